This design comes from an exercise in tuning for small area, a short achievable clock period and few clock cycles per item on the open sky130 flow, not from production work.
Only simulation tests tie the RTL to the original design; equivalence was not proved.
Runs are listed by start time; runs that overlapped did not see each other's results, and the first one shown may already differ from the original design.
Some runs may be left out. An edit can pass the tests and still lose a function that they never use.
Power figures rest on the tool's default switching activity, not on a simulated workload.

`flow/run.sh`:
```
#!/bin/bash
# synth_recipe.tcl (not shown) runs the flow's synth.tcl, then flattens the netlist and writes it again
# the make line also repeats each setting of config.mk as NAME=value (left out here)
make -C /OpenROAD-flow-scripts/flow DESIGN_CONFIG=/design/flow/config.mk WORK_HOME=/design/flow/orfs CLKGATE_MAP_FILE= SYNTH_SCRIPT=/design/flow/synth_recipe.tcl finish
```
`flow/config.mk`:
```
export PLATFORM = sky130hd
export DESIGN_NAME = mul_pipe
export DESIGN_NICKNAME = mul_pipe
export VERILOG_FILES = /design/flow/design.v
export SDC_FILE = /design/flow/constraint.sdc
export NUM_CORES = 4
export LEC_CHECK = 0
export CAP_MARGIN = 20
export CORE_MARGIN = 2
export CORE_UTILIZATION = 40
export SLEW_MARGIN = 20
```
`flow/constraint.sdc`:
```
create_clock -name core_clock -period 12.0 [get_ports {clk}]
set_input_delay 2.4000 -clock core_clock [delete_from_list [all_inputs] [get_ports {clk}]]
set_output_delay 2.4000 -clock core_clock [all_outputs]
set_load 0.01 [all_outputs]
```
`flow/design.v`:
```
module mul_pipe #(
  parameter int WIDTH  = 32,
  parameter int STAGES = 3,
  parameter int TAG_W  = 5
) (
  input  logic             clk,
  input  logic             resetn,
  input  logic             in_valid,
  output logic             in_ready,
  input  logic [WIDTH-1:0] a,
  input  logic [WIDTH-1:0] b,
  input  logic [1:0]       mul_type,
  input  logic [TAG_W-1:0] in_tag,
  input  logic             flush,
  output logic             out_valid,
  input  logic             out_ready,
  output logic [WIDTH-1:0] out_res,
  output logic [TAG_W-1:0] out_tag,
  output logic             busy
);
  localparam int PW = 2 * WIDTH;
  logic              s_a;
  logic              s_b;
  logic              lo;
  logic [PW-1:0]     a_ext;
  logic [PW-1:0]     b_ext;
  logic [PW-1:0]     prod;
  logic [STAGES-1:0] valid;
  logic [STAGES-1:0] move;
  logic [WIDTH-1:0]  res_q;
  logic [TAG_W-1:0]  tag_q;
  assign s_a   = (mul_type != 2'b11);
  assign s_b   = !mul_type[1];
  assign lo    = (mul_type == 2'b00);
  assign a_ext = {{WIDTH{a[WIDTH-1] & s_a}}, a};
  assign b_ext = {{WIDTH{b[WIDTH-1] & s_b}}, b};
  assign prod  = a_ext * b_ext;
  for (genvar g = 0; g < STAGES; g++) begin : g_move
    assign move[g] = out_ready || !(&valid[STAGES-1:g]);
  end
  assign in_ready  = move[0] && !flush;
  assign out_valid = valid[STAGES-1];
  assign busy      = |valid;
  assign out_res   = res_q;
  assign out_tag   = tag_q;
  always_ff @(posedge clk or negedge resetn) begin
    if (!resetn) begin
      valid <= '0;
    end else if (flush) begin
      valid <= '0;
    end else begin
      if (move[0]) valid[0] <= in_valid;
      for (int i = 1; i < STAGES; i++) begin
        if (move[i]) valid[i] <= valid[i-1];
      end
    end
  end
  if (STAGES == 1) begin : g_one
    always_ff @(posedge clk or negedge resetn) begin
      if (!resetn) begin
        res_q <= '0;
        tag_q <= '0;
      end else if (in_valid && in_ready) begin
        res_q <= lo ? prod[WIDTH-1:0] : prod[PW-1:WIDTH];
        tag_q <= in_tag;
      end
    end
  end else begin : g_multi
    logic [PW-1:0]    p_q  [STAGES-1];
    logic [TAG_W-1:0] t_q  [STAGES-1];
    logic [STAGES-2:0] lo_q;
    always_ff @(posedge clk) begin
      if (in_valid && in_ready) begin
        p_q[0]  <= prod;
        t_q[0]  <= in_tag;
        lo_q[0] <= lo;
      end
      for (int i = 1; i < STAGES - 1; i++) begin
        if (move[i] && valid[i-1]) begin
          p_q[i]  <= p_q[i-1];
          t_q[i]  <= t_q[i-1];
          lo_q[i] <= lo_q[i-1];
        end
      end
    end
    always_ff @(posedge clk or negedge resetn) begin
      if (!resetn) begin
        res_q <= '0;
        tag_q <= '0;
      end else if (move[STAGES-1] && valid[STAGES-2]) begin
        res_q <= lo_q[STAGES-2] ? p_q[STAGES-2][WIDTH-1:0]
                                : p_q[STAGES-2][PW-1:WIDTH];
        tag_q <= t_q[STAGES-2];
      end
    end
  end
endmodule
```
==> notes.md, run 1 <==
result of the run=timing/DRC/antenna clean; number of hold violations in the final report=0; share of the synthesized area in the top cell type=51.13%; highest routed metal layer=met4; count of mapped cells out of synthesis=4,481; antenna diode count=0; leading area contributor after synthesis=sky130_fd_sc_hd__fa_1; met1 routed wirelength after detailed routing=47,900 um; start of the worst register-to-register path=valid[1]; final weighted congestion in routability-driven placement=0.8774; final global-route overflow total=0; number of antenna violations at the first check in global routing=3; Longest Clk Path Bufs=2; placeable core region=109,000 um^2; cts bufs inserted=17; ratio of cells with drive above 1 in the final layout=3.915%; hold-critical path depth=0; number of remaining DRC errors=0; clock tree from TritonCTS=built; DIE AREA=112,800 um^2; FFs w/ async S/R, synth=22.22%; sequential-to-total area share from yosys stat=11.82%; mean routed wirelength per cell=18.98 um; number of vias in the routed layout=29,410; Layout Area Growth over Synthesis=7.590%; post-detail-place hpwl=95,960 um; top-level port count=116; GRT Overall Usage=20.90%; Util after Layout=43.48%; max-capacitance violation count=0; number of fill cells in the layout=10,600; Synthesis Warnings=3; flip-flop and latch count after synthesis=180; endpoint of the worst-slack reg-to-reg timing path=g_multi.p_q[0][54]; Setup Viol. Count Final=0; worst-margin pin slew=1.168 ns; most frequent standard cell in the layout excluding fill and tap cells=sky130_fd_sc_hd__fa_1; maximum level of the CTS H-tree=4; via count of the first global-routing pass=32,410; Met3 Wirelength=4641 um; Root Buffer Master=sky130_fd_sc_hd__clkbuf_16; distinct cell type count after synthesis=74; Sink Count=180; R2R cell count=3; Detailed Route Iter0 Violations=1,564; worst-case register-to-register setup slack=9.82 ns; CP required=12.22 ns; DR pass1 iterations=5; worst hold endpoint=g_multi.p_q[1][34]; Total Routed Length=112,200 um; setup TNS=0 ns; top library cells by usage in the layout, fill and taps aside=sky130_fd_sc_hd__fa_1 (1,125), sky130_fd_sc_hd__inv_1 (1,101), sky130_fd_sc_hd__nand2_1 (763), sky130_fd_sc_hd__and2_1 (364), sky130_fd_sc_hd__ha_1 (212); syn_area_per_cell=9.830 um^2; sum of met2 wire segment lengths after detailed routing=56,970 um; setup fix buffers added after clock tree synthesis=0; Worst Setup Start Kind=input port; Post-CTS Hold Fix Bufs=0; post-route clock skew=0.009071 ns; Post-Route Hold Slack=0.4154 ns; top achievable clock speed=0.09185 GHz; data arrival time of the critical path=11.11 ns; number of core rows=121; number of nets with antenna violations after detailed routing=0; clock transition at the registers of the reported paths=0.07 ns; Final min period=10.89 ns; number of gates resized after CTS=0; Post-Syn Area=44,050 um^2; net count of the finished layout=5,896; worst hold path type=flop to flop; Post-synth EDFFs=140; Worst Hold Launch=g_multi.p_q[0][34]; height of the chip=335.9 um; initial core utilization=40.41%; RSZ-0062 raised after global routing=false; critical path start-end classification=input port to flop; global-route wire length before repair=183,500 um; Inst Count DP=5,878; largest net degree at the start of global routing=71; # port buffers=115; final critical-path share of the clock period=90.72%; Die Span X=335.9 um; top cells by area in the synthesized netlist=sky130_fd_sc_hd__fa_1 (51%), sky130_fd_sc_hd__edfxtp_1 (9.5%), sky130_fd_sc_hd__inv_1 (9.4%); relative slew slack=21.92%; number of vias per cell=4.976; number of max-slew violations in the final report=0; dominant register cell in the synthesized netlist=sky130_fd_sc_hd__edfxtp_1; clock latency on the worst-skew pair=0.43 ns; crit path capture type=flop; critical-path maximum fanout=13; fin cells=5,910
## critical path, stage by stage
cell	delay, ns
sky130_fd_sc_hd__clkdlybuf4s50_1	0.96
sky130_fd_sc_hd__buf_4	0.47
sky130_fd_sc_hd__and2_1	0.19
sky130_fd_sc_hd__fa_1	0.53
sky130_fd_sc_hd__inv_1	0.05
sky130_fd_sc_hd__fa_1	0.40
sky130_fd_sc_hd__inv_1	0.07
sky130_fd_sc_hd__fa_1	0.41
sky130_fd_sc_hd__inv_1	0.10
sky130_fd_sc_hd__fa_1	0.44
sky130_fd_sc_hd__fa_1	0.52
sky130_fd_sc_hd__inv_1	0.06
sky130_fd_sc_hd__fa_1	0.51
sky130_fd_sc_hd__fa_1	0.49
sky130_fd_sc_hd__inv_1	0.05
sky130_fd_sc_hd__fa_1	0.53
sky130_fd_sc_hd__inv_1	0.06
sky130_fd_sc_hd__ha_1	0.40
sky130_fd_sc_hd__a21oi_1	0.23
sky130_fd_sc_hd__o21ai_0	0.18
sky130_fd_sc_hd__a221oi_1	0.41
sky130_fd_sc_hd__a211oi_1	0.13
sky130_fd_sc_hd__a211oi_1	0.59
sky130_fd_sc_hd__o21a_1	0.28
sky130_fd_sc_hd__o21a_4	0.18
sky130_fd_sc_hd__mux2i_1	0.08
sky130_fd_sc_hd__a2111oi_2	0.36
## sequential cells by signal, summed over array words and instances, names as in the netlist
signal / count
tag_q: 5
g_multi.lo_q: 2
g_multi.t_q: 10
g_multi.p_q: 128
res_q: 32
valid: 3
## synthesized netlist by cell type (all sizes together), types with 34 or more instances
library cell and count:
nor2 61, clkbuf 219, dfrtp 40, and2 365
a21o 37, o21ai 62, ha 212, inv 1101
fa 1125, a21oi 64, nand2 765, mux2i 34
edfxtp 140, xnor2 54
## per-layer routing
metal,track usage [%],up-vias
li1,-,12960
met1,28.32,15610
met2,36.57,682
met3,1.840,152
met4,4.570,0
met5,0,-
## stage by stage
stage | setup slack, ns | instance area [um^2]
6_report | 1.113 | 47390
5_1_grt | 0.7272 | 47390
4_1_cts | 1.098 | 47400
3_5_place_dp | 0.6670 | 46840
3_3_place_gp | 0.7017 | 46840
2_1_floorplan | 1.713 | 44050
## area by class of cell
cell class / instances / area [um^2] / area share, %
clock buffer: 22 / 485.5 / 1.024
clock inverter: 10 / 72.57 / 0.1531
inverter: 1101 / 4133 / 8.720
multi-input combinational: 2967 / 33820 / 71.36
sequential: 180 / 5205 / 10.98
tap: 1414 / 1769 / 3.733
timing repair buffer: 216 / 1907 / 4.023
## how the worst max path moves through the flow
stage / end / from / cells past startpoint
5_1_grt: g_multi.p_q[0][61] / b[0] / 27
2_1_floorplan: g_multi.p_q[0][57] / a[31] / 27
3_5_place_dp: g_multi.p_q[0][61] / b[0] / 27
3_3_place_gp: g_multi.p_q[0][57] / b[9] / 27
4_1_cts: g_multi.p_q[0][61] / b[0] / 27
6_report: g_multi.p_q[0][61] / b[9] / 27
## kinds of logic (layout without fill, tap and decap cells)
logic type	Yosys count	in the layout	share of synthesized area [%]
flip-flops	180	180	11.82
multiplexers	39	39	0.9004
buffers and inverters	1334	1349	11.46
XOR/XNOR	75	75	1.491
AO/OA/AOI/OAI	238	238	3.582
AND/OR/NAND/NOR	1278	1278	13.60
adder cells (fa/ha/maj)	1337	1337	57.15
Testbench counts, summed over its fixed seeds: cycles 9,432, items 4,800.
Power of run 1 is not shown: default switching activity piles up to over one toggle a cycle in this logic, so the estimate is an artifact.
==> run 2, diff against run 1 <==
==> flow/design.v (replaced) <==
module mul_pipe #(
  parameter int WIDTH  = 32,
  parameter int STAGES = 3,
  parameter int TAG_W  = 5
) (
  input  logic             clk,
  input  logic             resetn,
  input  logic             in_valid,
  output logic             in_ready,
  input  logic [WIDTH-1:0] a,
  input  logic [WIDTH-1:0] b,
  input  logic [1:0]       mul_type,
  input  logic [TAG_W-1:0] in_tag,
  input  logic             flush,
  output logic             out_valid,
  input  logic             out_ready,
  output logic [WIDTH-1:0] out_res,
  output logic [TAG_W-1:0] out_tag,
  output logic             busy
);
  logic                      valid;
  logic                      en;
  logic signed [WIDTH:0]     a_x;
  logic signed [WIDTH:0]     b_x;
  logic signed [2*WIDTH+1:0] prod;
  logic [WIDTH-1:0]          res_q;
  logic [TAG_W-1:0]          tag_q;
  assign a_x  = {a[WIDTH-1] & (mul_type != 2'b11), a};
  assign b_x  = {b[WIDTH-1] & !mul_type[1], b};
  assign prod = a_x * b_x;
  assign en        = out_ready || !valid;
  assign in_ready  = en && !flush;
  assign out_valid = valid;
  assign busy      = valid;
  assign out_res   = res_q;
  assign out_tag   = tag_q;
  always_ff @(posedge clk or negedge resetn) begin
    if (!resetn)    valid <= 1'b0;
    else if (flush) valid <= 1'b0;
    else if (en)    valid <= in_valid;
  end
  always_ff @(posedge clk) begin
    if (en) begin
      res_q <= (mul_type == 2'b00) ? prod[WIDTH-1:0] : prod[2*WIDTH-1:WIDTH];
      tag_q <= in_tag;
    end
  end
endmodule
==> notes.md, run 2 <==
result of the run=timing/DRC/antenna clean (unchanged); maximum level of the CTS H-tree=2 (was 4); via count of the first global-routing pass=30,800 (was 32,410); number of vias in the routed layout=28,140 (was 29,410); Inst Count DP=5,573 (was 5,878); worst-case register-to-register setup slack=10.55 ns (was 9.82 ns); Total Routed Length=105,300 um (was 112,200 um); count of mapped cells out of synthesis=4,308 (was 4,481); max-capacitance violation count=0 (unchanged); Sink Count=38 (was 180); Post-CTS Hold Fix Bufs=0 (unchanged); dominant register cell in the synthesized netlist=sky130_fd_sc_hd__edfxtp_1 (unchanged); number of max-slew violations in the final report=0 (unchanged); number of core rows=115 (was 121); critical path start-end classification=input port to flop (unchanged); number of antenna violations at the first check in global routing=5 (was 3); cts bufs inserted=5 (was 17); final critical-path share of the clock period=92.21% (was 90.72%); number of gates resized after CTS=0 (unchanged); most numerous cell in the Yosys netlist=sky130_fd_sc_hd__fa_1 (unchanged); Die Span X=318.2 um (was 335.9 um); flip-flop and latch count after synthesis=38 (was 180); post-detail-place hpwl=93,440 um (was 95,960 um); initial core utilization=40.23% (was 40.41%); top library cells by usage in the layout, fill and taps aside=sky130_fd_sc_hd__fa_1 (1,124), sky130_fd_sc_hd__inv_1 (1,094), sky130_fd_sc_hd__nand2_1 (752), sky130_fd_sc_hd__and2_1 (366), sky130_fd_sc_hd__ha_1 (212) (was sky130_fd_sc_hd__fa_1 (1,125), sky130_fd_sc_hd__inv_1 (1,101), sky130_fd_sc_hd__nand2_1 (763), sky130_fd_sc_hd__and2_1 (364), sky130_fd_sc_hd__ha_1 (212)); number of hold violations in the final report=0 (unchanged); global-route wire length before repair=171,900 um (was 183,500 um); worst-margin pin slew=1.063 ns (was 1.168 ns); Post-synth EDFFs=37 (was 140); Largest Register=res_q (was g_multi.p_q); final weighted congestion in routability-driven placement=0.8641 (was 0.8774); R2R cell count=3 (unchanged); ratio of cells with drive above 1 in the final layout=2.887% (was 3.915%); start of the worst register-to-register path=valid (was valid[1]); top achievable clock speed=0.09037 GHz (was 0.09185 GHz); number of fill cells in the layout=9,722 (was 10,600); Final min period=11.07 ns (was 10.89 ns); height of the chip=318.2 um (was 335.9 um); clock latency on the worst-skew pair=0.28 ns (was 0.43 ns); distinct cell type count after synthesis=64 (was 74); Worst Hold Launch=valid (was g_multi.p_q[0][34]); RSZ-0062 raised after global routing=false (unchanged); top-level port count=116 (unchanged); Adder-Cell Fraction of Synth Area=63.76% (was 57.15%); DIE AREA=101,200 um^2 (was 112,800 um^2); Setup Viol. Count Final=0 (unchanged); share of synthesized area spent on multiplexers=0.1299% (was 0.9004%); largest family of logic cells by synthesized area=adder cells (unchanged); net count of the finished layout=5,707 (was 5,896); Post-Syn Area=39,480 um^2 (was 44,050 um^2); Worst Setup Start Kind=input port (unchanged); critical-path maximum fanout=24 (was 13); Compound-Gate Fraction of Synth Area=3.974% (was 3.582%); most frequent standard cell in the layout excluding fill and tap cells=sky130_fd_sc_hd__fa_1 (unchanged); data arrival time of the critical path=11.06 ns (was 11.11 ns); hold-critical path depth=3 (was 0); syn_area_per_cell=9.165 um^2 (was 9.830 um^2); setup fix buffers added after clock tree synthesis=0 (unchanged); clock tree from TritonCTS=built (unchanged); post-placement setup slack=0.6371 ns (was 0.6670 ns); post-route clock skew=0.005801 ns (was 0.009071 ns); Layout Area Growth over Synthesis=6.981% (was 7.590%); largest registers=res_q x32, tag_q x5, valid x1 (was g_multi.p_q x128, res_q x32, g_multi.t_q x10); number of remaining DRC errors=0 (unchanged); sequential-to-total area share from yosys stat=2.877% (was 11.82%); flip-flop count of the largest register, all copies and words added=32 (was 128); worst hold path type=flop to flop (unchanged); worst hold endpoint=valid (was g_multi.p_q[1][34]); final global-route overflow total=0 (unchanged); Detailed Route Iter0 Violations=1,575 (was 1,564); Longest Clk Path Bufs=2 (unchanged); CP required=12.00 ns (was 12.22 ns); post-synthesis share of cell area spent on and, or, nand and nor gates=15.07% (was 13.60%); mean routed wirelength per cell=18.87 um (was 18.98 um); setup TNS=0 ns (unchanged); Commonest cells post-synth=sky130_fd_sc_hd__fa_1 (1,125), sky130_fd_sc_hd__inv_1 (1,094), sky130_fd_sc_hd__nand2_1 (752) (was sky130_fd_sc_hd__fa_1 (1,125), sky130_fd_sc_hd__inv_1 (1,101), sky130_fd_sc_hd__nand2_1 (763)); Synthesis Warnings=1 (was 3); fin cells=5,583 (was 5,910); clock transition at the registers of the reported paths=0.06 ns (was 0.07 ns); number of vias per cell=5.039 (was 4.976); Util after Layout=43.04% (was 43.48%); leading area contributor after synthesis=sky130_fd_sc_hd__fa_1 (unchanged); Root Buffer Master=sky130_fd_sc_hd__clkbuf_16 (unchanged); DR pass1 iterations=6 (was 5); # port buffers=115 (unchanged); synthesized-area fraction occupied by xor and xnor cells=1.597% (was 1.491%); relative slew slack=28.94% (was 21.92%); GRT Overall Usage=21.55% (was 20.90%); number of nets with antenna violations after detailed routing=0 (unchanged); crit path capture type=flop (unchanged); worst path setup slack after routing=0.9348 ns (was 1.113 ns); FFs w/ async S/R, synth=2.632% (was 22.22%); top cells by area in the synthesized netlist=sky130_fd_sc_hd__fa_1 (57%), sky130_fd_sc_hd__inv_1 (10%), sky130_fd_sc_hd__nand2_1 (7.1%) (was sky130_fd_sc_hd__fa_1 (51%), sky130_fd_sc_hd__edfxtp_1 (9.5%), sky130_fd_sc_hd__inv_1 (9.4%)); share of the synthesized area in the top cell type=57.04% (was 51.13%); placeable core region=98,130 um^2 (was 109,000 um^2); endpoint of the worst-slack reg-to-reg timing path=res_q[1] (was g_multi.p_q[0][54]); largest net degree at the start of global routing=45 (was 71)
-- run 2: cell count changes after synthesis, moves of 8 or more --
cell                       change
sky130_fd_sc_hd__o21ai_0      -11
sky130_fd_sc_hd__mux2i_1      -30
sky130_fd_sc_hd__a21oi_1      +17
sky130_fd_sc_hd__nor2_1       +15
sky130_fd_sc_hd__nand2_1      -11
sky130_fd_sc_hd__dfrtp_1      -39
sky130_fd_sc_hd__nand3_1       +8
sky130_fd_sc_hd__edfxtp_1    -103
sky130_fd_sc_hd__a21o_1       -10
-- run 2: through the flow --
| stage | hold WS (ns) | cell area [um^2] |
|---|---|---|
| 5_1_grt | 0.7538 | 42240 |
| 2_1_floorplan | 0.7125 | 39480 |
| 4_1_cts | 0.7063 | 42220 |
| 3_5_place_dp | 0.6954 | 42070 |
| 6_report | 0.7044 | 42240 |
| 3_3_place_gp | 0.7007 | 42070 |
-- run 2: kinds of logic (layout without fill, tap and decap cells) --
family | count (synthesis) | in the layout
fa+ha+maj | 1337 | 1337
xor+xnor | 72 | 72
simple gates | 1285 | 1285
buf+inv | 1323 | 1310
flops | 38 | 38
mux | 5 | 5
other cells | 0 | 1
compound gates | 248 | 248
-- run 2: layout make-up --
class	instances	area (um^2)	share of cell area (%)
diodes	1	2.502	0.005924
clock buffers	6	138.9	0.3288
clock inverters	2	12.51	0.02962
inverters	1094	4106	9.722
multi-input cells	2947	33380	79.03
flip-flops and latches	38	1136	2.690
well taps	1287	1610	3.812
repair buffers	208	1852	4.384
-- run 2: worst max path at each step --
stage | startpoint | endpoint | slack, ns | cells past startpoint
final | a[31] | res_q[28] | 0.93 | 26
after global routing | a[31] | res_q[28] | 0.44 | 26
after CTS | a[31] | res_q[28] | 0.93 | 26
after detailed placement | a[31] | res_q[28] | 0.64 | 26
after global placement | b[7] | res_q[16] | 0.50 | 25
after floorplan | a[31] | res_q[28] | 1.48 | 27
-- run 2: critical path, stage by stage --
cell	delay, ns
sky130_fd_sc_hd__clkdlybuf4s50_1	0.54
sky130_fd_sc_hd__a21boi_2	0.51
sky130_fd_sc_hd__buf_4	0.38
sky130_fd_sc_hd__nand2_1	0.16
sky130_fd_sc_hd__fa_1	0.61
sky130_fd_sc_hd__fa_1	0.68
sky130_fd_sc_hd__fa_1	0.49
sky130_fd_sc_hd__fa_1	0.72
sky130_fd_sc_hd__inv_1	0.07
sky130_fd_sc_hd__buf_4	0.21
sky130_fd_sc_hd__fa_1	0.48
sky130_fd_sc_hd__fa_1	0.50
sky130_fd_sc_hd__fa_1	0.49
sky130_fd_sc_hd__inv_1	0.05
sky130_fd_sc_hd__fa_1	0.47
sky130_fd_sc_hd__inv_1	0.04
sky130_fd_sc_hd__ha_1	0.35
sky130_fd_sc_hd__and2_1	0.21
sky130_fd_sc_hd__and4_1	0.22
sky130_fd_sc_hd__a221o_1	0.29
sky130_fd_sc_hd__a211oi_1	0.33
sky130_fd_sc_hd__o2111ai_1	0.24
sky130_fd_sc_hd__a311oi_1	0.32
sky130_fd_sc_hd__xnor2_1	0.12
sky130_fd_sc_hd__nand2_1	0.07
sky130_fd_sc_hd__o21ai_1	0.07
-- run 2: per-layer routing --
layer  wire length [um]  share of wire, %  track usage, %  vias to the layer above
met3               4810               4.6           1.870                      157
met1              43700                41           28.77                    15020
met2              53940                51           38.04                      687
met5                 24             0.023               0                        -
met4               2868               2.7           5.076                        4
li1                   -                 -               -                    12270
Testbench counts for the RTL of run 2, summed over its fixed seeds: cycles 4,808, items 4,800.
Power of run 2 is left out for the same reason.
--- run 3: outline of the changes from run 2 ---
flow/design.v: 48 -> 4042 lines; modules unchanged: 0
  mul_pipe: edited, 48 -> 3993 lines, shown in part
  mp_fa: new, 10 lines
  mp_ha: new, 9 lines
  mp_ao22: new, 9 lines
  mp_and2: new, 7 lines
  mp_xnor2: new, 7 lines
  mp_xor2: new, 7 lines
==> module mul_pipe, changes in run 3, first 91 of 3990 lines <==
@@ -18,22 +18,3962 @@
   output logic [TAG_W-1:0] out_tag,
   output logic             busy
 );
-  logic                      valid;
-  logic                      en;
-  logic signed [WIDTH:0]     a_x;
-  logic signed [WIDTH:0]     b_x;
-  logic signed [2*WIDTH+1:0] prod;
-  logic [WIDTH-1:0]          res_q;
-  logic [TAG_W-1:0]          tag_q;
-  assign a_x  = {a[WIDTH-1] & (mul_type != 2'b11), a};
-  assign b_x  = {b[WIDTH-1] & !mul_type[1], b};
-  assign prod = a_x * b_x;
+  logic valid;
+  logic en;
+  logic sx;
+  logic sy;
+  logic lo_q;
+  logic [TAG_W-1:0] tag_q;
+  logic [16:0] neg;
+  logic [16:0] one;
+  logic [16:0] two;
+  logic [63:0] sum;
+  logic [63:0] t0, r0_q;
+  logic [63:0] t1, r1_q;
+  logic pp0_0;
+  logic ps0_0;
+  logic pp0_1;
+  logic ps0_1;
+  logic pp0_2;
+  logic ps0_2;
+  logic pp0_3;
+  logic ps0_3;
+  logic pp0_4;
+  logic ps0_4;
+  logic pp0_5;
+  logic ps0_5;
+  logic pp0_6;
+  logic ps0_6;
+  logic pp0_7;
+  logic ps0_7;
+  logic pp0_8;
+  logic ps0_8;
+  logic pp0_9;
+  logic ps0_9;
+  logic pp0_10;
+  logic ps0_10;
+  logic pp0_11;
+  logic ps0_11;
+  logic pp0_12;
+  logic ps0_12;
+  logic pp0_13;
+  logic ps0_13;
+  logic pp0_14;
+  logic ps0_14;
+  logic pp0_15;
+  logic ps0_15;
+  logic pp0_16;
+  logic ps0_16;
+  logic pp0_17;
+  logic ps0_17;
+  logic pp0_18;
+  logic ps0_18;
+  logic pp0_19;
+  logic ps0_19;
+  logic pp0_20;
+  logic ps0_20;
+  logic pp0_21;
+  logic ps0_21;
+  logic pp0_22;
+  logic ps0_22;
+  logic pp0_23;
+  logic ps0_23;
+  logic pp0_24;
+  logic ps0_24;
+  logic pp0_25;
+  logic ps0_25;
+  logic pp0_26;
+  logic ps0_26;
+  logic pp0_27;
+  logic ps0_27;
+  logic pp0_28;
+  logic ps0_28;
+  logic pp0_29;
+  logic ps0_29;
+  logic pp0_30;
+  logic ps0_30;
+  logic pp0_31;
+  logic ps0_31;
+  logic pp0_32;
==> module mp_fa as of run 3 <==
module mp_fa (
  input  logic x,
  input  logic y,
  input  logic z,
  output logic s,
  output logic c
);
  assign s = x ^ y ^ z;
  assign c = (x & y) | (x & z) | (y & z);
endmodule
==> module mp_ha as of run 3 <==
module mp_ha (
  input  logic x,
  input  logic y,
  output logic s,
  output logic c
);
  assign s = x ^ y;
  assign c = x & y;
endmodule
==> module mp_ao22 as of run 3 <==
module mp_ao22 (
  input  logic x1,
  input  logic x0,
  input  logic one,
  input  logic two,
  output logic p
);
  assign p = (one & x1) | (two & x0);
endmodule
==> module mp_and2 as of run 3 <==
module mp_and2 (
  input  logic x,
  input  logic y,
  output logic p
);
  assign p = x & y;
endmodule
==> module mp_xnor2 as of run 3 <==
module mp_xnor2 (
  input  logic x,
  input  logic y,
  output logic p
);
  assign p = ~(x ^ y);
endmodule
==> module mp_xor2 as of run 3 <==
module mp_xor2 (
  input  logic x,
  input  logic y,
  output logic p
);
  assign p = x ^ y;
endmodule
--- a/flow/config.mk
+++ b/flow/config.mk
@@ -9,3 +9,4 @@
 export CORE_MARGIN = 2
 export CORE_UTILIZATION = 40
 export SLEW_MARGIN = 20
+export SYNTH_HIERARCHICAL = 1
==> notes.md, run 3 <==
count of mapped cells out of synthesis=2,529 (was 4,308); R2R cell count=3 (unchanged); FFs w/ async S/R, synth=0.7463% (was 2.632%); Post-Syn Area=29,010 um^2 (was 39,480 um^2); dominant register cell in the synthesized netlist=sky130_fd_sc_hd__edfxtp_1 (unchanged); share of the synthesized area in the top cell type=33.20% (was 57.04%); combined flip-flop and latch cell area=4019 um^2 (was 1136 um^2); GRT Overall Usage=30.61% (was 21.55%); largest net degree at the start of global routing=71 (was 45); top cells by area in the synthesized netlist=sky130_fd_sc_hd__fa_1 (33%), sky130_fd_sc_hd__xor2_1 (18%), sky130_fd_sc_hd__a22o_1 (17%) (was sky130_fd_sc_hd__fa_1 (57%), sky130_fd_sc_hd__inv_1 (10%), sky130_fd_sc_hd__nand2_1 (7.1%)); cts bufs inserted=17 (was 5); # port buffers=115 (unchanged); endpoint of the worst-slack reg-to-reg timing path=r0_q[12] (was res_q[1]); critical path start-end classification=input port to flop (unchanged); setup fix buffers added after clock tree synthesis=0 (unchanged); number of core rows=98 (was 115); leading area contributor after synthesis=sky130_fd_sc_hd__fa_1 (unchanged); via count of the first global-routing pass=26,050 (was 30,800); met3 GRT Util=7.921% (was 1.870%); syn_area_per_cell=11.47 um^2 (was 9.165 um^2); Worst Setup SP=b[17] (was a[31]); largest registers=r0_q x64, r1_q x63, tag_q x5 (was res_q x32, tag_q x5, valid x1); top library cells by usage in the layout, fill and taps aside=sky130_fd_sc_hd__xor2_1 (573), sky130_fd_sc_hd__a22o_1 (559), sky130_fd_sc_hd__fa_1 (481), sky130_fd_sc_hd__edfxtp_1 (133), sky130_fd_sc_hd__ha_1 (109) (was sky130_fd_sc_hd__fa_1 (1,124), sky130_fd_sc_hd__inv_1 (1,094), sky130_fd_sc_hd__nand2_1 (752), sky130_fd_sc_hd__and2_1 (366), sky130_fd_sc_hd__ha_1 (212)); critical-path maximum fanout=40 (was 24); Total Routed Length=114,800 um (was 105,300 um); Largest Register=r0_q (was res_q); Sink Count=134 (was 38); Die Span X=273.3 um (was 318.2 um); placeable core region=71,610 um^2 (was 98,130 um^2); top-level port count=116 (unchanged); DIE AREA=74,680 um^2 (was 101,200 um^2); worst-margin pin slew=0.9114 ns (was 1.063 ns); number of antenna violations at the first check in global routing=4 (was 5); Setup Viol. Count Final=0 (unchanged); flip-flop and latch count after synthesis=134 (was 38); most frequent standard cell in the layout excluding fill and tap cells=sky130_fd_sc_hd__xor2_1 (was sky130_fd_sc_hd__fa_1); distinct cell type count after synthesis=70 (was 64); number of gates resized after CTS=0 (unchanged); footprint of the multi-input gates=25,120 um^2 (was 33,380 um^2); data arrival time of the critical path=7.63 ns (was 11.06 ns); height of the chip=273.3 um (was 318.2 um); maximum level of the CTS H-tree=4 (was 2); post-route clock skew=0.007484 ns (was 0.005801 ns); number of fill cells in the layout=6,612 (was 9,722); clock tree from TritonCTS=built (unchanged); global-route wire length before repair=169,700 um (was 171,900 um); crit path capture type=flop (unchanged); number of nets with antenna violations after detailed routing=0 (unchanged); Post-synth EDFFs=133 (was 37); max-capacitance violation count=0 (unchanged); Post-Route Hold Slack=0.7498 ns (was 0.7044 ns); met2 track demand over resource=47.98% (was 38.04%); net count of the finished layout=3,430 (was 5,707); start of the worst register-to-register path=valid (unchanged); ratio of cells with drive above 1 in the final layout=6.590% (was 2.887%); Detailed Route Iter0 Violations=2,843 (was 1,575); Top Usage Layer GRT=met2 (unchanged); Root Buffer Master=sky130_fd_sc_hd__clkbuf_16 (unchanged); final weighted congestion in routability-driven placement=0.9035 (was 0.8641); most numerous cell in the Yosys netlist=sky130_fd_sc_hd__xor2_1 (was sky130_fd_sc_hd__fa_1); number of vias in the routed layout=24,420 (was 28,140); Longest Clk Path Bufs=2 (unchanged); CP required=12.19 ns (was 12.00 ns); sequential-to-total area share from yosys stat=13.86% (was 2.877%); Layout Area Growth over Synthesis=13.02% (was 6.981%); Worst setup endpoint=r1_q[36] (was res_q[28]); initial core utilization=40.51% (was 40.23%); number of vias per cell=6.546 (was 5.039); clock latency on the worst-skew pair=0.45 ns (was 0.28 ns); Final min period=7.442 ns (was 11.07 ns); Post-CTS Hold Fix Bufs=0 (unchanged); final global-route overflow total=0 (unchanged); number of hold violations in the final report=0 (unchanged); result of the run=timing/DRC/antenna clean (unchanged); RSZ-0062 raised after global routing=false (unchanged); worst-case register-to-register setup slack=9.49 ns (was 10.55 ns); top achievable clock speed=0.1344 GHz (was 0.09037 GHz); number of max-slew violations in the final report=0 (unchanged); Synthesis Warnings=7 (was 1); Commonest cells post-synth=sky130_fd_sc_hd__xor2_1 (588), sky130_fd_sc_hd__a22o_1 (559), sky130_fd_sc_hd__fa_1 (481) (was sky130_fd_sc_hd__fa_1 (1,125), sky130_fd_sc_hd__inv_1 (1,094), sky130_fd_sc_hd__nand2_1 (752)); number of remaining DRC errors=0 (unchanged); DR pass1 iterations=6 (unchanged); clock transition at the registers of the reported paths=0.07 ns (was 0.06 ns); worst hold path type=flop to flop (unchanged); setup TNS=0 ns (unchanged); Worst Setup Start Kind=input port (unchanged); mean routed wirelength per cell=30.79 um (was 18.87 um); global routing usage on met1=39.48% (was 28.77%); final critical-path share of the clock period=62.02% (was 92.21%); post-detail-place hpwl=72,910 um (was 93,440 um); flip-flop count of the largest register, all copies and words added=64 (was 32); relative slew slack=39.24% (was 28.94%)
==> run 3: through the flow <==
stage | area, um^2 | utilization (%) | instances | setup WS (ns)
3_3_place_gp | 32170 | 44.92 | 3695 | 4.244
2_1_floorplan | 29170 | - | 2574 | 3.259
6_report | 32780 | 45.78 | 3730 | 4.558
5_1_grt | 32770 | 45.77 | 3727 | 4.471
3_5_place_dp | 32170 | 44.92 | 3695 | 4.189
4_1_cts | 32770 | 45.77 | 3727 | 4.678
==> run 3: layout make-up <==
type,count,share of cell area [%]
clock buffers,18,1.309
multi-input cells,2379,76.64
flip-flops and latches,134,12.26
clock inverters,14,0.5344
well taps,950,3.626
inverters,30,0.3511
diodes,3,0.02290
repair buffers,202,5.260
==> run 3: critical path: stages <==
cell and delay (ns):
sky130_fd_sc_hd__buf_2 0.08, sky130_fd_sc_hd__buf_4 0.68, sky130_fd_sc_hd__xor2_4 0.57, sky130_fd_sc_hd__buf_4 0.46
sky130_fd_sc_hd__a22o_1 0.22, sky130_fd_sc_hd__xor2_1 0.19, sky130_fd_sc_hd__fa_1 0.49, sky130_fd_sc_hd__fa_1 0.50
sky130_fd_sc_hd__fa_1 0.51, sky130_fd_sc_hd__fa_1 0.45, sky130_fd_sc_hd__fa_1 0.58, sky130_fd_sc_hd__fa_1 0.44
==> run 3: worst min path at each step <==
| stage | endpoint | depth (start not counted) | from |
|---|---|---|---|
| after floorplan | valid | 3 | valid |
| after global placement | valid | 3 | valid |
| after detailed placement | valid | 3 | valid |
| after CTS | valid | 3 | valid |
| after global routing | valid | 3 | valid |
| final | valid | 3 | valid |
==> run 3: logic make-up after synthesis <==
kind of cell,Yosys count,share of synthesized area (%)
multiplexers,4,0.1467
adder cells (fa/ha/maj),590,37.90
flip-flops,134,13.86
buffers and inverters,61,0.8454
AND/OR/NAND/NOR,254,4.603
other,2,0.02589
AO/OA/AOI/OAI,848,23.42
XOR/XNOR,636,19.20
==> run 3: modules after synthesis (local to each module, per instance) <==
module	area [um^2]	flops+latches	times used
mp_ha	12.51	0	46
mp_fa	20.02	0	481
mp_xor2	8.758	0	560
mp_xnor2	8.758	0	16
mul_pipe	8753	134	1
mp_ao22	8.758	0	559
mp_and2	6.256	0	17
==> run 3: layer usage <==
metal / share of wire [%] / up-vias
li1: - / 9859
met1: 39 / 12470
met2: 45 / 1728
met3: 11 / 353
met4: 4.9 / 6
met5: 0.040 / -
Testbench counts for the RTL of run 3, summed over its fixed seeds: cycles 4,808, items 4,800.
Power of run 3 is not shown: the default activity estimate is doubtful for this run.
==> run 4, diff against run 3 <==
--- a/flow/design.v
+++ b/flow/design.v
@@ -30,6 +30,7 @@
   logic [63:0] sum;
   logic [63:0] t0, r0_q;
   logic [63:0] t1, r1_q;
+  logic [63:0] t2, r2_q;
   logic pp0_0;
   logic ps0_0;
   logic pp0_1;
@@ -2112,130 +2113,6 @@
   logic c928;
   logic s929;
   logic c930;
-  logic s931;
-  logic c932;
-  logic s933;
-  logic c934;
-  logic s935;
-  logic c936;
-  logic s937;
-  logic c938;
-  logic s939;
-  logic c940;
-  logic s941;
-  logic c942;
-  logic s943;
-  logic c944;
-  logic s945;
-  logic c946;
-  logic s947;
-  logic c948;
-  logic s949;
-  logic c950;
-  logic s951;
-  logic c952;
-  logic s953;
-  logic c954;
-  logic s955;
-  logic c956;
-  logic s957;
-  logic c958;
-  logic s959;
-  logic c960;
-  logic s961;
-  logic c962;
-  logic s963;
-  logic c964;
-  logic s965;
-  logic c966;
-  logic s967;
-  logic c968;
-  logic s969;
-  logic c970;
-  logic s971;
-  logic c972;
-  logic s973;
-  logic c974;
-  logic s975;
-  logic c976;
-  logic s977;
-  logic c978;
-  logic s979;
-  logic c980;
-  logic s981;
-  logic c982;
-  logic s983;
-  logic c984;
-  logic s985;
-  logic c986;
-  logic s987;
-  logic c988;
-  logic s989;
-  logic c990;
-  logic s991;
-  logic c992;
-  logic s993;
-  logic c994;
-  logic s995;
-  logic c996;
-  logic s997;
-  logic c998;
-  logic s999;
-  logic c1000;
-  logic s1001;
-  logic c1002;
-  logic s1003;
-  logic c1004;
-  logic s1005;
-  logic c1006;
-  logic s1007;
-  logic c1008;
-  logic s1009;
-  logic c1010;
-  logic s1011;
-  logic c1012;
-  logic s1013;
-  logic c1014;
-  logic s1015;
-  logic c1016;
-  logic s1017;
-  logic c1018;
-  logic s1019;
-  logic c1020;
-  logic s1021;
-  logic c1022;
-  logic s1023;
-  logic c1024;
-  logic s1025;
-  logic c1026;
-  logic s1027;
-  logic c1028;
-  logic s1029;
-  logic c1030;
-  logic s1031;
-  logic c1032;
-  logic s1033;
-  logic c1034;
-  logic s1035;
-  logic c1036;
-  logic s1037;
-  logic c1038;
-  logic s1039;
-  logic c1040;
-  logic s1041;
-  logic c1042;
-  logic s1043;
-  logic c1044;
-  logic s1045;
-  logic c1046;
-  logic s1047;
-  logic c1048;
-  logic s1049;
-  logic c1050;
-  logic s1051;
-  logic c1052;
-  logic s1053;
-  logic c1054;
   assign sx = a[31] & (mul_type != 2'b11);
   assign sy = b[31] & !mul_type[1];
   assign neg[0] = b[1];
@@ -3906,70 +3783,9 @@
   mp_fa u_s925 (.x(pp15_30), .y(pp16_28), .z(c810), .s(s925), .c(c926));
   mp_fa u_s927 (.x(pp14_33), .y(pp15_31), .z(pp16_29), .s(s927), .c(c928));
   mp_ha u_s929 (.x(1'b1), .y(pp15_32), .s(s929), .c(c930));
-  mp_ha u_s931 (.x(neg[1]), .y(pp0_2), .s(s931), .c(c932));
-  mp_ha u_s933 (.x(pp0_3), .y(pp1_1), .s(s933), .c(c934));
-  mp_fa u_s935 (.x(pp1_2), .y(pp2_0), .z(s813), .s(s935), .c(c936));
-  mp_fa u_s937 (.x(pp2_1), .y(c814), .z(s815), .s(s937), .c(c938));
-  mp_fa u_s939 (.x(c816), .y(s817), .z(s601), .s(s939), .c(c940));
-  mp_fa u_s941 (.x(c818), .y(s603), .z(s819), .s(s941), .c(c942));
-  mp_fa u_s943 (.x(s607), .y(c820), .z(s821), .s(s943), .c(c944));
-  mp_fa u_s945 (.x(s611), .y(c822), .z(s823), .s(s945), .c(c946));
-  mp_fa u_s947 (.x(c824), .y(s825), .z(s615), .s(s947), .c(c948));
-  mp_fa u_s949 (.x(c826), .y(s619), .z(s827), .s(s949), .c(c950));
-  mp_fa u_s951 (.x(s623), .y(c828), .z(s829), .s(s951), .c(c952));
-  mp_fa u_s953 (.x(s627), .y(c830), .z(s831), .s(s953), .c(c954));
-  mp_fa u_s955 (.x(s631), .y(c832), .z(s833), .s(s955), .c(c956));
-  mp_fa u_s957 (.x(s635), .y(c834), .z(s835), .s(s957), .c(c958));
-  mp_fa u_s959 (.x(c836), .y(s837), .z(s639), .s(s959), .c(c960));
-  mp_fa u_s961 (.x(c838), .y(s643), .z(s839), .s(s961), .c(c962));
-  mp_fa u_s963 (.x(s647), .y(c840), .z(s841), .s(s963), .c(c964));
-  mp_fa u_s965 (.x(s651), .y(c842), .z(s843), .s(s965), .c(c966));
-  mp_fa u_s967 (.x(s655), .y(c844), .z(s845), .s(s967), .c(c968));
-  mp_fa u_s969 (.x(s659), .y(c846), .z(s847), .s(s969), .c(c970));
-  mp_fa u_s971 (.x(s663), .y(c848), .z(s849), .s(s971), .c(c972));
-  mp_fa u_s973 (.x(s667), .y(c850), .z(s851), .s(s973), .c(c974));
-  mp_fa u_s975 (.x(s671), .y(c852), .z(s853), .s(s975), .c(c976));
-  mp_fa u_s977 (.x(c854), .y(s855), .z(s675), .s(s977), .c(c978));
-  mp_fa u_s979 (.x(c856), .y(s679), .z(s857), .s(s979), .c(c980));
-  mp_fa u_s981 (.x(s683), .y(c858), .z(s859), .s(s981), .c(c982));
-  mp_fa u_s983 (.x(s687), .y(c860), .z(s861), .s(s983), .c(c984));
-  mp_fa u_s985 (.x(s691), .y(c862), .z(s863), .s(s985), .c(c986));
-  mp_fa u_s987 (.x(s695), .y(c864), .z(s865), .s(s987), .c(c988));
-  mp_fa u_s989 (.x(s699), .y(c866), .z(s867), .s(s989), .c(c990));
-  mp_fa u_s991 (.x(s703), .y(c868), .z(s869), .s(s991), .c(c992));
-  mp_fa u_s993 (.x(s707), .y(c870), .z(s871), .s(s993), .c(c994));
-  mp_fa u_s995 (.x(s711), .y(c872), .z(s873), .s(s995), .c(c996));
-  mp_fa u_s997 (.x(s715), .y(c874), .z(s875), .s(s997), .c(c998));
-  mp_fa u_s999 (.x(s719), .y(c876), .z(s877), .s(s999), .c(c1000));
-  mp_fa u_s1001 (.x(s723), .y(c878), .z(s879), .s(s1001), .c(c1002));
-  mp_fa u_s1003 (.x(s727), .y(c880), .z(s881), .s(s1003), .c(c1004));
-  mp_fa u_s1005 (.x(s731), .y(c882), .z(s883), .s(s1005), .c(c1006));
-  mp_fa u_s1007 (.x(s735), .y(c884), .z(s885), .s(s1007), .c(c1008));
-  mp_fa u_s1009 (.x(s739), .y(c886), .z(s887), .s(s1009), .c(c1010));
-  mp_fa u_s1011 (.x(s743), .y(c888), .z(s889), .s(s1011), .c(c1012));
-  mp_fa u_s1013 (.x(s747), .y(c890), .z(s891), .s(s1013), .c(c1014));
-  mp_fa u_s1015 (.x(s751), .y(c892), .z(s893), .s(s1015), .c(c1016));
-  mp_fa u_s1017 (.x(s895), .y(c752), .z(c894), .s(s1017), .c(c1018));
-  mp_fa u_s1019 (.x(s759), .y(c896), .z(s897), .s(s1019), .c(c1020));
-  mp_fa u_s1021 (.x(s763), .y(c898), .z(s899), .s(s1021), .c(c1022));
-  mp_fa u_s1023 (.x(s767), .y(c900), .z(s901), .s(s1023), .c(c1024));
-  mp_fa u_s1025 (.x(s771), .y(c902), .z(s903), .s(s1025), .c(c1026));
-  mp_fa u_s1027 (.x(s775), .y(c904), .z(s905), .s(s1027), .c(c1028));
-  mp_fa u_s1029 (.x(s779), .y(c906), .z(s907), .s(s1029), .c(c1030));
-  mp_fa u_s1031 (.x(s783), .y(c908), .z(s909), .s(s1031), .c(c1032));
-  mp_fa u_s1033 (.x(s911), .y(c784), .z(c910), .s(s1033), .c(c1034));
-  mp_fa u_s1035 (.x(s791), .y(c912), .z(s913), .s(s1035), .c(c1036));
-  mp_fa u_s1037 (.x(s795), .y(c914), .z(s915), .s(s1037), .c(c1038));
-  mp_fa u_s1039 (.x(s799), .y(c916), .z(s917), .s(s1039), .c(c1040));
-  mp_fa u_s1041 (.x(s803), .y(c918), .z(s919), .s(s1041), .c(c1042));
-  mp_fa u_s1043 (.x(s921), .y(c804), .z(c920), .s(s1043), .c(c1044));
-  mp_fa u_s1045 (.x(s809), .y(c922), .z(s923), .s(s1045), .c(c1046));
-  mp_fa u_s1047 (.x(s811), .y(c924), .z(s925), .s(s1047), .c(c1048));
-  mp_fa u_s1049 (.x(s927), .y(c812), .z(c926), .s(s1049), .c(c1050));
-  mp_fa u_s1051 (.x(pp16_30), .y(c928), .z(s929), .s(s1051), .c(c1052));
-  mp_fa u_s1053 (.x(pp15_33), .y(pp16_31), .z(c930), .s(s1053), .c(c1054));
-  assign t0 = {c1052, c1050, c1048, c1046, c1044, c1042, c1040, c1038, c1036, c1034, c1032, c1030, c1028, c1026, c1024, c1022, c1020, c1018, c1016, c1014, c1012, c1010, c1008, c1006, c1004, c1002, c1000, c998, c996, c994, c992, c990, c988, c986, c984, c982, c980, c978, c976, c974, c972, c970, c968, c966, c964, c962, c960, c958, c956, c954, c952, c950, c948, c946, c944, c942, c940, c938, c936, c934, c932, s931, pp0_1, neg[0]};
-  assign t1 = {s1053, s1051, s1049, s1047, s1045, s1043, s1041, s1039, s1037, s1035, s1033, s1031, s1029, s1027, s1025, s1023, s1021, s1019, s1017, s1015, s1013, s1011, s1009, s1007, s1005, s1003, s1001, s999, s997, s995, s993, s991, s989, s987, s985, s983, s981, s979, s977, s975, s973, s971, s969, s967, s965, s963, s961, s959, s957, s955, s953, s951, s949, s947, s945, s943, s941, s939, s937, s935, s933, pp1_0, 1'b0, pp0_0};
+  assign t0 = {c930, c928, c926, c924, c922, c920, c918, c916, c914, c912, c910, c908, c906, c904, c902, c900, c898, c896, c894, c892, c890, c888, c886, c884, c882, c880, c878, c876, c874, c872, c870, c868, c866, c864, c862, c860, c858, c856, c854, c852, c850, c848, c846, c844, c842, c840, c838, c836, c834, c832, c830, c828, c826, c824, c822, c820, c818, c816, c814, s813, pp0_3, neg[1], pp0_1, neg[0]};
+  assign t1 = {pp15_33, s929, s927, s925, s923, s921, s919, s917, s915, s913, s911, s909, s907, s905, s903, s901, s899, s897, s895, s893, s891, s889, s887, s885, s883, s881, s879, s877, s875, s873, s871, s869, s867, s865, s863, s861, s859, s857, s855, s853, s851, s849, s847, s845, s843, s841, s839, s837, s835, s833, s831, s829, s827, s825, s823, s821, s819, s817, s815, pp1_2, pp1_1, pp0_2, 1'b0, pp0_0};
+  assign t2 = {pp16_31, pp16_30, c812, s811, s809, c804, s803, s799, s795, s791, c784, s783, s779, s775, s771, s767, s763, s759, c752, s751, s747, s743, s739, s735, s731, s727, s723, s719, s715, s711, s707, s703, s699, s695, s691, s687, s683, s679, s675, s671, s667, s663, s659, s655, s651, s647, s643, s639, s635, s631, s627, s623, s619, s615, s611, s607, s603, s601, pp2_1, pp2_0, 1'b0, pp1_0, 1'b0, 1'b0};
   assign en        = out_ready || !valid;
   assign in_ready  = en && !flush;
   assign out_valid = valid;
@@ -3983,11 +3799,12 @@
     if (en) begin
       r0_q <= t0;
       r1_q <= t1;
+      r2_q <= t2;
       lo_q  <= (mul_type == 2'b00);
       tag_q <= in_tag;
     end
   end
-  assign sum     = r0_q + r1_q;
+  assign sum     = r0_q + r1_q + r2_q;
   assign out_res = lo_q ? sum[31:0] : sum[63:32];
   assign out_tag = tag_q;
 endmodule
==> notes.md, run 4 <==
kind of cell with the highest combined delay on the critical path=compound AO/OA/AOI/OAI gates (was adder cells); Post-CTS Hold Fix Bufs=0 (unchanged); worst-margin pin slew=1.053 ns (was 0.9114 ns); critical-path maximum fanout=9 (was 40); Layout Area Growth over Synthesis=12.43% (was 13.02%); number of vias in the routed layout=25,000 (was 24,420); data arrival time of the critical path=4.98 ns (was 7.63 ns); placeable core region=76,200 um^2 (was 71,610 um^2); flip-flop and latch count after synthesis=195 (was 134); GRT Overall Usage=30.50% (was 30.61%); ratio of cells with drive above 1 in the final layout=7.034% (was 6.590%); Post-synth EDFFs=194 (was 133); worst hold path type=flop to flop (unchanged); mean routed wirelength per cell=31.08 um (was 30.79 um); number of antenna violations at the first check in global routing=2 (was 4); clock tree from TritonCTS=built (unchanged); Die Span X=281.7 um (was 273.3 um); DR pass1 iterations=6 (unchanged); clock latency on the worst-skew pair=0.51 ns (was 0.45 ns); setup fix buffers added after clock tree synthesis=0 (unchanged); top achievable clock speed=0.1355 GHz (was 0.1344 GHz); Critical Path Max Stage Delay=0.63 ns (was 0.68 ns); result of the run=timing/DRC/antenna clean (unchanged); post-detail-place hpwl=76,960 um (was 72,910 um); crit path capture type=output port (was flop); global-route wire length before repair=175,800 um (was 169,700 um); Largest Register=r0_q (unchanged); Post-Syn Area=30,860 um^2 (was 29,010 um^2); clock transition at the registers of the reported paths=0.08 ns (was 0.07 ns); top library cells by usage in the layout, fill and taps aside=sky130_fd_sc_hd__xor2_1 (583), sky130_fd_sc_hd__a22o_1 (559), sky130_fd_sc_hd__fa_1 (481), sky130_fd_sc_hd__edfxtp_1 (194), sky130_fd_sc_hd__ha_1 (108) (was sky130_fd_sc_hd__xor2_1 (573), sky130_fd_sc_hd__a22o_1 (559), sky130_fd_sc_hd__fa_1 (481), sky130_fd_sc_hd__edfxtp_1 (133), sky130_fd_sc_hd__ha_1 (109)); Worst Setup Start Kind=flop (was input port); number of gates resized after CTS=0 (unchanged); CP required=9.60 ns (was 12.19 ns); height of the chip=281.7 um (was 273.3 um); cts bufs inserted=17 (unchanged); # port buffers=115 (unchanged); top-level port count=116 (unchanged); initial core utilization=40.49% (was 40.51%); number of fill cells in the layout=6,994 (was 6,612); FFs w/ async S/R, synth=0.5128% (was 0.7463%); Final min period=7.380 ns (was 7.442 ns); final weighted congestion in routability-driven placement=0.9457 (was 0.9035); fin cells=3,859 (was 3,730); Synthesis Warnings=7 (unchanged); cell at the slowest stage of the critical path=sky130_fd_sc_hd__fa_1 (was sky130_fd_sc_hd__buf_4); sequential-to-total area share from yosys stat=18.96% (was 13.86%); largest net degree at the start of global routing=135 (was 71); Sink Count=195 (was 134); via count of the first global-routing pass=26,440 (was 26,050); largest registers=r0_q x64, r1_q x63, r2_q x61 (was r0_q x64, r1_q x63, tag_q x5); Longest Clk Path Bufs=2 (unchanged); count of mapped cells out of synthesis=2,588 (was 2,529); worst path setup slack after routing=4.620 ns (was 4.558 ns); number of remaining DRC errors=0 (unchanged); Inst Count DP=3,827 (was 3,695); Root Buffer Master=sky130_fd_sc_hd__clkbuf_16 (unchanged); number of hold violations in the final report=0 (unchanged); number of core rows=101 (was 98); Commonest cells post-synth=sky130_fd_sc_hd__xor2_1 (598), sky130_fd_sc_hd__a22o_1 (559), sky130_fd_sc_hd__fa_1 (481) (was sky130_fd_sc_hd__xor2_1 (588), sky130_fd_sc_hd__a22o_1 (559), sky130_fd_sc_hd__fa_1 (481)); Detailed Route Iter0 Violations=3,267 (was 2,843); Total Routed Length=120,000 um (was 114,800 um); number of vias per cell=6.478 (was 6.546); most numerous cell in the Yosys netlist=sky130_fd_sc_hd__xor2_1 (unchanged); worst-case register-to-register setup slack=9.53 ns (was 9.49 ns); most frequent standard cell in the layout excluding fill and tap cells=sky130_fd_sc_hd__xor2_1 (unchanged); critical path start-end classification=flop to output port (was input port to flop); DIE AREA=79,380 um^2 (was 74,680 um^2); antenna diode count=0 (was 3); leading area contributor after synthesis=sky130_fd_sc_hd__fa_1 (unchanged); syn_area_per_cell=11.92 um^2 (was 11.47 um^2); RSZ-0062 raised after global routing=false (unchanged); top cells by area in the synthesized netlist=sky130_fd_sc_hd__fa_1 (31%), sky130_fd_sc_hd__edfxtp_1 (19%), sky130_fd_sc_hd__xor2_1 (17%) (was sky130_fd_sc_hd__fa_1 (33%), sky130_fd_sc_hd__xor2_1 (18%), sky130_fd_sc_hd__a22o_1 (17%)); distinct cell type count after synthesis=81 (was 70); net count of the finished layout=3,481 (was 3,430); relative slew slack=29.80% (was 39.24%); cell-by-cell listing of the critical path=fa_1 > ha_1 > nand4_1 > nor4_1 > o21ai_0 > nand3_1 > o2bb2ai_1 > o21ai_1 > o21ai_1 > nor4_1 > a311oi_1 > clkdlybuf4s50_1 (was buf_2 > buf_4 > xor2_4 > buf_4 > a22o_1 > xor2_1 > fa_1 > fa_1 > fa_1 > fa_1 > fa_1 > fa_1); share of the synthesized area in the top cell type=31.21% (was 33.20%); setup TNS=0 ns (unchanged); final global-route overflow total=0 (unchanged); max-capacitance violation count=0 (unchanged); flip-flop count of the largest register, all copies and words added=64 (unchanged); post-route clock skew=0.01672 ns (was 0.007484 ns); post-placement setup slack=4.735 ns (was 4.189 ns); Setup Viol. Count Final=0 (unchanged); number of nets with antenna violations after detailed routing=0 (unchanged); dominant register cell in the synthesized netlist=sky130_fd_sc_hd__edfxtp_1 (unchanged); number of max-slew violations in the final report=0 (unchanged); Util after Layout=45.53% (was 45.78%); final critical-path share of the clock period=61.50% (was 62.02%); Buf/Inv on CP=1 (was 3); maximum level of the CTS H-tree=4 (unchanged)
-- run 4: cell types whose count changed in the layout (fill, tap and decap cells not counted), sizes merged, moves of 4 or more --
cell,before,now
edfxtp,133,194
nor2,46,37
a221oi,9,3
o21bai,12,16
a21o,47,28
nand2b,17,23
a21oi,82,70
a2111oi,6,2
xor2,588,598
nand2,63,76
nor4,2,9
-- run 4: cell type report --
type                    count  area (um^2)  area share (%)
multi-input cells        2377        25120           72.40
flip-flops and latches    195         5851           16.86
repair buffers            203         1732           4.992
well taps                1030         1289           3.715
clock buffers              18        439.2           1.266
clock inverters            14        175.2          0.5049
inverters                  22        90.09          0.2597
-- run 4: cell families (layout without fill, tap and decap cells) --
| group | Yosys count | in the layout | synth area share (%) |
|---|---|---|---|
| mux | 2 | 2 | 0.06488 |
| simple gates | 269 | 269 | 4.566 |
| fa+ha+maj | 589 | 589 | 35.59 |
| buf+inv | 61 | 257 | 0.8029 |
| flops | 195 | 195 | 18.96 |
| xor+xnor | 644 | 644 | 18.28 |
| compound gates | 826 | 826 | 21.71 |
| other cells | 2 | 47 | 0.02434 |
-- run 4: Yosys stat by module, one instance, submodules excluded --
module    cells inside  flops+latches  area (um^2)  times used
mp_and2              1              0        6.256          17
mp_ao22              1              0        8.758         559
mp_fa                1              0        20.02         421
mp_ha                1              0        12.51          44
mp_xnor2             1              0        8.758          16
mp_xor2              1              0        8.758         560
mul_pipe           971            195        11830           1
-- run 4: metal layers --
metal	GRT usage, %	wire length [um]	up-vias
li1	-	-	10070
met1	40.45	47510	12720
met2	46.77	53140	1846
met3	8.485	14050	362
met4	13.26	5243	2
met5	0	13	-
-- run 4: stage by stage --
step	hold slack, ns	area [um^2]
floorplan	0.7125	31020
global placement	0.7621	34080
detailed placement	0.7739	34080
CTS	0.7874	34690
global route	0.8445	34690
finish	0.7812	34690
-- run 4: final timing paths --
kind                                from     endpoint  depth (start not counted)
worst max-delay path            r0_q[26]  out_res[26]                         12
worst min-delay path               valid        valid                          3
worst max register to register     valid     r2_q[47]                          3
worst min register to register     valid        valid                          3
max in group asynchronous         resetn        valid                          1
min in group asynchronous         resetn        valid                          1
-- run 4: tightest hold or removal path, delay by kind of cell (launching register included) --
kind	cells	cell delay, ns
and+or+nand+nor	3	0.36
DFF	1	0.40
Testbench counts for the RTL of run 4, summed over its fixed seeds: cycles 4,808, items 4,800.
Power of run 4 is not shown: the default activity estimate is doubtful for this run.
==> run 5, diff against run 4 <==
==> flow/design.v: back to that of run 3 <==
--- a/flow/config.mk
+++ b/flow/config.mk
@@ -5,6 +5,7 @@
 export SDC_FILE = /design/flow/constraint.sdc
 export NUM_CORES = 4
 export LEC_CHECK = 0
+export ABC_CLOCK_PERIOD_IN_PS = 4000
 export CAP_MARGIN = 20
 export CORE_MARGIN = 2
 export CORE_UTILIZATION = 40
==> notes.md, run 5 <==
result of the run=timing/DRC/antenna clean (unchanged); crit path capture type=flop (was output port); number of max-slew violations in the final report=0 (unchanged); largest net degree at the start of global routing=71 (was 135); Post-Route Hold Slack=0.7498 ns (was 0.7812 ns); post-detail-place hpwl=72,910 um (was 76,960 um); critical-path maximum fanout=40 (was 9); Sink Count=134 (was 195); R2R cell count=3 (unchanged); final global-route overflow total=0 (unchanged); Total Routed Length=114,800 um (was 120,000 um); most frequent standard cell in the layout excluding fill and tap cells=sky130_fd_sc_hd__xor2_1 (unchanged); GRT Overall Usage=30.61% (was 30.50%); largest registers=r0_q x64, r1_q x63, tag_q x5 (was r0_q x64, r1_q x63, r2_q x61); Longest Clk Path Bufs=2 (unchanged); CP required=12.19 ns (was 9.60 ns); sequential-to-total area share from yosys stat=13.86% (was 18.96%); number of vias in the routed layout=24,420 (was 25,000); worst hold endpoint=valid (unchanged); Die Span X=273.3 um (was 281.7 um); Detailed Route Iter0 Violations=2,843 (was 3,267); DR pass1 iterations=6 (unchanged); most numerous cell in the Yosys netlist=sky130_fd_sc_hd__xor2_1 (unchanged); Critical Path Most Common Cell=sky130_fd_sc_hd__fa_1; worst-case register-to-register setup slack=9.49 ns (was 9.53 ns); Final min period=7.442 ns (was 7.380 ns); number of hold violations in the final report=0 (unchanged); syn_area_per_cell=11.47 um^2 (was 11.92 um^2); flip-flop and latch count after synthesis=134 (was 195); Buf/Inv on CP=3 (was 1); DIE AREA=74,680 um^2 (was 79,380 um^2); endpoint of the worst-slack reg-to-reg timing path=r0_q[12] (was r2_q[47]); Synthesis Warnings=7 (unchanged); global routing usage on met1=39.48% (was 40.45%); post-route clock skew=0.007484 ns (was 0.01672 ns); cts bufs inserted=17 (unchanged); Util after Layout=45.78% (was 45.53%); share of the synthesized area in the top cell type=33.20% (was 31.21%); hold-critical path depth=3 (unchanged); setup TNS=0 ns (unchanged); ratio of cells with drive above 1 in the final layout=6.590% (was 7.034%); top library cells by usage in the layout, fill and taps aside=sky130_fd_sc_hd__xor2_1 (573), sky130_fd_sc_hd__a22o_1 (559), sky130_fd_sc_hd__fa_1 (481), sky130_fd_sc_hd__edfxtp_1 (133), sky130_fd_sc_hd__ha_1 (109) (was sky130_fd_sc_hd__xor2_1 (583), sky130_fd_sc_hd__a22o_1 (559), sky130_fd_sc_hd__fa_1 (481), sky130_fd_sc_hd__edfxtp_1 (194), sky130_fd_sc_hd__ha_1 (108)); distinct cell type count after synthesis=70 (was 81); flip-flop count of the largest register, all copies and words added=64 (unchanged); Largest Register=r0_q (unchanged); Root Buffer Master=sky130_fd_sc_hd__clkbuf_16 (unchanged); initial core utilization=40.51% (was 40.49%); placeable core region=71,610 um^2 (was 76,200 um^2); footprint of the multi-input gates=25,120 um^2 (about the same); number of gates resized after CTS=0 (unchanged); Commonest cells post-synth=sky130_fd_sc_hd__xor2_1 (588), sky130_fd_sc_hd__a22o_1 (559), sky130_fd_sc_hd__fa_1 (481) (was sky130_fd_sc_hd__xor2_1 (598), sky130_fd_sc_hd__a22o_1 (559), sky130_fd_sc_hd__fa_1 (481)); global-route wire length before repair=169,700 um (was 175,800 um); cell-by-cell listing of the critical path=buf_2 > buf_4 > xor2_4 > buf_4 > a22o_1 > xor2_1 > fa_1 > fa_1 > fa_1 > fa_1 > fa_1 > fa_1 (was fa_1 > ha_1 > nand4_1 > nor4_1 > o21ai_0 > nand3_1 > o2bb2ai_1 > o21ai_1 > o21ai_1 > nor4_1 > a311oi_1 > clkdlybuf4s50_1); Top Usage Layer GRT=met2 (unchanged); net count of the finished layout=3,430 (was 3,481); Layout Area Growth over Synthesis=13.02% (was 12.43%); final critical-path share of the clock period=62.02% (was 61.50%); number of antenna violations at the first check in global routing=4 (was 2); height of the chip=273.3 um (was 281.7 um); leading area contributor after synthesis=sky130_fd_sc_hd__fa_1 (unchanged); # port buffers=115 (unchanged); top-level port count=116 (unchanged); number of remaining DRC errors=0 (unchanged); number of core rows=98 (was 101); critical path start-end classification=input port to flop (was flop to output port); combined flip-flop and latch cell area=4019 um^2 (was 5851 um^2); final weighted congestion in routability-driven placement=0.9035 (was 0.9457); worst-margin pin slew=0.9114 ns (was 1.053 ns); maximum level of the CTS H-tree=4 (unchanged); via count of the first global-routing pass=26,050 (was 26,440); met2 track demand over resource=47.98% (was 46.77%); setup fix buffers added after clock tree synthesis=0 (unchanged); worst hold path type=flop to flop (unchanged); Post-Syn Area=29,010 um^2 (was 30,860 um^2); clock tree from TritonCTS=built (unchanged); Setup Viol. Count Final=0 (unchanged); relative slew slack=39.24% (was 29.80%); cell at the slowest stage of the critical path=sky130_fd_sc_hd__buf_4 (was sky130_fd_sc_hd__fa_1); start of the worst register-to-register path=valid (unchanged); Worst Hold Launch=valid (unchanged); Post-CTS Hold Fix Bufs=0 (unchanged); number of vias per cell=6.546 (was 6.478); Worst Setup Start Kind=input port (was flop); FFs w/ async S/R, synth=0.7463% (was 0.5128%); met3 GRT Util=7.921% (was 8.485%); kind of cell with the highest combined delay on the critical path=adder cells (was compound AO/OA/AOI/OAI gates); clock transition at the registers of the reported paths=0.07 ns (was 0.08 ns); RSZ-0062 raised after global routing=false (unchanged); clock latency on the worst-skew pair=0.45 ns (was 0.51 ns); count of mapped cells out of synthesis=2,529 (was 2,588); max-capacitance violation count=0 (unchanged); mean routed wirelength per cell=30.79 um (was 31.08 um); dominant register cell in the synthesized netlist=sky130_fd_sc_hd__edfxtp_1 (unchanged); Critical Path Max Stage Delay=0.68 ns (was 0.63 ns); top achievable clock speed=0.1344 GHz (was 0.1355 GHz); number of fill cells in the layout=6,612 (was 6,994); Post-synth EDFFs=133 (was 194); data arrival time of the critical path=7.63 ns (was 4.98 ns); top cells by area in the synthesized netlist=sky130_fd_sc_hd__fa_1 (33%), sky130_fd_sc_hd__xor2_1 (18%), sky130_fd_sc_hd__a22o_1 (17%) (was sky130_fd_sc_hd__fa_1 (31%), sky130_fd_sc_hd__edfxtp_1 (19%), sky130_fd_sc_hd__xor2_1 (17%)); number of nets with antenna violations after detailed routing=0 (unchanged)
run 5: changes by cell type after synthesis, sizes merged, moves of 9 or more:
cell	delta
nor2	+9
a21o	+19
xor2	-10
a21oi	+12
edfxtp	-61
nand2	-13
run 5: worst max-delay path by stage:
| stage | slack (ns) | end | from | cells past startpoint |
|---|---|---|---|---|
| 2_1_floorplan | 3.26 | r1_q[39] | a[31] | 9 |
| 3_3_place_gp | 4.24 | r1_q[36] | b[17] | 12 |
| 3_5_place_dp | 4.19 | r1_q[36] | b[17] | 12 |
| 4_1_cts | 4.68 | r1_q[36] | b[17] | 12 |
| 5_1_grt | 4.47 | r1_q[33] | a[31] | 12 |
| 6_report | 4.56 | r1_q[36] | b[17] | 12 |
run 5: logic make-up after synthesis:
| family | count (synthesis) | share of synthesized area, % |
|---|---|---|
| AOI/OAI and AO/OA | 848 | 23.42 |
| xor gates and xnor gates | 636 | 19.20 |
| adders and majority gates | 590 | 37.90 |
| buffers and inverters | 61 | 0.8454 |
| DFF | 134 | 13.86 |
| muxes | 4 | 0.1467 |
| other | 2 | 0.02589 |
| and+or+nand+nor | 254 | 4.603 |
run 5: modules after synthesis, one instance, submodules excluded:
| module | cells | area (um^2) | copies in the design | flops+latches |
|---|---|---|---|---|
| mp_and2 | 1 | 6.256 | 17 | 0 |
| mp_ao22 | 1 | 8.758 | 559 | 0 |
| mp_fa | 1 | 20.02 | 481 | 0 |
| mp_ha | 1 | 12.51 | 46 | 0 |
| mp_xnor2 | 1 | 8.758 | 16 | 0 |
| mp_xor2 | 1 | 8.758 | 560 | 0 |
| mul_pipe | 850 | 8753 | 1 | 134 |
run 5: stage by stage:
step           area, um^2  setup slack, ns  cells
3_5_place_dp        32170            4.189   3695
4_1_cts             32770            4.678   3727
2_1_floorplan       29170            3.259   2574
5_1_grt             32770            4.471   3727
6_report            32780            4.558   3730
3_3_place_gp        32170            4.244   3695
run 5: layout make-up:
class,count,area share (%)
clock inverters,14,0.5344
repair buffers,202,5.260
well taps,950,3.626
diodes,3,0.02290
clock buffers,18,1.309
inverters,30,0.3511
flip-flops and latches,134,12.26
multi-input cells,2379,76.64
run 5: routing by layer:
layer	share of wire, %	routed length (um)	up-vias
met5	0.040	46	-
met4	4.9	5648	6
met3	11	12070	353
met2	45	52020	1728
met1	39	45070	12470
li1	-	-	9859
run 5: worst min-delay path: stages (launching register included):
cell,delay (ns)
sky130_fd_sc_hd__dfrtp_1,0.39
sky130_fd_sc_hd__nor2b_1,0.18
sky130_fd_sc_hd__nor2_1,0.10
sky130_fd_sc_hd__nor2_1,0.05
Testbench counts for the RTL of run 5, summed over its fixed seeds: cycles 4,808, items 4,800.
Power of run 5 is not shown: the default activity estimate is doubtful for this run.
==> run 6, diff against run 5 <==
--- a/flow/config.mk
+++ b/flow/config.mk
@@ -9,5 +9,6 @@
 export CAP_MARGIN = 20
 export CORE_MARGIN = 2
 export CORE_UTILIZATION = 40
+export SETUP_SLACK_MARGIN = 5
 export SLEW_MARGIN = 20
 export SYNTH_HIERARCHICAL = 1
==> notes.md, run 6 <==
Sink Count=134 (unchanged); worst-margin pin slew=0.8830 ns (was 0.9114 ns); Worst Setup Start Kind=input port (unchanged); DR pass1 iterations=5 (was 6); share of the synthesized area in the top cell type=33.20% (unchanged); Largest Register=r0_q (unchanged); final global-route overflow total=0 (unchanged); Post-CTS Hold Fix Bufs=0 (unchanged); Detailed Route Iter0 Violations=2,685 (was 2,843); number of max-slew violations in the final report=0 (unchanged); FFs w/ async S/R, synth=0.7463% (unchanged); post-route clock skew=0.009758 ns (was 0.007484 ns); syn_area_per_cell=11.47 um^2 (unchanged); final critical-path share of the clock period=57.94% (was 62.02%); Post-Syn Area=29,010 um^2 (unchanged); cts bufs inserted=17 (unchanged); GRT Overall Usage=30.73% (was 30.61%); distinct cell type count after synthesis=70 (unchanged); clock transition at the registers of the reported paths=0.06 ns (was 0.07 ns); worst path setup slack after routing=5.048 ns (was 4.558 ns); # port buffers=115 (unchanged); height of the chip=273.3 um (unchanged); critical-path maximum fanout=33 (was 40); most numerous cell in the Yosys netlist=sky130_fd_sc_hd__xor2_1 (unchanged); sequential-to-total area share from yosys stat=13.86% (unchanged); max-capacitance violation count=0 (unchanged); DIE AREA=74,680 um^2 (unchanged); data arrival time of the critical path=7.12 ns (was 7.63 ns); Compound-Gate Fraction of Synth Area=23.42% (unchanged); largest net degree at the start of global routing=71 (unchanged); dominant register cell in the synthesized netlist=sky130_fd_sc_hd__edfxtp_1 (unchanged); number of core rows=98 (unchanged); top achievable clock speed=0.1438 GHz (was 0.1344 GHz); Commonest cells post-synth=sky130_fd_sc_hd__xor2_1 (588), sky130_fd_sc_hd__a22o_1 (559), sky130_fd_sc_hd__fa_1 (481) (unchanged); worst hold path type=flop to flop (unchanged); net count of the finished layout=3,433 (was 3,430); leading area contributor after synthesis=sky130_fd_sc_hd__fa_1 (unchanged); final weighted congestion in routability-driven placement=0.9241 (was 0.9035); number of remaining DRC errors=0 (unchanged); fin cells=3,730 (unchanged); post-placement setup slack=4.212 ns (was 4.189 ns); number of antenna violations at the first check in global routing=1 (was 4); number of vias per cell=6.519 (was 6.546); number of nets with antenna violations after detailed routing=0 (unchanged); post-detail-place hpwl=73,060 um (was 72,910 um); global-route wire length before repair=170,000 um (was 169,700 um); maximum level of the CTS H-tree=4 (unchanged); Longest Clk Path Bufs=2 (unchanged); RSZ-0062 raised after global routing=true (was false); top-level port count=116 (unchanged); Inst Count DP=3,695 (unchanged); most frequent standard cell in the layout excluding fill and tap cells=sky130_fd_sc_hd__xor2_1 (unchanged); highest routed metal layer=met5 (unchanged); setup TNS=0 ns (unchanged); Root Buffer Master=sky130_fd_sc_hd__clkbuf_16 (unchanged); largest registers=r0_q x64, r1_q x63, tag_q x5 (unchanged); top library cells by usage in the layout, fill and taps aside=sky130_fd_sc_hd__xor2_1 (573), sky130_fd_sc_hd__a22o_1 (559), sky130_fd_sc_hd__fa_1 (480), sky130_fd_sc_hd__edfxtp_1 (133), sky130_fd_sc_hd__ha_1 (109) (was sky130_fd_sc_hd__xor2_1 (573), sky130_fd_sc_hd__a22o_1 (559), sky130_fd_sc_hd__fa_1 (481), sky130_fd_sc_hd__edfxtp_1 (133), sky130_fd_sc_hd__ha_1 (109)); Met3 Wirelength=12,300 um (was 12,070 um); Post-synth EDFFs=133 (unchanged); top cells by area in the synthesized netlist=sky130_fd_sc_hd__fa_1 (33%), sky130_fd_sc_hd__xor2_1 (18%), sky130_fd_sc_hd__a22o_1 (17%) (unchanged); crit path capture type=flop (unchanged); number of fill cells in the layout=6,685 (was 6,612); critical path start-end classification=input port to flop (unchanged); Layout Area Growth over Synthesis=13.73% (was 13.02%); placeable core region=71,610 um^2 (unchanged); clock tree from TritonCTS=built (unchanged); number of vias in the routed layout=24,320 (was 24,420); initial core utilization=40.51% (unchanged); Setup Viol. Count Final=0 (unchanged); relative slew slack=41.13% (was 39.24%); share of synthesized area spent on multiplexers=0.1467% (unchanged); number of hold violations in the final report=0 (unchanged); largest family of logic cells by synthesized area=adder cells (unchanged); CP required=12.17 ns (was 12.19 ns); count of mapped cells out of synthesis=2,529 (unchanged); synthesized-area fraction occupied by xor and xnor cells=19.20% (unchanged); Adder-Cell Fraction of Synth Area=37.90% (unchanged); Die Span X=273.3 um (unchanged); post-synthesis share of cell area spent on and, or, nand and nor gates=4.603% (unchanged); flip-flop count of the largest register, all copies and words added=64 (unchanged); antenna diode count=0 (was 3); clock latency on the worst-skew pair=0.46 ns (was 0.45 ns); flip-flop and latch count after synthesis=134 (unchanged); mean routed wirelength per cell=30.94 um (was 30.79 um); Total Routed Length=115,400 um (was 114,800 um); Final min period=6.953 ns (was 7.442 ns); ratio of cells with drive above 1 in the final layout=6.799% (was 6.590%); sum of met2 wire segment lengths after detailed routing=52,690 um (was 52,020 um); Post-Route Hold Slack=0.7372 ns (was 0.7498 ns); Synthesis Warnings=7 (unchanged); via count of the first global-routing pass=26,160 (was 26,050); met1 routed wirelength after detailed routing=44,770 um (was 45,070 um); result of the run=timing/DRC/antenna clean (unchanged)
run 6: changes by cell type in the layout (fill, tap and decap cells not counted), sizes merged:
cell           before  now
clkinv              6    5
buf               103  100
inv                33   32
clkbuf             18   25
dlymetal6s2s        0    1
bufinv              3    4
clkdlybuf4s50      99   98
diode               3    0
run 6: worst paths after layout:
path                              from       end  slack, ns  cells after the start
max in group asynchronous       resetn     valid       9.83                      1
worst max-delay path              b[4]  r1_q[28]       5.05                     12
min in group asynchronous       resetn     valid       2.08                      1
worst min-delay path             valid     valid       0.74                      3
worst max register to register   valid  r0_q[13]       9.52                      3
worst min register to register   valid     valid       0.74                      3
run 6: cell families (layout without fill, tap and decap cells):
| logic type | count (synthesis) | in the layout |
|---|---|---|
| compound gates | 848 | 848 |
| xor+xnor | 636 | 636 |
| fa+ha+maj | 590 | 590 |
| buf+inv | 61 | 267 |
| flops | 134 | 134 |
| mux | 4 | 4 |
| other cells | 2 | 47 |
| simple gates | 254 | 254 |
run 6: Yosys stat by module (local to each module, per instance), excerpt:
module / times used / cell area, um^2 / flops+latches
mul_pipe: 1 / 8753 / 134
mp_xor2: 560 / 8.758 / 0
mp_ha: 46 / 12.51 / 0
mp_fa: 481 / 20.02 / 0
mp_xnor2: 16 / 8.758 / 0
mp_ao22: 559 / 8.758 / 0
run 6: area by class of cell:
class / count / area (um^2) / share of cell area [%]
multi-input cells: 2379 / 25120 / 76.14
well taps: 950 / 1189 / 3.603
inverters: 30 / 115.1 / 0.3489
clock inverters: 13 / 196.4 / 0.5955
flip-flops and latches: 134 / 4019 / 12.18
clock buffers: 19 / 432.9 / 1.312
repair buffers: 205 / 1919 / 5.818
run 6: timing repair:
item                       4_1_cts  5_1_grt
resized for setup               10       34
setup endpoints to repair       30       34
gates cloned                     0        2
setup buffers                    0        1
pin swaps                        0        1
run 6: layer usage:
| layer | global-route usage [%] | up-vias |
|---|---|---|
| li1 | - | 9852 |
| met1 | 38.74 | 12410 |
| met2 | 48.79 | 1684 |
| met3 | 8.307 | 365 |
| met4 | 15.00 | 2 |
| met5 | 0 | - |
run 6: metrics by stage:
step / instance area (um^2) / util (%)
after global routing: 32990 / 46.07
after floorplan: 29340 / -
after global placement: 32150 / 44.89
after detailed placement: 32150 / 44.89
after CTS: 32810 / 45.82
final: 32990 / 46.07
run 6: worst max-delay path: stages:
cell and delay, ns:
sky130_fd_sc_hd__clkdlybuf4s50_1 0.47, sky130_fd_sc_hd__nand2b_1 0.20, sky130_fd_sc_hd__o21ai_2 0.16, sky130_fd_sc_hd__buf_8 0.32, sky130_fd_sc_hd__a22o_1 0.20, sky130_fd_sc_hd__xor2_1 0.20, sky130_fd_sc_hd__fa_1 0.48, sky130_fd_sc_hd__fa_1 0.51
sky130_fd_sc_hd__fa_1 0.54, sky130_fd_sc_hd__fa_1 0.44, sky130_fd_sc_hd__fa_1 0.64, sky130_fd_sc_hd__fa_1 0.52
Power of run 6 is not shown: the default activity estimate is doubtful for this run.
## Run 7: large edit since run 6, in outline
flow/design.v: 4042 -> 4228 lines; modules unchanged: 6
  mul_pipe: edited, 3993 -> 4144 lines, shown in part
  mp_benc: new, 10 lines
  mp_benc0: new, 9 lines
  mp_benc1: new, 7 lines
  mp_fa1: new, 9 lines
==> module mul_pipe as of run 7, first 104 of 4144 lines <==
module mul_pipe #(
  parameter int WIDTH  = 32,
  parameter int STAGES = 3,
  parameter int TAG_W  = 5
) (
  input  logic             clk,
  input  logic             resetn,
  input  logic             in_valid,
  output logic             in_ready,
  input  logic [WIDTH-1:0] a,
  input  logic [WIDTH-1:0] b,
  input  logic [1:0]       mul_type,
  input  logic [TAG_W-1:0] in_tag,
  input  logic             flush,
  output logic             out_valid,
  input  logic             out_ready,
  output logic [WIDTH-1:0] out_res,
  output logic [TAG_W-1:0] out_tag,
  output logic             busy
);
  logic valid;
  logic en;
  logic sx;
  logic sy;
  logic lo_q;
  logic [TAG_W-1:0] tag_q;
  logic [63:0] sum;
  logic [63:0] r0_q;
  logic [63:0] r1_q;
  logic one1;
  logic two2;
  logic neg3;
  logic ps4;
  logic pp5;
  logic ps6;
  logic pp7;
  logic ps8;
  logic pp9;
  logic ps10;
  logic pp11;
  logic ps12;
  logic pp13;
  logic ps14;
  logic pp15;
  logic ps16;
  logic pp17;
  logic ps18;
  logic pp19;
  logic ps20;
  logic pp21;
  logic ps22;
  logic pp23;
  logic ps24;
  logic pp25;
  logic ps26;
  logic pp27;
  logic ps28;
  logic pp29;
  logic ps30;
  logic pp31;
  logic ps32;
  logic pp33;
  logic ps34;
  logic pp35;
  logic ps36;
  logic pp37;
  logic ps38;
  logic pp39;
  logic ps40;
  logic pp41;
  logic ps42;
  logic pp43;
  logic ps44;
  logic pp45;
  logic ps46;
  logic pp47;
  logic ps48;
  logic pp49;
  logic ps50;
  logic pp51;
  logic ps52;
  logic pp53;
  logic ps54;
  logic pp55;
  logic ps56;
  logic pp57;
  logic ps58;
  logic pp59;
  logic ps60;
  logic pp61;
  logic ps62;
  logic pp63;
  logic ps64;
  logic pp65;
  logic ps66;
  logic pp67;
  logic ps68;
  logic pp69;
  logic ps70;
  logic pp71;
  logic one72;
  logic two73;
  logic neg74;
  logic ps75;
==> module mp_benc as of run 7 <==
module mp_benc (
  input  logic y2,
  input  logic y1,
  input  logic y0,
  output logic one,
  output logic two
);
  assign one = y1 ^ y0;
  assign two = (y2 & ~y1 & ~y0) | (~y2 & y1 & y0);
endmodule
==> module mp_benc0 as of run 7 <==
module mp_benc0 (
  input  logic y2,
  input  logic y1,
  output logic one,
  output logic two
);
  assign one = y1;
  assign two = y2 & ~y1;
endmodule
==> module mp_benc1 as of run 7 <==
module mp_benc1 (
  input  logic y1,
  input  logic y0,
  output logic one
);
  assign one = y1 ^ y0;
endmodule
==> module mp_fa1 as of run 7 <==
module mp_fa1 (
  input  logic x,
  input  logic y,
  output logic s,
  output logic c
);
  assign s = ~(x ^ y);
  assign c = x | y;
endmodule
==> flow/config.mk (replaced) <==
export PLATFORM = sky130hd
export DESIGN_NAME = mul_pipe
export DESIGN_NICKNAME = mul_pipe
export VERILOG_FILES = /design/flow/design.v
export SDC_FILE = /design/flow/constraint.sdc
export NUM_CORES = 4
export LEC_CHECK = 0
export CAP_MARGIN = 50
export CORE_MARGIN = 2
export CORE_UTILIZATION = 40
export SETUP_SLACK_MARGIN = 5
export SLEW_MARGIN = 70
export SYNTH_HIERARCHICAL = 1
==> notes.md, run 7 <==
# port buffers=115 (unchanged); number of vias per cell=6.459 (was 6.519); Inst Count DP=3,696 (was 3,695); Worst Setup Start Kind=input port (unchanged); via count of the first global-routing pass=26,040 (was 26,160); result of the run=timing/DRC/antenna clean (unchanged); largest registers=r0_q x64, r1_q x63, tag_q x5 (unchanged); number of core rows=98 (unchanged); share of the synthesized area in the top cell type=32.41% (was 33.20%); relative slew slack=67.52% (was 41.13%); worst hold path type=flop to flop (unchanged); CP required=12.18 ns (was 12.17 ns); Root Buffer Master=sky130_fd_sc_hd__clkbuf_16 (unchanged); Worst Hold Launch=valid (unchanged); post-route clock skew=0.01529 ns (was 0.009758 ns); top cells by area in the synthesized netlist=sky130_fd_sc_hd__fa_1 (32%), sky130_fd_sc_hd__xor2_1 (18%), sky130_fd_sc_hd__a22o_1 (16%) (was sky130_fd_sc_hd__fa_1 (33%), sky130_fd_sc_hd__xor2_1 (18%), sky130_fd_sc_hd__a22o_1 (17%)); most frequent standard cell in the layout excluding fill and tap cells=sky130_fd_sc_hd__xor2_1 (unchanged); RSZ-0062 raised after global routing=false (was true); worst-case register-to-register setup slack=10.17 ns (was 9.52 ns); initial core utilization=40.48% (was 40.51%); FFs w/ async S/R, synth=0.7463% (unchanged); count of mapped cells out of synthesis=2,571 (was 2,529); number of nets with antenna violations after detailed routing=0 (unchanged); most numerous cell in the Yosys netlist=sky130_fd_sc_hd__xor2_1 (unchanged); sequential-to-total area share from yosys stat=13.84% (was 13.86%); Post-Route Hold Slack=0.7767 ns (was 0.7372 ns); critical-path maximum fanout=48 (was 33); top-level port count=116 (unchanged); distinct cell type count after synthesis=71 (was 70); Largest Register=r0_q (unchanged); number of vias in the routed layout=24,140 (was 24,320); Synthesis Warnings=8 (was 7); cts bufs inserted=17 (unchanged); top library cells by usage in the layout, fill and taps aside=sky130_fd_sc_hd__xor2_1 (571), sky130_fd_sc_hd__a22o_1 (528), sky130_fd_sc_hd__fa_1 (469), sky130_fd_sc_hd__edfxtp_1 (133), sky130_fd_sc_hd__ha_1 (115) (was sky130_fd_sc_hd__xor2_1 (573), sky130_fd_sc_hd__a22o_1 (559), sky130_fd_sc_hd__fa_1 (480), sky130_fd_sc_hd__edfxtp_1 (133), sky130_fd_sc_hd__ha_1 (109)); R2R cell count=4 (was 3); Post-Syn Area=29,040 um^2 (was 29,010 um^2); top achievable clock speed=0.1445 GHz (was 0.1438 GHz); Final min period=6.919 ns (was 6.953 ns); Layout Area Growth over Synthesis=15.16% (was 13.73%); final critical-path share of the clock period=57.66% (was 57.94%); mean routed wirelength per cell=30.67 um (was 30.94 um); clock transition at the registers of the reported paths=0.06 ns (about the same); Die Span X=273.4 um (was 273.3 um); height of the chip=273.4 um (was 273.3 um); setup TNS=0 ns (unchanged); Sink Count=134 (unchanged); DIE AREA=74,760 um^2 (was 74,680 um^2); Total Routed Length=114,600 um (was 115,400 um); critical path start-end classification=input port to flop (unchanged); Setup Viol. Count Final=0 (unchanged); footprint of the multi-input gates=24,900 um^2 (was 25,120 um^2); syn_area_per_cell=11.29 um^2 (was 11.47 um^2); worst hold endpoint=valid (unchanged); Post-synth EDFFs=133 (unchanged); clock latency on the worst-skew pair=0.46 ns (about the same); combined flip-flop and latch cell area=4019 um^2 (unchanged); post-detail-place hpwl=75,020 um (was 73,060 um); Detailed Route Iter0 Violations=2,511 (was 2,685); data arrival time of the critical path=7.10 ns (was 7.12 ns); leading area contributor after synthesis=sky130_fd_sc_hd__fa_1 (unchanged); number of max-slew violations in the final report=0 (unchanged); ratio of cells with drive above 1 in the final layout=7.968% (was 6.799%); clock tree from TritonCTS=built (unchanged); start of the worst register-to-register path=valid (unchanged); Util after Layout=46.61% (was 46.07%); dominant register cell in the synthesized netlist=sky130_fd_sc_hd__edfxtp_1 (unchanged); net count of the finished layout=3,434 (was 3,433); number of fill cells in the layout=6,547 (was 6,685); final weighted congestion in routability-driven placement=0.9631 (was 0.9241); crit path capture type=flop (unchanged); number of hold violations in the final report=0 (unchanged); GRT Overall Usage=30.55% (was 30.73%); Commonest cells post-synth=sky130_fd_sc_hd__xor2_1 (589), sky130_fd_sc_hd__a22o_1 (528), sky130_fd_sc_hd__fa_1 (470) (was sky130_fd_sc_hd__xor2_1 (588), sky130_fd_sc_hd__a22o_1 (559), sky130_fd_sc_hd__fa_1 (481)); largest net degree at the start of global routing=65 (was 71); number of antenna violations at the first check in global routing=2 (was 1); flip-flop count of the largest register, all copies and words added=64 (unchanged); endpoint of the worst-slack reg-to-reg timing path=r0_q[25] (was r0_q[13]); fin cells=3,737 (was 3,730); worst-margin pin slew=0.4872 ns (was 0.8830 ns); hold-critical path depth=3 (unchanged); number of remaining DRC errors=0 (unchanged); flip-flop and latch count after synthesis=134 (unchanged); Post-CTS Hold Fix Bufs=0 (unchanged); global-route wire length before repair=169,600 um (was 170,000 um); DR pass1 iterations=12 (was 5); final global-route overflow total=0 (unchanged); placeable core region=71,730 um^2 (was 71,610 um^2); maximum level of the CTS H-tree=4 (unchanged); max-capacitance violation count=0 (unchanged); Longest Clk Path Bufs=2 (unchanged)
[run 7: worst max path at each step]
stage	startpoint	endpoint	cells past startpoint
after floorplan	b[30]	r1_q[35]	8
after global placement	b[5]	r1_q[31]	13
after detailed placement	b[8]	r1_q[37]	12
after CTS	b[8]	r1_q[37]	11
after global routing	b[11]	r1_q[37]	14
final	a[31]	r1_q[33]	12
[run 7: stage by stage]
step	instance area [um^2]	setup WS, ns
after floorplan	29160	5.172
after CTS	33180	4.986
final	33440	5.081
after global placement	31930	4.136
after detailed placement	32550	4.389
after global routing	33430	4.999
[run 7: logic make-up after synthesis]
kind of cell | count (synthesis) | share of synthesized area (%)
flip-flops | 134 | 13.84
XOR/XNOR | 637 | 19.21
multiplexers | 4 | 0.1465
AO/OA/AOI/OAI | 817 | 22.85
buffers and inverters | 111 | 1.504
AND/OR/NAND/NOR | 283 | 5.085
adder cells (fa/ha/maj) | 585 | 37.36
[run 7: Yosys stat by module (local to each module, per instance), excerpt]
module,cells inside,flip-flops and latches
mp_benc,4,0
mp_fa1,5,0
mp_fa,1,0
mp_ha,1,0
mp_benc1,1,0
mp_xnor2,1,0
mp_xor2,1,0
mp_and2,1,0
[run 7: final cells by class]
| type | count | area share, % |
|---|---|---|
| Antenna cell | 1 | 0.007484 |
| Clock buffer | 19 | 1.295 |
| Timing Repair Buffer | 215 | 7.230 |
| Tap cell | 950 | 3.555 |
| Sequential cell | 134 | 12.02 |
| Inverter | 79 | 0.9280 |
| Multi-Input combinational cell | 2326 | 74.47 |
| Clock inverter | 13 | 0.4977 |
[run 7: what timing repair did]
| item | 4_1_cts | 5_1_grt |
|---|---|---|
| setup buffers | 0 | 5 |
| hold endpoints to repair | 0 | 0 |
| gates resized for setup | 6 | 31 |
| pin swaps | 0 | 2 |
| endpoints found under the setup margin | 20 | 31 |
[run 7: worst max-delay path, stage by stage]
cell and delay [ns]:
sky130_fd_sc_hd__clkdlybuf4s50_1 0.46, sky130_fd_sc_hd__clkbuf_8 0.33, sky130_fd_sc_hd__a21boi_4 0.26, sky130_fd_sc_hd__buf_12 0.26
sky130_fd_sc_hd__a22o_1 0.20, sky130_fd_sc_hd__xor2_1 0.21, sky130_fd_sc_hd__fa_1 0.47, sky130_fd_sc_hd__fa_1 0.50
sky130_fd_sc_hd__fa_1 0.52, sky130_fd_sc_hd__fa_1 0.45, sky130_fd_sc_hd__fa_1 0.57, sky130_fd_sc_hd__fa_1 0.41
[run 7: routing by layer]
| metal | wire, um | GRT usage [%] | vias up |
|---|---|---|---|
| met5 | 87 | 0 | - |
| met4 | 5928 | 15.16 | 6 |
| met3 | 12290 | 8.211 | 386 |
| met2 | 51820 | 47.99 | 1648 |
| met1 | 44480 | 38.87 | 12240 |
| li1 | - | - | 9858 |
Testbench counts for the RTL of run 7, summed over its fixed seeds: cycles 4,808, items 4,800.
Power of run 7 is not shown: the default activity estimate is doubtful for this run.
==> run 8, diff against run 7 <==
--- a/flow/design.v
+++ b/flow/design.v
@@ -25,8 +25,8 @@
   logic lo_q;
   logic [TAG_W-1:0] tag_q;
   logic [63:0] sum;
-  logic [63:0] r0_q;
-  logic [63:0] r1_q;
+  logic [63:0] q0;
+  logic [63:0] q1;
   logic one1;
   logic two2;
   logic neg3;
@@ -4006,139 +4006,139 @@
   end
   always_ff @(posedge clk) begin
     if (en) begin
-      r0_q[0] <= neg3;
-      r0_q[1] <= pp7;
-      r0_q[2] <= s2129;
-      r0_q[3] <= c2130;
-      r0_q[4] <= c2132;
-      r0_q[5] <= c2134;
-      r0_q[6] <= c2136;
-      r0_q[7] <= c2138;
-      r0_q[8] <= c2140;
-      r0_q[9] <= c2142;
-      r0_q[10] <= c2144;
-      r0_q[11] <= c2146;
-      r0_q[12] <= c2148;
-      r0_q[13] <= c2150;
-      r0_q[14] <= c2152;
-      r0_q[15] <= c2154;
-      r0_q[16] <= c2156;
-      r0_q[17] <= c2158;
-      r0_q[18] <= c2160;
-      r0_q[19] <= c2162;
-      r0_q[20] <= c2164;
-      r0_q[21] <= c2166;
-      r0_q[22] <= c2168;
-      r0_q[23] <= c2170;
-      r0_q[24] <= c2172;
-      r0_q[25] <= c2174;
-      r0_q[26] <= c2176;
-      r0_q[27] <= c2178;
-      r0_q[28] <= c2180;
-      r0_q[29] <= c2182;
-      r0_q[30] <= c2184;
-      r0_q[31] <= c2186;
-      r0_q[32] <= c2188;
-      r0_q[33] <= c2190;
-      r0_q[34] <= c2192;
-      r0_q[35] <= c2194;
-      r0_q[36] <= c2196;
-      r0_q[37] <= c2198;
-      r0_q[38] <= c2200;
-      r0_q[39] <= c2202;
-      r0_q[40] <= c2204;
-      r0_q[41] <= c2206;
-      r0_q[42] <= c2208;
-      r0_q[43] <= c2210;
-      r0_q[44] <= c2212;
-      r0_q[45] <= c2214;
-      r0_q[46] <= c2216;
-      r0_q[47] <= c2218;
-      r0_q[48] <= c2220;
-      r0_q[49] <= c2222;
-      r0_q[50] <= c2224;
-      r0_q[51] <= c2226;
-      r0_q[52] <= c2228;
-      r0_q[53] <= c2230;
-      r0_q[54] <= c2232;
-      r0_q[55] <= c2234;
-      r0_q[56] <= c2236;
-      r0_q[57] <= c2238;
-      r0_q[58] <= c2240;
-      r0_q[59] <= c2242;
-      r0_q[60] <= c2244;
-      r0_q[61] <= c2246;
-      r0_q[62] <= c2248;
-      r0_q[63] <= c2250;
-      r1_q[0] <= pp5;
-      r1_q[2] <= pp76;
-      r1_q[3] <= s2131;
-      r1_q[4] <= s2133;
-      r1_q[5] <= s2135;
-      r1_q[6] <= s2137;
-      r1_q[7] <= s2139;
-      r1_q[8] <= s2141;
-      r1_q[9] <= s2143;
-      r1_q[10] <= s2145;
-      r1_q[11] <= s2147;
-      r1_q[12] <= s2149;
-      r1_q[13] <= s2151;
-      r1_q[14] <= s2153;
-      r1_q[15] <= s2155;
-      r1_q[16] <= s2157;
-      r1_q[17] <= s2159;
-      r1_q[18] <= s2161;
-      r1_q[19] <= s2163;
-      r1_q[20] <= s2165;
-      r1_q[21] <= s2167;
-      r1_q[22] <= s2169;
-      r1_q[23] <= s2171;
-      r1_q[24] <= s2173;
-      r1_q[25] <= s2175;
-      r1_q[26] <= s2177;
-      r1_q[27] <= s2179;
-      r1_q[28] <= s2181;
-      r1_q[29] <= s2183;
-      r1_q[30] <= s2185;
-      r1_q[31] <= s2187;
-      r1_q[32] <= s2189;
-      r1_q[33] <= s2191;
-      r1_q[34] <= s2193;
-      r1_q[35] <= s2195;
-      r1_q[36] <= s2197;
-      r1_q[37] <= s2199;
-      r1_q[38] <= s2201;
-      r1_q[39] <= s2203;
-      r1_q[40] <= s2205;
-      r1_q[41] <= s2207;
-      r1_q[42] <= s2209;
-      r1_q[43] <= s2211;
-      r1_q[44] <= s2213;
-      r1_q[45] <= s2215;
-      r1_q[46] <= s2217;
-      r1_q[47] <= s2219;
-      r1_q[48] <= s2221;
-      r1_q[49] <= s2223;
-      r1_q[50] <= s2225;
-      r1_q[51] <= s2227;
-      r1_q[52] <= s2229;
-      r1_q[53] <= s2231;
-      r1_q[54] <= s2233;
-      r1_q[55] <= s2235;
-      r1_q[56] <= s2237;
-      r1_q[57] <= s2239;
-      r1_q[58] <= s2241;
-      r1_q[59] <= s2243;
-      r1_q[60] <= s2245;
-      r1_q[61] <= s2247;
-      r1_q[62] <= s2249;
-      r1_q[63] <= s2251;
+      q0[0] <= neg3;
+      q1[0] <= pp5;
+      q0[1] <= pp7;
+      q0[2] <= s2129;
+      q1[2] <= pp76;
+      q0[3] <= c2130;
+      q1[3] <= s2131;
+      q0[4] <= c2132;
+      q1[4] <= s2133;
+      q0[5] <= c2134;
+      q1[5] <= s2135;
+      q0[6] <= c2136;
+      q1[6] <= s2137;
+      q0[7] <= c2138;
+      q1[7] <= s2139;
+      q0[8] <= c2140;
+      q1[8] <= s2141;
+      q0[9] <= c2142;
+      q1[9] <= s2143;
+      q0[10] <= c2144;
+      q1[10] <= s2145;
+      q0[11] <= c2146;
+      q1[11] <= s2147;
+      q0[12] <= c2148;
+      q1[12] <= s2149;
+      q0[13] <= c2150;
+      q1[13] <= s2151;
+      q0[14] <= c2152;
+      q1[14] <= s2153;
+      q0[15] <= c2154;
+      q1[15] <= s2155;
+      q0[16] <= c2156;
+      q1[16] <= s2157;
+      q0[17] <= c2158;
+      q1[17] <= s2159;
+      q0[18] <= c2160;
+      q1[18] <= s2161;
+      q0[19] <= c2162;
+      q1[19] <= s2163;
+      q0[20] <= c2164;
+      q1[20] <= s2165;
+      q0[21] <= c2166;
+      q1[21] <= s2167;
+      q0[22] <= c2168;
+      q1[22] <= s2169;
+      q0[23] <= c2170;
+      q1[23] <= s2171;
+      q0[24] <= c2172;
+      q1[24] <= s2173;
+      q0[25] <= c2174;
+      q1[25] <= s2175;
+      q0[26] <= c2176;
+      q1[26] <= s2177;
+      q0[27] <= c2178;
+      q1[27] <= s2179;
+      q0[28] <= c2180;
+      q1[28] <= s2181;
+      q0[29] <= c2182;
+      q1[29] <= s2183;
+      q0[30] <= c2184;
+      q1[30] <= s2185;
+      q0[31] <= c2186;
+      q1[31] <= s2187;
+      q0[32] <= c2188;
+      q1[32] <= s2189;
+      q0[33] <= c2190;
+      q1[33] <= s2191;
+      q0[34] <= c2192;
+      q1[34] <= s2193;
+      q0[35] <= c2194;
+      q1[35] <= s2195;
+      q0[36] <= c2196;
+      q1[36] <= s2197;
+      q0[37] <= c2198;
+      q1[37] <= s2199;
+      q0[38] <= c2200;
+      q1[38] <= s2201;
+      q0[39] <= c2202;
+      q1[39] <= s2203;
+      q0[40] <= c2204;
+      q1[40] <= s2205;
+      q0[41] <= c2206;
+      q1[41] <= s2207;
+      q0[42] <= c2208;
+      q1[42] <= s2209;
+      q0[43] <= c2210;
+      q1[43] <= s2211;
+      q0[44] <= c2212;
+      q1[44] <= s2213;
+      q0[45] <= c2214;
+      q1[45] <= s2215;
+      q0[46] <= c2216;
+      q1[46] <= s2217;
+      q0[47] <= c2218;
+      q1[47] <= s2219;
+      q0[48] <= c2220;
+      q1[48] <= s2221;
+      q0[49] <= c2222;
+      q1[49] <= s2223;
+      q0[50] <= c2224;
+      q1[50] <= s2225;
+      q0[51] <= c2226;
+      q1[51] <= s2227;
+      q0[52] <= c2228;
+      q1[52] <= s2229;
+      q0[53] <= c2230;
+      q1[53] <= s2231;
+      q0[54] <= c2232;
+      q1[54] <= s2233;
+      q0[55] <= c2234;
+      q1[55] <= s2235;
+      q0[56] <= c2236;
+      q1[56] <= s2237;
+      q0[57] <= c2238;
+      q1[57] <= s2239;
+      q0[58] <= c2240;
+      q1[58] <= s2241;
+      q0[59] <= c2242;
+      q1[59] <= s2243;
+      q0[60] <= c2244;
+      q1[60] <= s2245;
+      q0[61] <= c2246;
+      q1[61] <= s2247;
+      q0[62] <= c2248;
+      q1[62] <= s2249;
+      q0[63] <= c2250;
+      q1[63] <= s2251;
       lo_q  <= (mul_type == 2'b00);
       tag_q <= in_tag;
     end
   end
-  assign r1_q[1] = 1'b0;
-  assign sum     = r0_q + r1_q;
+  assign q1[1] = 1'b0;
+  assign sum = {q0[63], q0[62], q0[61], q0[60], q0[59], q0[58], q0[57], q0[56], q0[55], q0[54], q0[53], q0[52], q0[51], q0[50], q0[49], q0[48], q0[47], q0[46], q0[45], q0[44], q0[43], q0[42], q0[41], q0[40], q0[39], q0[38], q0[37], q0[36], q0[35], q0[34], q0[33], q0[32], q0[31], q0[30], q0[29], q0[28], q0[27], q0[26], q0[25], q0[24], q0[23], q0[22], q0[21], q0[20], q0[19], q0[18], q0[17], q0[16], q0[15], q0[14], q0[13], q0[12], q0[11], q0[10], q0[9], q0[8], q0[7], q0[6], q0[5], q0[4], q0[3], q0[2], q0[1], q0[0]} + {q1[63], q1[62], q1[61], q1[60], q1[59], q1[58], q1[57], q1[56], q1[55], q1[54], q1[53], q1[52], q1[51], q1[50], q1[49], q1[48], q1[47], q1[46], q1[45], q1[44], q1[43], q1[42], q1[41], q1[40], q1[39], q1[38], q1[37], q1[36], q1[35], q1[34], q1[33], q1[32], q1[31], q1[30], q1[29], q1[28], q1[27], q1[26], q1[25], q1[24], q1[23], q1[22], q1[21], q1[20], q1[19], q1[18], q1[17], q1[16], q1[15], q1[14], q1[13], q1[12], q1[11], q1[10], q1[9], q1[8], q1[7], q1[6], q1[5], q1[4], q1[3], q1[2], 1'b0, q1[0]};
   assign out_res = lo_q ? sum[31:0] : sum[63:32];
   assign out_tag = tag_q;
 endmodule
@@ -4217,6 +4217,25 @@
   assign s = ~(x ^ y);
   assign c = x | y;
 endmodule
+module mp_gc (
+  input  logic gh,
+  input  logic ph,
+  input  logic gl,
+  output logic g
+);
+  assign g = gh | (ph & gl);
+endmodule
+module mp_bc (
+  input  logic gh,
+  input  logic ph,
+  input  logic gl,
+  input  logic pl,
+  output logic g,
+  output logic p
+);
+  assign g = gh | (ph & gl);
+  assign p = ph & pl;
+endmodule
 module mp_ha (
   input  logic x,
   input  logic y,
==> flow/flow/run.sh (new file) <==
#!/bin/bash
# Standard layout, with timing repair aiming 5.5 ns below the clock period
# (the constraints themselves are unchanged).
set -euo pipefail
export SETUP_SLACK_MARGIN=5.5
bash standard.sh finish > standard.log 2>&1
==> flow/standard.sh (new file) <==
#!/bin/bash
# synth_recipe.tcl (not shown) runs the flow's synth.tcl, then flattens the netlist and writes it again
# the make line also repeats each setting of config.mk as NAME=value (left out here)
make -C /OpenROAD-flow-scripts/flow DESIGN_CONFIG=/design/flow/config.mk WORK_HOME=/design/flow/orfs CLKGATE_MAP_FILE= SYNTH_SCRIPT=/design/flow/synth_recipe.tcl "${@:-finish}"
==> flow/config.mk (replaced) <==
export PLATFORM = sky130hd
export DESIGN_NAME = mul_pipe
export DESIGN_NICKNAME = mul_pipe
export VERILOG_FILES = /design/flow/design.v
export SDC_FILE = /design/flow/constraint.sdc
export NUM_CORES = 4
export LEC_CHECK = 0
export CAP_MARGIN = 20
export CORE_MARGIN = 2
export CORE_UTILIZATION = 40
export SLEW_MARGIN = 20
export SYNTH_HIERARCHICAL = 1
removed: flow/run.sh
==> notes.md, run 8 <==
critical-path maximum fanout=34 (was 48); initial core utilization=40.48% (unchanged); number of core rows=98 (unchanged); final weighted congestion in routability-driven placement=0.9381 (was 0.9631); net count of the finished layout=3,483 (was 3,434); start of the worst register-to-register path=valid (unchanged); DIE AREA=74,760 um^2 (unchanged); most numerous cell in the Yosys netlist=sky130_fd_sc_hd__xor2_1 (unchanged); Longest Clk Path Bufs=2 (unchanged); flip-flop and latch count after synthesis=134 (unchanged); maximum level of the CTS H-tree=4 (unchanged); DR pass1 iterations=6 (was 12); FFs w/ async S/R, synth=0.7463% (unchanged); cts bufs inserted=17 (unchanged); number of antenna violations at the first check in global routing=2 (unchanged); ratio of cells with drive above 1 in the final layout=11.36% (was 7.968%); Layout Area Growth over Synthesis=19.73% (was 15.16%); global-route wire length before repair=173,700 um (was 169,600 um); flip-flop count of the largest register, all copies and words added=64 (unchanged); number of vias in the routed layout=24,920 (was 24,140); count of mapped cells out of synthesis=2,571 (unchanged); antenna diode count=0 (was 1); via count of the first global-routing pass=25,840 (was 26,040); Worst Hold Launch=valid (unchanged); post-route clock skew=0.01309 ns (was 0.01529 ns); Detailed Route Iter0 Violations=3,076 (was 2,511); number of remaining DRC errors=0 (unchanged); number of vias per cell=6.584 (was 6.459); worst path setup slack after routing=5.471 ns (was 5.081 ns); number of nets with antenna violations after detailed routing=0 (unchanged); max-capacitance violation count=0 (unchanged); setup TNS=0 ns (unchanged); top achievable clock speed=0.1532 GHz (was 0.1445 GHz); share of the synthesized area in the top cell type=32.41% (unchanged); critical path start-end classification=input port to flop (unchanged); RSZ-0062 raised after global routing=true (was false); Largest Register=q0 (was r0_q); crit path capture type=flop (unchanged); dominant register cell in the synthesized netlist=sky130_fd_sc_hd__edfxtp_1 (unchanged); final global-route overflow total=0 (unchanged); R2R cell count=3 (was 4); top-level port count=116 (unchanged); height of the chip=273.4 um (unchanged); number of fill cells in the layout=6,478 (was 6,547); most frequent standard cell in the layout excluding fill and tap cells=sky130_fd_sc_hd__xor2_1 (unchanged); Post-Route Hold Slack=0.7406 ns (was 0.7767 ns); Setup Viol. Count Final=0 (unchanged); CP required=12.22 ns (was 12.18 ns); leading area contributor after synthesis=sky130_fd_sc_hd__fa_1 (unchanged); Synthesis Warnings=8 (unchanged); clock transition at the registers of the reported paths=0.07 ns (was 0.06 ns); clock tree from TritonCTS=built (unchanged); Die Span X=273.4 um (unchanged); Post-Syn Area=29,040 um^2 (unchanged); top library cells by usage in the layout, fill and taps aside=sky130_fd_sc_hd__xor2_1 (562), sky130_fd_sc_hd__a22o_1 (528), sky130_fd_sc_hd__fa_1 (453), sky130_fd_sc_hd__edfxtp_1 (133), sky130_fd_sc_hd__ha_1 (105) (was sky130_fd_sc_hd__xor2_1 (571), sky130_fd_sc_hd__a22o_1 (528), sky130_fd_sc_hd__fa_1 (469), sky130_fd_sc_hd__edfxtp_1 (133), sky130_fd_sc_hd__ha_1 (115)); final critical-path share of the clock period=54.41% (was 57.66%); worst-margin pin slew=0.9378 ns (was 0.4872 ns); largest registers=q0 x64, q1 x63, tag_q x5 (was r0_q x64, r1_q x63, tag_q x5); clock latency on the worst-skew pair=0.47 ns (was 0.46 ns); Total Routed Length=122,100 um (was 114,600 um); # port buffers=115 (unchanged); number of hold violations in the final report=0 (unchanged); Final min period=6.529 ns (was 6.919 ns); worst hold path type=flop to flop (unchanged); footprint of the multi-input gates=25,320 um^2 (was 24,900 um^2); data arrival time of the critical path=6.75 ns (was 7.10 ns); top cells by area in the synthesized netlist=sky130_fd_sc_hd__fa_1 (32%), sky130_fd_sc_hd__xor2_1 (18%), sky130_fd_sc_hd__a22o_1 (16%) (unchanged); Worst Setup SP=b[7] (was a[31]); post-placement setup slack=4.287 ns (was 4.389 ns); relative slew slack=37.48% (was 67.52%); Worst Setup Start Kind=input port (unchanged); Post-CTS Hold Fix Bufs=0 (unchanged); combined flip-flop and latch cell area=4019 um^2 (unchanged); number of max-slew violations in the final report=0 (unchanged); Root Buffer Master=sky130_fd_sc_hd__clkbuf_16 (unchanged); sequential-to-total area share from yosys stat=13.84% (unchanged); largest net degree at the start of global routing=72 (was 65); Post-synth EDFFs=133 (unchanged); result of the run=timing/DRC/antenna clean (unchanged); mean routed wirelength per cell=32.25 um (was 30.67 um); Commonest cells post-synth=sky130_fd_sc_hd__xor2_1 (589), sky130_fd_sc_hd__a22o_1 (528), sky130_fd_sc_hd__fa_1 (470) (unchanged); hold-critical path depth=3 (unchanged); GRT Overall Usage=31.55% (was 30.55%); Sink Count=134 (unchanged); distinct cell type count after synthesis=71 (unchanged); post-detail-place hpwl=74,070 um (was 75,020 um); syn_area_per_cell=11.29 um^2 (unchanged); placeable core region=71,730 um^2 (unchanged)
## run 8: cell counts after synthesis
No cell type changed its count.
## run 8: repair_timing
item | 4_1_cts | 5_1_grt
setup endpoints to repair | 90 | 60
pin swaps | 15 | 14
cloned | 12 | 15
setup buffers | 15 | 21
gates resized for setup | 148 | 116
## run 8: kinds of logic (layout without fill, tap and decap cells)
logic type | count (synthesis) | in the layout | share of synthesized area, %
DFF | 134 | 134 | 13.84
AOI/OAI and AO/OA | 817 | 817 | 22.85
adders and majority gates | 585 | 585 | 37.36
xor gates and xnor gates | 637 | 637 | 19.21
buffers and inverters | 111 | 375 | 1.504
muxes | 4 | 4 | 0.1465
and+or+nand+nor | 283 | 283 | 5.085
## run 8: per-stage QoR
| step | area, um^2 | util [%] | cells |
|---|---|---|---|
| 2_1_floorplan | 29480 | - | 2571 |
| 3_5_place_dp | 32250 | 44.96 | 3690 |
| 5_1_grt | 34760 | 48.46 | 3785 |
| 3_3_place_gp | 32250 | 44.96 | 3690 |
| 4_1_cts | 33800 | 47.12 | 3749 |
| 6_report | 34760 | 48.46 | 3785 |
## run 8: layer usage
layer | share of wire [%] | global-route usage (%) | up-vias
met2 | 44 | 48.26 | 1833
met1 | 38 | 41.25 | 12760
met3 | 12 | 8.789 | 373
met5 | 0 | 0 | -
li1 | - | - | 9960
met4 | 5.3 | 15.19 | 0
## run 8: layout make-up
type	instances	area share (%)
Timing Repair Buffer	264	9.793
Sequential cell	134	11.56
Tap cell	950	3.419
Multi-Input combinational cell	2326	72.84
Inverter	79	0.8602
Clock buffer	18	1.235
Clock inverter	14	0.2951
## run 8: worst max-delay path, cell delays in order
cell and delay (ns):
sky130_fd_sc_hd__clkbuf_4 0.20, sky130_fd_sc_hd__buf_16 0.20, sky130_fd_sc_hd__xor2_4 0.16, sky130_fd_sc_hd__buf_12 0.17, sky130_fd_sc_hd__a22o_1 0.31, sky130_fd_sc_hd__xor2_2 0.19
sky130_fd_sc_hd__fa_1 0.53, sky130_fd_sc_hd__fa_1 0.62, sky130_fd_sc_hd__fa_1 0.48, sky130_fd_sc_hd__fa_2 0.39, sky130_fd_sc_hd__fa_1 0.59, sky130_fd_sc_hd__fa_1 0.43
## run 8: worst paths after layout
| path | end | slack, ns |
|---|---|---|
| worst min register to register | valid | 0.74 |
| max in group asynchronous | valid | 9.84 |
| worst max register to register | q1[8] | 9.45 |
| worst min-delay path | valid | 0.74 |
| min in group asynchronous | valid | 2.06 |
| worst max-delay path | q1[37] | 5.47 |
## run 8: modules after synthesis, one instance, submodules excluded
| module | copies in the design | flops+latches | area (um^2) | cells inside |
|---|---|---|---|---|
| mul_pipe | 1 | 134 | 8342 | 790 |
| mp_fa1 | 11 | 0 | 27.53 | 5 |
| mp_and2 | 48 | 0 | 6.256 | 1 |
| mp_ha | 41 | 0 | 12.51 | 1 |
| mp_ao22 | 528 | 0 | 8.758 | 1 |
| mp_benc0 | 1 | 0 | 21.27 | 2 |
| mp_fa | 470 | 0 | 20.02 | 1 |
| mp_xnor2 | 16 | 0 | 8.758 | 1 |
| mp_benc | 15 | 0 | 31.28 | 4 |
| mp_benc1 | 1 | 0 | 8.758 | 1 |
| mp_xor2 | 560 | 0 | 8.758 | 1 |
Testbench counts for the RTL of run 8, summed over its fixed seeds: cycles 4,808, items 4,800.
Power of run 8 is not shown: the default activity estimate is doubtful for this run.
==> run 9, diff against run 8 <==
==> flow/flow/run.sh (replaced) <==
#!/bin/bash
# Standard layout, with timing repair aiming 6.0 ns below the clock period
# (the constraints themselves are unchanged).
set -euo pipefail
export SETUP_SLACK_MARGIN=6.0
bash standard.sh finish > standard.log 2>&1
==> notes.md, run 9 <==
result of the run=timing/DRC/antenna clean (unchanged); Compound-Gate Fraction of Synth Area=22.85% (unchanged); DIE AREA=74,760 um^2 (unchanged); largest family of logic cells by synthesized area=adder cells (unchanged); relative slew slack=37.79% (was 37.48%); Detailed Route Iter0 Violations=3,871 (was 3,076); clock transition at the registers of the reported paths=0.08 ns (was 0.07 ns); number of antenna violations at the first check in global routing=5 (was 2); number of hold violations in the final report=0 (unchanged); number of fill cells in the layout=5,889 (was 6,478); number of vias per cell=6.831 (was 6.584); mean routed wirelength per cell=36.02 um (was 32.25 um); final weighted congestion in routability-driven placement=0.9051 (was 0.9381); Commonest cells post-synth=sky130_fd_sc_hd__xor2_1 (589), sky130_fd_sc_hd__a22o_1 (528), sky130_fd_sc_hd__fa_1 (470) (unchanged); critical-path maximum fanout=6 (was 34); clock latency on the worst-skew pair=0.48 ns (was 0.47 ns); GRT Overall Usage=37.17% (was 31.55%); post-detail-place hpwl=73,190 um (was 74,070 um); share of the synthesized area in the top cell type=32.41% (unchanged); Post-Syn Area=29,040 um^2 (unchanged); Post-synth EDFFs=133 (unchanged); kind of cell with the highest combined delay on the critical path=adder cells (unchanged); Final min period=6.265 ns (was 6.529 ns); flip-flop count of the largest register, all copies and words added=64 (unchanged); worst-margin pin slew=0.9332 ns (was 0.9378 ns); met3 GRT Util=14.75% (was 8.789%); Critical Path Most Common Cell=sky130_fd_sc_hd__fa_2 (was sky130_fd_sc_hd__fa_1); post-route clock skew=0.01276 ns (was 0.01309 ns); largest net degree at the start of global routing=71 (was 72); Critical Path Max Stage Delay=0.56 ns (was 0.62 ns); number of core rows=98 (unchanged); critical path start-end classification=input port to flop (unchanged); Top Usage Layer GRT=met2 (unchanged); placeable core region=71,730 um^2 (unchanged); Die Span X=273.4 um (unchanged); syn_area_per_cell=11.29 um^2 (unchanged); setup TNS=0 ns (unchanged); number of nets with antenna violations after detailed routing=0 (unchanged); Adder-Cell Fraction of Synth Area=37.36% (unchanged); Root Buffer Master=sky130_fd_sc_hd__clkbuf_16 (unchanged); top cells by area in the synthesized netlist=sky130_fd_sc_hd__fa_1 (32%), sky130_fd_sc_hd__xor2_1 (18%), sky130_fd_sc_hd__a22o_1 (16%) (unchanged); ratio of cells with drive above 1 in the final layout=27.02% (was 11.36%); global routing usage on met1=45.16% (was 41.25%); number of vias in the routed layout=27,050 (was 24,920); max-capacitance violation count=0 (unchanged); cell-by-cell listing of the critical path=buf_12 > buf_16 > nand2b_4 > o22ai_4 > buf_12 > buf_4 > a22o_1 > xor2_1 > fa_2 > fa_2 > fa_2 > fa_2 > fa_2 > fa_2 (was clkbuf_4 > buf_16 > xor2_4 > buf_12 > a22o_1 > xor2_2 > fa_1 > fa_1 > fa_1 > fa_2 > fa_1 > fa_1); leakage dissipation=16.57 nW; net count of the finished layout=3,657 (was 3,483); most numerous cell in the Yosys netlist=sky130_fd_sc_hd__xor2_1 (unchanged); Synthesis Warnings=8 (unchanged); final critical-path share of the clock period=52.20% (was 54.41%); final global-route overflow total=0 (unchanged); clock tree from TritonCTS=built (unchanged); Longest Clk Path Bufs=2 (unchanged); RSZ-0062 raised after global routing=true (unchanged); leading area contributor after synthesis=sky130_fd_sc_hd__fa_1 (unchanged); top library cells by usage in the layout, fill and taps aside=sky130_fd_sc_hd__a22o_1 (520), sky130_fd_sc_hd__xor2_1 (517), sky130_fd_sc_hd__fa_1 (328), sky130_fd_sc_hd__fa_2 (142), sky130_fd_sc_hd__edfxtp_1 (133) (was sky130_fd_sc_hd__xor2_1 (562), sky130_fd_sc_hd__a22o_1 (528), sky130_fd_sc_hd__fa_1 (453), sky130_fd_sc_hd__edfxtp_1 (133), sky130_fd_sc_hd__ha_1 (105)); crit path capture type=flop (unchanged); Largest Register=q0 (unchanged); synthesized-area fraction occupied by xor and xnor cells=19.21% (unchanged); largest registers=q0 x64, q1 x63, tag_q x5 (unchanged); maximum level of the CTS H-tree=4 (unchanged); top-level port count=116 (unchanged); most frequent standard cell in the layout excluding fill and tap cells=sky130_fd_sc_hd__a22o_1 (was sky130_fd_sc_hd__xor2_1); Setup Viol. Count Final=0 (unchanged); CP required=12.22 ns (about the same); Sink Count=134 (unchanged); initial core utilization=40.48% (unchanged); number of remaining DRC errors=0 (unchanged); cell at the slowest stage of the critical path=sky130_fd_sc_hd__fa_2 (was sky130_fd_sc_hd__fa_1); Layout Area Growth over Synthesis=36.66% (was 19.73%); # port buffers=115 (unchanged); Total Power Consumption=12.29 mW; share of synthesized area spent on multiplexers=0.1465% (unchanged); met2 track demand over resource=54.63% (was 48.26%); count of mapped cells out of synthesis=2,571 (unchanged); VDD IR max=0.2702 mV; via count of the first global-routing pass=27,690 (was 25,840); post-synthesis share of cell area spent on and, or, nand and nor gates=5.085% (unchanged); Worst Setup Start Kind=input port (unchanged); Buf/Inv on CP=4 (was 3); global-route wire length before repair=199,000 um (was 173,700 um); distinct cell type count after synthesis=71 (unchanged); dominant register cell in the synthesized netlist=sky130_fd_sc_hd__edfxtp_1 (unchanged); pwr dens=309.7 nW/um^2; sequential-to-total area share from yosys stat=13.84% (unchanged); top achievable clock speed=0.1596 GHz (was 0.1532 GHz); height of the chip=273.4 um (unchanged); worst hold path type=flop to flop (unchanged); DR pass1 iterations=9 (was 6); FFs w/ async S/R, synth=0.7463% (unchanged); Total Routed Length=142,600 um (was 122,100 um); flip-flop and latch count after synthesis=134 (unchanged); data arrival time of the critical path=6.48 ns (was 6.75 ns); number of max-slew violations in the final report=0 (unchanged); cts bufs inserted=17 (unchanged)
==> run 9: cell counts after synthesis <==
Identical to the previous run, type by type.
==> run 9: repair_timing <==
item,in CTS,in global routing
resized for setup,631,218
setup buffers,114,42
hold endpoints to repair,0,0
setup endpoints to repair,123,91
cloned,76,6
pin swaps,130,161
hold buffers,0,0
==> run 9: area by class of cell <==
cell class | count | area, um^2 | area share (%)
multi-input cells | 2326 | 26970 | 67.96
flip-flops and latches | 134 | 4019 | 10.13
clock inverters | 15 | 147.6 | 0.3721
repair buffers | 438 | 6628 | 16.70
well taps | 950 | 1189 | 2.996
clock buffers | 17 | 425.4 | 1.072
inverters | 79 | 302.8 | 0.7631
diodes | 1 | 2.502 | 0.006306
==> run 9: cells by family after synthesis <==
logic type / count (synthesis)
XOR/XNOR: 637
multiplexers: 4
flip-flops: 134
adder cells (fa/ha/maj): 585
buffers and inverters: 111
AND/OR/NAND/NOR: 283
AO/OA/AOI/OAI: 817
==> run 9: per-module statistics from Yosys (local to each module, per instance), excerpt <==
module    area (um^2)  cells inside  flip-flops and latches
mp_fa1          27.53             5                       0
mp_xnor2        8.758             1                       0
mp_ha           12.51             1                       0
mp_benc         31.28             4                       0
mp_xor2         8.758             1                       0
mp_and2         6.256             1                       0
==> run 9: worst paths after layout <==
check	startpoint	endpoint	slack (ns)	cells after the start
max	b[9]	q1[36]	5.74	14
min	valid	valid	0.71	3
max reg2reg	valid	q1[5]	9.50	3
min reg2reg	valid	valid	0.71	3
max in group asynchronous	resetn	valid	9.85	1
min in group asynchronous	resetn	valid	2.05	1
==> run 9: worst reg2reg max path, delay by kind of cell (launching register included) <==
| kind | cells | cell delay [ns] |
|---|---|---|
| buffers and inverters | 2 | 1.49 |
| and+or+nand+nor | 1 | 0.15 |
| DFF | 1 | 0.40 |
==> run 9: through the flow <==
stage | instance area (um^2) | utilization, % | hold slack [ns] | worst slack (ns) | std cells
finish | 39680 | 55.32 | 0.7072 | 5.735 | 3960
floorplan | 29640 | - | 0.7125 | 5.420 | 2571
global placement | 32400 | 45.17 | 0.7200 | 4.323 | 3689
global route | 39680 | 55.31 | 0.7770 | 5.737 | 3959
CTS | 38360 | 53.48 | 0.7548 | 5.792 | 3911
detailed placement | 32400 | 45.17 | 0.7546 | 4.252 | 3689
==> run 9: power by group <==
group          switching (mW)  internal (mW)
registers               0.196           1.34
logic                    5.64           4.58
clock network           0.251          0.289
==> run 9: layer usage <==
| layer | part of all wire [%] | wire (um) |
|---|---|---|
| met1 | 35 | 49570 |
| met2 | 42 | 59810 |
| met3 | 15 | 20980 |
| met4 | 8.5 | 12070 |
| met5 | 0.14 | 201 |
## Run 10: large edit since run 9, in outline
flow/design.v: 4247 -> 4758 lines; modules unchanged: 9
  mul_pipe: edited, 4144 -> 4645 lines, shown in part
  mp_benc: edited, 10 -> 12 lines
  mp_benc0: edited, 9 -> 7 lines
  mp_benc1: edited, 7 -> 9 lines
  mp_oai21: new, 8 lines
==> module mul_pipe, changes in run 10, first 122 of 6548 lines <==
@@ -30,1206 +30,1206 @@
   logic one1;
   logic two2;
   logic neg3;
-  logic ps4;
-  logic pp5;
-  logic ps6;
-  logic pp7;
-  logic ps8;
-  logic pp9;
-  logic ps10;
-  logic pp11;
-  logic ps12;
-  logic pp13;
-  logic ps14;
-  logic pp15;
-  logic ps16;
-  logic pp17;
-  logic ps18;
-  logic pp19;
-  logic ps20;
-  logic pp21;
-  logic ps22;
-  logic pp23;
-  logic ps24;
-  logic pp25;
-  logic ps26;
-  logic pp27;
-  logic ps28;
-  logic pp29;
-  logic ps30;
-  logic pp31;
-  logic ps32;
-  logic pp33;
-  logic ps34;
-  logic pp35;
-  logic ps36;
+  logic u4;
+  logic u5;
+  logic u6;
+  logic u7;
+  logic u8;
+  logic u9;
+  logic u10;
+  logic u11;
+  logic u12;
+  logic u13;
+  logic u14;
+  logic u15;
+  logic u16;
+  logic u17;
+  logic u18;
+  logic u19;
+  logic u20;
+  logic u21;
+  logic u22;
+  logic u23;
+  logic u24;
+  logic u25;
+  logic u26;
+  logic u27;
+  logic u28;
+  logic u29;
+  logic u30;
+  logic u31;
+  logic u32;
+  logic u33;
+  logic u34;
+  logic u35;
+  logic u36;
   logic pp37;
-  logic ps38;
+  logic pp38;
   logic pp39;
-  logic ps40;
+  logic pp40;
   logic pp41;
-  logic ps42;
+  logic pp42;
   logic pp43;
-  logic ps44;
+  logic pp44;
   logic pp45;
-  logic ps46;
+  logic pp46;
   logic pp47;
-  logic ps48;
+  logic pp48;
   logic pp49;
-  logic ps50;
+  logic pp50;
   logic pp51;
-  logic ps52;
+  logic pp52;
   logic pp53;
-  logic ps54;
+  logic pp54;
   logic pp55;
-  logic ps56;
+  logic pp56;
   logic pp57;
-  logic ps58;
+  logic pp58;
   logic pp59;
-  logic ps60;
+  logic pp60;
   logic pp61;
-  logic ps62;
+  logic pp62;
   logic pp63;
-  logic ps64;
+  logic pp64;
   logic pp65;
-  logic ps66;
+  logic pp66;
   logic pp67;
-  logic ps68;
+  logic pp68;
   logic pp69;
-  logic ps70;
-  logic pp71;
-  logic one72;
==> module mp_benc as of run 10 <==
module mp_benc (
  input  logic y2,
  input  logic y1,
  input  logic y0,
  output logic one,
  output logic two,
  output logic neg
);
  assign one = y1 ^ y0;
  assign two = (y2 & ~y1 & ~y0) | (~y2 & y1 & y0);
  assign neg = y2 & ~(y1 & y0);
endmodule
==> module mp_benc0 as of run 10 <==
module mp_benc0 (
  input  logic y2,
  input  logic y1,
  output logic two
);
  assign two = y2 & ~y1;
endmodule
==> module mp_benc1 as of run 10 <==
module mp_benc1 (
  input  logic y1,
  input  logic y0,
  output logic one,
  output logic neg
);
  assign one = y1 ^ y0;
  assign neg = y1 & ~y0;
endmodule
==> module mp_oai21 as of run 10 <==
module mp_oai21 (
  input  logic x,
  input  logic y,
  input  logic z,
  output logic p
);
  assign p = ~((x | y) & z);
endmodule
removed: flow/flow/run.sh
removed: flow/standard.sh
==> flow/run.sh (new file) <==
#!/bin/bash
# synth_recipe.tcl (not shown) runs the flow's synth.tcl, then flattens the netlist and writes it again
# the make line also repeats each setting of config.mk as NAME=value (left out here)
make -C /OpenROAD-flow-scripts/flow DESIGN_CONFIG=/design/flow/config.mk WORK_HOME=/design/flow/orfs CLKGATE_MAP_FILE= SYNTH_SCRIPT=/design/flow/synth_recipe.tcl finish
--- a/flow/config.mk
+++ b/flow/config.mk
@@ -8,5 +8,6 @@
 export CAP_MARGIN = 20
 export CORE_MARGIN = 2
 export CORE_UTILIZATION = 40
+export SETUP_SLACK_MARGIN = 5
 export SLEW_MARGIN = 20
 export SYNTH_HIERARCHICAL = 1
==> notes.md, run 10 <==
Commonest cells post-synth=sky130_fd_sc_hd__xor2_1 (623), sky130_fd_sc_hd__a22o_1 (528), sky130_fd_sc_hd__fa_1 (470) (was sky130_fd_sc_hd__xor2_1 (589), sky130_fd_sc_hd__a22o_1 (528), sky130_fd_sc_hd__fa_1 (470)); largest registers=q0 x64, q1 x63, tag_q x5 (unchanged); post-placement setup slack=4.266 ns (was 4.252 ns); net count of the finished layout=3,167 (was 3,657); number of core rows=96 (was 98); VDD IR max=0.2379 mV (was 0.2702 mV); sequential-to-total area share from yosys stat=14.44% (was 13.84%); height of the chip=267.8 um (was 273.4 um); count of mapped cells out of synthesis=2,257 (was 2,571); number of nets with antenna violations after detailed routing=0 (unchanged); Post-Syn Area=27,840 um^2 (was 29,040 um^2); cts bufs inserted=17 (unchanged); final global-route overflow total=0 (unchanged); critical-path maximum fanout=18 (was 6); sum of met2 wire segment lengths after detailed routing=44,380 um (was 59,810 um); flip-flop and latch count after synthesis=134 (unchanged); Post-synth EDFFs=133 (unchanged); Critical Path Max Stage Delay=0.58 ns (was 0.56 ns); clock network power share=5.8% (was 4.4%); critical path start-end classification=input port to flop (unchanged); DR pass1 iterations=6 (was 9); Inst Count DP=3,380 (was 3,689); Post-CTS Hold Fix Bufs=0 (unchanged); placeable core region=68,710 um^2 (was 71,730 um^2); switching part of the total=47.49% (was 49.52%); CP required=12.15 ns (was 12.22 ns); Net Sw Power=4.741 mW (was 6.086 mW); Largest Register=q0 (unchanged); number of hold violations in the final report=0 (unchanged); R2R cell count=3 (unchanged); dominant register cell in the synthesized netlist=sky130_fd_sc_hd__edfxtp_1 (unchanged); Setup Viol. Count Final=0 (unchanged); number of remaining DRC errors=0 (unchanged); clock latency on the worst-skew pair=0.46 ns (was 0.48 ns); Detailed Route Iter0 Violations=2,575 (was 3,871); number of max-slew violations in the final report=0 (unchanged); Combinational Power Share=80.8% (was 83.1%); worst path setup slack after routing=5.048 ns (was 5.735 ns); pwr dens=311.6 nW/um^2 (was 309.7 nW/um^2); top achievable clock speed=0.1438 GHz (was 0.1596 GHz); worst hold path type=flop to flop (unchanged); Root Buffer Master=sky130_fd_sc_hd__clkbuf_16 (unchanged); Synthesis Warnings=8 (unchanged); largest net degree at the start of global routing=66 (was 71); flip-flop count of the largest register, all copies and words added=64 (unchanged); setup TNS=0 ns (unchanged); data arrival time of the critical path=7.10 ns (was 6.48 ns); Die Span X=267.8 um (was 273.4 um); # port buffers=115 (unchanged); Post-Layout Inst Area=32,040 um^2 (was 39,680 um^2); share of power burned in registers=13.4% (was 12.5%); FFs w/ async S/R, synth=0.7463% (unchanged); most frequent standard cell in the layout excluding fill and tap cells=sky130_fd_sc_hd__xor2_1 (was sky130_fd_sc_hd__a22o_1); distinct cell type count after synthesis=24 (was 71); GRT Overall Usage=27.76% (was 37.17%); Worst Setup Start Kind=input port (unchanged); ratio of cells with drive above 1 in the final layout=8.789% (was 27.02%); cell area after placement=30,790 um^2 (was 32,400 um^2); final critical-path share of the clock period=57.94% (was 52.20%); antenna diode count=0 (was 1); Sink Count=134 (unchanged); clock tree from TritonCTS=built (unchanged); leading area contributor after synthesis=sky130_fd_sc_hd__fa_1 (unchanged); result of the run=timing/DRC/antenna clean (unchanged); max-capacitance violation count=0 (unchanged); crit path capture type=flop (unchanged); Critical Path Most Common Cell=sky130_fd_sc_hd__fa_1 (was sky130_fd_sc_hd__fa_2); share of the synthesized area in the top cell type=33.80% (was 32.41%); via count of the first global-routing pass=22,490 (was 27,690); final weighted congestion in routability-driven placement=0.9397 (was 0.9051); global-route wire length before repair=146,000 um (was 199,000 um); highest routed metal layer=met4 (was met5); fin cells=3,434 (was 3,960); relative slew slack=39.24% (was 37.79%); post-detail-place hpwl=70,840 um (was 73,190 um); cell-by-cell listing of the critical path=clkdlybuf4s50_1 > buf_8 > a21boi_2 > buf_12 > xor2_1 > o21ai_1 > fa_1 > fa_1 > fa_1 > fa_1 > fa_1 > fa_1 (was buf_12 > buf_16 > nand2b_4 > o22ai_4 > buf_12 > buf_4 > a22o_1 > xor2_1 > fa_2 > fa_2 > fa_2 > fa_2 > fa_2 > fa_2); leakage dissipation=14.71 nW (was 16.57 nW); clock transition at the registers of the reported paths=0.06 ns (was 0.08 ns); worst-margin pin slew=0.9114 ns (was 0.9332 ns); met1 routed wirelength after detailed routing=40,230 um (was 49,570 um); number of antenna violations at the first check in global routing=2 (was 5); Total Routed Length=100,900 um (was 142,600 um); DIE AREA=71,730 um^2 (was 74,760 um^2); post-route clock skew=0.01024 ns (was 0.01276 ns); RSZ-0062 raised after global routing=true (unchanged); number of vias per cell=6.267 (was 6.831); top cells by area in the synthesized netlist=sky130_fd_sc_hd__fa_1 (34%), sky130_fd_sc_hd__xor2_1 (20%), sky130_fd_sc_hd__a22o_1 (17%) (was sky130_fd_sc_hd__fa_1 (32%), sky130_fd_sc_hd__xor2_1 (18%), sky130_fd_sc_hd__a22o_1 (16%)); top-level port count=116 (unchanged); mean routed wirelength per cell=29.37 um (was 36.02 um); hold-critical path depth=1 (was 3); syn_area_per_cell=12.34 um^2 (was 11.29 um^2); initial core utilization=40.52% (was 40.48%); Longest Clk Path Bufs=2 (unchanged); maximum level of the CTS H-tree=4 (unchanged); Final min period=6.952 ns (was 6.265 ns); Met3 Wirelength=11,550 um (was 20,980 um); Power Internal=5.242 mW (was 6.204 mW); number of vias in the routed layout=21,520 (was 27,050); cell at the slowest stage of the critical path=sky130_fd_sc_hd__fa_1 (was sky130_fd_sc_hd__fa_2); top library cells by usage in the layout, fill and taps aside=sky130_fd_sc_hd__xor2_1 (615), sky130_fd_sc_hd__a22o_1 (528), sky130_fd_sc_hd__fa_1 (470), sky130_fd_sc_hd__edfxtp_1 (133), sky130_fd_sc_hd__ha_1 (128) (was sky130_fd_sc_hd__a22o_1 (520), sky130_fd_sc_hd__xor2_1 (517), sky130_fd_sc_hd__fa_1 (328), sky130_fd_sc_hd__fa_2 (142), sky130_fd_sc_hd__edfxtp_1 (133)); Layout Area Growth over Synthesis=15.09% (was 36.66%); most numerous cell in the Yosys netlist=sky130_fd_sc_hd__xor2_1 (unchanged)
run 10: per-layer routing:
metal / vias up / GRT usage [%]
met4: 0 / 11.66
li1: 8758 / -
met5: - / 0
met3: 235 / 7.138
met2: 1415 / 42.67
met1: 11110 / 37.25
run 10: metrics by stage:
step	power, mW	hold WS, ns	util, %
6_report	9.983	0.9909	46.63
5_1_grt	10.79	1.063	46.63
4_1_cts	9.912	1.009	45.89
3_5_place_dp	9.312	0.9933	44.82
3_3_place_gp	9.087	0.9746	44.82
2_1_floorplan	6.052	2.104	-
run 10: path summary, 6_finish.rpt:
kind                              from       end  slack [ns]
worst max-delay path             a[31]    q1[40]        5.05
worst min-delay path             valid  tag_q[2]        0.99
worst max register to register   valid    q1[27]        9.34
worst min register to register   valid  tag_q[2]        0.99
max in group asynchronous       resetn     valid        9.81
min in group asynchronous       resetn     valid        2.09
run 10: layout make-up:
| cell class | instances | area, um^2 |
|---|---|---|
| clock buffer | 18 | 429.2 |
| clock inverter | 14 | 201.4 |
| fill | 6311 | 36670 |
| inverter | 52 | 195.2 |
| multi-input combinational | 2066 | 23760 |
| sequential | 134 | 4019 |
| tap | 931 | 1165 |
| timing repair buffer | 219 | 2272 |
run 10: power groups by stage:
stage          registers, mW  clock network (mW)  logic, mW
6_report                1.34               0.575       8.07
5_1_grt                 1.36               0.598       8.83
4_1_cts                 1.33               0.586       7.99
3_5_place_dp            1.34                   0       7.97
3_3_place_gp            1.34                   0       7.75
2_1_floorplan           1.29                   0       4.77
run 10: timing repair:
action / 4_1_cts / 5_1_grt
cloned: 0 / 9
gates resized for setup: 27 / 44
setup buffers: 0 / 13
endpoints found under the setup margin: 33 / 30
run 10: worst max-delay path: cells and delay by family:
kind	cells	cell delay, ns
fa+ha+maj	6	3.03
xor+xnor	1	0.23
compound gates	2	0.42
buf+inv	3	1.00
run 10: logic make-up (layout without fill, tap and decap cells):
| logic type | Yosys count | count (layout) | synth area share (%) |
|---|---|---|---|
| simple gates | 134 | 134 | 2.894 |
| other cells | 1 | 1 | 0.01347 |
| fa+ha+maj | 601 | 601 | 39.68 |
| buf+inv | 57 | 303 | 0.9843 |
| mux | 32 | 32 | 1.699 |
| xor+xnor | 623 | 623 | 19.60 |
| compound gates | 675 | 675 | 20.69 |
| flops | 134 | 134 | 14.44 |
run 10: per-module statistics from Yosys (local to each module, per instance), a selection:
module	flip-flops and latches	area [um^2]
mp_and2	0	6.256
mp_ao22	0	8.758
mp_benc	0	41.29
mp_benc0	0	13.76
mp_benc1	0	20.02
mp_fa	0	20.02
mp_gc	0	7.507
mp_ha	0	12.51
mp_oai21	0	5.005
mp_xor2	0	8.758
mul_pipe	134	4632
Testbench counts for the RTL of run 10, summed over its fixed seeds: cycles 4,808, items 4,800.
==> run 11, diff against run 10 <==
==> flow/flow/run.sh (new file) <==
#!/bin/bash
# Standard layout, with timing repair aiming 5.5 ns below the clock period
# (the constraints themselves are unchanged), and every port buffered with
# buf_2 instead of the default port buffer.
set -euo pipefail
export SETUP_SLACK_MARGIN=5.5
export BUFFER_PORTS_ARGS="-buffer_cell sky130_fd_sc_hd__buf_2"
bash standard.sh finish > standard.log 2>&1
==> flow/standard.sh (new file) <==
#!/bin/bash
# synth_recipe.tcl (not shown) runs the flow's synth.tcl, then flattens the netlist and writes it again
# the make line also repeats each setting of config.mk as NAME=value (left out here)
make -C /OpenROAD-flow-scripts/flow DESIGN_CONFIG=/design/flow/config.mk WORK_HOME=/design/flow/orfs CLKGATE_MAP_FILE= SYNTH_SCRIPT=/design/flow/synth_recipe.tcl "${@:-finish}"
--- a/flow/config.mk
+++ b/flow/config.mk
@@ -8,6 +8,5 @@
 export CAP_MARGIN = 20
 export CORE_MARGIN = 2
 export CORE_UTILIZATION = 40
-export SETUP_SLACK_MARGIN = 5
 export SLEW_MARGIN = 20
 export SYNTH_HIERARCHICAL = 1
removed: flow/run.sh
==> notes.md, run 11 <==
flip-flop and latch count after synthesis=134 (unchanged); CP required=12.18 ns (was 12.15 ns); post-detail-place hpwl=70,410 um (was 70,840 um); number of vias per cell=6.291 (was 6.267); cts bufs inserted=17 (unchanged); cell at the slowest stage of the critical path=sky130_fd_sc_hd__fa_2 (was sky130_fd_sc_hd__fa_1); Final min period=6.472 ns (was 6.952 ns); # port buffers=115 (unchanged); top cells by area in the synthesized netlist=sky130_fd_sc_hd__fa_1 (34%), sky130_fd_sc_hd__xor2_1 (20%), sky130_fd_sc_hd__a22o_1 (17%) (unchanged); relative slew slack=31.15% (was 39.24%); Synthesis Warnings=8 (unchanged); clock tree from TritonCTS=built (unchanged); distinct cell type count after synthesis=24 (unchanged); most frequent standard cell in the layout excluding fill and tap cells=sky130_fd_sc_hd__xor2_1 (unchanged); leading area contributor after synthesis=sky130_fd_sc_hd__fa_1 (unchanged); top achievable clock speed=0.1545 GHz (was 0.1438 GHz); final weighted congestion in routability-driven placement=0.9246 (was 0.9397); result of the run=timing/DRC/antenna clean (unchanged); number of vias in the routed layout=21,280 (was 21,520); share of the synthesized area in the top cell type=33.80% (unchanged); number of core rows=96 (unchanged); Post-Layout Inst Area=31,020 um^2 (was 32,040 um^2); number of nets with antenna violations after detailed routing=0 (unchanged); Critical Path Max Stage Delay=0.60 ns (was 0.58 ns); clock transition at the registers of the reported paths=0.06 ns (about the same); Layout Area Growth over Synthesis=11.43% (was 15.09%); Detailed Route Iter0 Violations=2,581 (was 2,575); flip-flop count of the largest register, all copies and words added=64 (unchanged); Root Buffer Master=sky130_fd_sc_hd__clkbuf_16 (unchanged); syn_area_per_cell=12.34 um^2 (unchanged); Worst Setup Start Kind=input port (unchanged); critical-path maximum fanout=35 (was 18); number of max-slew violations in the final report=0 (unchanged); cell area after placement=30,320 um^2 (was 30,790 um^2); dominant register cell in the synthesized netlist=sky130_fd_sc_hd__edfxtp_1 (unchanged); ratio of cells with drive above 1 in the final layout=14.49% (was 8.789%); sequential-to-total area share from yosys stat=14.44% (unchanged); FFs w/ async S/R, synth=0.7463% (unchanged); start of the worst register-to-register path=valid (unchanged); Longest Clk Path Bufs=2 (unchanged); largest net degree at the start of global routing=79 (was 66); worst hold endpoint=valid (was tag_q[2]); R2R cell count=2 (was 3); hold-critical path depth=2 (was 1); mean routed wirelength per cell=29.09 um (was 29.37 um); number of remaining DRC errors=0 (unchanged); clock latency on the worst-skew pair=0.45 ns (was 0.46 ns); Setup Viol. Count Final=0 (unchanged); most numerous cell in the Yosys netlist=sky130_fd_sc_hd__xor2_1 (unchanged); number of fill cells in the layout=6,399 (was 6,311); Buf/Inv on CP=2 (was 3); post-route clock skew=0.009236 ns (was 0.01024 ns); net count of the finished layout=3,115 (was 3,167); worst hold path type=flop to flop (unchanged); Largest Register=q0 (unchanged); via count of the first global-routing pass=22,340 (was 22,490); GRT Overall Usage=27.73% (was 27.76%); global-route wire length before repair=146,500 um (was 146,000 um); top-level port count=116 (unchanged); cell-by-cell listing of the critical path=buf_2 > ha_4 > nor2b_4 > clkbuf_8 > xor2_1 > a22o_1 > fa_1 > fa_2 > fa_1 > fa_2 > fa_2 > fa_2 (was clkdlybuf4s50_1 > buf_8 > a21boi_2 > buf_12 > xor2_1 > o21ai_1 > fa_1 > fa_1 > fa_1 > fa_1 > fa_1 > fa_1); number of antenna violations at the first check in global routing=1 (was 2); DR pass1 iterations=6 (unchanged); Commonest cells post-synth=sky130_fd_sc_hd__xor2_1 (623), sky130_fd_sc_hd__a22o_1 (528), sky130_fd_sc_hd__fa_1 (470) (unchanged); Total Routed Length=98,380 um (was 100,900 um); critical path start-end classification=input port to flop (unchanged); maximum level of the CTS H-tree=4 (unchanged); Critical Path Most Common Cell=sky130_fd_sc_hd__fa_2 (was sky130_fd_sc_hd__fa_1); top library cells by usage in the layout, fill and taps aside=sky130_fd_sc_hd__xor2_1 (622), sky130_fd_sc_hd__a22o_1 (528), sky130_fd_sc_hd__fa_1 (393), sky130_fd_sc_hd__edfxtp_1 (133), sky130_fd_sc_hd__ha_1 (120) (was sky130_fd_sc_hd__xor2_1 (615), sky130_fd_sc_hd__a22o_1 (528), sky130_fd_sc_hd__fa_1 (470), sky130_fd_sc_hd__edfxtp_1 (133), sky130_fd_sc_hd__ha_1 (128)); Post-synth EDFFs=133 (unchanged); RSZ-0062 raised after global routing=true (unchanged); height of the chip=267.8 um (unchanged); max-capacitance violation count=0 (unchanged); setup TNS=0 ns (unchanged); worst-margin pin slew=1.033 ns (was 0.9114 ns); DIE AREA=71,730 um^2 (unchanged); endpoint of the worst-slack reg-to-reg timing path=q1[24] (was q1[27]); Sink Count=134 (unchanged); largest registers=q0 x64, q1 x63, tag_q x5 (unchanged); Worst Hold Launch=valid (unchanged); data arrival time of the critical path=6.66 ns (was 7.10 ns); kind of cell with the highest combined delay on the critical path=adder cells (unchanged); final critical-path share of the clock period=53.94% (was 57.94%); number of hold violations in the final report=0 (unchanged); Post-Syn Area=27,840 um^2 (unchanged); placeable core region=68,710 um^2 (unchanged); final global-route overflow total=0 (unchanged); worst-case register-to-register setup slack=9.59 ns (was 9.34 ns); Post-CTS Hold Fix Bufs=0 (unchanged); crit path capture type=flop (unchanged); Die Span X=267.8 um (unchanged); initial core utilization=40.52% (unchanged); count of mapped cells out of synthesis=2,257 (unchanged)
[run 11: metal layers]
metal / global-route usage [%] / vias to the layer above / part of all wire [%] / wire length, um
met5: 0 / - / 0 / 0
met4: 14.37 / 0 / 5.9 / 5853
met3: 7.486 / 239 / 11 / 11030
met2: 40.46 / 1457 / 42 / 41390
met1: 37.73 / 10930 / 41 / 40120
li1: - / 8654 / - / -
[run 11: worst max-delay path by stage]
stage | startpoint | end | slack, ns | cells past startpoint
final | b[9] | q1[35] | 5.53 | 12
after global routing | q0[3] | out_res[31] | 5.47 | 14
after CTS | q1[3] | out_res[31] | 5.43 | 14
after detailed placement | b[11] | q1[35] | 4.96 | 12
after global placement | b[1] | q1[36] | 4.97 | 12
after floorplan | b[6] | q1[33] | 5.22 | 10
[run 11: worst register-to-register path, stage by stage, from the launching register on]
cell and delay (ns):
sky130_fd_sc_hd__dfrtp_1 0.41, sky130_fd_sc_hd__nand2b_4 0.61, sky130_fd_sc_hd__buf_4 0.94
[run 11: what timing repair did]
| action | CTS | global route |
|---|---|---|
| endpoints found under the setup margin | 16 | 16 |
| gates resized for setup | 16 | 25 |
| gates cloned | 0 | 0 |
| setup buffers | 0 | 2 |
| pin swaps | 0 | 2 |
[run 11: stage by stage]
step / setup slack (ns) / instances / util [%] / hold slack, ns
floorplan: 5.224 / 2257 / - / 1.522
global placement: 4.973 / 3348 / 44.13 / 1.186
detailed placement: 4.955 / 3348 / 44.13 / 1.227
CTS: 5.434 / 3379 / 45.00 / 1.242
global route: 5.470 / 3382 / 45.15 / 1.290
finish: 5.528 / 3382 / 45.15 / 1.185
[run 11: kinds of logic after synthesis]
family	synth area share (%)
buffers and inverters	0.9843
other	0.01347
AO/OA/AOI/OAI	20.69
flip-flops	14.44
multiplexers	1.699
adder cells (fa/ha/maj)	39.68
AND/OR/NAND/NOR	2.894
XOR/XNOR	19.60
[run 11: area by class of cell]
class                   instances  area, um^2  area share [%]
multi-input cells            2066       24040           77.48
clock buffers                  18       429.2           1.383
inverters                      52       195.2          0.6292
clock inverters                13       111.4          0.3589
flip-flops and latches        134        4019           12.95
well taps                     931        1165           3.755
repair buffers                167        1065           3.432
diodes                          1       2.502        0.008066
[run 11: Yosys stat by module (local to each module, per instance), excerpt]
module	flip-flops and latches	area, um^2	cells
mp_xor2	0	8.758	1
mp_gc	0	7.507	1
mp_ao22	0	8.758	1
mp_fa	0	20.02	1
mp_benc0	0	13.76	1
mp_oai21	0	5.005	1
mp_ha	0	12.51	1
mp_bc	0	13.76	2
Power of run 11 is not shown: the default activity estimate is doubtful for this run.
==> run 12, diff against run 11 <==
--- a/flow/config.mk
+++ b/flow/config.mk
@@ -8,5 +8,6 @@
 export CAP_MARGIN = 20
 export CORE_MARGIN = 2
 export CORE_UTILIZATION = 40
+export CTS_BUF_LIST = sky130_fd_sc_hd__clkbuf_4 sky130_fd_sc_hd__clkbuf_8
 export SLEW_MARGIN = 20
 export SYNTH_HIERARCHICAL = 1
==> notes.md, run 12 <==
largest registers=q0 x64, q1 x63, tag_q x5 (unchanged); most frequent standard cell in the layout excluding fill and tap cells=sky130_fd_sc_hd__xor2_1 (unchanged); data arrival time of the critical path=6.75 ns (was 6.66 ns); top library cells by usage in the layout, fill and taps aside=sky130_fd_sc_hd__xor2_1 (623), sky130_fd_sc_hd__a22o_1 (528), sky130_fd_sc_hd__fa_1 (393), sky130_fd_sc_hd__edfxtp_1 (133), sky130_fd_sc_hd__ha_1 (119) (was sky130_fd_sc_hd__xor2_1 (622), sky130_fd_sc_hd__a22o_1 (528), sky130_fd_sc_hd__fa_1 (393), sky130_fd_sc_hd__edfxtp_1 (133), sky130_fd_sc_hd__ha_1 (120)); fin cells=3,384 (was 3,382); sequential-to-total area share from yosys stat=14.44% (unchanged); maximum level of the CTS H-tree=4 (unchanged); Root Buffer Master=sky130_fd_sc_hd__clkbuf_8 (was sky130_fd_sc_hd__clkbuf_16); worst-margin pin slew=1.036 ns (was 1.033 ns); crit path capture type=flop (unchanged); number of vias in the routed layout=21,360 (was 21,280); number of hold violations in the final report=0 (unchanged); cell area after placement=30,320 um^2 (unchanged); relative slew slack=30.90% (was 31.15%); Commonest cells post-synth=sky130_fd_sc_hd__xor2_1 (623), sky130_fd_sc_hd__a22o_1 (528), sky130_fd_sc_hd__fa_1 (470) (unchanged); flip-flop and latch count after synthesis=134 (unchanged); height of the chip=267.8 um (unchanged); placeable core region=68,710 um^2 (unchanged); cell at the slowest stage of the critical path=sky130_fd_sc_hd__fa_2 (unchanged); cell-by-cell listing of the critical path=buf_2 > ha_4 > nor2b_4 > buf_6 > xor2_1 > a22o_1 > fa_1 > fa_2 > fa_1 > fa_2 > fa_1 > fa_2 (was buf_2 > ha_4 > nor2b_4 > clkbuf_8 > xor2_1 > a22o_1 > fa_1 > fa_2 > fa_1 > fa_2 > fa_2 > fa_2); setup TNS=0 ns (unchanged); number of remaining DRC errors=0 (unchanged); post-route clock skew=0.01139 ns (was 0.009236 ns); Worst Setup Start Kind=input port (unchanged); final weighted congestion in routability-driven placement=0.9246 (unchanged); distinct cell type count after synthesis=24 (unchanged); clock tree from TritonCTS=built (unchanged); number of max-slew violations in the final report=0 (unchanged); top cells by area in the synthesized netlist=sky130_fd_sc_hd__fa_1 (34%), sky130_fd_sc_hd__xor2_1 (20%), sky130_fd_sc_hd__a22o_1 (17%) (unchanged); DIE AREA=71,730 um^2 (unchanged); number of vias per cell=6.312 (was 6.291); # port buffers=115 (unchanged); Post-Syn Area=27,840 um^2 (unchanged); Post-CTS Hold Fix Bufs=0 (unchanged); initial core utilization=40.52% (unchanged); critical-path maximum fanout=35 (unchanged); Layout Area Growth over Synthesis=10.64% (was 11.43%); top achievable clock speed=0.1533 GHz (was 0.1545 GHz); Setup Viol. Count Final=0 (unchanged); result of the run=timing/DRC/antenna clean (unchanged); max-capacitance violation count=0 (unchanged); Largest Register=q0 (unchanged); global-route wire length before repair=146,500 um (about the same); top-level port count=116 (unchanged); leading area contributor after synthesis=sky130_fd_sc_hd__fa_1 (unchanged); number of core rows=96 (unchanged); net count of the finished layout=3,116 (was 3,115); most numerous cell in the Yosys netlist=sky130_fd_sc_hd__xor2_1 (unchanged); number of antenna violations at the first check in global routing=3 (was 1); Detailed Route Iter0 Violations=2,513 (was 2,581); critical path start-end classification=input port to flop (unchanged); CP required=12.22 ns (was 12.18 ns); number of nets with antenna violations after detailed routing=0 (unchanged); RSZ-0062 raised after global routing=true (unchanged); ratio of cells with drive above 1 in the final layout=14.52% (was 14.49%); Final min period=6.525 ns (was 6.472 ns); count of mapped cells out of synthesis=2,257 (unchanged); dominant register cell in the synthesized netlist=sky130_fd_sc_hd__edfxtp_1 (unchanged); share of the synthesized area in the top cell type=33.80% (unchanged); final global-route overflow total=0 (unchanged); clock transition at the registers of the reported paths=0.08 ns (was 0.06 ns); worst hold path type=flop to flop (unchanged); Total Routed Length=98,620 um (was 98,380 um); mean routed wirelength per cell=29.14 um (was 29.09 um); largest net degree at the start of global routing=79 (unchanged); Longest Clk Path Bufs=2 (unchanged); Post-synth EDFFs=133 (unchanged); syn_area_per_cell=12.34 um^2 (unchanged); Die Span X=267.8 um (unchanged); final critical-path share of the clock period=54.38% (was 53.94%); Post-Layout Inst Area=30,800 um^2 (was 31,020 um^2); Inst Count DP=3,348 (unchanged); flip-flop count of the largest register, all copies and words added=64 (unchanged); Critical Path Max Stage Delay=0.60 ns (about the same); Sink Count=134 (unchanged); GRT Overall Usage=27.70% (was 27.73%); Synthesis Warnings=8 (unchanged); via count of the first global-routing pass=22,400 (was 22,340); post-detail-place hpwl=70,410 um (unchanged); DR pass1 iterations=5 (was 6); cts bufs inserted=17 (unchanged); clock latency on the worst-skew pair=0.47 ns (was 0.45 ns); FFs w/ async S/R, synth=0.7463% (unchanged)
run 12: logic make-up (layout without fill, tap and decap cells):
group | count (synthesis) | in the layout | share of synthesized area, %
XOR/XNOR | 623 | 623 | 19.60
buffers and inverters | 57 | 251 | 0.9843
flip-flops | 134 | 134 | 14.44
other | 1 | 3 | 0.01347
AO/OA/AOI/OAI | 675 | 675 | 20.69
adder cells (fa/ha/maj) | 601 | 601 | 39.68
AND/OR/NAND/NOR | 134 | 134 | 2.894
multiplexers | 32 | 32 | 1.699
run 12: path summary, 6_finish.rpt:
kind	startpoint	end	slack [ns]	depth (start not counted)
max	b[7]	q1[34]	5.47	12
min	valid	valid	1.20	2
max reg2reg	valid	q1[24]	9.56	2
min reg2reg	valid	valid	1.20	2
max in group asynchronous	resetn	valid	10.24	1
min in group asynchronous	resetn	valid	1.68	1
run 12: modules after synthesis, one instance, submodules excluded, a selection:
| module | area (um^2) | copies in the design | cells |
|---|---|---|---|
| mp_and2 | 6.256 | 32 | 1 |
| mp_ao22 | 8.758 | 528 | 1 |
| mp_bc | 13.76 | 52 | 2 |
| mp_benc | 41.29 | 15 | 5 |
| mp_benc1 | 20.02 | 1 | 3 |
| mp_fa | 20.02 | 470 | 1 |
| mp_gc | 7.507 | 62 | 1 |
| mp_ha | 12.51 | 104 | 1 |
| mp_oai21 | 5.005 | 16 | 1 |
| mp_xor2 | 8.758 | 623 | 1 |
run 12: timing repair:
action | in CTS | in global routing
setup buffers | 3 | 0
endpoints found under the hold margin | 0 | 0
endpoints found under the setup margin | 7 | 32
cloned | 0 | 0
gates resized for setup | 9 | 15
pin swaps | 3 | 1
run 12: critical path, delay by kind of cell:
kind,cells,cell delay [ns]
adders and majority gates,7,3.02
AOI/OAI and AO/OA,1,0.24
and+or+nand+nor,1,0.10
xor gates and xnor gates,1,0.38
buffers and inverters,2,0.57
run 12: layout make-up:
| cell class | instances | area [um^2] |
|---|---|---|
| sequential | 134 | 4019 |
| tap | 931 | 1165 |
| multi-input combinational | 2066 | 24030 |
| inverter | 52 | 195.2 |
| antenna | 2 | 5.005 |
| clock buffer | 18 | 241.5 |
| fill | 6418 | 37900 |
| clock inverter | 13 | 111.4 |
| timing repair buffer | 168 | 1032 |
run 12: per-stage QoR:
stage	hold slack [ns]	util [%]	setup WS, ns
2_1_floorplan	1.522	-	5.224
3_5_place_dp	1.227	44.13	4.955
6_report	1.196	44.83	5.475
4_1_cts	1.249	44.73	5.502
5_1_grt	1.300	44.83	5.475
3_3_place_gp	1.186	44.13	4.973
run 12: metal layers:
layer / vias up / wire length, um / GRT usage [%]
li1: 8662 / - / -
met1: 10990 / 39970 / 37.47
met2: 1464 / 41900 / 40.74
met3: 238 / 11160 / 7.624
met4: 2 / 5572 / 13.95
met5: - / 13 / 0
Power of run 12 is not shown: the default activity estimate is doubtful for this run.
## Run 13: large edit since run 12, in outline
flow/design.v: 4758 -> 4758 lines; modules unchanged: 13
  mul_pipe: edited, 4645 -> 4645 lines, shown in part
==> module mul_pipe, changes in run 13, first 26 of 1002 lines <==
@@ -3725,531 +3725,531 @@
   mp_and2 u_pp1187 (.x(u1155), .y(one1121), .p(pp1187));
   mp_ha u_s1188 (.x(neg843), .y(pp61), .s(s1188), .c(c1189));
   mp_ha u_s1190 (.x(pp62), .y(pp130), .s(s1190), .c(c1191));
-  mp_fa u_s1192 (.x(neg913), .y(pp63), .z(pp131), .s(s1192), .c(c1193));
+  mp_fa u_s1192 (.x(pp131), .y(neg913), .z(pp63), .s(s1192), .c(c1193));
   mp_ha u_s1194 (.x(pp199), .y(pp267), .s(s1194), .c(c1195));
-  mp_fa u_s1196 (.x(pp64), .y(pp132), .z(pp200), .s(s1196), .c(c1197));
+  mp_fa u_s1196 (.x(pp200), .y(pp64), .z(pp132), .s(s1196), .c(c1197));
   mp_ha u_s1198 (.x(pp268), .y(pp336), .s(s1198), .c(c1199));
-  mp_fa u_s1200 (.x(neg983), .y(pp65), .z(pp133), .s(s1200), .c(c1201));
-  mp_fa u_s1202 (.x(pp201), .y(pp269), .z(pp337), .s(s1202), .c(c1203));
+  mp_fa u_s1200 (.x(pp133), .y(neg983), .z(pp65), .s(s1200), .c(c1201));
+  mp_fa u_s1202 (.x(pp337), .y(pp201), .z(pp269), .s(s1202), .c(c1203));
   mp_ha u_s1204 (.x(pp405), .y(pp473), .s(s1204), .c(c1205));
-  mp_fa u_s1206 (.x(pp66), .y(pp134), .z(pp202), .s(s1206), .c(c1207));
-  mp_fa u_s1208 (.x(pp270), .y(pp338), .z(pp406), .s(s1208), .c(c1209));
+  mp_fa u_s1206 (.x(pp202), .y(pp66), .z(pp134), .s(s1206), .c(c1207));
+  mp_fa u_s1208 (.x(pp406), .y(pp270), .z(pp338), .s(s1208), .c(c1209));
   mp_ha u_s1210 (.x(pp474), .y(pp542), .s(s1210), .c(c1211));
-  mp_fa u_s1212 (.x(neg1053), .y(pp67), .z(pp135), .s(s1212), .c(c1213));
-  mp_fa u_s1214 (.x(pp203), .y(pp271), .z(pp339), .s(s1214), .c(c1215));
-  mp_fa u_s1216 (.x(pp407), .y(pp475), .z(pp543), .s(s1216), .c(c1217));
+  mp_fa u_s1212 (.x(pp135), .y(neg1053), .z(pp67), .s(s1212), .c(c1213));
+  mp_fa u_s1214 (.x(pp339), .y(pp203), .z(pp271), .s(s1214), .c(c1215));
+  mp_fa u_s1216 (.x(pp543), .y(pp407), .z(pp475), .s(s1216), .c(c1217));
removed: flow/flow/run.sh
removed: flow/standard.sh
==> flow/run.sh (new file) <==
#!/bin/bash
# synth_recipe.tcl (not shown) runs the flow's synth.tcl, then flattens the netlist and writes it again
# the make line also repeats each setting of config.mk as NAME=value (left out here)
make -C /OpenROAD-flow-scripts/flow DESIGN_CONFIG=/design/flow/config.mk WORK_HOME=/design/flow/orfs CLKGATE_MAP_FILE= SYNTH_SCRIPT=/design/flow/synth_recipe.tcl finish
--- a/flow/config.mk
+++ b/flow/config.mk
@@ -8,6 +8,6 @@
 export CAP_MARGIN = 20
 export CORE_MARGIN = 2
 export CORE_UTILIZATION = 40
-export CTS_BUF_LIST = sky130_fd_sc_hd__clkbuf_4 sky130_fd_sc_hd__clkbuf_8
+export SETUP_SLACK_MARGIN = 5
 export SLEW_MARGIN = 20
 export SYNTH_HIERARCHICAL = 1
==> notes.md, run 13 <==
result of the run=timing/DRC/antenna clean (unchanged); clock transition at the registers of the reported paths=0.07 ns (was 0.08 ns); final critical-path share of the clock period=57.68% (was 54.38%); largest net degree at the start of global routing=85 (was 79); FFs w/ async S/R, synth=0.7463% (unchanged); CP required=12.15 ns (was 12.22 ns); ratio of cells with drive above 1 in the final layout=7.621% (was 14.52%); Worst Hold Launch=valid (unchanged); max-capacitance violation count=0 (unchanged); dominant register cell in the synthesized netlist=sky130_fd_sc_hd__edfxtp_1 (unchanged); Critical Path Most Common Cell=sky130_fd_sc_hd__fa_1; Commonest cells post-synth=sky130_fd_sc_hd__xor2_1 (623), sky130_fd_sc_hd__a22o_1 (528), sky130_fd_sc_hd__fa_1 (470) (unchanged); worst hold path type=flop to flop (unchanged); cts bufs inserted=17 (unchanged); # port buffers=115 (unchanged); placeable core region=68,710 um^2 (unchanged); Longest Clk Path Bufs=2 (unchanged); cell-by-cell listing of the critical path=clkdlybuf4s50_1 > ha_1 > nor2b_4 > buf_8 > xor2_1 > a22o_1 > fa_1 > fa_1 > fa_1 > fa_1 > fa_1 > fa_1 (was buf_2 > ha_4 > nor2b_4 > buf_6 > xor2_1 > a22o_1 > fa_1 > fa_2 > fa_1 > fa_2 > fa_1 > fa_2); crit path capture type=flop (unchanged); antenna diode count=0 (was 2); number of hold violations in the final report=0 (unchanged); Setup Viol. Count Final=0 (unchanged); kind of cell with the highest combined delay on the critical path=adder cells (unchanged); top achievable clock speed=0.1445 GHz (was 0.1533 GHz); sequential-to-total area share from yosys stat=14.44% (unchanged); syn_area_per_cell=12.34 um^2 (unchanged); cell area after placement=30,790 um^2 (was 30,320 um^2); mean routed wirelength per cell=28.71 um (was 29.14 um); Buf/Inv on CP=2 (unchanged); top cells by area in the synthesized netlist=sky130_fd_sc_hd__fa_1 (34%), sky130_fd_sc_hd__xor2_1 (20%), sky130_fd_sc_hd__a22o_1 (17%) (unchanged); initial core utilization=40.52% (unchanged); count of mapped cells out of synthesis=2,257 (unchanged); setup TNS=0 ns (unchanged); critical path start-end classification=input port to flop (unchanged); post-detail-place hpwl=71,070 um (was 70,410 um); most frequent standard cell in the layout excluding fill and tap cells=sky130_fd_sc_hd__xor2_1 (unchanged); setup fix buffers added after clock tree synthesis=0 (was 3); data arrival time of the critical path=7.07 ns (was 6.75 ns); worst-case register-to-register setup slack=9.85 ns (was 9.56 ns); largest registers=q0 x64, q1 x63, tag_q x5 (unchanged); number of nets with antenna violations after detailed routing=0 (unchanged); start of the worst register-to-register path=valid (unchanged); Worst Setup Start Kind=input port (unchanged); share of the synthesized area in the top cell type=33.80% (unchanged); DR pass1 iterations=8 (was 5); clock tree from TritonCTS=built (unchanged); post-route clock skew=0.01219 ns (was 0.01139 ns); Total Routed Length=97,920 um (was 98,620 um); clock latency on the worst-skew pair=0.45 ns (was 0.47 ns); relative slew slack=40.35% (was 30.90%); Root Buffer Master=sky130_fd_sc_hd__clkbuf_16 (was sky130_fd_sc_hd__clkbuf_8); height of the chip=267.8 um (unchanged); Detailed Route Iter0 Violations=2,405 (was 2,513); flip-flop count of the largest register, all copies and words added=64 (unchanged); Layout Area Growth over Synthesis=13.24% (was 10.64%); RSZ-0062 raised after global routing=false (was true); Post-Layout Inst Area=31,530 um^2 (was 30,800 um^2); distinct cell type count after synthesis=24 (unchanged); final weighted congestion in routability-driven placement=0.9521 (was 0.9246); GRT Overall Usage=27.62% (was 27.70%); global-route wire length before repair=145,400 um (was 146,500 um); R2R cell count=2 (unchanged); final global-route overflow total=0 (unchanged); leading area contributor after synthesis=sky130_fd_sc_hd__fa_1 (unchanged); top library cells by usage in the layout, fill and taps aside=sky130_fd_sc_hd__xor2_1 (622), sky130_fd_sc_hd__a22o_1 (528), sky130_fd_sc_hd__fa_1 (470), sky130_fd_sc_hd__edfxtp_1 (133), sky130_fd_sc_hd__ha_1 (129) (was sky130_fd_sc_hd__xor2_1 (623), sky130_fd_sc_hd__a22o_1 (528), sky130_fd_sc_hd__fa_1 (393), sky130_fd_sc_hd__edfxtp_1 (133), sky130_fd_sc_hd__ha_1 (119)); top-level port count=116 (unchanged); flip-flop and latch count after synthesis=134 (unchanged); number of antenna violations at the first check in global routing=2 (was 3); critical-path maximum fanout=35 (unchanged); Post-synth EDFFs=133 (unchanged); worst hold endpoint=tag_q[1] (was valid); Die Span X=267.8 um (unchanged); Sink Count=134 (unchanged); worst-margin pin slew=0.8948 ns (was 1.036 ns); number of core rows=96 (unchanged); Largest Register=q0 (unchanged); endpoint of the worst-slack reg-to-reg timing path=q1[15] (was q1[24]); DIE AREA=71,730 um^2 (unchanged); Post-Syn Area=27,840 um^2 (unchanged); cell at the slowest stage of the critical path=sky130_fd_sc_hd__fa_1 (was sky130_fd_sc_hd__fa_2); number of vias in the routed layout=21,080 (was 21,360); number of vias per cell=6.179 (was 6.312); maximum level of the CTS H-tree=4 (unchanged); Final min period=6.921 ns (was 6.525 ns); Critical Path Max Stage Delay=0.55 ns (was 0.60 ns); via count of the first global-routing pass=22,140 (was 22,400); Synthesis Warnings=8 (unchanged); most numerous cell in the Yosys netlist=sky130_fd_sc_hd__xor2_1 (unchanged); hold-critical path depth=1 (was 2); number of max-slew violations in the final report=0 (unchanged); net count of the finished layout=3,144 (was 3,116); number of remaining DRC errors=0 (unchanged)
[run 13: repair_timing]
| item | in CTS | in global routing |
|---|---|---|
| resized for setup | 9 | 36 |
| pin swaps | 0 | 1 |
| setup endpoints to repair | 14 | 34 |
| hold buffers | 0 | 0 |
[run 13: cell families after synthesis]
family / count (synthesis) / share of synthesized area (%)
AOI/OAI and AO/OA: 675 / 20.69
xor gates and xnor gates: 623 / 19.60
adders and majority gates: 601 / 39.68
buffers and inverters: 57 / 0.9843
DFF: 134 / 14.44
muxes: 32 / 1.699
other: 1 / 0.01347
and+or+nand+nor: 134 / 2.894
[run 13: worst max-delay path by stage]
stage / start / to / cells past startpoint
3_5_place_dp: b[23] / q1[36] / 12
3_3_place_gp: b[23] / q1[36] / 12
6_report: b[7] / q1[41] / 12
5_1_grt: b[17] / q1[35] / 12
2_1_floorplan: b[28] / q1[38] / 9
4_1_cts: q1[3] / out_res[31] / 14
[run 13: area by class of cell]
class	count	area, um^2
clock buffers	17	425.4
fillers	6370	37180
inverters	52	195.2
repair buffers	196	1858
multi-input cells	2066	23700
well taps	931	1165
clock inverters	15	162.7
flip-flops and latches	134	4019
[run 13: through the flow]
| stage | cells | util [%] | hold slack, ns | setup WS, ns |
|---|---|---|---|---|
| 6_report | 3411 | 45.89 | 1.133 | 5.079 |
| 5_1_grt | 3411 | 45.89 | 1.213 | 5.000 |
| 4_1_cts | 3411 | 45.72 | 1.167 | 4.965 |
| 3_5_place_dp | 3379 | 44.82 | 1.147 | 4.424 |
| 3_3_place_gp | 3379 | 44.82 | 1.101 | 4.425 |
| 2_1_floorplan | 2257 | - | 2.104 | 5.008 |
[run 13: Yosys stat by module, one instance, submodules excluded, a selection]
| module | copies in the design | cells inside |
|---|---|---|
| mp_gc | 62 | 1 |
| mp_fa | 470 | 1 |
| mp_and2 | 32 | 1 |
| mp_benc1 | 1 | 3 |
| mp_ao22 | 528 | 1 |
| mp_benc | 15 | 5 |
| mp_benc0 | 1 | 1 |
| mp_xor2 | 623 | 1 |
| mul_pipe | 1 | 184 |
[run 13: per-layer routing]
layer	vias up	routed length [um]	global-route usage (%)
met2	1254	43740	42.63
met4	0	3728	9.890
met5	-	0	0
li1	8709	-	-
met1	10950	39720	37.04
met3	163	10720	7.926
Testbench counts for the RTL of run 13, summed over its fixed seeds: cycles 4,808, items 4,800.
Power of run 13 is not shown: the default activity estimate is doubtful for this run.
==> run 14, diff against run 13 <==
--- a/flow/design.v
+++ b/flow/design.v
@@ -4251,7 +4251,7 @@
   mp_fa u_s2233 (.x(c2111), .y(s2112), .z(pp1186), .s(s2233), .c(c2234));
   mp_fa u_s2235 (.x(pp1187), .y(pp1119), .z(pp1120), .s(s2235), .c(c2236));
   assign en        = out_ready || !valid;
-  assign in_ready  = en && !flush;
+  mp_rdy u_rdy (.v(valid), .r(out_ready), .f(flush), .p(in_ready));
   assign out_valid = valid;
   assign busy      = valid;
   always_ff @(posedge clk or negedge resetn) begin
@@ -4640,7 +4640,9 @@
   mp_xor2 u_sum61 (.x(p2358), .y(G2538), .p(sum[61]));
   mp_xor2 u_sum62 (.x(p2360), .y(G2508), .p(sum[62]));
   mp_xor2 u_sum63 (.x(p2362), .y(G2539), .p(sum[63]));
-  assign out_res = lo_q ? sum[31:0] : sum[63:32];
+  for (genvar i = 0; i < 32; i++) begin : g_out
+    mp_mux2 u_mux (.s(lo_q), .x1(sum[i]), .x0(sum[i+32]), .p(out_res[i]));
+  end
   assign out_tag = tag_q;
 endmodule
 module mp_benc (
@@ -4709,6 +4711,22 @@
 );
   assign p = ~(x ^ y);
 endmodule
+module mp_mux2 (
+  input  logic s,
+  input  logic x1,
+  input  logic x0,
+  output logic p
+);
+  assign p = s ? x1 : x0;
+endmodule
+module mp_rdy (
+  input  logic v,
+  input  logic r,
+  input  logic f,
+  output logic p
+);
+  assign p = !f && (r || !v);
+endmodule
 module mp_fa (
   input  logic x,
   input  logic y,
==> flow/flow/run.sh (new file) <==
#!/bin/bash
# Standard layout, with timing repair aiming 5.5 ns below the clock period
# (the constraints themselves are unchanged), and every port buffered with
# buf_2 instead of the default port buffer.
set -euo pipefail
export SETUP_SLACK_MARGIN=5.5
export BUFFER_PORTS_ARGS="-buffer_cell sky130_fd_sc_hd__buf_2"
bash standard.sh finish > standard.log 2>&1
==> flow/standard.sh (new file) <==
#!/bin/bash
# synth_recipe.tcl (not shown) runs the flow's synth.tcl, then flattens the netlist and writes it again
# the make line also repeats each setting of config.mk as NAME=value (left out here)
make -C /OpenROAD-flow-scripts/flow DESIGN_CONFIG=/design/flow/config.mk WORK_HOME=/design/flow/orfs CLKGATE_MAP_FILE= SYNTH_SCRIPT=/design/flow/synth_recipe.tcl "${@:-finish}"
--- a/flow/config.mk
+++ b/flow/config.mk
@@ -8,6 +8,5 @@
 export CAP_MARGIN = 20
 export CORE_MARGIN = 2
 export CORE_UTILIZATION = 40
-export SETUP_SLACK_MARGIN = 5
 export SLEW_MARGIN = 20
 export SYNTH_HIERARCHICAL = 1
removed: flow/run.sh
==> notes.md, run 14 <==
result of the run=timing/DRC/antenna clean (unchanged); FFs w/ async S/R, synth=0.7463% (unchanged); Post-synth EDFFs=133 (unchanged); global-route wire length before repair=145,100 um (was 145,400 um); placeable core region=68,710 um^2 (unchanged); Longest Clk Path Bufs=2 (unchanged); height of the chip=267.6 um (was 267.8 um); DIE AREA=71,610 um^2 (was 71,730 um^2); Die Span X=267.6 um (was 267.8 um); setup TNS=0 ns (unchanged); Largest Register=q0 (unchanged); Sink Count=134 (unchanged); number of nets with antenna violations after detailed routing=0 (unchanged); net count of the finished layout=3,114 (was 3,144); critical-path maximum fanout=35 (unchanged); number of vias per cell=6.243 (was 6.179); number of core rows=96 (unchanged); Buf/Inv on CP=2 (unchanged); Total Routed Length=98,190 um (was 97,920 um); GRT Overall Usage=27.60% (was 27.62%); top-level port count=116 (unchanged); top cells by area in the synthesized netlist=sky130_fd_sc_hd__fa_1 (34%), sky130_fd_sc_hd__xor2_1 (20%), sky130_fd_sc_hd__a22o_1 (17%) (unchanged); cts bufs inserted=17 (unchanged); number of max-slew violations in the final report=0 (unchanged); number of vias in the routed layout=21,100 (was 21,080); ratio of cells with drive above 1 in the final layout=13.07% (was 7.621%); flip-flop and latch count after synthesis=134 (unchanged); share of the synthesized area in the top cell type=33.85% (was 33.80%); sequential-to-total area share from yosys stat=14.46% (was 14.44%); R2R cell count=2 (unchanged); endpoint of the worst-slack reg-to-reg timing path=q0[19] (was q1[15]); kind of cell with the highest combined delay on the critical path=adder cells (unchanged); Critical Path Most Common Cell=sky130_fd_sc_hd__fa_2 (was sky130_fd_sc_hd__fa_1); Synthesis Warnings=8 (unchanged); final critical-path share of the clock period=54.05% (was 57.68%); most frequent standard cell in the layout excluding fill and tap cells=sky130_fd_sc_hd__xor2_1 (unchanged); cell-by-cell listing of the critical path=buf_2 > ha_4 > nor2b_4 > buf_8 > xor2_1 > a22o_1 > fa_2 > fa_1 > fa_2 > fa_2 > fa_2 > fa_2 (was clkdlybuf4s50_1 > ha_1 > nor2b_4 > buf_8 > xor2_1 > a22o_1 > fa_1 > fa_1 > fa_1 > fa_1 > fa_1 > fa_1); Root Buffer Master=sky130_fd_sc_hd__clkbuf_16 (unchanged); distinct cell type count after synthesis=22 (was 24); dominant register cell in the synthesized netlist=sky130_fd_sc_hd__edfxtp_1 (unchanged); start of the worst register-to-register path=valid (unchanged); number of remaining DRC errors=0 (unchanged); final global-route overflow total=0 (unchanged); Worst Setup Start Kind=input port (unchanged); final weighted congestion in routability-driven placement=0.9091 (was 0.9521); flip-flop count of the largest register, all copies and words added=64 (unchanged); Layout Area Growth over Synthesis=11.78% (was 13.24%); post-detail-place hpwl=70,940 um (was 71,070 um); maximum level of the CTS H-tree=4 (unchanged); mean routed wirelength per cell=29.05 um (was 28.71 um); worst-margin pin slew=0.9542 ns (was 0.8948 ns); relative slew slack=36.39% (was 40.35%); number of antenna violations at the first check in global routing=2 (unchanged); Critical Path Max Stage Delay=0.57 ns (was 0.55 ns); crit path capture type=flop (unchanged); data arrival time of the critical path=6.68 ns (was 7.07 ns); largest registers=q0 x64, q1 x63, tag_q x5 (unchanged); via count of the first global-routing pass=22,030 (was 22,140); Compound-Gate Fraction of Synth Area=20.77% (was 20.69%); Post-CTS Hold Fix Bufs=0 (unchanged); max-capacitance violation count=0 (unchanged); antenna diode count=0 (unchanged); cell at the slowest stage of the critical path=sky130_fd_sc_hd__fa_1 (unchanged); top achievable clock speed=0.1542 GHz (was 0.1445 GHz); DR pass1 iterations=6 (was 8); Setup Viol. Count Final=0 (unchanged); RSZ-0062 raised after global routing=true (was false); hold-critical path depth=2 (was 1); share of synthesized area spent on multiplexers=1.729% (was 1.699%); worst hold path type=flop to flop (unchanged); Worst Hold Launch=valid (unchanged); largest net degree at the start of global routing=70 (was 85); number of hold violations in the final report=0 (unchanged); clock tree from TritonCTS=built (unchanged); clock latency on the worst-skew pair=0.46 ns (was 0.45 ns); worst hold endpoint=valid (was tag_q[1]); count of mapped cells out of synthesis=2,254 (was 2,257); post-synthesis share of cell area spent on and, or, nand and nor gates=2.904% (was 2.894%); most numerous cell in the Yosys netlist=sky130_fd_sc_hd__xor2_1 (unchanged); Adder-Cell Fraction of Synth Area=39.75% (was 39.68%); critical path start-end classification=input port to flop (unchanged); Detailed Route Iter0 Violations=2,484 (was 2,405); clock transition at the registers of the reported paths=0.06 ns (was 0.07 ns); CP required=12.19 ns (was 12.15 ns); synthesized-area fraction occupied by xor and xnor cells=19.63% (was 19.60%); Post-Syn Area=27,790 um^2 (was 27,840 um^2); worst-case register-to-register setup slack=9.59 ns (was 9.85 ns); post-route clock skew=0.01003 ns (was 0.01219 ns); initial core utilization=40.45% (was 40.52%); leading area contributor after synthesis=sky130_fd_sc_hd__fa_1 (unchanged); # port buffers=115 (unchanged); Final min period=6.487 ns (was 6.921 ns); top library cells by usage in the layout, fill and taps aside=sky130_fd_sc_hd__xor2_1 (623), sky130_fd_sc_hd__a22o_1 (528), sky130_fd_sc_hd__fa_1 (429), sky130_fd_sc_hd__edfxtp_1 (133), sky130_fd_sc_hd__ha_1 (118) (was sky130_fd_sc_hd__xor2_1 (622), sky130_fd_sc_hd__a22o_1 (528), sky130_fd_sc_hd__fa_1 (470), sky130_fd_sc_hd__edfxtp_1 (133), sky130_fd_sc_hd__ha_1 (129)); Commonest cells post-synth=sky130_fd_sc_hd__xor2_1 (623), sky130_fd_sc_hd__a22o_1 (528), sky130_fd_sc_hd__fa_1 (470) (unchanged); syn_area_per_cell=12.33 um^2 (was 12.34 um^2); largest family of logic cells by synthesized area=adder cells (unchanged)
run 14: changes by cell type after synthesis, sizes merged:
cell | before | now
inv | 52 | 53
nor2b | 18 | 17
buf | 5 | 1
a21oi | 1 | 2
run 14: area by class of cell:
class	count	area, um^2
Fill cell	6380	37640
Clock inverter	13	251.5
Multi-Input combinational cell	2066	23960
Timing Repair Buffer	165	1047
Sequential cell	134	4019
Clock buffer	18	429.2
Inverter	53	198.9
Tap cell	931	1165
run 14: modules after synthesis, one instance, submodules excluded:
module	flip-flops and latches	times used	cells inside	cell area, um^2
mp_and2	0	32	1	6.256
mp_ao22	0	528	1	8.758
mp_bc	0	52	2	13.76
mp_benc	0	15	5	41.29
mp_benc0	0	1	1	13.76
mp_benc1	0	1	3	20.02
mp_fa	0	470	1	20.02
mp_fa1	0	11	5	27.53
mp_gc	0	62	1	7.507
mp_ha	0	104	1	12.51
mp_mux2	0	32	1	15.01
mp_oai21	0	16	1	5.005
mp_rdy	0	1	2	12.51
mp_xor2	0	623	1	8.758
mul_pipe	134	1	147	4093
run 14: layer usage:
metal  up-vias  GRT usage, %  routed length (um)
met5         -             0                   0
met4         0         12.68                4702
met3       202         7.558               10980
met2      1279         41.25               42330
met1     10970         37.22               40190
li1       8654             -                   -
run 14: kinds of logic after synthesis:
kind of cell	after synthesis
mux	32
buf+inv	54
compound gates	676
simple gates	133
other cells	1
xor+xnor	623
flops	134
fa+ha+maj	601
run 14: repair_timing:
item                       4_1_cts  5_1_grt
pin swaps                        0        2
gates resized for setup         18       16
setup buffers                    0        2
setup endpoints to repair       24       14
hold endpoints to repair         0        0
gates cloned                     0        1
run 14: tightest hold or removal path: stages (launching register included):
cell and delay (ns):
sky130_fd_sc_hd__dfrtp_1 0.44, sky130_fd_sc_hd__nand2b_4 0.70, sky130_fd_sc_hd__a21oi_2 0.11
run 14: worst max-delay path by stage:
| stage | end | startpoint | cells past startpoint |
|---|---|---|---|
| 2_1_floorplan | q1[34] | b[16] | 10 |
| 4_1_cts | out_res[31] | q1[3] | 14 |
| 3_5_place_dp | q1[29] | b[1] | 13 |
| 6_report | q1[36] | b[3] | 12 |
| 3_3_place_gp | q1[33] | b[1] | 13 |
| 5_1_grt | q1[36] | b[1] | 13 |
run 14: through the flow:
stage | area (um^2) | setup WS (ns) | hold slack, ns | cells | util, %
2_1_floorplan | 28120 | 5.263 | 1.563 | 2254 | -
3_3_place_gp | 30210 | 4.871 | 1.290 | 3346 | 43.97
3_5_place_dp | 30210 | 4.811 | 1.337 | 3346 | 43.97
4_1_cts | 30960 | 5.487 | 1.347 | 3377 | 45.06
5_1_grt | 31070 | 5.495 | 1.399 | 3380 | 45.22
6_report | 31070 | 5.513 | 1.301 | 3380 | 45.22
Testbench counts for the RTL of run 14, summed over its fixed seeds: cycles 4,808, items 4,800.
Power of run 14 is not shown: the default activity estimate is doubtful for this run.
==> run 15, diff against run 14 <==
==> flow/flow/run.sh (replaced) <==
#!/bin/bash
# Standard layout, with timing repair aiming 6.0 ns below the clock period
# (the constraints themselves are unchanged), and every port buffered with
# buf_2 instead of the default port buffer.
set -euo pipefail
export SETUP_SLACK_MARGIN=6.0
export BUFFER_PORTS_ARGS="-buffer_cell sky130_fd_sc_hd__buf_2"
bash standard.sh finish > standard.log 2>&1
==> notes.md, run 15 <==
relative slew slack=29.27% (was 36.39%); Commonest cells post-synth=sky130_fd_sc_hd__xor2_1 (623), sky130_fd_sc_hd__a22o_1 (528), sky130_fd_sc_hd__fa_1 (470) (unchanged); critical path start-end classification=input port to flop (unchanged); number of antenna violations at the first check in global routing=3 (was 2); Post-Route Hold Slack=1.329 ns (was 1.301 ns); Setup Viol. Count Final=0 (unchanged); net count of the finished layout=3,257 (was 3,114); clock tree from TritonCTS=built (unchanged); worst hold path type=flop to flop (unchanged); setup TNS=0 ns (unchanged); FFs w/ async S/R, synth=0.7463% (unchanged); largest net degree at the start of global routing=69 (was 70); ratio of cells with drive above 1 in the final layout=25.96% (was 13.07%); Final min period=6.189 ns (was 6.487 ns); Detailed Route Iter0 Violations=2,862 (was 2,484); placeable core region=68,710 um^2 (unchanged); data arrival time of the critical path=6.39 ns (was 6.68 ns); Root Buffer Master=sky130_fd_sc_hd__clkbuf_16 (unchanged); pwr dens=301.6 nW/um^2; number of nets with antenna violations after detailed routing=0 (unchanged); VDD IR max=0.1909 mV; number of hold violations in the final report=0 (unchanged); maximum level of the CTS H-tree=4 (unchanged); initial core utilization=40.45% (unchanged); Inst Count DP=3,345 (was 3,346); Longest Clk Path Bufs=2 (unchanged); most frequent standard cell in the layout excluding fill and tap cells=sky130_fd_sc_hd__xor2_1 (unchanged); most numerous cell in the Yosys netlist=sky130_fd_sc_hd__xor2_1 (unchanged); # port buffers=115 (unchanged); CP required=12.20 ns (was 12.19 ns); flip-flop and latch count after synthesis=134 (unchanged); final critical-path share of the clock period=51.58% (was 54.05%); flip-flop count of the largest register, all copies and words added=64 (unchanged); sequential-to-total area share from yosys stat=14.46% (unchanged); Largest Register=q0 (unchanged); clock transition at the registers of the reported paths=0.06 ns (about the same); count of mapped cells out of synthesis=2,254 (unchanged); top achievable clock speed=0.1616 GHz (was 0.1542 GHz); Die Span X=267.6 um (unchanged); number of max-slew violations in the final report=0 (unchanged); number of fill cells in the layout=6,005 (was 6,380); Post-CTS Hold Fix Bufs=0 (unchanged); GRT Overall Usage=30.04% (was 27.60%); Worst Setup Start Kind=input port (unchanged); global-route wire length before repair=155,900 um (was 145,100 um); dominant register cell in the synthesized netlist=sky130_fd_sc_hd__edfxtp_1 (unchanged); number of vias in the routed layout=22,060 (was 21,100); height of the chip=267.6 um (unchanged); footprint of the multi-input gates=25,370 um^2 (was 23,960 um^2); share of the synthesized area in the top cell type=33.85% (unchanged); number of remaining DRC errors=0 (unchanged); syn_area_per_cell=12.33 um^2 (unchanged); post-detail-place hpwl=71,930 um (was 70,940 um); Post-synth EDFFs=133 (unchanged); largest registers=q0 x64, q1 x63, tag_q x5 (unchanged); number of core rows=96 (unchanged); top-level port count=116 (unchanged); result of the run=timing/DRC/antenna clean (unchanged); worst-margin pin slew=1.061 ns (was 0.9542 ns); Layout Area Growth over Synthesis=24.67% (was 11.78%); final weighted congestion in routability-driven placement=0.9319 (was 0.9091); RSZ-0062 raised after global routing=true (unchanged); DIE AREA=71,610 um^2 (unchanged); Total Routed Length=107,600 um (was 98,190 um); DR pass1 iterations=6 (unchanged); mean routed wirelength per cell=30.51 um (was 29.05 um); clock latency on the worst-skew pair=0.46 ns (about the same); max-capacitance violation count=0 (unchanged); leakage dissipation=15.38 nW; fin cells=3,526 (was 3,380); leading area contributor after synthesis=sky130_fd_sc_hd__fa_1 (unchanged); crit path capture type=flop (unchanged); Synthesis Warnings=8 (unchanged); cts bufs inserted=17 (unchanged); final global-route overflow total=0 (unchanged); top library cells by usage in the layout, fill and taps aside=sky130_fd_sc_hd__xor2_1 (541), sky130_fd_sc_hd__a22o_1 (528), sky130_fd_sc_hd__fa_1 (334), sky130_fd_sc_hd__fa_2 (136), sky130_fd_sc_hd__edfxtp_1 (133) (was sky130_fd_sc_hd__xor2_1 (623), sky130_fd_sc_hd__a22o_1 (528), sky130_fd_sc_hd__fa_1 (429), sky130_fd_sc_hd__edfxtp_1 (133), sky130_fd_sc_hd__ha_1 (118)); via count of the first global-routing pass=23,290 (was 22,030); Sink Count=134 (unchanged); top cells by area in the synthesized netlist=sky130_fd_sc_hd__fa_1 (34%), sky130_fd_sc_hd__xor2_1 (20%), sky130_fd_sc_hd__a22o_1 (17%) (unchanged); critical-path maximum fanout=17 (was 35); combined flip-flop and latch cell area=4019 um^2 (unchanged); post-route clock skew=0.008802 ns (was 0.01003 ns); Post-Syn Area=27,790 um^2 (unchanged); distinct cell type count after synthesis=22 (unchanged); Util after Layout=50.43% (was 45.22%); number of vias per cell=6.258 (was 6.243)
## run 15: cell type report
type	count	share of cell area (%)
clock inverter	11	0.4550
multi-input combinational	2067	73.21
clock buffer	20	1.260
inverter	53	0.5741
tap	931	3.362
sequential	134	11.60
antenna	3	0.02167
timing repair buffer	307	9.518
## run 15: logic make-up after synthesis
kind of cell | count (synthesis) | share of synthesized area (%)
compound gates | 676 | 20.77
xor+xnor | 623 | 19.63
fa+ha+maj | 601 | 39.75
buf+inv | 54 | 0.7428
flops | 134 | 14.46
mux | 32 | 1.729
other cells | 1 | 0.01349
simple gates | 133 | 2.904
## run 15: stage by stage
stage          worst slack (ns)  power, mW  area, um^2
2_1_floorplan             5.263      6.246       28340
3_3_place_gp              4.986      8.906       30410
3_5_place_dp              4.909      9.154       30410
4_1_cts                   5.771      9.997       33360
5_1_grt                   5.785      11.28       34650
6_report                  5.811      10.45       34650
## run 15: what timing repair did
action	4_1_cts	5_1_grt
endpoints found under the hold margin	0	0
gates cloned	23	1
pin swaps	65	89
endpoints found under the setup margin	82	63
setup buffers	88	35
resized for setup	185	150
## run 15: modules after synthesis (local to each module, per instance), excerpt
module	area (um^2)	copies in the design
mp_fa1	27.53	11
mp_fa	20.02	470
mul_pipe	4093	1
mp_ao22	8.758	528
mp_gc	7.507	62
mp_benc0	13.76	1
mp_xor2	8.758	623
mp_ha	12.51	104
mp_and2	6.256	32
mp_oai21	5.005	16
mp_benc	41.29	15
mp_bc	13.76	52
## run 15: critical path, stage by stage
cell	delay [ns]
sky130_fd_sc_hd__buf_2	0.62
sky130_fd_sc_hd__xor2_1	0.17
sky130_fd_sc_hd__a22o_1	0.26
sky130_fd_sc_hd__fa_1	0.56
sky130_fd_sc_hd__fa_2	0.62
sky130_fd_sc_hd__fa_2	0.45
sky130_fd_sc_hd__fa_2	0.35
sky130_fd_sc_hd__fa_1	0.51
sky130_fd_sc_hd__fa_2	0.43
## run 15: layer usage
metal | track usage, % | wire length (um)
met5 | 0 | 13
met4 | 16.26 | 5905
met3 | 9.029 | 12630
met2 | 44.41 | 46940
met1 | 39.45 | 42100
## run 15: path summary, 6_finish.rpt
| kind | start | to | slack, ns | cells after the start |
|---|---|---|---|---|
| setup / recovery | a[16] | q1[34] | 5.81 | 9 |
| hold / removal | valid | valid | 1.33 | 2 |
| setup reg to reg | valid | q0[7] | 9.49 | 2 |
| hold reg to reg | valid | valid | 1.33 | 2 |
| max in group asynchronous | resetn | valid | 10.21 | 1 |
| min in group asynchronous | resetn | valid | 1.71 | 1 |
## run 15: power by group
part	internal, mW	leakage, nW	total, mW	switching, mW
Clock	0.342	0.286	0.545	0.202
Combinational	4.04	13.7	8.53	4.49
Sequential	1.24	1.42	1.37	0.133
==> run 16, diff against run 15 <==
==> flow/flow/run.sh (replaced) <==
#!/bin/bash
# Standard layout, with timing repair aiming 5.5 ns below the clock period
# (the constraints themselves are unchanged), and every port buffered with
# buf_2 instead of the default port buffer.
set -euo pipefail
export SETUP_SLACK_MARGIN=5.5
export BUFFER_PORTS_ARGS="-buffer_cell sky130_fd_sc_hd__buf_2"
bash standard.sh finish > standard.log 2>&1
--- a/flow/config.mk
+++ b/flow/config.mk
@@ -7,6 +7,6 @@
 export LEC_CHECK = 0
 export CAP_MARGIN = 20
 export CORE_MARGIN = 2
-export CORE_UTILIZATION = 40
+export CORE_UTILIZATION = 55
 export SLEW_MARGIN = 20
 export SYNTH_HIERARCHICAL = 1
==> notes.md, run 16 <==
number of nets with antenna violations after detailed routing=0 (unchanged); leading area contributor after synthesis=sky130_fd_sc_hd__fa_1 (unchanged); Adder-Cell Fraction of Synth Area=39.75% (unchanged); cell area after placement=29,870 um^2 (was 30,410 um^2); largest net degree at the start of global routing=71 (was 69); Total Routed Length=98,860 um (was 107,600 um); Worst Setup Start Kind=input port (unchanged); GRT Overall Usage=38.49% (was 30.04%); Post-Route Hold Slack=1.331 ns (was 1.329 ns); count of mapped cells out of synthesis=2,254 (unchanged); max-capacitance violation count=0 (unchanged); crit path capture type=flop (unchanged); share of synthesized area spent on multiplexers=1.729% (unchanged); sequential-to-total area share from yosys stat=14.46% (unchanged); DIE AREA=52,350 um^2 (was 71,610 um^2); Post-CTS Hold Fix Bufs=0 (unchanged); number of vias in the routed layout=21,280 (was 22,060); Setup Viol. Count Final=0 (unchanged); Inst Count DP=3,085 (was 3,345); number of max-slew violations in the final report=0 (unchanged); clock latency on the worst-skew pair=0.50 ns (was 0.46 ns); via count of the first global-routing pass=21,840 (was 23,290); RSZ-0062 raised after global routing=true (unchanged); pwr dens=305.5 nW/um^2 (was 301.6 nW/um^2); Post-synth EDFFs=133 (unchanged); data arrival time of the critical path=6.65 ns (was 6.39 ns); Compound-Gate Fraction of Synth Area=20.77% (unchanged); final global-route overflow total=0 (unchanged); maximum level of the CTS H-tree=4 (unchanged); Critical Path Most Common Cell=sky130_fd_sc_hd__fa_1 (was sky130_fd_sc_hd__fa_2); largest registers=q0 x64, q1 x63, tag_q x5 (unchanged); dominant register cell in the synthesized netlist=sky130_fd_sc_hd__edfxtp_1 (unchanged); Sink Count=134 (unchanged); synthesized-area fraction occupied by xor and xnor cells=19.63% (unchanged); clock tree from TritonCTS=built (unchanged); flip-flop and latch count after synthesis=134 (unchanged); fin cells=3,118 (was 3,526); largest family of logic cells by synthesized area=adder cells (unchanged); number of vias per cell=6.825 (was 6.258); placeable core region=50,070 um^2 (was 68,710 um^2); number of hold violations in the final report=0 (unchanged); net count of the finished layout=3,110 (was 3,257); Critical Path Max Stage Delay=0.59 ns (was 0.62 ns); antenna diode count=0 (was 3); Layout Area Growth over Synthesis=9.971% (was 24.67%); number of antenna violations at the first check in global routing=3 (unchanged); final critical-path share of the clock period=53.49% (was 51.58%); mean routed wirelength per cell=31.71 um (was 30.51 um); cell at the slowest stage of the critical path=sky130_fd_sc_hd__fa_1 (was sky130_fd_sc_hd__buf_2); most numerous cell in the Yosys netlist=sky130_fd_sc_hd__xor2_1 (unchanged); Root Buffer Master=sky130_fd_sc_hd__clkbuf_16 (unchanged); setup TNS=0 ns (unchanged); syn_area_per_cell=12.33 um^2 (unchanged); VDD IR max=0.2446 mV (was 0.1909 mV); critical-path maximum fanout=35 (was 17); flip-flop count of the largest register, all copies and words added=64 (unchanged); result of the run=timing/DRC/antenna clean (unchanged); share of the synthesized area in the top cell type=33.85% (unchanged); CP required=12.23 ns (was 12.20 ns); height of the chip=228.8 um (was 267.6 um); DR pass1 iterations=6 (unchanged); distinct cell type count after synthesis=22 (unchanged); # port buffers=115 (unchanged); worst hold path type=flop to flop (unchanged); Die Span X=228.8 um (was 267.6 um); top achievable clock speed=0.1558 GHz (was 0.1616 GHz); Longest Clk Path Bufs=2 (unchanged); most frequent standard cell in the layout excluding fill and tap cells=sky130_fd_sc_hd__xor2_1 (unchanged); Post-Layout Inst Area=30,570 um^2 (was 34,650 um^2); Commonest cells post-synth=sky130_fd_sc_hd__xor2_1 (623), sky130_fd_sc_hd__a22o_1 (528), sky130_fd_sc_hd__fa_1 (470) (unchanged); Total Power Consumption=9.338 mW (was 10.45 mW); cell-by-cell listing of the critical path=buf_2 > ha_1 > nor2b_4 > buf_4 > xor2_1 > a22o_1 > fa_2 > fa_1 > fa_1 > fa_2 > fa_1 > fa_1 (was buf_2 > xor2_1 > a22o_1 > fa_1 > fa_2 > fa_2 > fa_2 > fa_1 > fa_2); post-route clock skew=0.01368 ns (was 0.008802 ns); top cells by area in the synthesized netlist=sky130_fd_sc_hd__fa_1 (34%), sky130_fd_sc_hd__xor2_1 (20%), sky130_fd_sc_hd__a22o_1 (17%) (unchanged); Detailed Route Iter0 Violations=2,777 (was 2,862); Largest Register=q0 (unchanged); post-synthesis share of cell area spent on and, or, nand and nor gates=2.904% (unchanged); number of remaining DRC errors=0 (unchanged); Buf/Inv on CP=2 (was 1); cts bufs inserted=17 (unchanged); Post-Syn Area=27,790 um^2 (unchanged); final weighted congestion in routability-driven placement=1.100 (was 0.9319); critical path start-end classification=input port to flop (unchanged); number of fill cells in the layout=4,177 (was 6,005); worst-margin pin slew=1.008 ns (was 1.061 ns); kind of cell with the highest combined delay on the critical path=adder cells (unchanged); clock transition at the registers of the reported paths=0.07 ns (was 0.06 ns); post-detail-place hpwl=69,470 um (was 71,930 um); FFs w/ async S/R, synth=0.7463% (unchanged); global-route wire length before repair=146,700 um (was 155,900 um); leakage dissipation=14.18 nW (was 15.38 nW); Final min period=6.419 ns (was 6.189 ns); ratio of cells with drive above 1 in the final layout=13.04% (was 25.96%); Synthesis Warnings=8 (unchanged); relative slew slack=32.77% (was 29.27%); number of core rows=82 (was 96); setup fix buffers added after clock tree synthesis=0 (was 88); initial core utilization=55.51% (was 40.45%); top library cells by usage in the layout, fill and taps aside=sky130_fd_sc_hd__xor2_1 (623), sky130_fd_sc_hd__a22o_1 (528), sky130_fd_sc_hd__fa_1 (429), sky130_fd_sc_hd__edfxtp_1 (133), sky130_fd_sc_hd__ha_1 (118) (was sky130_fd_sc_hd__xor2_1 (541), sky130_fd_sc_hd__a22o_1 (528), sky130_fd_sc_hd__fa_1 (334), sky130_fd_sc_hd__fa_2 (136), sky130_fd_sc_hd__edfxtp_1 (133)); top-level port count=116 (unchanged)
==> run 16: cell counts after synthesis <==
Identical to the previous run, type by type.
==> run 16: Yosys stat by module, one instance, submodules excluded, a selection <==
module / cells inside / area, um^2
mp_benc: 5 / 41.29
mp_oai21: 1 / 5.005
mp_mux2: 1 / 15.01
mp_ha: 1 / 12.51
mp_benc1: 3 / 20.02
mp_bc: 2 / 13.76
==> run 16: cell families after synthesis <==
| logic type | after synthesis |
|---|---|
| compound gates | 676 |
| xor+xnor | 623 |
| fa+ha+maj | 601 |
| flops | 134 |
| simple gates | 133 |
| buf+inv | 54 |
| mux | 32 |
| other cells | 1 |
==> run 16: metal layers <==
metal  vias up  global-route usage (%)  share of wire, %
met1     10830                   54.03                41
li1       8661                       -                 -
met5         -                       0             0.087
met3       211                   14.16                14
met2      1576                   53.47                41
met4         8                   16.42               4.7
==> run 16: worst paths after layout <==
kind / start / endpoint / slack, ns / cells after the start
max: b[25] / q1[35] / 5.58 / 12
max in group asynchronous: resetn / valid / 10.26 / 1
max reg2reg: valid / q1[19] / 9.48 / 2
min: valid / valid / 1.33 / 2
min reg2reg: valid / valid / 1.33 / 2
min in group asynchronous: resetn / valid / 1.66 / 1
==> run 16: power breakdown <==
| part | internal [mW] | total [mW] | switching (mW) |
|---|---|---|---|
| logic | 3.38 | 7.45 | 4.07 |
| registers | 1.24 | 1.36 | 0.125 |
| clock network | 0.278 | 0.531 | 0.252 |
| total | 4.89 | 9.34 | 4.44 |
==> run 16: final cells by class <==
cell class / count / area [um^2] / area share, %
sequential: 134 / 4019 / 13.15
clock buffer: 18 / 439.2 / 1.437
tap: 672 / 840.8 / 2.751
multi-input combinational: 2066 / 23940 / 78.32
inverter: 53 / 198.9 / 0.6509
clock inverter: 14 / 131.4 / 0.4298
timing repair buffer: 161 / 998.5 / 3.267
==> run 16: worst reg2reg max path, cell delays in order, from the launching register on <==
cell and delay [ns]:
sky130_fd_sc_hd__dfrtp_1 0.44, sky130_fd_sc_hd__nand2b_4 0.74, sky130_fd_sc_hd__buf_4 0.84
==> run 16: repair_timing <==
| action | in CTS | in global routing |
|---|---|---|
| setup endpoints to repair | 25 | 14 |
| resized for setup | 8 | 18 |
| cloned | 0 | 1 |
==> run 16: metrics by stage <==
stage	utilization, %	setup WS [ns]
global placement	59.66	4.817
global route	61.05	5.474
detailed placement	59.66	4.787
finish	61.05	5.581
CTS	60.86	5.475
floorplan	-	5.263
==> run 17, diff against run 16 <==
==> flow/flow/run.sh (replaced) <==
#!/bin/bash
# Standard layout, with timing repair aiming 5.7 ns below the clock period
# (the constraints themselves are unchanged), and every port buffered with
# buf_2 instead of the default port buffer.
set -euo pipefail
export SETUP_SLACK_MARGIN=5.7
export BUFFER_PORTS_ARGS="-buffer_cell sky130_fd_sc_hd__buf_2"
bash standard.sh finish > standard.log 2>&1
==> notes.md, run 17 <==
result of the run=timing/DRC/antenna clean (unchanged); global routing usage on met1=55.02% (was 54.03%); number of core rows=82 (unchanged); Post-CTS Hold Fix Bufs=0 (unchanged); Net Sw Power=4.630 mW (was 4.443 mW); Final min period=6.297 ns (was 6.419 ns); cell-by-cell listing of the critical path=buf_2 > nor2b_4 > buf_12 > xor2_1 > a22o_1 > fa_1 > fa_2 > fa_2 > fa_2 > fa_1 > fa_1 (was buf_2 > ha_1 > nor2b_4 > buf_4 > xor2_1 > a22o_1 > fa_2 > fa_1 > fa_1 > fa_2 > fa_1 > fa_1); dominant register cell in the synthesized netlist=sky130_fd_sc_hd__edfxtp_1 (unchanged); switching part of the total=46.97% (was 47.58%); worst-margin pin slew=1.001 ns (was 1.008 ns); count of mapped cells out of synthesis=2,254 (unchanged); number of vias per cell=6.924 (was 6.825); Post-Layout Inst Area=31,920 um^2 (was 30,570 um^2); top-level port count=116 (unchanged); final weighted congestion in routability-driven placement=1.002 (was 1.100); critical-path maximum fanout=18 (was 35); number of remaining DRC errors=0 (unchanged); pwr dens=308.8 nW/um^2 (was 305.5 nW/um^2); clock tree from TritonCTS=built (unchanged); Die Span X=228.8 um (unchanged); sequential-to-total area share from yosys stat=14.46% (unchanged); DIE AREA=52,350 um^2 (unchanged); syn_area_per_cell=12.33 um^2 (unchanged); top achievable clock speed=0.1588 GHz (was 0.1558 GHz); Post-Syn Area=27,790 um^2 (unchanged); Critical Path Max Stage Delay=0.60 ns (was 0.59 ns); number of nets with antenna violations after detailed routing=0 (unchanged); max-capacitance violation count=0 (unchanged); number of fill cells in the layout=4,040 (was 4,177); number of vias in the routed layout=22,000 (was 21,280); hold-critical path depth=2 (unchanged); largest registers=q0 x64, q1 x63, tag_q x5 (unchanged); worst-case register-to-register setup slack=9.52 ns (was 9.48 ns); number of hold violations in the final report=0 (unchanged); Worst Setup Start Kind=input port (unchanged); met3 GRT Util=12.24% (was 14.16%); final global-route overflow total=0 (unchanged); Longest Clk Path Bufs=2 (unchanged); # port buffers=115 (unchanged); maximum level of the CTS H-tree=4 (unchanged); antenna diode count=0 (unchanged); post-route clock skew=0.01075 ns (was 0.01368 ns); placeable core region=50,070 um^2 (unchanged); Synthesis Warnings=8 (unchanged); height of the chip=228.8 um (unchanged); crit path capture type=flop (unchanged); flip-flop and latch count after synthesis=134 (unchanged); distinct cell type count after synthesis=22 (unchanged); share of the synthesized area in the top cell type=33.85% (unchanged); Layout Area Growth over Synthesis=14.86% (was 9.971%); Combinational Power Share=80.0% (was 79.7%); start of the worst register-to-register path=valid (unchanged); DR pass1 iterations=6 (unchanged); clock network power share=6.0% (was 5.7%); net count of the finished layout=3,169 (was 3,110); Total Routed Length=104,000 um (was 98,860 um); VDD IR max=0.2237 mV (was 0.2446 mV); data arrival time of the critical path=6.50 ns (was 6.65 ns); Worst Hold Launch=valid (unchanged); Root Buffer Master=sky130_fd_sc_hd__clkbuf_16 (unchanged); relative slew slack=33.26% (was 32.77%); worst hold path type=flop to flop (unchanged); most frequent standard cell in the layout excluding fill and tap cells=sky130_fd_sc_hd__xor2_1 (unchanged); leading area contributor after synthesis=sky130_fd_sc_hd__fa_1 (unchanged); Sink Count=134 (unchanged); setup TNS=0 ns (unchanged); leakage dissipation=14.65 nW (was 14.18 nW); GRT Overall Usage=39.01% (was 38.49%); clock transition at the registers of the reported paths=0.07 ns (about the same); Post-synth EDFFs=133 (unchanged); critical path start-end classification=input port to flop (unchanged); number of antenna violations at the first check in global routing=1 (was 3); top library cells by usage in the layout, fill and taps aside=sky130_fd_sc_hd__xor2_1 (608), sky130_fd_sc_hd__a22o_1 (528), sky130_fd_sc_hd__fa_1 (411), sky130_fd_sc_hd__edfxtp_1 (133), sky130_fd_sc_hd__buf_2 (111) (was sky130_fd_sc_hd__xor2_1 (623), sky130_fd_sc_hd__a22o_1 (528), sky130_fd_sc_hd__fa_1 (429), sky130_fd_sc_hd__edfxtp_1 (133), sky130_fd_sc_hd__ha_1 (118)); share of power burned in registers=14.0% (was 14.6%); Commonest cells post-synth=sky130_fd_sc_hd__xor2_1 (623), sky130_fd_sc_hd__a22o_1 (528), sky130_fd_sc_hd__fa_1 (470) (unchanged); initial core utilization=55.51% (unchanged); top cells by area in the synthesized netlist=sky130_fd_sc_hd__fa_1 (34%), sky130_fd_sc_hd__xor2_1 (20%), sky130_fd_sc_hd__a22o_1 (17%) (unchanged); Detailed Route Iter0 Violations=3,013 (was 2,777); worst hold endpoint=valid (unchanged); number of max-slew violations in the final report=0 (unchanged); final critical-path share of the clock period=52.47% (was 53.49%); cell area after placement=29,890 um^2 (was 29,870 um^2); endpoint of the worst-slack reg-to-reg timing path=q1[23] (was q1[19]); Top Usage Layer GRT=met2 (was met1); flip-flop count of the largest register, all copies and words added=64 (unchanged); met2 track demand over resource=55.62% (was 53.47%); global-route wire length before repair=149,400 um (was 146,700 um); mean routed wirelength per cell=32.75 um (was 31.71 um); RSZ-0062 raised after global routing=true (unchanged); ratio of cells with drive above 1 in the final layout=17.25% (was 13.04%); FFs w/ async S/R, synth=0.7463% (unchanged); clock latency on the worst-skew pair=0.46 ns (was 0.50 ns); cell at the slowest stage of the critical path=sky130_fd_sc_hd__fa_2 (was sky130_fd_sc_hd__fa_1); largest net degree at the start of global routing=69 (was 71); Largest Register=q0 (unchanged); via count of the first global-routing pass=22,310 (was 21,840); CP required=12.20 ns (was 12.23 ns); cts bufs inserted=17 (unchanged); Power Internal=5.227 mW (was 4.894 mW); post-detail-place hpwl=69,820 um (was 69,470 um); most numerous cell in the Yosys netlist=sky130_fd_sc_hd__xor2_1 (unchanged); R2R cell count=2 (unchanged); Setup Viol. Count Final=0 (unchanged)
## run 17: cell types whose count changed in the layout (fill, tap and decap cells not counted), sizes merged
cell	delta
clkbuf	+11
clkinv	+1
bufinv	+5
buf	+46
bufbuf	+1
inv	-6
nor2b	+1
## run 17: power by group through the flow
stage	clock network [mW]	registers, mW	logic (mW)
finish	0.596	1.38	7.88
global route	0.622	1.39	8.59
detailed placement	0	1.35	7.54
floorplan	0	1.29	4.88
CTS	0.604	1.34	7.63
global placement	0	1.35	7.29
## run 17: logic make-up (layout without fill, tap and decap cells)
family / count (synthesis) / count (layout) / share of synthesized area [%]
multiplexers: 32 / 32 / 1.729
flip-flops: 134 / 134 / 14.46
AO/OA/AOI/OAI: 676 / 676 / 20.77
buffers and inverters: 54 / 304 / 0.7428
adder cells (fa/ha/maj): 601 / 601 / 39.75
XOR/XNOR: 623 / 623 / 19.63
AND/OR/NAND/NOR: 133 / 134 / 2.904
other: 1 / 1 / 0.01349
## run 17: layout make-up
class                   instances  area, um^2  share of cell area (%)
clock inverters                14       221.5                  0.6937
well taps                     672       840.8                   2.634
repair buffers                219        1834                   5.746
multi-input cells            2067       24380                   76.37
flip-flops and latches        134        4019                   12.59
inverters                      53       198.9                  0.6232
clock buffers                  18       429.2                   1.344
## run 17: worst max path at each step
stage / endpoint / slack (ns) / start / depth (start not counted)
global placement: q1[33] / 4.84 / b[1] / 13
global route: q1[38] / 5.66 / a[31] / 13
detailed placement: q1[33] / 4.75 / b[1] / 13
finish: q1[34] / 5.70 / b[21] / 11
CTS: out_res[31] / 5.70 / q1[2] / 14
floorplan: q1[34] / 5.26 / b[16] / 10
## run 17: worst max-delay path: cells and delay by family
family,cells,cell delay (ns)
AOI/OAI and AO/OA,1,0.19
xor gates and xnor gates,1,0.28
adders and majority gates,6,2.79
buffers and inverters,2,0.49
and+or+nand+nor,1,0.32
## run 17: metal layers
| layer | wire length (um) | up-vias |
|---|---|---|
| met1 | 41100 | 11190 |
| li1 | - | 8774 |
| met2 | 42990 | 1797 |
| met5 | 0 | - |
| met4 | 5148 | 0 |
| met3 | 14800 | 235 |
## run 17: metrics by stage
| step | utilization [%] | total power [mW] | cells | setup slack, ns | hold WS (ns) |
|---|---|---|---|---|---|
| global placement | 59.71 | 8.630 | 3081 | 4.844 | 1.296 |
| global route | 63.76 | 10.60 | 3177 | 5.660 | 1.444 |
| finish | 63.76 | 9.857 | 3177 | 5.703 | 1.321 |
| detailed placement | 59.71 | 8.886 | 3081 | 4.749 | 1.333 |
| floorplan | - | 6.166 | 2254 | 5.263 | 1.563 |
| CTS | 61.66 | 9.572 | 3121 | 5.702 | 1.344 |
## run 17: Yosys stat by module (local to each module, per instance), excerpt
module	flip-flops and latches	cells inside	times used	area [um^2]
mp_mux2	0	1	32	15.01
mp_ao22	0	1	528	8.758
mp_fa	0	1	470	20.02
mp_gc	0	1	62	7.507
mp_oai21	0	1	16	5.005
mp_benc	0	5	15	41.29
mp_benc1	0	3	1	20.02
## run 17: what timing repair did
action                     in CTS  in global routing
setup buffers                   5                 45
gates resized for setup        43                 63
cloned                          3                 11
pin swaps                       4                 24
setup endpoints to repair      56                 27
==> run 18, diff against run 17 <==
==> flow/flow/run.sh (replaced) <==
#!/bin/bash
# Standard layout, with timing repair aiming 5.5 ns below the clock period
# (the constraints themselves are unchanged), and every port buffered with
# buf_2 instead of the default port buffer.
set -euo pipefail
export SETUP_SLACK_MARGIN=5.5
export BUFFER_PORTS_ARGS="-buffer_cell sky130_fd_sc_hd__buf_2"
bash standard.sh finish > standard.log 2>&1
--- a/flow/config.mk
+++ b/flow/config.mk
@@ -7,6 +7,6 @@
 export LEC_CHECK = 0
 export CAP_MARGIN = 20
 export CORE_MARGIN = 2
-export CORE_UTILIZATION = 55
+export CORE_UTILIZATION = 70
 export SLEW_MARGIN = 20
 export SYNTH_HIERARCHICAL = 1
==> notes.md, run 18 <==
worst-margin pin slew=1.006 ns (was 1.001 ns); pwr dens=309.5 nW/um^2 (was 308.8 nW/um^2); Setup Viol. Count Final=0 (unchanged); net count of the finished layout=3,119 (was 3,169); Longest Clk Path Bufs=2 (unchanged); Die Span X=203.3 um (was 228.8 um); top cells by area in the synthesized netlist=sky130_fd_sc_hd__fa_1 (34%), sky130_fd_sc_hd__xor2_1 (20%), sky130_fd_sc_hd__a22o_1 (17%) (unchanged); relative slew slack=32.90% (was 33.26%); # port buffers=115 (unchanged); FFs w/ async S/R, synth=0.7463% (unchanged); via count of the first global-routing pass=23,300 (was 22,310); RSZ-0062 raised after global routing=false (was true); Final min period=6.492 ns (was 6.297 ns); final weighted congestion in routability-driven placement=1.038 (was 1.002); flip-flop and latch count after synthesis=134 (unchanged); number of vias per cell=7.436 (was 6.924); worst-case register-to-register setup slack=9.54 ns (was 9.52 ns); share of the synthesized area in the top cell type=33.85% (unchanged); leakage dissipation=14.27 nW (was 14.65 nW); DIE AREA=41,320 um^2 (was 52,350 um^2); CP required=12.20 ns (about the same); most numerous cell in the Yosys netlist=sky130_fd_sc_hd__xor2_1 (unchanged); VDD IR max=0.3043 mV (was 0.2237 mV); post-route clock skew=0.009852 ns (was 0.01075 ns); number of antenna violations at the first check in global routing=0 (was 1); Commonest cells post-synth=sky130_fd_sc_hd__xor2_1 (623), sky130_fd_sc_hd__a22o_1 (528), sky130_fd_sc_hd__fa_1 (470) (unchanged); endpoint of the worst-slack reg-to-reg timing path=q0[21] (was q1[23]); largest net degree at the start of global routing=73 (was 69); post-detail-place hpwl=65,770 um (was 69,820 um); flip-flop count of the largest register, all copies and words added=64 (unchanged); maximum level of the CTS H-tree=4 (unchanged); number of vias in the routed layout=22,120 (was 22,000); top library cells by usage in the layout, fill and taps aside=sky130_fd_sc_hd__xor2_1 (620), sky130_fd_sc_hd__a22o_1 (528), sky130_fd_sc_hd__fa_1 (429), sky130_fd_sc_hd__edfxtp_1 (133), sky130_fd_sc_hd__ha_1 (118) (was sky130_fd_sc_hd__xor2_1 (608), sky130_fd_sc_hd__a22o_1 (528), sky130_fd_sc_hd__fa_1 (411), sky130_fd_sc_hd__edfxtp_1 (133), sky130_fd_sc_hd__buf_2 (111)); Root Buffer Master=sky130_fd_sc_hd__clkbuf_16 (unchanged); setup TNS=0 ns (unchanged); start of the worst register-to-register path=valid (unchanged); height of the chip=203.3 um (was 228.8 um); post-placement setup slack=4.775 ns (was 4.749 ns); sequential-to-total area share from yosys stat=14.46% (unchanged); Synthesis Warnings=8 (unchanged); Layout Area Growth over Synthesis=9.989% (was 14.86%); number of remaining DRC errors=0 (unchanged); ratio of cells with drive above 1 in the final layout=13.48% (was 17.25%); number of hold violations in the final report=0 (unchanged); clock latency on the worst-skew pair=0.46 ns (about the same); Worst Setup Start Kind=input port (unchanged); placeable core region=38,920 um^2 (was 50,070 um^2); leading area contributor after synthesis=sky130_fd_sc_hd__fa_1 (unchanged); most frequent standard cell in the layout excluding fill and tap cells=sky130_fd_sc_hd__xor2_1 (unchanged); Post-Syn Area=27,790 um^2 (unchanged); number of core rows=72 (was 82); Largest Register=q0 (unchanged); worst path setup slack after routing=5.508 ns (was 5.703 ns); top-level port count=116 (unchanged); cts bufs inserted=17 (unchanged); final global-route overflow total=0 (unchanged); clock transition at the registers of the reported paths=0.06 ns (was 0.07 ns); global-route wire length before repair=143,400 um (was 149,400 um); top achievable clock speed=0.1540 GHz (was 0.1588 GHz); data arrival time of the critical path=6.69 ns (was 6.50 ns); syn_area_per_cell=12.33 um^2 (unchanged); clock tree from TritonCTS=built (unchanged); Total Routed Length=95,600 um (was 104,000 um); worst hold path type=flop to flop (unchanged); Worst Setup SP=b[7] (was b[21]); critical-path maximum fanout=35 (was 18); Sink Count=134 (unchanged); largest registers=q0 x64, q1 x63, tag_q x5 (unchanged); mean routed wirelength per cell=32.15 um (was 32.75 um); final critical-path share of the clock period=54.10% (was 52.47%); number of nets with antenna violations after detailed routing=0 (unchanged); DR pass1 iterations=7 (was 6); max-capacitance violation count=0 (unchanged); count of mapped cells out of synthesis=2,254 (unchanged); result of the run=timing/DRC/antenna clean (unchanged); Post-synth EDFFs=133 (unchanged); Total Power Consumption=9.462 mW (was 9.857 mW); dominant register cell in the synthesized netlist=sky130_fd_sc_hd__edfxtp_1 (unchanged); Detailed Route Iter0 Violations=3,655 (was 3,013); distinct cell type count after synthesis=22 (unchanged); R2R cell count=2 (unchanged); GRT Overall Usage=47.42% (was 39.01%); crit path capture type=flop (unchanged); initial core utilization=71.42% (was 55.51%); Worst setup endpoint=q1[38] (was q1[34]); critical path start-end classification=input port to flop (unchanged); number of max-slew violations in the final report=0 (unchanged)
## run 18: cell counts after synthesis
Identical to the previous run, type by type.
## run 18: metal layers
layer	up-vias	wire length, um	GRT usage [%]
met5	-	38	0.8333
met3	350	16200	20.69
met2	2101	39460	67.14
met1	11000	33780	61.71
met4	2	6125	25.00
li1	8667	-	-
## run 18: repair_timing
action                                  CTS  global route
endpoints found under the setup margin   29            14
hold buffers                              0             0
pin swaps                                 0             2
setup buffers                             0            11
resized for setup                        14            21
gates cloned                              0             1
## run 18: worst min path at each step
stage / to / slack, ns / start / cells after the start
floorplan: valid / 1.56 / valid / 2
global placement: valid / 1.26 / valid / 2
detailed placement: valid / 1.29 / valid / 2
CTS: valid / 1.30 / valid / 2
global route: valid / 1.38 / valid / 2
finish: valid / 1.29 / valid / 2
## run 18: final cells by class
type | count | area [um^2]
Multi-Input combinational cell | 2066 | 23980
Fill cell | 2551 | 8347
Sequential cell | 134 | 4019
Timing Repair Buffer | 170 | 1092
Tap cell | 518 | 648.1
Clock buffer | 18 | 429.2
Clock inverter | 14 | 198.9
Inverter | 53 | 198.9
Antenna cell | 1 | 2.502
## run 18: logic make-up after synthesis
kind of cell	synth area share [%]
compound gates	20.77
fa+ha+maj	39.75
flops	14.46
mux	1.729
xor+xnor	19.63
other cells	0.01349
simple gates	2.904
buf+inv	0.7428
## run 18: Yosys stat by module, one instance, submodules excluded, excerpt
| module | copies in the design | flip-flops and latches | cells |
|---|---|---|---|
| mul_pipe | 1 | 134 | 147 |
| mp_fa | 470 | 0 | 1 |
| mp_mux2 | 32 | 0 | 1 |
| mp_benc0 | 1 | 0 | 1 |
| mp_bc | 52 | 0 | 2 |
| mp_ha | 104 | 0 | 1 |
| mp_xor2 | 623 | 0 | 1 |
| mp_and2 | 32 | 0 | 1 |
| mp_oai21 | 16 | 0 | 1 |
## run 18: worst max-delay path: stages
cell and delay, ns:
sky130_fd_sc_hd__buf_2 0.15, sky130_fd_sc_hd__ha_4 0.17, sky130_fd_sc_hd__nor2b_4 0.10, sky130_fd_sc_hd__buf_6 0.40, sky130_fd_sc_hd__xor2_1 0.40, sky130_fd_sc_hd__a22o_1 0.20
sky130_fd_sc_hd__inv_1 0.05, sky130_fd_sc_hd__ha_1 0.28, sky130_fd_sc_hd__inv_1 0.09, sky130_fd_sc_hd__fa_1 0.45, sky130_fd_sc_hd__fa_1 0.51, sky130_fd_sc_hd__fa_1 0.45
sky130_fd_sc_hd__fa_2 0.59, sky130_fd_sc_hd__fa_2 0.42
## run 18: power breakdown
| part | switching, mW | leakage, nW | internal (mW) | total, mW |
|---|---|---|---|---|
| Clock | 0.237 | 0.305 | 0.350 | 0.586 |
| Combinational | 4.12 | 12.5 | 3.41 | 7.53 |
| Sequential | 0.108 | 1.42 | 1.24 | 1.34 |
| Total | 4.47 | 14.3 | 4.99 | 9.46 |
## run 18: per-stage QoR
step | cells | instance area, um^2 | hold WS, ns | util, %
3_3_place_gp | 2929 | 29660 | 1.256 | 76.21
6_report | 2974 | 30570 | 1.287 | 78.55
2_1_floorplan | 2254 | 28120 | 1.563 | -
3_5_place_dp | 2929 | 29660 | 1.292 | 76.21
5_1_grt | 2973 | 30570 | 1.381 | 78.55
4_1_cts | 2961 | 30340 | 1.301 | 77.96
==> run 19, diff against run 18 <==
==> flow/flow/run.sh (replaced) <==
#!/bin/bash
# Standard layout, with timing repair aiming 5.25 ns below the clock period
# (the constraints themselves are unchanged), and every port buffered with
# buf_2 instead of the default port buffer.
set -euo pipefail
export SETUP_SLACK_MARGIN=5.25
export BUFFER_PORTS_ARGS="-buffer_cell sky130_fd_sc_hd__buf_2"
bash standard.sh finish > standard.log 2>&1
--- a/flow/config.mk
+++ b/flow/config.mk
@@ -7,6 +7,6 @@
 export LEC_CHECK = 0
 export CAP_MARGIN = 20
 export CORE_MARGIN = 2
-export CORE_UTILIZATION = 70
+export CORE_UTILIZATION = 55
 export SLEW_MARGIN = 20
 export SYNTH_HIERARCHICAL = 1
==> notes.md, run 19 <==
number of vias in the routed layout=21,310 (was 22,120); top library cells by usage in the layout, fill and taps aside=sky130_fd_sc_hd__xor2_1 (623), sky130_fd_sc_hd__a22o_1 (528), sky130_fd_sc_hd__fa_1 (464), sky130_fd_sc_hd__edfxtp_1 (133), sky130_fd_sc_hd__ha_1 (127) (was sky130_fd_sc_hd__xor2_1 (620), sky130_fd_sc_hd__a22o_1 (528), sky130_fd_sc_hd__fa_1 (429), sky130_fd_sc_hd__edfxtp_1 (133), sky130_fd_sc_hd__ha_1 (118)); Post-synth EDFFs=133 (unchanged); # port buffers=115 (unchanged); Longest Clk Path Bufs=2 (unchanged); worst hold path type=flop to flop (unchanged); number of antenna violations at the first check in global routing=0 (unchanged); global-route wire length before repair=146,200 um (was 143,400 um); net count of the finished layout=3,120 (was 3,119); critical path start-end classification=flop to output port (was input port to flop); Critical Path Most Common Cell=sky130_fd_sc_hd__a21o_1 (was sky130_fd_sc_hd__fa_1); leakage dissipation=14.27 nW (about the same); number of vias per cell=6.812 (was 7.436); Synthesis Warnings=8 (unchanged); number of remaining DRC errors=0 (unchanged); pwr dens=308.2 nW/um^2 (was 309.5 nW/um^2); VDD IR max=0.2612 mV (was 0.3043 mV); count of mapped cells out of synthesis=2,254 (unchanged); crit path capture type=output port (was flop); via count of the first global-routing pass=21,880 (was 23,300); final weighted congestion in routability-driven placement=1.020 (was 1.038); number of nets with antenna violations after detailed routing=0 (unchanged); share of power burned in registers=14.5% (was 14.2%); clock transition at the registers of the reported paths=0.06 ns (about the same); post-route clock skew=0.008532 ns (was 0.009852 ns); ratio of cells with drive above 1 in the final layout=11.44% (was 13.48%); cell area after placement=29,760 um^2 (was 29,660 um^2); share of the synthesized area in the top cell type=33.85% (unchanged); RSZ-0062 raised after global routing=false (unchanged); worst path setup slack after routing=5.377 ns (was 5.508 ns); post-detail-place hpwl=69,480 um (was 65,770 um); most numerous cell in the Yosys netlist=sky130_fd_sc_hd__xor2_1 (unchanged); sequential-to-total area share from yosys stat=14.46% (unchanged); Total Routed Length=98,330 um (was 95,600 um); GRT Overall Usage=38.37% (was 47.42%); final global-route overflow total=0 (unchanged); worst-margin pin slew=0.9946 ns (was 1.006 ns); Combinational Power Share=79.2% (was 79.6%); Post-Layout Inst Area=30,410 um^2 (was 30,570 um^2); antenna diode count=0 (was 1); post-placement setup slack=4.746 ns (was 4.775 ns); number of core rows=82 (was 72); kind of cell with the highest combined delay on the critical path=compound AO/OA/AOI/OAI gates (was adder cells); height of the chip=228.8 um (was 203.3 um); result of the run=timing/DRC/antenna clean (unchanged); Sink Count=134 (unchanged); CP required=9.60 ns (was 12.20 ns); clock latency on the worst-skew pair=0.50 ns (was 0.46 ns); Post-Route Hold Slack=0.9715 ns (was 1.287 ns); top achievable clock speed=0.1510 GHz (was 0.1540 GHz); Commonest cells post-synth=sky130_fd_sc_hd__xor2_1 (623), sky130_fd_sc_hd__a22o_1 (528), sky130_fd_sc_hd__fa_1 (470) (unchanged); leading area contributor after synthesis=sky130_fd_sc_hd__fa_1 (unchanged); Total Power Consumption=9.373 mW (was 9.462 mW); Setup Viol. Count Final=0 (unchanged); distinct cell type count after synthesis=22 (unchanged); switching part of the total=47.81% (was 47.24%); cell at the slowest stage of the critical path=sky130_fd_sc_hd__xor2_1 (was sky130_fd_sc_hd__fa_2); Post-CTS Hold Fix Bufs=0 (unchanged); Largest Register=q0 (unchanged); clock tree from TritonCTS=built (unchanged); top-level port count=116 (unchanged); number of hold violations in the final report=0 (unchanged); initial core utilization=55.51% (was 71.42%); data arrival time of the critical path=4.22 ns (was 6.69 ns); Post-Syn Area=27,790 um^2 (unchanged); Final min period=6.623 ns (was 6.492 ns); critical-path maximum fanout=6 (was 35); FFs w/ async S/R, synth=0.7463% (unchanged); Layout Area Growth over Synthesis=9.413% (was 9.989%); DR pass1 iterations=5 (was 7); cell-by-cell listing of the critical path=ha_1 > and2_1 > a21o_1 > a21o_1 > a21o_4 > a21o_1 > a21o_1 > a21o_1 > a21o_1 > a21o_1 > xor2_1 > mux2_4 > buf_2 (was buf_2 > ha_4 > nor2b_4 > buf_6 > xor2_1 > a22o_1 > inv_1 > ha_1 > inv_1 > fa_1 > fa_1 > fa_1 > fa_2 > fa_2); Buf/Inv on CP=1 (was 4); Critical Path Max Stage Delay=0.59 ns (about the same); top cells by area in the synthesized netlist=sky130_fd_sc_hd__fa_1 (34%), sky130_fd_sc_hd__xor2_1 (20%), sky130_fd_sc_hd__a22o_1 (17%) (unchanged); setup fix buffers added after clock tree synthesis=0 (unchanged); placeable core region=50,070 um^2 (was 38,920 um^2); DIE AREA=52,350 um^2 (was 41,320 um^2); cts bufs inserted=17 (unchanged); largest net degree at the start of global routing=60 (was 73); number of max-slew violations in the final report=0 (unchanged); Net Sw Power=4.482 mW (was 4.470 mW); max-capacitance violation count=0 (unchanged); most frequent standard cell in the layout excluding fill and tap cells=sky130_fd_sc_hd__xor2_1 (unchanged); Root Buffer Master=sky130_fd_sc_hd__clkbuf_16 (unchanged); flip-flop count of the largest register, all copies and words added=64 (unchanged); Worst Setup Start Kind=flop (was input port); relative slew slack=33.69% (was 32.90%); largest registers=q0 x64, q1 x63, tag_q x5 (unchanged); clock network power share=6.3% (was 6.2%); Detailed Route Iter0 Violations=2,811 (was 3,655); maximum level of the CTS H-tree=4 (unchanged); dominant register cell in the synthesized netlist=sky130_fd_sc_hd__edfxtp_1 (unchanged); flip-flop and latch count after synthesis=134 (unchanged); syn_area_per_cell=12.33 um^2 (unchanged); final critical-path share of the clock period=55.19% (was 54.10%); Die Span X=228.8 um (was 203.3 um); Power Internal=4.891 mW (was 4.992 mW); mean routed wirelength per cell=31.43 um (was 32.15 um); setup TNS=0 ns (unchanged)
run 19: kinds of logic after synthesis:
group	synth area share [%]
and+or+nand+nor	2.904
adders and majority gates	39.75
AOI/OAI and AO/OA	20.77
buffers and inverters	0.7428
other	0.01349
DFF	14.46
xor gates and xnor gates	19.63
muxes	1.729
run 19: power groups by stage:
stage          clock network (mW)  registers, mW  logic [mW]
3_5_place_dp                    0           1.36        7.28
2_1_floorplan                   0           1.29        4.73
5_1_grt                     0.617           1.38        8.16
3_3_place_gp                    0           1.36        7.05
6_report                    0.590           1.36        7.42
4_1_cts                     0.597           1.35        7.32
run 19: tightest hold or removal path, cell delays in order, from the launching register on:
cell	delay, ns
sky130_fd_sc_hd__dfrtp_1	0.44
sky130_fd_sc_hd__nand2b_4	0.39
sky130_fd_sc_hd__a21oi_2	0.10
run 19: worst paths after layout:
path,start,end,slack [ns],depth (start not counted)
max reg2reg,valid,q0[18],9.29,3
max,q1[3],out_res[15],5.38,13
min reg2reg,valid,valid,0.97,2
max in group asynchronous,resetn,valid,10.26,1
min,valid,valid,0.97,2
min in group asynchronous,resetn,valid,1.66,1
run 19: metal layers:
metal  track usage (%)  vias up  share of wire (%)
met4             12.93        0                3.6
met3             14.32      174                 14
met5                 0        -                  0
met1             54.56    10880                 41
met2             53.96     1596                 41
li1                  -     8660                  -
run 19: modules after synthesis (local to each module, per instance), excerpt:
module,copies in the design,flops+latches,cell area (um^2)
mp_rdy,1,0,12.51
mp_mux2,32,0,15.01
mp_fa1,11,0,27.53
mp_benc0,1,0,13.76
mp_benc,15,0,41.29
mp_ha,104,0,12.51
mp_oai21,16,0,5.005
mp_and2,32,0,6.256
mp_gc,62,0,7.507
mp_fa,470,0,20.02
mul_pipe,1,134,4093
run 19: through the flow:
step                std cells  util [%]
finish                   3128     60.74
global route             3128     60.74
CTS                      3128     60.71
detailed placement       3096     59.45
global placement         3096     59.45
floorplan                2254         -
run 19: layout make-up:
class | instances | area [um^2]
repair buffers | 171 | 1003
well taps | 672 | 840.8
inverters | 53 | 198.9
clock inverters | 14 | 200.2
multi-input cells | 2066 | 23720
flip-flops and latches | 134 | 4019
clock buffers | 18 | 429.2
fillers | 4216 | 19660
run 19: repair_timing:
item / CTS / global route
setup endpoints to repair: 1 / 26
pin swaps: 0 / 0
resized for setup: 1 / 4
==> run 20, diff against run 19 <==
==> flow/flow/run.sh (replaced) <==
#!/bin/bash
# Standard layout, with timing repair aiming 5.5 ns below the clock period
# (the constraints themselves are unchanged), and every port buffered with
# buf_1 instead of the default port buffer.
set -euo pipefail
export SETUP_SLACK_MARGIN=5.5
export BUFFER_PORTS_ARGS="-buffer_cell sky130_fd_sc_hd__buf_1"
bash standard.sh finish > standard.log 2>&1
==> notes.md, run 20 <==
mean routed wirelength per cell=31.84 um (was 31.43 um); result of the run=timing/DRC/antenna clean (unchanged); top cells by area in the synthesized netlist=sky130_fd_sc_hd__fa_1 (34%), sky130_fd_sc_hd__xor2_1 (20%), sky130_fd_sc_hd__a22o_1 (17%) (unchanged); Setup Viol. Count Final=0 (unchanged); Top Usage Layer GRT=met2 (was met1); DIE AREA=52,350 um^2 (unchanged); relative slew slack=31.22% (was 33.69%); clock tree from TritonCTS=built (unchanged); syn_area_per_cell=12.33 um^2 (unchanged); distinct cell type count after synthesis=22 (unchanged); largest registers=q0 x64, q1 x63, tag_q x5 (unchanged); number of remaining DRC errors=0 (unchanged); worst hold endpoint=valid (unchanged); worst hold path type=flop to flop (unchanged); number of fill cells in the layout=4,187 (was 4,216); global routing usage on met1=53.78% (was 54.56%); Post-synth EDFFs=133 (unchanged); number of vias per cell=6.871 (was 6.812); hold-critical path depth=2 (unchanged); Worst Setup Start Kind=input port (was flop); # port buffers=115 (unchanged); placeable core region=50,070 um^2 (unchanged); final weighted congestion in routability-driven placement=0.9957 (was 1.020); crit path capture type=flop (was output port); number of antenna violations at the first check in global routing=1 (was 0); number of max-slew violations in the final report=0 (unchanged); critical-path maximum fanout=35 (was 6); final critical-path share of the clock period=54.16% (was 55.19%); global-route wire length before repair=148,400 um (was 146,200 um); kind of cell with the highest combined delay on the critical path=adder cells (was compound AO/OA/AOI/OAI gates); Total Routed Length=100,500 um (was 98,330 um); initial core utilization=55.51% (unchanged); maximum level of the CTS H-tree=4 (unchanged); post-detail-place hpwl=69,270 um (was 69,480 um); Post-CTS Hold Fix Bufs=0 (unchanged); post-route clock skew=0.008987 ns (was 0.008532 ns); clock transition at the registers of the reported paths=0.06 ns (about the same); Sink Count=134 (unchanged); cell at the slowest stage of the critical path=sky130_fd_sc_hd__fa_1 (was sky130_fd_sc_hd__xor2_1); max-capacitance violation count=0 (unchanged); Synthesis Warnings=8 (unchanged); largest net degree at the start of global routing=70 (was 60); GRT Overall Usage=38.78% (was 38.37%); met2 track demand over resource=54.80% (was 53.96%); CP required=12.19 ns (was 9.60 ns); cell-by-cell listing of the critical path=buf_1 > ha_4 > nor2b_4 > buf_12 > xor2_1 > a22o_1 > fa_2 > fa_1 > fa_2 > fa_2 > fa_2 > fa_2 (was ha_1 > and2_1 > a21o_1 > a21o_1 > a21o_4 > a21o_1 > a21o_1 > a21o_1 > a21o_1 > a21o_1 > xor2_1 > mux2_4 > buf_2); start of the worst register-to-register path=valid (unchanged); sequential-to-total area share from yosys stat=14.46% (unchanged); number of hold violations in the final report=0 (unchanged); final global-route overflow total=0 (unchanged); top achievable clock speed=0.1539 GHz (was 0.1510 GHz); Layout Area Growth over Synthesis=10.79% (was 9.413%); Die Span X=228.8 um (unchanged); Worst Setup SP=b[3] (was q1[3]); leading area contributor after synthesis=sky130_fd_sc_hd__fa_1 (unchanged); Commonest cells post-synth=sky130_fd_sc_hd__xor2_1 (623), sky130_fd_sc_hd__a22o_1 (528), sky130_fd_sc_hd__fa_1 (470) (unchanged); Detailed Route Iter0 Violations=2,703 (was 2,811); RSZ-0062 raised after global routing=true (was false); via count of the first global-routing pass=22,470 (was 21,880); most frequent standard cell in the layout excluding fill and tap cells=sky130_fd_sc_hd__xor2_1 (unchanged); Critical Path Most Common Cell=sky130_fd_sc_hd__fa_2 (was sky130_fd_sc_hd__a21o_1); worst-case register-to-register setup slack=9.48 ns (was 9.29 ns); R2R cell count=2 (was 3); Largest Register=q0 (unchanged); number of vias in the routed layout=21,680 (was 21,310); most numerous cell in the Yosys netlist=sky130_fd_sc_hd__xor2_1 (unchanged); ratio of cells with drive above 1 in the final layout=9.948% (was 11.44%); Post-Route Hold Slack=1.337 ns (was 0.9715 ns); critical path start-end classification=input port to flop (was flop to output port); clock latency on the worst-skew pair=0.45 ns (was 0.50 ns); top-level port count=116 (unchanged); FFs w/ async S/R, synth=0.7463% (unchanged); cts bufs inserted=17 (unchanged); Buf/Inv on CP=2 (was 1); count of mapped cells out of synthesis=2,254 (unchanged); Final min period=6.499 ns (was 6.623 ns); number of core rows=82 (unchanged); Critical Path Max Stage Delay=0.59 ns (about the same); worst-margin pin slew=1.032 ns (was 0.9946 ns); Root Buffer Master=sky130_fd_sc_hd__clkbuf_16 (unchanged); net count of the finished layout=3,147 (was 3,120); top library cells by usage in the layout, fill and taps aside=sky130_fd_sc_hd__xor2_1 (622), sky130_fd_sc_hd__a22o_1 (528), sky130_fd_sc_hd__fa_1 (429), sky130_fd_sc_hd__edfxtp_1 (133), sky130_fd_sc_hd__ha_1 (118) (was sky130_fd_sc_hd__xor2_1 (623), sky130_fd_sc_hd__a22o_1 (528), sky130_fd_sc_hd__fa_1 (464), sky130_fd_sc_hd__edfxtp_1 (133), sky130_fd_sc_hd__ha_1 (127)); DR pass1 iterations=6 (was 5); flip-flop and latch count after synthesis=134 (unchanged); share of the synthesized area in the top cell type=33.85% (unchanged); setup TNS=0 ns (unchanged); met3 GRT Util=14.05% (was 14.32%); antenna diode count=0 (unchanged); flip-flop count of the largest register, all copies and words added=64 (unchanged); Post-Syn Area=27,790 um^2 (unchanged); dominant register cell in the synthesized netlist=sky130_fd_sc_hd__edfxtp_1 (unchanged); height of the chip=228.8 um (unchanged); number of nets with antenna violations after detailed routing=0 (unchanged); data arrival time of the critical path=6.68 ns (was 4.22 ns); Worst Hold Launch=valid (unchanged); Longest Clk Path Bufs=2 (unchanged); endpoint of the worst-slack reg-to-reg timing path=q1[21] (was q0[18]); Util after Layout=61.50% (was 60.74%)
## run 20: cell counts after synthesis
Identical to the previous run, type by type.
## run 20: final cells by class
class                      count  area [um^2]  share of cell area (%)
multi-input combinational   2067        23960                   77.81
clock buffer                  18        429.2                   1.394
timing repair buffer         197         1222                   3.970
inverter                      53        198.9                  0.6461
clock inverter                14        123.9                  0.4023
sequential                   134         4019                   13.05
tap                          672        840.8                   2.731
## run 20: worst max path at each step
stage	endpoint	slack [ns]	cells past startpoint
after floorplan	q1[34]	5.26	10
after global placement	q1[36]	4.84	15
after detailed placement	q1[33]	4.77	13
after CTS	q1[36]	5.50	13
after global routing	q1[36]	5.48	12
final	q1[36]	5.50	12
## run 20: through the flow
step | std cells | setup slack [ns] | area (um^2)
3_3_place_gp | 3113 | 4.839 | 29940
6_report | 3155 | 5.501 | 30790
3_5_place_dp | 3113 | 4.773 | 29940
4_1_cts | 3146 | 5.504 | 30570
2_1_floorplan | 2254 | 5.263 | 28120
5_1_grt | 3155 | 5.482 | 30790
## run 20: timing repair
item | in CTS | in global routing
gates resized for setup | 18 | 45
endpoints found under the setup margin | 27 | 24
cloned | 1 | 1
hold endpoints to repair | 0 | 0
setup buffers | 0 | 8
## run 20: worst reg2reg max path, delay by kind of cell, from the launching register on
family,cells,cell delay [ns]
and+or+nand+nor,1,0.74
buffers and inverters,1,0.94
DFF,1,0.44
## run 20: cell families after synthesis
kind of cell	count (synthesis)	synth area share, %
xor gates and xnor gates	623	19.63
muxes	32	1.729
DFF	134	14.46
buffers and inverters	54	0.7428
adders and majority gates	601	39.75
and+or+nand+nor	133	2.904
AOI/OAI and AO/OA	676	20.77
other	1	0.01349
## run 20: metal layers
metal  wire length [um]  part of all wire (%)
met5                 13                 0.013
met4               4760                   4.7
met3              13630                    14
met2              41400                    41
met1              40660                    40
## run 20: per-module statistics from Yosys (local to each module, per instance), excerpt
module	cells inside	cell area, um^2	copies in the design	flip-flops and latches
mp_xor2	1	8.758	623	0
mp_mux2	1	15.01	32	0
mp_gc	1	7.507	62	0
mp_fa	1	20.02	470	0
mp_benc0	1	13.76	1	0
mp_bc	2	13.76	52	0
mp_ha	1	12.51	104	0
mp_fa1	5	27.53	11	0
mul_pipe	147	4093	1	134
mp_ao22	1	8.758	528	0
mp_oai21	1	5.005	16	0
mp_rdy	2	12.51	1	0
Power of run 20 is not shown: the default activity estimate is doubtful for this run.

-- re-timing with driven ports --
The flow's constraints put no driver on any port. The routed layouts listed below were extracted and timed again, unchanged, in two steps.
Step 1: set_driving_cell puts a clkbuf_16 on clk and a buf_2 on each other input, an assumption about the parent block.
Step 2, shift: input delay + t, output delay - t, t = (earliest + latest rising clock arrival at the registers) / 2. This alone moves slack from input paths to output paths.
Slacks: no drivers / after step 1 / after step 2; pairs: no drivers / after step 1.
run	t (ns)	setup WS [ns]	cell pins on the clock port's net
run 1	0.455	1.113 / 1.118 / 0.664	1
run 2	0.313	0.935 / 0.949 / 0.636	1
run 3	0.505	4.558 / 4.595 / 4.090	1
run 4	0.565	4.620 / 4.558 / 4.662	1
run 5	0.505	4.558 / 4.595 / 4.090	1
run 6	0.512	5.047 / 5.081 / 4.569	1
run 7	0.498	5.081 / 5.100 / 4.602	1
run 8	0.530	5.471 / 5.487 / 4.981	1
run 9	0.534	5.735 / 5.729 / 5.195	1
run 10	0.498	5.048 / 5.068 / 4.570	1
run 11	0.489	5.528 / 5.553 / 5.064	1
run 12	0.520	5.475 / 5.503 / 4.983	1
run 13	0.493	5.079 / 5.096 / 4.602	1
run 14	0.497	5.513 / 5.541 / 5.044	1
run 15	0.506	5.811 / 5.820 / 5.314	1
run 16	0.557	5.581 / 5.544 / 5.071	1
run 17	0.510	5.703 / 5.719 / 5.221	1
run 18	0.504	5.508 / 5.529 / 5.031	1
run 19	0.559	5.377 / 5.314 / 4.887	1
run 20	0.496	5.501 / 5.534 / 5.038	1
After both steps setup and hold are still met in every run listed. The setup slack of run 9, which loses most, moves by -0.006 ns with the drivers and by -0.540 ns with both steps.
